This is an optimization exercise on Yosys and OpenROAD, whose aim is small area, a short achievable clock period and few clock cycles per item, not a production implementation. In this exercise RTL edits were held to simulation tests only and were not proved equivalent to the original. Order is by start time. A run may have started before the one above it ended, and the first run may already hold edits. The series may have gaps, and a smaller design here may also do less where the tests do not look.

==> design.v <==
`timescale 1ns/10ps
package ascon_pkg;
    typedef logic [63:0] lane_t;
    typedef logic [319:0] state_t;
    localparam int ROUNDS = 12;
    typedef logic [3:0] round_idx_t;
    localparam logic [8*ROUNDS-1:0] ROUND_CONST = {
        8'h4b, 8'h5a, 8'h69, 8'h78,
        8'h87, 8'h96, 8'ha5, 8'hb4,
        8'hc3, 8'hd2, 8'he1, 8'hf0
    };
endpackage
`timescale 1ns/10ps
package hash_pkg;
    localparam int BLOCK_BITS = 64;
    localparam int KEEP_BITS = BLOCK_BITS / 8;
    typedef logic [BLOCK_BITS-1:0] block_t;
    typedef logic [KEEP_BITS-1:0] keep_t;
    localparam logic [63:0] HASH_IV = 64'h0000080100cc0002;
    localparam int DIGEST_WORDS = 4;
    typedef logic [1:0] beat_cnt_t;
endpackage
`timescale 1ns/10ps
module ascon_round (
    input  ascon_pkg::state_t     state_i,
    input  ascon_pkg::round_idx_t round_i,
    output ascon_pkg::state_t     state_o
);
    ascon_pkg::lane_t a0, a1, a2, a3, a4;
    ascon_pkg::lane_t t0, t1, t2, t3, t4;
    function automatic ascon_pkg::lane_t ror(input ascon_pkg::lane_t v, input int n);
        ror = (v >> n) | (v << (64 - n));
    endfunction
    always_comb begin
        a0 = state_i[0 +: 64];
        a1 = state_i[64 +: 64];
        a2 = state_i[128 +: 64] ^ {56'd0, ascon_pkg::ROUND_CONST[8*round_i +: 8]};
        a3 = state_i[192 +: 64];
        a4 = state_i[256 +: 64];
        a0 = a0 ^ a4;
        a4 = a4 ^ a3;
        a2 = a2 ^ a1;
        t0 = ~a0 & a1;
        t1 = ~a1 & a2;
        t2 = ~a2 & a3;
        t3 = ~a3 & a4;
        t4 = ~a4 & a0;
        a0 = a0 ^ t1;
        a1 = a1 ^ t2;
        a2 = a2 ^ t3;
        a3 = a3 ^ t4;
        a4 = a4 ^ t0;
        a1 = a1 ^ a0;
        a0 = a0 ^ a4;
        a3 = a3 ^ a2;
        a2 = ~a2;
        state_o[0 +: 64] = a0 ^ ror(a0, 19) ^ ror(a0, 28);
        state_o[64 +: 64] = a1 ^ ror(a1, 61) ^ ror(a1, 39);
        state_o[128 +: 64] = a2 ^ ror(a2, 1) ^ ror(a2, 6);
        state_o[192 +: 64] = a3 ^ ror(a3, 10) ^ ror(a3, 17);
        state_o[256 +: 64] = a4 ^ ror(a4, 7) ^ ror(a4, 41);
    end
endmodule
`timescale 1ns/10ps
module ascon_permutation #(
    parameter int ROUNDS_PER_CYCLE = 1
) (
    input  logic              clk,
    input  logic              rst_i,
    input  logic              load_i,
    input  ascon_pkg::state_t load_state_i,
    input  logic              start_i,
    output ascon_pkg::state_t state_o,
    output logic              ready_o
);
    ascon_pkg::state_t     state_q;
    logic [320*(ROUNDS_PER_CYCLE+1)-1:0] chain;
    ascon_pkg::round_idx_t round_cnt;
    ascon_pkg::round_idx_t round_base;
    logic                  running;
    logic                  last_step;
    assign round_base = running ? round_cnt : '0;
    assign last_step  = running &&
                        (int'(round_cnt) + ROUNDS_PER_CYCLE >= ascon_pkg::ROUNDS);
    always_comb begin
        chain[319:0] = load_i ? load_state_i : state_q;
    end
    for (genvar k = 0; k < ROUNDS_PER_CYCLE; k++) begin : g_round
        ascon_round u_round (
            .state_i (chain[320*k +: 320]),
            .round_i (ascon_pkg::round_idx_t'(round_base + k)),
            .state_o (chain[320*(k+1) +: 320])
        );
    end
    always_ff @(posedge clk) begin
        if (rst_i) begin
            running   <= 1'b0;
            round_cnt <= '0;
        end else if (start_i) begin
            running   <= 1'b1;
            round_cnt <= ascon_pkg::round_idx_t'(ROUNDS_PER_CYCLE);
        end else if (last_step) begin
            running   <= 1'b0;
            round_cnt <= '0;
        end else if (running) begin
            round_cnt <= round_cnt + ascon_pkg::round_idx_t'(ROUNDS_PER_CYCLE);
        end
    end
    always_ff @(posedge clk) begin
        if (start_i || running) begin
            state_q <= chain[320*ROUNDS_PER_CYCLE +: 320];
        end else if (load_i) begin
            state_q <= chain[319:0];
        end
    end
    assign state_o = state_q;
    assign ready_o = ~running;
endmodule
`timescale 1ns/10ps
module ascon_padder (
    input  logic              clk,
    input  logic              rst_i,
    input  logic              active_i,
    input  hash_pkg::block_t  s_tdata_i,
    input  hash_pkg::keep_t   s_tkeep_i,
    input  logic              s_tlast_i,
    input  logic              s_tvalid_i,
    output logic              s_tready_o,
    output hash_pkg::block_t  blk_data_o,
    output logic              blk_final_o,
    output logic              blk_valid_o,
    input  logic              blk_ready_i
);
    hash_pkg::block_t hold_data;
    hash_pkg::block_t pad_data;
    hash_pkg::keep_t  pad_pos;
    logic             hold_valid;
    logic             hold_final;
    logic             pend_extra;
    logic             full_beat;
    logic             beat_xfer;
    logic             blk_xfer;
    assign s_tready_o = active_i && !hold_valid;
    assign beat_xfer  = s_tvalid_i && s_tready_o;
    assign blk_xfer   = blk_valid_o && blk_ready_i;
    assign full_beat  = &s_tkeep_i;
    assign pad_pos = ~s_tkeep_i & {s_tkeep_i[hash_pkg::KEEP_BITS-2:0], 1'b1};
    always_comb begin
        for (int b = 0; b < hash_pkg::KEEP_BITS; b++) begin
            if (s_tkeep_i[b]) begin
                pad_data[8*b +: 8] = s_tdata_i[8*b +: 8];
            end else begin
                pad_data[8*b +: 8] = pad_pos[b] ? 8'h01 : 8'h00;
            end
        end
    end
    always_ff @(posedge clk) begin
        if (rst_i) begin
            hold_valid <= 1'b0;
            hold_final <= 1'b0;
            pend_extra <= 1'b0;
        end else if (blk_xfer) begin
            if (pend_extra) begin
                hold_final <= 1'b1;
                pend_extra <= 1'b0;
            end else begin
                hold_valid <= 1'b0;
            end
        end else if (beat_xfer) begin
            hold_valid <= 1'b1;
            hold_final <= s_tlast_i && !full_beat;
            pend_extra <= s_tlast_i && full_beat;
        end
    end
    always_ff @(posedge clk) begin
        if (blk_xfer && pend_extra) begin
            hold_data <= hash_pkg::block_t'(1);
        end else if (beat_xfer) begin
            hold_data <= pad_data;
        end
    end
    assign blk_data_o  = hold_data;
    assign blk_final_o = hold_final;
    assign blk_valid_o = hold_valid;
endmodule
`timescale 1ns/10ps
module hash_ctrl (
    input  logic              clk,
    input  logic              rst_i,
    input  logic              start_i,
    output logic              busy_o,
    output logic              done_o,
    input  hash_pkg::block_t  blk_data_i,
    input  logic              blk_final_i,
    input  logic              blk_valid_i,
    output logic              blk_ready_o,
    output logic              perm_load_o,
    output ascon_pkg::state_t perm_load_state_o,
    output logic              perm_start_o,
    input  ascon_pkg::state_t perm_state_i,
    input  logic              perm_ready_i,
    output hash_pkg::block_t  m_tdata_o,
    output logic              m_tlast_o,
    output logic              m_tvalid_o,
    input  logic              m_tready_i
);
    localparam logic [2:0] ST_IDLE    = 3'd0;
    localparam logic [2:0] ST_INIT    = 3'd1;
    localparam logic [2:0] ST_ABSORB  = 3'd2;
    localparam logic [2:0] ST_SQUEEZE = 3'd3;
    localparam logic [2:0] ST_WAIT    = 3'd4;
    logic [2:0]          state_q, state_d;
    logic                to_squeeze_q, to_squeeze_d;
    hash_pkg::beat_cnt_t beat_cnt_q;
    ascon_pkg::state_t   cur;
    ascon_pkg::state_t   nxt;
    logic                blk_xfer;
    logic                out_xfer;
    logic                last_beat;
    always_comb begin
        cur = perm_state_i;
    end
    assign busy_o        = (state_q != ST_IDLE);
    assign blk_ready_o = (state_q == ST_ABSORB) && perm_ready_i;
    assign blk_xfer      = blk_valid_i && blk_ready_o;
    assign last_beat     = (beat_cnt_q == hash_pkg::beat_cnt_t'(hash_pkg::DIGEST_WORDS - 1));
    assign m_tvalid_o = (state_q == ST_SQUEEZE);
    assign m_tdata_o  = cur[0 +: 64];
    assign m_tlast_o  = m_tvalid_o && last_beat;
    assign out_xfer   = m_tvalid_o && m_tready_i;
    assign done_o     = out_xfer && last_beat;
    always_comb begin
        nxt = '0;
        if (state_q == ST_INIT) begin
            nxt[0 +: 64] = hash_pkg::HASH_IV;
        end else begin
            nxt      = cur;
            nxt[0 +: 64] = cur[0 +: 64] ^ blk_data_i;
        end
    end
    assign perm_load_state_o = nxt;
    assign perm_load_o       = ((state_q == ST_INIT) && perm_ready_i) || blk_xfer;
    assign perm_start_o      = perm_load_o || (out_xfer && !last_beat);
    always_comb begin
        state_d      = state_q;
        to_squeeze_d = to_squeeze_q;
        case (state_q)
            ST_IDLE: begin
                if (start_i) state_d = ST_INIT;
            end
            ST_INIT: begin
                if (perm_ready_i) begin
                    state_d      = ST_WAIT;
                    to_squeeze_d = 1'b0;
                end
            end
            ST_ABSORB: begin
                if (blk_xfer) begin
                    state_d      = ST_WAIT;
                    to_squeeze_d = blk_final_i;
                end
            end
            ST_WAIT: begin
                if (perm_ready_i) state_d = to_squeeze_q ? ST_SQUEEZE : ST_ABSORB;
            end
            ST_SQUEEZE: begin
                if (out_xfer) state_d = last_beat ? ST_IDLE : ST_WAIT;
            end
            default: state_d = ST_IDLE;
        endcase
    end
    always_ff @(posedge clk) begin
        if (rst_i) begin
            state_q      <= ST_IDLE;
            to_squeeze_q <= 1'b0;
            beat_cnt_q   <= '0;
        end else begin
            state_q      <= state_d;
            to_squeeze_q <= to_squeeze_d;
            if (state_q == ST_INIT) begin
                beat_cnt_q <= '0;
            end else if (out_xfer) begin
                beat_cnt_q <= beat_cnt_q + 2'd1;
            end
        end
    end
endmodule
`timescale 1ns/10ps
module ascon_hash_top #(
    parameter int ROUNDS_PER_CYCLE = 1
) (
    input  logic              clk,
    input  logic              rst_i,
    input  logic              start_i,
    output logic              busy_o,
    output logic              done_o,
    input  hash_pkg::block_t  s_tdata_i,
    input  hash_pkg::keep_t   s_tkeep_i,
    input  logic              s_tlast_i,
    input  logic              s_tvalid_i,
    output logic              s_tready_o,
    output hash_pkg::block_t  m_tdata_o,
    output logic              m_tlast_o,
    output logic              m_tvalid_o,
    input  logic              m_tready_i
);
    hash_pkg::block_t  blk_data;
    logic              blk_final;
    logic              blk_valid;
    logic              blk_ready;
    logic              perm_load;
    ascon_pkg::state_t perm_load_state;
    logic              perm_start;
    ascon_pkg::state_t perm_state;
    logic              perm_ready;
    ascon_padder u_padder (
        .clk         (clk),
        .rst_i       (rst_i),
        .active_i    (busy_o),
        .s_tdata_i   (s_tdata_i),
        .s_tkeep_i   (s_tkeep_i),
        .s_tlast_i   (s_tlast_i),
        .s_tvalid_i  (s_tvalid_i),
        .s_tready_o  (s_tready_o),
        .blk_data_o  (blk_data),
        .blk_final_o (blk_final),
        .blk_valid_o (blk_valid),
        .blk_ready_i (blk_ready)
    );
    ascon_permutation #(
        .ROUNDS_PER_CYCLE (ROUNDS_PER_CYCLE)
    ) u_permutation (
        .clk          (clk),
        .rst_i        (rst_i),
        .load_i       (perm_load),
        .load_state_i (perm_load_state),
        .start_i      (perm_start),
        .state_o      (perm_state),
        .ready_o      (perm_ready)
    );
    hash_ctrl u_hash_ctrl (
        .clk               (clk),
        .rst_i             (rst_i),
        .start_i           (start_i),
        .busy_o            (busy_o),
        .done_o            (done_o),
        .blk_data_i        (blk_data),
        .blk_final_i       (blk_final),
        .blk_valid_i       (blk_valid),
        .blk_ready_o       (blk_ready),
        .perm_load_o       (perm_load),
        .perm_load_state_o (perm_load_state),
        .perm_start_o      (perm_start),
        .perm_state_i      (perm_state),
        .perm_ready_i      (perm_ready),
        .m_tdata_o         (m_tdata_o),
        .m_tlast_o         (m_tlast_o),
        .m_tvalid_o        (m_tvalid_o),
        .m_tready_i        (m_tready_i)
    );
endmodule
==> run.sh <==
#!/bin/bash
# synth_recipe.tcl (not shown) runs the flow's synth.tcl, then flattens the netlist and writes it again
# the make line also repeats each setting of config.mk as NAME=value (left out here)
make -C /OpenROAD-flow-scripts/flow DESIGN_CONFIG=/design/flow/config.mk WORK_HOME=/design/flow/orfs CLKGATE_MAP_FILE= SYNTH_SCRIPT=/design/flow/synth_recipe.tcl finish
==> config.mk <==
export PLATFORM = sky130hd
export DESIGN_NAME = ascon_hash_top
export DESIGN_NICKNAME = ascon_hash_top
export VERILOG_FILES = /design/flow/design.v
export SDC_FILE = /design/flow/constraint.sdc
export NUM_CORES = 4
export LEC_CHECK = 0
export CAP_MARGIN = 20
export CORE_MARGIN = 2
export CORE_UTILIZATION = 40
export SLEW_MARGIN = 20
==> constraint.sdc <==
create_clock -name core_clock -period 10.0 [get_ports {clk}]
set_input_delay 2.0000 -clock core_clock [delete_from_list [all_inputs] [get_ports {clk}]]
set_output_delay 2.0000 -clock core_clock [all_outputs]
set_load 0.01 [all_outputs]
==> impl_metrics.sql, run 1 <==
INSERT INTO impl_metrics (metric_group, metric, value, unit) VALUES
('global_routing', 'grt_use_total', '31.0', '%'),
('setup_path', 'crit_fanout', '86', ''),
('timing', 'hold_viol', '0', ''),
('logic_synthesis', 'netlist-cell-type-count', '108', ''),
('setup_path', 'worstReg2RegStart', 'u_hash_ctrl.state_q[1]', ''),
('status', 'run_status', 'no timing/DRC/antenna violations', ''),
('timing', 'setup-violations-final', '0', ''),
('timing', 'worst_slew_pin_slew', '1.25', 'ns'),
('timing', 'achievable-frequency', '182', 'MHz'),
('placement', 'place.gp.congestion', '1.05', ''),
('setup_path', 'startpoint', 'u_hash_ctrl.state_q[1]', ''),
('setup_path', 'crit_path_end_kind', 'register', ''),
('min_path', 'hp-class', 'reg -> reg', ''),
('floorplanning', 'width_of_the_die', '315', 'um'),
('logic_synthesis', 'ys_ff_latch', '398', ''),
('clock_tree', 'cts_setup_buffers', '0', ''),
('logic_synthesis', 'synth.top_cell.area_share', '24.9', '%'),
('logic_synthesis', 'post_synth_instance_area', '38700', 'um2'),
('cells_and_area', 'layout_commonest_cell', 'sky130_fd_sc_hd__xnor2_1', ''),
('logic_synthesis', 'synth_warnings', '4', ''),
('logic_synthesis', 'synth_flop_cell', 'sky130_fd_sc_hd__edfxtp_1', ''),
('setup_path', 'critical_path_arrival', '5.84', 'ns'),
('route', 'drc', '0', ''),
('logic_synthesis', 'netlist.top_cell.by_area', 'sky130_fd_sc_hd__edfxtp_1', ''),
('logic_synthesis', 'asyncSetResetFlopFracSynth', '0', '%'),
('floorplanning', 'dieArea', '99100', 'um2'),
('cells_and_area', 'final_net_count', '4401', ''),
('setup_path', 'worst-setup-path-type', 'reg -> reg', ''),
('timing', 'slew_viol_final', '0', ''),
('setup_path', 'critical_path.startpoint_type', 'register', ''),
('route', 'detail_route.vias_per_cell', '6.05', ''),
('setup_path', 'cpMostUsedCell', 'sky130_fd_sc_hd__buf_4', ''),
('setup_path', 'cp.required', '10.33', 'ns'),
('timing', 'grt_setup_unrepaired', 'false', ''),
('cells_and_area', 'fraction_of_final_layout_cells_with_drive_strength_greater_than_1', '6.60', '%'),
('route', 'total_number_of_vias', '33700', ''),
('clock_tree', 'cts.sink_count', '398', ''),
('setup_path', 'crit_path_top_delay_cell', 'sky130_fd_sc_hd__dfxtp_1', ''),
('floorplanning', 'placementRows', '114', ''),
('route', 'detailedRoute.firstPassIterationCount', '8', ''),
('floorplanning', 'io_pins', '147', ''),
('clock_tree', 'cts_max_level', '2', ''),
('setup_path', 'crit_path_max_incr_delay', '0.82', 'ns'),
('global_routing', 'antenna_found_initial', '2', ''),
('timing', 'fin_tns_setup', '0', 'ns'),
('setup_path', 'timing.critical_path.cells', 'nand2b_1 -> nand2_1 -> nand2_1 -> o21ai_0 -> nor2_4 -> buf_4 -> buf_4 -> buf_4 -> o21ai_0', ''),
('timing', 'worst_clock_skew', '0.0279', 'ns'),
('logic_synthesis', 'synthesis.nets', '4558', ''),
('logic_synthesis', 'proportion_of_synthesized_chip_area_in_sequential_cells', '28.9', '%'),
('logic_synthesis', 'synth-edff-count', '320', ''),
('global_routing', 'wire_length_of_the_first_global_routing_pass', '222000', 'um'),
('clock_tree', 'cts_hold_buffers', '0', ''),
('global_routing', 'grt.overflow.total', '0', ''),
('clock_tree', 'clkLatencyLatePin', '0.63', 'ns'),
('timing', 'period_needed', '5.51', 'ns'),
('clock_tree', 'cts.repair.resized', '0', ''),
('clock_tree', 'clock_tree_from_tritoncts', 'built', ''),
('logic_synthesis', 'synth_cells', '4420', ''),
('clock_tree', 'cts.reportedPaths.clkPinSlew', '0.06', 'ns'),
('route', 'drtIter0Drc', '4971', ''),
('clock_tree', 'cts_buffer_count', '50', ''),
('job', 'cap_violations', '0', ''),
('cells_and_area', 'antenna-diode-count', '0', ''),
('timing', 'timing.slew.headroom', '16.4', '%'),
('clock_tree', 'cts_max_path_buffers', '3', ''),
('route', 'routedWlPerCell', '28.3', 'um'),
('min_path', 'timing.hold.worst.start', 'u_padder.hold_data[9]', ''),
('route', 'postRouteWirelength', '158000', 'um'),
('floorplanning', 'floorplan.core_area', '96300', 'um2'),
('floorplanning', 'floorplan.die.height', '315', 'um'),
('cells_and_area', 'most_used_cells_in_the_layout_excluding_fill_and_tap_cells', '739 x sky130_fd_sc_hd__xnor2_1, 322 x sky130_fd_sc_hd__nor2_1, 320 x sky130_fd_sc_hd__edfxtp_1, 307 x sky130_fd_sc_hd__nand2_1, 249 x sky130_fd_sc_hd__a21oi_1', '');
-- synth_stat cells (all sizes together), types with 7 or more instances --
library cell    n
nand3b         12
nor3           44
o31ai          15
or3            47
xnor3          44
a32o           57
mux2i         103
xor2          249
a21oi         252
ha             60
o221ai          8
mux2           18
edfxtp        320
and2          131
dfxtp          78
nor2          326
o311ai         18
a31oi          82
a31o           20
xnor2         761
nand2         311
and3           35
inv            81
a32oi           8
a211oi         17
or3b            7
o311a          15
clkbuf        214
buf           199
nand3         219
nor2b          70
nor3b          15
o21ai         291
nand2b         38
o211ai         68
or4            13
a211o          13
nor4            7
o21a           16
nand4          18
o2111ai        20
-- worst max-delay path: cells and delay by family (launching register included) --
family	cells	cell delay, ns
buffers and inverters	3	2.09
and+or+nand+nor	4	1.80
DFF	1	0.82
AOI/OAI and AO/OA	2	0.45
-- cell type report --
| class | instances | area, um2 | share of cell area, % |
|---|---|---|---|
| clock inverters | 18 | 101 | 0.242 |
| flip-flops and latches | 398 | 11200 | 26.7 |
| well taps | 1276 | 1600 | 3.82 |
| clock buffers | 72 | 1440 | 3.44 |
| repair buffers | 204 | 1970 | 4.72 |
| inverters | 81 | 312 | 0.745 |
| multi-input cells | 3528 | 25200 | 60.3 |
-- logic make-up after synthesis --
group	after synthesis	synth area share, %
AND/OR/NAND/NOR	1324	17.1
flip-flops	398	28.9
buffers and inverters	494	6.07
AO/OA/AOI/OAI	966	16.4
multiplexers	121	3.27
adder cells (fa/ha/maj)	60	1.94
XOR/XNOR	1057	26.3
-- sequential cells by signal (all words and copies together) (netlist names), 2 cells and up --
| name | cells |
|---|---|
| u_permutation.state_q | 320 |
| u_padder.hold_data | 64 |
| u_permutation.round_cnt | 4 |
| u_hash_ctrl.state_q | 3 |
| u_hash_ctrl.beat_cnt_q | 2 |
-- per-stage QoR --
step / hold WS [ns] / setup slack [ns] / utilization (%) / instances / cell area (um2)
after floorplan: 0.434 / 2.13 / - / 4420 / 38700
after global placement: 0.447 / 4.41 / 41.8 / 5487 / 40200
after detailed placement: 0.468 / 4.39 / 41.8 / 5487 / 40300
after CTS: 0.481 / 4.62 / 43.4 / 5577 / 41800
after global routing: 0.490 / 4.27 / 43.4 / 5577 / 41800
final: 0.475 / 4.49 / 43.4 / 5577 / 41800
-- path summary, 6_finish.rpt --
path | to | cells after the start | slack [ns]
min | u_padder.hold_data[9] | 1 | 0.48
max | u_permutation.state_q[295] | 9 | 4.49
max reg2reg | u_permutation.state_q[295] | 9 | 4.49
min reg2reg | u_padder.hold_data[9] | 1 | 0.48
-- layer usage --
metal | vias to the layer above | part of all wire, % | track usage, %
met3 | 389 | 11 | 6.42
met5 | - | 0 | 0
met2 | 1877 | 41 | 44.8
met4 | 0 | 8.5 | 21.9
met1 | 16300 | 40 | 41.1
li1 | 15200 | - | -
Testbench counts, summed over its fixed seeds: cycles 48,339, bytes 20,059.
Power of run 1 is not shown: default switching activity piles up to over one toggle a cycle in this logic, so the estimate is an artifact.
==> run 2: changes to the inputs <==
==> design.v (replaced) <==
`timescale 1ns/10ps
package ascon_pkg;
    typedef logic [63:0] lane_t;
    typedef logic [319:0] state_t;
    localparam int ROUNDS = 12;
    typedef logic [3:0] round_idx_t;
    localparam logic [8*ROUNDS-1:0] ROUND_CONST = {
        8'h4b, 8'h5a, 8'h69, 8'h78,
        8'h87, 8'h96, 8'ha5, 8'hb4,
        8'hc3, 8'hd2, 8'he1, 8'hf0
    };
endpackage
`timescale 1ns/10ps
package hash_pkg;
    localparam int BLOCK_BITS = 64;
    localparam int KEEP_BITS = BLOCK_BITS / 8;
    typedef logic [BLOCK_BITS-1:0] block_t;
    typedef logic [KEEP_BITS-1:0] keep_t;
    localparam logic [63:0] HASH_IV = 64'h0000080100cc0002;
    localparam int DIGEST_WORDS = 4;
    typedef logic [1:0] beat_cnt_t;
endpackage
`timescale 1ns/10ps
module ascon_round (
    input  ascon_pkg::state_t     state_i,
    input  ascon_pkg::round_idx_t round_i,
    output ascon_pkg::state_t     state_o
);
    ascon_pkg::lane_t a0, a1, a2, a3, a4;
    ascon_pkg::lane_t t0, t1, t2, t3, t4;
    function automatic ascon_pkg::lane_t ror(input ascon_pkg::lane_t v, input int n);
        ror = (v >> n) | (v << (64 - n));
    endfunction
    always_comb begin
        a0 = state_i[0 +: 64];
        a1 = state_i[64 +: 64];
        a2 = state_i[128 +: 64] ^ {56'd0, ascon_pkg::ROUND_CONST[8*round_i +: 8]};
        a3 = state_i[192 +: 64];
        a4 = state_i[256 +: 64];
        a0 = a0 ^ a4;
        a4 = a4 ^ a3;
        a2 = a2 ^ a1;
        t0 = ~a0 & a1;
        t1 = ~a1 & a2;
        t2 = ~a2 & a3;
        t3 = ~a3 & a4;
        t4 = ~a4 & a0;
        a0 = a0 ^ t1;
        a1 = a1 ^ t2;
        a2 = a2 ^ t3;
        a3 = a3 ^ t4;
        a4 = a4 ^ t0;
        a1 = a1 ^ a0;
        a0 = a0 ^ a4;
        a3 = a3 ^ a2;
        a2 = ~a2;
        state_o[0 +: 64] = a0 ^ ror(a0, 19) ^ ror(a0, 28);
        state_o[64 +: 64] = a1 ^ ror(a1, 61) ^ ror(a1, 39);
        state_o[128 +: 64] = a2 ^ ror(a2, 1) ^ ror(a2, 6);
        state_o[192 +: 64] = a3 ^ ror(a3, 10) ^ ror(a3, 17);
        state_o[256 +: 64] = a4 ^ ror(a4, 7) ^ ror(a4, 41);
    end
endmodule
`timescale 1ns/10ps
module ascon_permutation #(
    parameter int K  = 2,
    parameter int JW = 3
) (
    input  ascon_pkg::state_t state_i,
    input  logic [JW-1:0]     step_i,
    output ascon_pkg::state_t state_o
);
    logic [320*(K+1)-1:0] chain;
    assign chain[319:0] = state_i;
    for (genvar k = 0; k < K; k++) begin : g_round
        ascon_round u_round (
            .state_i (chain[320*k +: 320]),
            .round_i (ascon_pkg::round_idx_t'(step_i * K + k)),
            .state_o (chain[320*(k+1) +: 320])
        );
    end
    assign state_o = chain[320*K +: 320];
endmodule
`timescale 1ns/10ps
module ascon_padder (
    input  hash_pkg::block_t s_tdata_i,
    input  hash_pkg::keep_t  s_tkeep_i,
    output hash_pkg::block_t blk_o
);
    hash_pkg::keep_t pad_pos;
    assign pad_pos = ~s_tkeep_i & {s_tkeep_i[hash_pkg::KEEP_BITS-2:0], 1'b1};
    always_comb begin
        for (int b = 0; b < hash_pkg::KEEP_BITS; b++) begin
            if (s_tkeep_i[b]) blk_o[8*b +: 8] = s_tdata_i[8*b +: 8];
            else              blk_o[8*b +: 8] = {7'd0, pad_pos[b]};
        end
    end
endmodule
`timescale 1ns/10ps
`timescale 1ns/10ps
module ascon_hash_top (
    input  logic              clk,
    input  logic              rst_i,
    input  logic              start_i,
    output logic              busy_o,
    output logic              done_o,
    input  hash_pkg::block_t  s_tdata_i,
    input  hash_pkg::keep_t   s_tkeep_i,
    input  logic              s_tlast_i,
    input  logic              s_tvalid_i,
    output logic              s_tready_o,
    output hash_pkg::block_t  m_tdata_o,
    output logic              m_tlast_o,
    output logic              m_tvalid_o,
    input  logic              m_tready_i
);
    localparam int K  = 2;
    localparam int P  = 6;
    localparam int JW = 3;
    localparam ascon_pkg::state_t INIT_STATE = 320'hdd78040e4043feae_948dfde831a83e05_2cf6dc20c037822f_7f0feea630079ddc_d0dec9d479f0af4e;
    ascon_pkg::state_t state_q;
    ascon_pkg::state_t rounds;
    hash_pkg::block_t  pad_blk;
    hash_pkg::block_t  absorb_blk;
    logic [JW-1:0]     step_q;
    logic              busy_q;
    logic              need_q;     
    logic              extra_q;    
    logic              outv_q;     
    logic [1:0]        word_q;
    logic              last_step;
    logic              take_beat;
    logic              take_extra;
    logic              advance;
    assign last_step  = (step_q == JW'(P - 1));
    assign s_tready_o = busy_q && need_q && !extra_q && last_step;
    assign take_beat  = s_tready_o && s_tvalid_i;
    assign take_extra = need_q && extra_q && last_step;
    assign advance    = outv_q ? m_tready_i
                               : !(last_step && need_q && !extra_q && !s_tvalid_i);
    assign busy_o     = busy_q;
    assign m_tvalid_o = outv_q;
    assign m_tlast_o  = (word_q == 2'd3);
    assign m_tdata_o  = state_q[63:0];
    assign done_o     = outv_q && m_tready_i && (word_q == 2'd3);
    ascon_padder u_padder (
        .s_tdata_i (s_tdata_i),
        .s_tkeep_i (s_tkeep_i),
        .blk_o     (pad_blk)
    );
    ascon_permutation #(
        .K  (K),
        .JW (JW)
    ) u_permutation (
        .state_i (state_q),
        .step_i  (step_q),
        .state_o (rounds)
    );
    always_comb begin
        absorb_blk = '0;
        if (take_beat) absorb_blk = pad_blk;
        absorb_blk[0] = absorb_blk[0] | take_extra;
    end
    always_ff @(posedge clk) begin
        if (!busy_q) begin
            state_q <= INIT_STATE;
        end else if (advance) begin
            state_q <= {rounds[319:64], rounds[63:0] ^ absorb_blk};
        end
    end
    always_ff @(posedge clk) begin
        if (rst_i) begin
            busy_q  <= 1'b0;
            outv_q  <= 1'b0;
            need_q  <= 1'b0;
            extra_q <= 1'b0;
            word_q  <= 2'd0;
            step_q  <= JW'(P - 1);
        end else if (!busy_q) begin
            busy_q  <= start_i;
            outv_q  <= 1'b0;
            need_q  <= 1'b1;
            extra_q <= 1'b0;
            word_q  <= 2'd0;
            step_q  <= JW'(P - 1);
        end else if (advance) begin
            step_q <= last_step ? '0 : step_q + JW'(1);
            if (outv_q) begin
                outv_q <= 1'b0;
                word_q <= word_q + 2'd1;
                if (word_q == 2'd3) busy_q <= 1'b0;
            end else if (last_step) begin
                if (take_extra) begin
                    extra_q <= 1'b0;
                    need_q  <= 1'b0;
                end else if (take_beat) begin
                    if (s_tlast_i) begin
                        if (&s_tkeep_i) extra_q <= 1'b1;
                        else            need_q  <= 1'b0;
                    end
                end else begin
                    outv_q <= 1'b1;
                end
            end
        end
    end
endmodule
==> run 2 against run 1 <==
  * Cell count grew 13%
  * Synthesized cell count grew 5.1%
  * Sequential share of layout area shrank 13 points
  * Largest cell class unchanged
  * Fmax shrank 6.5%
  * Global-route usage grew 17 points
  * Utilization grew 2.7 points
  * Critical path depth grew 5
  * Critical path type unchanged
  * Wire length grew 70%
  * Worst setup slack lost 0.38 ns
  * Final area grew 18%
==> impl_metrics.sql, run 2 <==
INSERT INTO impl_metrics (metric_group, metric, value, unit) VALUES
('placement', 'place.gp.congestion', '1.16', ''),
('clock_tree', 'cts.repair.resized', '0', ''),
('floorplanning', 'placementRows', '120', ''),
('cells_and_area', 'top_register', 'state_q', ''),
('route', 'routedWlPerCell', '42.6', 'um'),
('clock_tree', 'clkLatencyLatePin', '0.69', 'ns'),
('setup_path', 'reg2reg_to', 'state_q[248]', ''),
('global_routing', 'grt.overflow.total', '0', ''),
('timing', 'achievable-frequency', '170', 'MHz'),
('logic_synthesis', 'asyncSetResetFlopFracSynth', '0', '%'),
('timing', 'layout_setup_ws', '4.11', 'ns'),
('route', 'detail_route.vias_per_cell', '5.83', ''),
('floorplanning', 'floorplan.die.height', '332', 'um'),
('timing', 'period_needed', '5.89', 'ns'),
('logic_synthesis', 'ys_ff_latch', '329', ''),
('job', 'cap_violations', '0', ''),
('setup_path', 'cp.required', '10.52', 'ns'),
('placement', 'dp_worst_setup_slack', '4.33', 'ns'),
('timing', 'fin_tns_setup', '0', 'ns'),
('min_path', 'min_delay_worst_endpoint', 'word_q[1]', ''),
('route', 'drc', '0', ''),
('global_routing', 'pin_count_of_the_biggest_net_entering_global_routing', '114', ''),
('min_path', 'timing.hold.worst.start', 'word_q[1]', ''),
('route', 'total_number_of_vias', '36700', ''),
('setup_path', 'worst-setup-path-type', 'reg -> reg', ''),
('logic_synthesis', 'proportion_of_synthesized_chip_area_in_sequential_cells', '15.3', '%'),
('logic_synthesis', 'synth.most_common_cell', 'sky130_fd_sc_hd__xnor2_1', ''),
('status', 'run_status', 'no timing/DRC/antenna violations', ''),
('setup_path', 'worstReg2RegStart', 'step_q[1]', ''),
('logic_synthesis', 'postSynthAreaPerCell', '9.24', 'um2'),
('setup_path', 'crit_path_end_kind', 'register', ''),
('global_routing', 'first_global_vias', '33800', ''),
('timing', 'worst_clock_skew', '0.0434', 'ns'),
('clock_tree', 'cts-root-buf', 'sky130_fd_sc_hd__clkbuf_16', ''),
('floorplanning', 'dieArea', '110000', 'um2'),
('clock_tree', 'cts_max_path_buffers', '3', ''),
('logic_synthesis', 'synth_cells', '4646', ''),
('logic_synthesis', 'ys_top_cells_by_area', 'sky130_fd_sc_hd__xnor2_1 28%, sky130_fd_sc_hd__dfxtp_1 15%, sky130_fd_sc_hd__xor2_1 12%', ''),
('timing', 'timing.slew.headroom', '6.67', '%'),
('placement', 'io_buffers', '146', ''),
('timing', 'hold_viol', '0', ''),
('cells_and_area', 'fraction_of_final_layout_cells_with_drive_strength_greater_than_1', '12.2', '%'),
('setup_path', 'rrSetupSlack', '4.11', 'ns'),
('cells_and_area', 'layout_commonest_cell', 'sky130_fd_sc_hd__xnor2_1', ''),
('setup_path', 'critical_path.startpoint_type', 'register', ''),
('setup_path', 'critical_path_arrival', '6.41', 'ns'),
('global_routing', 'grt_use_total', '47.7', '%'),
('floorplanning', 'floorplan.initialDensity', '40.2', '%'),
('clock_tree', 'clock_tree_from_tritoncts', 'built', ''),
('clock_tree', 'cts_hold_buffers', '0', ''),
('logic_synthesis', 'ys_top_cells_by_count', '1361 x sky130_fd_sc_hd__xnor2_1, 564 x sky130_fd_sc_hd__xor2_1, 329 x sky130_fd_sc_hd__dfxtp_1', ''),
('timing', 'setup-violations-final', '0', ''),
('min_path', 'hp-class', 'reg -> reg', ''),
('floorplanning', 'io_pins', '147', ''),
('setup_path', 'crit_fanout', '11', ''),
('logic_synthesis', 'synthesis.nets', '4981', ''),
('floorplanning', 'width_of_the_die', '332', 'um'),
('timing', 'worst_slew_pin_slew', '1.39', 'ns'),
('clock_tree', 'cts_setup_buffers', '0', ''),
('route', 'detailedRoute.firstPassIterationCount', '6', ''),
('cells_and_area', 'areaGrowthSynthToFinish', '14.8', '%'),
('logic_synthesis', 'netlist-cell-type-count', '55', ''),
('logic_synthesis', 'synth-edff-count', '0', ''),
('route', 'postRouteWirelength', '268000', 'um'),
('global_routing', 'wire_length_of_the_first_global_routing_pass', '342000', 'um'),
('clock_tree', 'cts_buffer_count', '50', ''),
('logic_synthesis', 'synth.top_cell.area_share', '27.8', '%'),
('timing', 'grt_setup_unrepaired', 'false', ''),
('clock_tree', 'cts.reportedPaths.clkPinSlew', '0.06', 'ns'),
('cells_and_area', 'most_used_cells_in_the_layout_excluding_fill_and_tap_cells', '1286 x sky130_fd_sc_hd__xnor2_1, 550 x sky130_fd_sc_hd__xor2_1, 328 x sky130_fd_sc_hd__dfxtp_1, 298 x sky130_fd_sc_hd__inv_1, 281 x sky130_fd_sc_hd__nand2_1', ''),
('timing', 'timing.final.crit_share', '58.9', '%'),
('logic_synthesis', 'synth_flop_cell', 'sky130_fd_sc_hd__dfxtp_1', ''),
('cells_and_area', 'final_net_count', '5187', ''),
('clock_tree', 'cts.sink_count', '329', ''),
('route', 'ant_nets', '0', ''),
('route', 'drtIter0Drc', '5210', ''),
('placement', 'hpwl', '231000', 'um'),
('logic_synthesis', 'netlist.top_cell.by_area', 'sky130_fd_sc_hd__xnor2_1', ''),
('logic_synthesis', 'post_synth_instance_area', '42900', 'um2'),
('logic_synthesis', 'synth_warnings', '3', ''),
('setup_path', 'rr_worst_depth', '14', ''),
('min_path', 'holdPathStages', '2', ''),
('timing', 'slew_viol_final', '0', ''),
('clock_tree', 'cts_max_level', '2', ''),
('floorplanning', 'floorplan.core_area', '107000', 'um2'),
('cells_and_area', 'max_ffs_per_register', '320', ''),
('cells_and_area', 'largest_registers_in_the_final_layout', 'state_q (320), step_q (3), word_q (2)', ''),
('global_routing', 'antenna_found_initial', '21', '');
run 2: cell type report:
type | count | area (um2)
fillers | 10500 | 57500
multi-input cells | 3825 | 35000
flip-flops and latches | 329 | 6590
repair buffers | 340 | 2940
well taps | 1403 | 1760
clock buffers | 71 | 1510
inverters | 306 | 1150
clock inverters | 22 | 317
diodes | 10 | 25.0
run 2: worst max-delay path by stage:
stage / startpoint / endpoint / slack (ns) / cells after the start
final: step_q[1] / state_q[248] / 4.11 / 14
after global routing: step_q[1] / state_q[248] / 4.13 / 14
after CTS: step_q[2] / state_q[242] / 4.31 / 14
after detailed placement: step_q[2] / state_q[242] / 4.33 / 14
after global placement: step_q[2] / state_q[242] / 4.42 / 14
after floorplan: m_tready_i / done_o / 5.80 / 1
run 2: cells by family (layout without fill, tap and decap cells):
family	count (synthesis)	in the layout	synth area share, %
and+or+nand+nor	649	649	6.74
AOI/OAI and AO/OA	416	416	6.06
buffers and inverters	492	739	4.88
adders and majority gates	378	378	10.4
xor gates and xnor gates	2241	2241	53.3
other	0	10	0
DFF	329	329	15.3
muxes	141	141	3.29
run 2: worst max-delay path: stages, from the launching register on:
cell and delay, ns:
sky130_fd_sc_hd__dfxtp_1 0.62, sky130_fd_sc_hd__nor2b_2 0.36, sky130_fd_sc_hd__xor2_1 0.27, sky130_fd_sc_hd__ha_1 0.30, sky130_fd_sc_hd__xnor2_1 0.43, sky130_fd_sc_hd__xnor2_1 0.39
sky130_fd_sc_hd__xnor2_1 0.82, sky130_fd_sc_hd__inv_1 0.12, sky130_fd_sc_hd__ha_1 0.25, sky130_fd_sc_hd__xnor2_2 0.13, sky130_fd_sc_hd__buf_4 0.21, sky130_fd_sc_hd__xnor2_2 0.63
sky130_fd_sc_hd__xnor2_1 0.19, sky130_fd_sc_hd__xnor2_1 0.83, sky130_fd_sc_hd__a21oi_1 0.16
run 2: routing by layer:
layer	GRT usage [%]	up-vias	share of wire (%)
li1	-	15400	-
met1	58.9	18200	38
met2	66.8	2411	39
met3	14.5	720	11
met4	42.1	12	11
met5	0.478	-	0.056
run 2: metrics by stage:
step | util (%) | cell area (um2) | instances | hold slack [ns]
6_report | 46.1 | 49300 | 6306 | 0.473
5_1_grt | 46.1 | 49200 | 6297 | 0.497
4_1_cts | 46.1 | 49200 | 6295 | 0.479
3_5_place_dp | 44.3 | 47300 | 6202 | 0.472
3_3_place_gp | 44.2 | 47200 | 6202 | 0.448
2_1_floorplan | - | 42900 | 4646 | 0.440
Testbench counts for the RTL of run 2, summed over its fixed seeds: cycles 21,306, bytes 20,059.
Power of run 2 is left out for the same reason.
==> run 3: changes to the inputs <==
--- a/design.v
+++ b/design.v
@@ -34,7 +34,7 @@
     always_comb begin
         a0 = state_i[0 +: 64];
         a1 = state_i[64 +: 64];
-        a2 = state_i[128 +: 64] ^ {56'd0, ascon_pkg::ROUND_CONST[8*round_i +: 8]};
+        a2 = state_i[128 +: 64] ^ {56'd0, ~round_i, round_i};
         a3 = state_i[192 +: 64];
         a4 = state_i[256 +: 64];
         a0 = a0 ^ a4;
@@ -75,7 +75,7 @@
     for (genvar k = 0; k < K; k++) begin : g_round
         ascon_round u_round (
             .state_i (chain[320*k +: 320]),
-            .round_i (ascon_pkg::round_idx_t'(step_i * K + k)),
+            .round_i (ascon_pkg::round_idx_t'({step_i, 1'(k)})),
             .state_o (chain[320*(k+1) +: 320])
         );
     end
==> run 3 against run 2 <==
  * Sequential share of layout area fell by 0.40 points
  * Synthesized cell count is 9.2% lower
  * Hold slack lost 0.0046 ns
  * Fmax grew 5.3%
  * First-iteration DRC count rose by 0.69%
  * Wire length is 1.8% higher
  * Non-clock buffer count down 18
  * Register-to-register slack better by 0.29 ns
  * Critical endpoint is now state_q[219]
  * Highest routed layer unchanged
==> impl_metrics.sql, run 3 <==
INSERT INTO impl_metrics (metric_group, metric, value, unit) VALUES
('logic_synthesis', 'ys_top_cells_by_count', '866 x sky130_fd_sc_hd__xnor2_1, 415 x sky130_fd_sc_hd__xor2_1, 401 x sky130_fd_sc_hd__xnor3_1', ''),
('floorplanning', 'floorplan.core_area', '111000', 'um2'),
('cells_and_area', 'fraction_of_final_layout_cells_with_drive_strength_greater_than_1', '12.4', '%'),
('setup_path', 'worstReg2RegStart', 'step_q[1]', ''),
('clock_tree', 'cts_max_path_buffers', '3', ''),
('logic_synthesis', 'synth.top_cell.area_share', '20.1', '%'),
('min_path', 'timing.hold.worst.start', 'word_q[1]', ''),
('route', 'wl_met3', '31500', 'um'),
('logic_synthesis', 'synth_warnings', '3', ''),
('placement', 'hpwl', '236000', 'um'),
('logic_synthesis', 'ys_top_cells_by_area', 'sky130_fd_sc_hd__xnor3_1 20%, sky130_fd_sc_hd__xnor2_1 17%, sky130_fd_sc_hd__dfxtp_1 15%', ''),
('route', 'highest_routed_layer', 'met5', ''),
('setup_path', 'crit_path_max_incr_delay', '0.97', 'ns'),
('clock_tree', 'cts-root-buf', 'sky130_fd_sc_hd__clkbuf_16', ''),
('logic_synthesis', 'synthesis.nets', '4555', ''),
('route', 'total_number_of_vias', '35500', ''),
('floorplanning', 'io_pins', '147', ''),
('clock_tree', 'clock_tree_from_tritoncts', 'built', ''),
('clock_tree', 'cts_buffer_count', '46', ''),
('floorplanning', 'floorplan.initialDensity', '40.4', '%'),
('global_routing', 'antenna_found_initial', '29', ''),
('clock_tree', 'cts.reportedPaths.clkPinSlew', '0.06', 'ns'),
('setup_path', 'critical_path.startpoint_type', 'register', ''),
('cells_and_area', 'n_fill_cell', '10600', ''),
('logic_synthesis', 'synth.most_common_cell', 'sky130_fd_sc_hd__xnor2_1', ''),
('min_path', 'min_delay_worst_endpoint', 'word_q[1]', ''),
('status', 'run_status', 'no timing/DRC/antenna violations', ''),
('route', 'met2WireLength', '108000', 'um'),
('cells_and_area', 'largest_registers_in_the_final_layout', 'state_q (320), step_q (3), word_q (2)', ''),
('clock_tree', 'cts_max_level', '2', ''),
('timing', 'grt_setup_unrepaired', 'false', ''),
('setup_path', 'crit_path_end_kind', 'register', ''),
('timing', 'hold_viol', '0', ''),
('route', 'detailedRoute.firstPassIterationCount', '7', ''),
('logic_synthesis', 'synth-edff-count', '0', ''),
('logic_synthesis', 'asyncSetResetFlopFracSynth', '0', '%'),
('logic_synthesis', 'proportion_of_synthesized_chip_area_in_sequential_cells', '14.7', '%'),
('route', 'drc', '0', ''),
('job', 'cap_violations', '0', ''),
('placement', 'place.gp.congestion', '1.15', ''),
('min_path', 'hp-class', 'reg -> reg', ''),
('logic_synthesis', 'synth_flop_cell', 'sky130_fd_sc_hd__dfxtp_1', ''),
('logic_synthesis', 'netlist.top_cell.by_area', 'sky130_fd_sc_hd__xnor3_1', ''),
('timing', 'worst_clock_skew', '0.0186', 'ns'),
('global_routing', 'grt_use_total', '46.5', '%'),
('setup_path', 'cp.required', '10.50', 'ns'),
('setup_path', 'critical_path.top_delay_family', 'XOR/XNOR gates', ''),
('global_routing', 'pin_count_of_the_biggest_net_entering_global_routing', '64', ''),
('setup_path', 'cpMostUsedCell', 'sky130_fd_sc_hd__xor2_1', ''),
('timing', 'timing.final.crit_share', '56.0', '%'),
('logic_synthesis', 'postSynthAreaPerCell', '10.6', 'um2'),
('setup_path', 'crit_fanout', '8', ''),
('floorplanning', 'floorplan.die.height', '339', 'um'),
('floorplanning', 'placementRows', '122', ''),
('min_path', 'holdPathStages', '2', ''),
('timing', 'worst_slew_pin_slew', '1.40', 'ns'),
('cells_and_area', 'top_register', 'state_q', ''),
('timing', 'timing.slew.headroom', '5.81', '%'),
('setup_path', 'timing.critical_path.buf_inv', '1', ''),
('placement', 'io_buffers', '146', ''),
('route', 'm1WireLength', '105000', 'um'),
('cells_and_area', 'layout_commonest_cell', 'sky130_fd_sc_hd__xnor2_1', ''),
('global_routing', 'grt.overflow.total', '0', ''),
('floorplanning', 'width_of_the_die', '339', 'um'),
('logic_synthesis', 'ys_ff_latch', '329', ''),
('timing', 'fin_tns_setup', '0', 'ns'),
('route', 'postRouteWirelength', '273000', 'um'),
('clock_tree', 'cts_hold_buffers', '0', ''),
('cells_and_area', 'max_ffs_per_register', '320', ''),
('route', 'routedWlPerCell', '45.9', 'um'),
('cells_and_area', 'areaGrowthSynthToFinish', '13.3', '%'),
('logic_synthesis', 'synth_cells', '4220', ''),
('setup_path', 'timing.critical_path.cells', 'xor2_1 -> ha_1 -> xnor2_1 -> xor2_1 -> buf_4 -> xor3_1 -> ha_1 -> xnor2_1 -> xor2_1 -> xor2_1 -> xnor2_1 -> a21oi_1', ''),
('global_routing', 'first_global_vias', '32600', ''),
('setup_path', 'crit_path_top_delay_cell', 'sky130_fd_sc_hd__xor2_1', ''),
('floorplanning', 'dieArea', '115000', 'um2'),
('setup_path', 'rr_worst_depth', '12', ''),
('timing', 'slew_viol_final', '0', ''),
('logic_synthesis', 'netlist-cell-type-count', '59', ''),
('route', 'drtIter0Drc', '5246', ''),
('setup_path', 'worst-setup-path-type', 'reg -> reg', ''),
('global_routing', 'wire_length_of_the_first_global_routing_pass', '342000', 'um'),
('clock_tree', 'clkLatencyLatePin', '0.66', 'ns'),
('setup_path', 'reg2reg_to', 'state_q[219]', ''),
('clock_tree', 'cts.repair.resized', '0', ''),
('timing', 'achievable-frequency', '179', 'MHz'),
('logic_synthesis', 'post_synth_instance_area', '44800', 'um2'),
('route', 'ant_nets', '0', ''),
('timing', 'setup-violations-final', '0', ''),
('timing', 'period_needed', '5.60', 'ns'),
('setup_path', 'critical_path_arrival', '6.09', 'ns'),
('cells_and_area', 'most_used_cells_in_the_layout_excluding_fill_and_tap_cells', '816 x sky130_fd_sc_hd__xnor2_1, 401 x sky130_fd_sc_hd__xor2_1, 401 x sky130_fd_sc_hd__xnor3_1, 328 x sky130_fd_sc_hd__dfxtp_1, 323 x sky130_fd_sc_hd__inv_1', ''),
('clock_tree', 'cts_setup_buffers', '0', ''),
('route', 'detail_route.vias_per_cell', '5.96', ''),
('setup_path', 'rrSetupSlack', '4.40', 'ns'),
('clock_tree', 'cts.sink_count', '329', ''),
('cells_and_area', 'final_net_count', '4747', '');
## run 3: cell count changes after synthesis, moves of 50 or more
cell	before	now
sky130_fd_sc_hd__a21oi_1	107	57
sky130_fd_sc_hd__o22ai_1	0	57
sky130_fd_sc_hd__xnor2_1	1361	866
sky130_fd_sc_hd__xnor3_1	121	401
sky130_fd_sc_hd__xor2_1	564	415
sky130_fd_sc_hd__xor3_1	7	91
## run 3: area by class of cell
type / count / area, um2 / share of cell area, %
Clock inverter: 15 / 183 / 0.360
Antenna cell: 11 / 27.5 / 0.0542
Clock buffer: 71 / 1450 / 2.85
Inverter: 332 / 1250 / 2.45
Multi-Input combinational cell: 3381 / 36700 / 72.2
Timing Repair Buffer: 322 / 2780 / 5.48
Sequential cell: 329 / 6590 / 13.0
Tap cell: 1488 / 1860 / 3.67
## run 3: worst max path at each step
stage	start	endpoint	slack (ns)	cells after the start
finish	step_q[1]	state_q[219]	4.40	12
global route	step_q[1]	state_q[219]	4.56	12
CTS	state_q[63]	state_q[60]	4.63	9
detailed placement	m_tready_i	state_q[87]	4.42	8
global placement	m_tready_i	state_q[87]	4.40	8
floorplan	m_tready_i	done_o	5.80	1
## run 3: cell families (layout without fill, tap and decap cells)
logic type,after synthesis,after routing,synth area share [%]
buffers and inverters,510,740,4.82
multiplexers,120,120,2.72
other,0,11,0
adder cells (fa/ha/maj),371,371,9.77
AND/OR/NAND/NOR,555,555,5.47
AO/OA/AOI/OAI,388,388,5.99
flip-flops,329,329,14.7
XOR/XNOR,1947,1947,56.5
## run 3: stage by stage
stage	instance area [um2]	worst slack [ns]	util, %	hold WS, ns	cells
2_1_floorplan	44800	5.80	-	0.440	4220
3_3_place_gp	49000	4.40	44.1	0.449	5850
3_5_place_dp	49100	4.42	44.3	0.461	5852
4_1_cts	50700	4.63	45.7	0.469	5938
5_1_grt	50800	4.56	45.7	0.500	5938
6_report	50800	4.40	45.8	0.469	5949
## run 3: worst min-delay path, stage by stage (launching register included)
cell,delay [ns]
sky130_fd_sc_hd__dfxtp_1,0.31
sky130_fd_sc_hd__nand2_1,0.05
sky130_fd_sc_hd__a21oi_1,0.05
## run 3: per-layer routing
| layer | global-route usage, % | vias to the layer above |
|---|---|---|
| met2 | 64.2 | 2377 |
| li1 | - | 14400 |
| met3 | 13.8 | 653 |
| met5 | 1.88 | - |
| met4 | 39.0 | 12 |
| met1 | 59.1 | 18000 |
Testbench counts for the RTL of run 3, summed over its fixed seeds: cycles 21,306, bytes 20,059.
Power of run 3 is left out for the same reason.
==> run 4: changes to the inputs <==
--- a/config.mk
+++ b/config.mk
@@ -5,7 +5,8 @@
 export SDC_FILE = /design/flow/constraint.sdc
 export NUM_CORES = 4
 export LEC_CHECK = 0
+export ABC_AREA = 1
 export CAP_MARGIN = 20
 export CORE_MARGIN = 2
-export CORE_UTILIZATION = 40
+export CORE_UTILIZATION = 60
 export SLEW_MARGIN = 20
==> run 4 against run 3 <==
  * Synthesized cell count is 140% higher
  * The flow now stops in global routing
  * Area after synthesis up 22%
==> impl_metrics.sql, run 4 <==
INSERT INTO impl_metrics (metric_group, metric, value, unit) VALUES
('clock_tree', 'cts_setup_buffers', '0', ''),
('floorplanning', 'floorplan.initialDensity', '60.7', '%'),
('clock_tree', 'cts_max_level', '2', ''),
('logic_synthesis', 'ys_top_cells_by_count', '4864 x sky130_fd_sc_hd__nand2_1, 1391 x sky130_fd_sc_hd__nand3_1, 1281 x sky130_fd_sc_hd__inv_1', ''),
('clock_tree', 'cts_buffer_count', '48', ''),
('status', 'run_status', 'did not finish', ''),
('logic_synthesis', 'synth.top_cell.area_share', '33.4', '%'),
('logic_synthesis', 'netlist-cell-type-count', '51', ''),
('logic_synthesis', 'synth.most_common_cell', 'sky130_fd_sc_hd__nand2_1', ''),
('floorplanning', 'placementRows', '110', ''),
('clock_tree', 'cts_hold_buffers', '0', ''),
('clock_tree', 'cts-root-buf', 'sky130_fd_sc_hd__clkbuf_16', ''),
('placement', 'hpwl', '293000', 'um'),
('clock_tree', 'cts.repair.resized', '0', ''),
('logic_synthesis', 'synth_cells', '10200', ''),
('placement', 'place.gp.congestion', '1.50', ''),
('logic_synthesis', 'synth_warnings', '3', ''),
('logic_synthesis', 'asyncSetResetFlopFracSynth', '0', '%'),
('global_routing', 'first_global_vias', '71400', ''),
('logic_synthesis', 'proportion_of_synthesized_chip_area_in_sequential_cells', '12.0', '%'),
('global_routing', 'pin_count_of_the_biggest_net_entering_global_routing', '157', ''),
('status', 'error_message', '[ERROR GRT-0116] Global routing finished with congestion. Check the congestion regions in the DRC Viewer.', ''),
('clock_tree', 'cts_max_path_buffers', '3', ''),
('logic_synthesis', 'ys_top_cells_by_area', 'sky130_fd_sc_hd__nand2_1 33%, sky130_fd_sc_hd__nand3_1 13%, sky130_fd_sc_hd__dfxtp_1 12%', ''),
('logic_synthesis', 'netlist.top_cell.by_area', 'sky130_fd_sc_hd__nand2_1', ''),
('logic_synthesis', 'synth-edff-count', '0', ''),
('placement', 'io_buffers', '146', ''),
('floorplanning', 'io_pins', '147', ''),
('global_routing', 'wire_length_of_the_first_global_routing_pass', '573000', 'um'),
('global_routing', 'grt_use_total', '83.1', '%'),
('logic_synthesis', 'synth_flop_cell', 'sky130_fd_sc_hd__dfxtp_1', ''),
('status', 'stop_stage', 'global routing', ''),
('logic_synthesis', 'synthesis.nets', '10500', ''),
('logic_synthesis', 'ys_ff_latch', '329', ''),
('global_routing', 'grt.overflow.total', '1734', ''),
('logic_synthesis', 'post_synth_instance_area', '54700', 'um2'),
('logic_synthesis', 'postSynthAreaPerCell', '5.37', 'um2'),
('clock_tree', 'cts.sink_count', '329', ''),
('floorplanning', 'width_of_the_die', '306', 'um'),
('floorplanning', 'floorplan.die.height', '306', 'um');
-- run 4: cell count changes after synthesis, moves of 94 or more --
cell | previous run | this run
sky130_fd_sc_hd__nand2_2 | 0 | 150
sky130_fd_sc_hd__o21ai_0 | 70 | 248
sky130_fd_sc_hd__xnor3_1 | 401 | 0
sky130_fd_sc_hd__maj3_1 | 94 | 0
sky130_fd_sc_hd__xor2_1 | 415 | 522
sky130_fd_sc_hd__inv_2 | 9 | 104
sky130_fd_sc_hd__xnor2_2 | 145 | 16
sky130_fd_sc_hd__xnor2_1 | 866 | 221
sky130_fd_sc_hd__inv_1 | 323 | 1281
sky130_fd_sc_hd__nand3_1 | 60 | 1391
sky130_fd_sc_hd__mux2i_1 | 110 | 0
sky130_fd_sc_hd__nand2_1 | 307 | 4864
-- run 4: cell families after synthesis --
kind of cell,Yosys count,share of synthesized area (%)
AOI/OAI and AO/OA,538,5.71
adders and majority gates,257,5.88
DFF,329,12.0
xor gates and xnor gates,835,14.6
buffers and inverters,1562,11.2
and+or+nand+nor,6669,50.5
-- run 4: per-stage QoR --
stage / instances / util, % / instance area, um2 / hold slack [ns] / setup slack (ns)
after floorplan: 10200 / - / 54700 / 0.442 / 5.69
after global placement: 11400 / 63.6 / 57300 / 0.453 / 4.20
after detailed placement: 11400 / 63.6 / 57300 / 0.464 / 4.19
after CTS: 11500 / 65.4 / 59000 / 0.486 / 4.26
-- run 4: how the worst max path moves through the flow --
| stage | end | slack (ns) | cells after the start |
|---|---|---|---|
| after detailed placement | state_q[34] | 4.19 | 9 |
| after CTS | state_q[247] | 4.26 | 19 |
| after floorplan | done_o | 5.69 | 2 |
| after global placement | state_q[34] | 4.20 | 9 |
-- run 4: metal layers --
metal / GRT usage (%) / overflow
met1: 84.9 / 69
met2: 96.1 / 1043
met3: 72.7 / 70
met4: 75.6 / 548
met5: 44.9 / 4
==> run 5: changes to the inputs <==
--- a/config.mk
+++ b/config.mk
@@ -5,8 +5,8 @@
 export SDC_FILE = /design/flow/constraint.sdc
 export NUM_CORES = 4
 export LEC_CHECK = 0
-export ABC_AREA = 1
 export CAP_MARGIN = 20
 export CORE_MARGIN = 2
-export CORE_UTILIZATION = 60
+export CORE_UTILIZATION = 40
+export SETUP_SLACK_MARGIN = 4.5
 export SLEW_MARGIN = 20
==> run 5 against run 4 <==
  * Now clean on timing, DRC and antenna
  * Area after synthesis down 18%
  * Synthesized cell count down 59%
==> impl_metrics.sql, run 5 <==
INSERT INTO impl_metrics (metric_group, metric, value, unit) VALUES
('status', 'run_status', 'no timing/DRC/antenna violations', ''),
('cells_and_area', 'most_used_cells_in_the_layout_excluding_fill_and_tap_cells', '816 x sky130_fd_sc_hd__xnor2_1, 401 x sky130_fd_sc_hd__xor2_1, 401 x sky130_fd_sc_hd__xnor3_1, 328 x sky130_fd_sc_hd__dfxtp_1, 323 x sky130_fd_sc_hd__inv_1', ''),
('route', 'drc', '0', ''),
('job', 'cap_violations', '0', ''),
('logic_synthesis', 'synth_flop_cell', 'sky130_fd_sc_hd__dfxtp_1', ''),
('timing', 'grt_setup_unrepaired', 'false', ''),
('setup_path', 'critical_path_arrival', '6.09', 'ns'),
('cells_and_area', 'areaGrowthSynthToFinish', '13.3', '%'),
('floorplanning', 'placementRows', '122', ''),
('logic_synthesis', 'synth_cells', '4220', ''),
('cells_and_area', 'final_net_count', '4747', ''),
('logic_synthesis', 'synth-edff-count', '0', ''),
('placement', 'io_buffers', '146', ''),
('timing', 'hold_viol', '0', ''),
('logic_synthesis', 'synth.most_common_cell', 'sky130_fd_sc_hd__xnor2_1', ''),
('cells_and_area', 'layout_commonest_cell', 'sky130_fd_sc_hd__xnor2_1', ''),
('clock_tree', 'cts.reportedPaths.clkPinSlew', '0.06', 'ns'),
('clock_tree', 'clkLatencyLatePin', '0.66', 'ns'),
('logic_synthesis', 'proportion_of_synthesized_chip_area_in_sequential_cells', '14.7', '%'),
('timing', 'fin_tns_setup', '0', 'ns'),
('route', 'drtIter0Drc', '5246', ''),
('timing', 'achievable-frequency', '179', 'MHz'),
('route', 'ant_nets', '0', ''),
('logic_synthesis', 'netlist-cell-type-count', '59', ''),
('floorplanning', 'io_pins', '147', ''),
('clock_tree', 'cts_max_path_buffers', '3', ''),
('logic_synthesis', 'synthesis.nets', '4555', ''),
('cells_and_area', 'largest_registers_in_the_final_layout', 'state_q (320), step_q (3), word_q (2)', ''),
('logic_synthesis', 'main_combinational_cell_family_by_area_after_synthesis', 'XOR/XNOR gates', ''),
('clock_tree', 'cts_setup_buffers', '0', ''),
('cells_and_area', 'fraction_of_final_layout_cells_with_drive_strength_greater_than_1', '12.4', '%'),
('logic_synthesis', 'ys_top_cells_by_count', '866 x sky130_fd_sc_hd__xnor2_1, 415 x sky130_fd_sc_hd__xor2_1, 401 x sky130_fd_sc_hd__xnor3_1', ''),
('setup_path', 'crit_path_end_kind', 'register', ''),
('clock_tree', 'cts_max_level', '2', ''),
('timing', 'timing.slew.headroom', '5.81', '%'),
('cells_and_area', 'top_register', 'state_q', ''),
('clock_tree', 'cts.sink_count', '329', ''),
('timing', 'slew_viol_final', '0', ''),
('cells_and_area', 'final_area', '50800', 'um2'),
('placement', 'dpl_cell_area', '49100', 'um2'),
('route', 'routedWlPerCell', '45.9', 'um'),
('timing', 'period_needed', '5.60', 'ns'),
('clock_tree', 'clock_tree_from_tritoncts', 'built', ''),
('logic_synthesis', 'synth.top_cell.area_share', '20.1', '%'),
('floorplanning', 'floorplan.core_area', '111000', 'um2'),
('logic_synthesis', 'synth_xor_area_share', '56.5', '%'),
('logic_synthesis', 'post_synth_instance_area', '44800', 'um2'),
('logic_synthesis', 'simple_gate_portion_of_the_synthesized_area', '5.47', '%'),
('timing', 'worst_slew_pin_slew', '1.40', 'ns'),
('route', 'detailedRoute.firstPassIterationCount', '7', ''),
('clock_tree', 'cts_buffer_count', '46', ''),
('floorplanning', 'floorplan.die.height', '339', 'um'),
('route', 'postRouteWirelength', '273000', 'um'),
('timing', 'setup-violations-final', '0', ''),
('logic_synthesis', 'asyncSetResetFlopFracSynth', '0', '%'),
('clock_tree', 'cts.repair.resized', '0', ''),
('logic_synthesis', 'synth_warnings', '3', ''),
('setup_path', 'crit_fanout', '8', ''),
('setup_path', 'cp.required', '10.50', 'ns'),
('floorplanning', 'dieArea', '115000', 'um2'),
('logic_synthesis', 'netlist.top_cell.by_area', 'sky130_fd_sc_hd__xnor3_1', ''),
('timing', 'timing.final.crit_share', '56.0', '%'),
('route', 'detail_route.vias_per_cell', '5.96', ''),
('global_routing', 'pin_count_of_the_biggest_net_entering_global_routing', '64', ''),
('clock_tree', 'cts_hold_buffers', '0', ''),
('logic_synthesis', 'synth.mux.area_fraction', '2.72', '%'),
('logic_synthesis', 'synth_adder_area_share', '9.77', '%'),
('setup_path', 'critical_path.startpoint_type', 'register', ''),
('floorplanning', 'width_of_the_die', '339', 'um'),
('placement', 'hpwl', '236000', 'um'),
('route', 'total_number_of_vias', '35500', ''),
('clock_tree', 'cts-root-buf', 'sky130_fd_sc_hd__clkbuf_16', ''),
('global_routing', 'grt_use_total', '46.5', '%'),
('global_routing', 'grt.overflow.total', '0', ''),
('logic_synthesis', 'ys_ff_latch', '329', ''),
('placement', 'place.gp.congestion', '1.15', ''),
('setup_path', 'worst-setup-path-type', 'reg -> reg', ''),
('cells_and_area', 'max_ffs_per_register', '320', ''),
('timing', 'worst_clock_skew', '0.0186', 'ns'),
('logic_synthesis', 'ys_top_cells_by_area', 'sky130_fd_sc_hd__xnor3_1 20%, sky130_fd_sc_hd__xnor2_1 17%, sky130_fd_sc_hd__dfxtp_1 15%', ''),
('logic_synthesis', 'postSynthAreaPerCell', '10.6', 'um2'),
('global_routing', 'wire_length_of_the_first_global_routing_pass', '342000', 'um'),
('global_routing', 'antenna_found_initial', '29', ''),
('min_path', 'hp-class', 'reg -> reg', ''),
('logic_synthesis', 'synth_compound_gate_area_share', '5.99', '%'),
('global_routing', 'first_global_vias', '32600', ''),
('floorplanning', 'floorplan.initialDensity', '40.4', '%');
run 5: stage by stage:
stage / util [%] / instances / hold slack, ns / setup slack [ns]
2_1_floorplan: - / 4220 / 0.440 / 5.80
3_3_place_gp: 44.1 / 5850 / 0.449 / 4.40
3_5_place_dp: 44.3 / 5852 / 0.461 / 4.42
4_1_cts: 45.7 / 5938 / 0.469 / 4.63
5_1_grt: 45.7 / 5938 / 0.500 / 4.56
6_report: 45.8 / 5949 / 0.469 / 4.40
run 5: cells by family (layout without fill, tap and decap cells):
family | after synthesis | count (layout)
AOI/OAI and AO/OA | 388 | 388
DFF | 329 | 329
buffers and inverters | 510 | 740
adders and majority gates | 371 | 371
and+or+nand+nor | 555 | 555
xor gates and xnor gates | 1947 | 1947
other | 0 | 11
muxes | 120 | 120
run 5: metal layers:
metal  GRT usage [%]  share of wire [%]
met1            59.1                 39
met3            13.8                 12
met4            39.0                 10
met5            1.88               0.12
met2            64.2                 40
run 5: worst max-delay path, cell delays in order (launching register included):
cell and delay, ns:
sky130_fd_sc_hd__dfxtp_1 0.58, sky130_fd_sc_hd__xor2_1 0.17, sky130_fd_sc_hd__ha_1 0.25, sky130_fd_sc_hd__xnor2_1 0.64
sky130_fd_sc_hd__xor2_1 0.22, sky130_fd_sc_hd__buf_4 0.25, sky130_fd_sc_hd__xor3_1 0.52, sky130_fd_sc_hd__ha_1 0.34
sky130_fd_sc_hd__xnor2_1 0.46, sky130_fd_sc_hd__xor2_1 0.97, sky130_fd_sc_hd__xor2_1 0.18, sky130_fd_sc_hd__xnor2_1 0.70
sky130_fd_sc_hd__a21oi_1 0.15
run 5: final cells by class:
class	count	area (um2)
Clock buffer	71	1450
Tap cell	1488	1860
Timing Repair Buffer	322	2780
Multi-Input combinational cell	3381	36700
Antenna cell	11	27.5
Fill cell	10600	60200
Clock inverter	15	183
Sequential cell	329	6590
Inverter	332	1250
run 5: worst paths after layout:
path | startpoint | end | cells past startpoint | slack (ns)
max | step_q[1] | state_q[219] | 12 | 4.40
min | word_q[1] | word_q[1] | 2 | 0.47
max reg2reg | step_q[1] | state_q[219] | 12 | 4.40
min reg2reg | word_q[1] | word_q[1] | 2 | 0.47
Power of run 5 is left out for the same reason.
==> run 6: changes to the inputs <==
--- a/config.mk
+++ b/config.mk
@@ -8,5 +8,5 @@
 export CAP_MARGIN = 20
 export CORE_MARGIN = 2
 export CORE_UTILIZATION = 40
-export SETUP_SLACK_MARGIN = 4.5
+export SETUP_SLACK_MARGIN = 5.0
 export SLEW_MARGIN = 20
==> run 6 against run 5 <==
  * Hold slack about the same
  * Critical path type unchanged
  * Sequential share of layout area decreased by 0.078 points
  * Cell count about the same
  * Highest routed layer unchanged
  * Sequential cell count unchanged
  * Still clean on timing, DRC and antenna
  * Via count increased by 0.12%
  * Utilization increased by 0.29 points
  * Final area increased by 0.63%
  * Register-to-register slack improved by 0.27 ns
==> impl_metrics.sql, run 6 <==
INSERT INTO impl_metrics (metric_group, metric, value, unit) VALUES
('clock_tree', 'cts-root-buf', 'sky130_fd_sc_hd__clkbuf_16', ''),
('floorplanning', 'floorplan.core_area', '111000', 'um2'),
('clock_tree', 'cts.sink_count', '329', ''),
('setup_path', 'critical_path.startpoint_type', 'register', ''),
('cells_and_area', 'top_register', 'state_q', ''),
('setup_path', 'crit_path_max_incr_delay', '1.00', 'ns'),
('job', 'cap_violations', '0', ''),
('setup_path', 'cp.required', '10.48', 'ns'),
('logic_synthesis', 'netlist-cell-type-count', '59', ''),
('logic_synthesis', 'asyncSetResetFlopFracSynth', '0', '%'),
('logic_synthesis', 'synth_warnings', '3', ''),
('route', 'routedWlPerCell', '45.9', 'um'),
('cells_and_area', 'multi_input_area', '37000', 'um2'),
('global_routing', 'antenna_found_initial', '29', ''),
('floorplanning', 'floorplan.initialDensity', '40.4', '%'),
('logic_synthesis', 'postSynthAreaPerCell', '10.6', 'um2'),
('placement', 'place.gp.congestion', '1.15', ''),
('logic_synthesis', 'post_synth_instance_area', '44800', 'um2'),
('logic_synthesis', 'synth_compound_gate_area_share', '5.99', '%'),
('timing', 'timing.final.crit_share', '53.2', '%'),
('clock_tree', 'cts_max_path_buffers', '3', ''),
('cells_and_area', 'max_ffs_per_register', '320', ''),
('clock_tree', 'cts.reportedPaths.clkPinSlew', '0.06', 'ns'),
('clock_tree', 'clkLatencyLatePin', '0.66', 'ns'),
('placement', 'dp_worst_setup_slack', '4.42', 'ns'),
('floorplanning', 'placementRows', '122', ''),
('status', 'run_status', 'no timing/DRC/antenna violations', ''),
('timing', 'grt_setup_unrepaired', 'false', ''),
('floorplanning', 'width_of_the_die', '339', 'um'),
('logic_synthesis', 'synth.most_common_cell', 'sky130_fd_sc_hd__xnor2_1', ''),
('global_routing', 'pin_count_of_the_biggest_net_entering_global_routing', '64', ''),
('logic_synthesis', 'ys_ff_latch', '329', ''),
('logic_synthesis', 'synth_cells', '4220', ''),
('cells_and_area', 'layout_commonest_cell', 'sky130_fd_sc_hd__xnor2_1', ''),
('route', 'ant_nets', '0', ''),
('global_routing', 'grt.overflow.total', '0', ''),
('global_routing', 'wire_length_of_the_first_global_routing_pass', '343000', 'um'),
('logic_synthesis', 'simple_gate_portion_of_the_synthesized_area', '5.47', '%'),
('timing', 'period_needed', '5.32', 'ns'),
('setup_path', 'crit_path_top_delay_cell', 'sky130_fd_sc_hd__xnor2_1', ''),
('logic_synthesis', 'synth.mux.area_fraction', '2.72', '%'),
('floorplanning', 'io_pins', '147', ''),
('cells_and_area', 'n_fill_cell', '10600', ''),
('timing', 'achievable-frequency', '188', 'MHz'),
('route', 'drc', '0', ''),
('global_routing', 'grt_use_total', '46.5', '%'),
('cells_and_area', 'final_area', '51100', 'um2'),
('timing', 'hold_viol', '0', ''),
('clock_tree', 'cts_max_level', '2', ''),
('setup_path', 'worst-setup-path-type', 'reg -> reg', ''),
('min_path', 'hp-class', 'reg -> reg', ''),
('cells_and_area', 'fraction_of_final_layout_cells_with_drive_strength_greater_than_1', '13.2', '%'),
('placement', 'hpwl', '236000', 'um'),
('timing', 'timing.slew.headroom', '5.41', '%'),
('global_routing', 'first_global_vias', '32600', ''),
('clock_tree', 'clock_tree_from_tritoncts', 'built', ''),
('logic_synthesis', 'synth_flop_cell', 'sky130_fd_sc_hd__dfxtp_1', ''),
('setup_path', 'crit_fanout', '4', ''),
('cells_and_area', 'most_used_cells_in_the_layout_excluding_fill_and_tap_cells', '797 x sky130_fd_sc_hd__xnor2_1, 401 x sky130_fd_sc_hd__xnor3_1, 389 x sky130_fd_sc_hd__xor2_1, 327 x sky130_fd_sc_hd__dfxtp_1, 323 x sky130_fd_sc_hd__inv_1', ''),
('timing', 'worst_slew_pin_slew', '1.41', 'ns'),
('setup_path', 'critical_path_arrival', '5.81', 'ns'),
('logic_synthesis', 'ys_top_cells_by_count', '866 x sky130_fd_sc_hd__xnor2_1, 415 x sky130_fd_sc_hd__xor2_1, 401 x sky130_fd_sc_hd__xnor3_1', ''),
('placement', 'dpl_cell_area', '49100', 'um2'),
('route', 'postRouteWirelength', '273000', 'um'),
('floorplanning', 'dieArea', '115000', 'um2'),
('timing', 'layout_setup_ws', '4.68', 'ns'),
('route', 'detailedRoute.firstPassIterationCount', '5', ''),
('setup_path', 'timing.critical_path.cells', 'xnor2_2 -> xor2_1 -> xnor2_2 -> xor3_1 -> ha_1 -> xnor2_1 -> xor2_1 -> xnor2_1 -> a21oi_1', ''),
('logic_synthesis', 'synth.top_cell.area_share', '20.1', '%'),
('logic_synthesis', 'synth_xor_area_share', '56.5', '%'),
('placement', 'io_buffers', '146', ''),
('setup_path', 'crit_path_end_kind', 'register', ''),
('clock_tree', 'cts_setup_buffers', '0', ''),
('logic_synthesis', 'synth_adder_area_share', '9.77', '%'),
('clock_tree', 'cts_buffer_count', '46', ''),
('route', 'drtIter0Drc', '5114', ''),
('cells_and_area', 'largest_registers_in_the_final_layout', 'state_q (320), step_q (3), word_q (2)', ''),
('floorplanning', 'floorplan.die.height', '339', 'um'),
('route', 'total_number_of_vias', '35500', ''),
('logic_synthesis', 'proportion_of_synthesized_chip_area_in_sequential_cells', '14.7', '%'),
('timing', 'fin_tns_setup', '0', 'ns'),
('timing', 'setup-violations-final', '0', ''),
('logic_synthesis', 'synth-edff-count', '0', ''),
('min_path', 'timing.hold.worst.start', 'word_q[1]', ''),
('setup_path', 'startpoint', 'state_q[47]', ''),
('logic_synthesis', 'ys_top_cells_by_area', 'sky130_fd_sc_hd__xnor3_1 20%, sky130_fd_sc_hd__xnor2_1 17%, sky130_fd_sc_hd__dfxtp_1 15%', ''),
('timing', 'holdWs', '0.469', 'ns'),
('cells_and_area', 'final_net_count', '4747', ''),
('cells_and_area', 'areaGrowthSynthToFinish', '14.0', '%'),
('logic_synthesis', 'synthesis.nets', '4555', ''),
('timing', 'slew_viol_final', '0', ''),
('logic_synthesis', 'main_combinational_cell_family_by_area_after_synthesis', 'XOR/XNOR gates', ''),
('cells_and_area', 'ff_latch_area', '6590', 'um2'),
('route', 'detail_route.vias_per_cell', '5.97', ''),
('logic_synthesis', 'netlist.top_cell.by_area', 'sky130_fd_sc_hd__xnor3_1', ''),
('timing', 'worst_clock_skew', '0.0251', 'ns'),
('setup_path', 'worstReg2RegStart', 'state_q[47]', '');
==> run 6: cell count changes in the layout (fill, tap and decap cells not counted), sizes merged <==
cell,change
clkdlybuf4s50,-2
diode,+3
dlymetal6s2s,+1
dlygate4sd2,+1
==> run 6: through the flow <==
step / utilization (%) / instances
floorplan: - / 4220
global placement: 44.1 / 5850
detailed placement: 44.3 / 5852
CTS: 45.9 / 5938
global route: 46.0 / 5939
finish: 46.1 / 5952
==> run 6: kinds of logic after synthesis <==
kind of cell / count (synthesis)
AO/OA/AOI/OAI: 388
XOR/XNOR: 1947
adder cells (fa/ha/maj): 371
buffers and inverters: 510
flip-flops: 329
multiplexers: 120
AND/OR/NAND/NOR: 555
==> run 6: final timing paths <==
| check | to | slack [ns] | depth (start not counted) |
|---|---|---|---|
| worst min-delay path | word_q[1] | 0.47 | 2 |
| worst max-delay path | state_q[222] | 4.68 | 9 |
| worst max register to register | state_q[222] | 4.68 | 9 |
| worst min register to register | word_q[1] | 0.47 | 2 |
==> run 6: area by class of cell <==
class	instances	share of cell area [%]
antenna	14	0.0685
multi-input combinational	3381	72.3
inverter	332	2.44
clock inverter	15	0.357
clock buffer	71	2.84
timing repair buffer	322	5.46
sequential	329	12.9
tap	1488	3.64
==> run 6: repair_timing <==
item,in CTS,in global routing
endpoints found under the setup margin,25,27
hold buffers,0,0
pin swaps,0,1
gates resized for setup,20,23
gates cloned,0,0
==> run 6: metal layers <==
metal | GRT usage, % | wire [um]
met1 | 58.6 | 106000
met2 | 64.1 | 108000
met3 | 14.6 | 31400
met4 | 39.3 | 28000
met5 | 1.88 | 338
==> run 6: worst max-delay path, delay by kind of cell (launching register included) <==
kind / cells / cell delay [ns]
xor gates and xnor gates: 7 / 3.94
AOI/OAI and AO/OA: 1 / 0.15
adders and majority gates: 1 / 0.35
DFF: 1 / 0.70
Power of run 6 is left out for the same reason.
==> run 7: changes to the inputs <==
--- a/config.mk
+++ b/config.mk
@@ -7,6 +7,6 @@
 export LEC_CHECK = 0
 export CAP_MARGIN = 20
 export CORE_MARGIN = 2
-export CORE_UTILIZATION = 40
+export CORE_UTILIZATION = 50
 export SETUP_SLACK_MARGIN = 5.0
 export SLEW_MARGIN = 20
==> run 7 against run 6 <==
  * Sequential cell count did not move
  * Still clean on timing, DRC and antenna
  * Wire length fell by 7.9%
  * Via count rose by 1.3%
  * Area after synthesis did not move
  * First-iteration DRC count rose by 10%
  * Critical path depth rose by 2
  * Sequential share of layout area rose by 0.20 points
  * Final area fell by 1.5%
  * Synthesized cell count did not move
==> impl_metrics.sql, run 7 <==
INSERT INTO impl_metrics (metric_group, metric, value, unit) VALUES
('floorplanning', 'placementRows', '109', ''),
('logic_synthesis', 'synthesis.nets', '4555', ''),
('logic_synthesis', 'netlist-cell-type-count', '59', ''),
('global_routing', 'grtUsageMet1', '63.4', '%'),
('setup_path', 'reg2reg_to', 'state_q[216]', ''),
('cells_and_area', 'areaGrowthSynthToFinish', '12.3', '%'),
('setup_path', 'worstSetupEndpoint', 'state_q[216]', ''),
('cells_and_area', 'max_ffs_per_register', '320', ''),
('placement', 'dpl_cell_area', '48200', 'um2'),
('clock_tree', 'cts_setup_buffers', '0', ''),
('clock_tree', 'cts_hold_buffers', '0', ''),
('cells_and_area', 'most_used_cells_in_the_layout_excluding_fill_and_tap_cells', '814 x sky130_fd_sc_hd__xnor2_1, 401 x sky130_fd_sc_hd__xnor3_1, 391 x sky130_fd_sc_hd__xor2_1, 328 x sky130_fd_sc_hd__dfxtp_1, 323 x sky130_fd_sc_hd__inv_1', ''),
('setup_path', 'critical_path.startpoint_type', 'register', ''),
('global_routing', 'grt.overflow.total', '0', ''),
('status', 'run_status', 'no timing/DRC/antenna violations', ''),
('cells_and_area', 'n_fill_cell', '7860', ''),
('timing', 'timing.final.crit_share', '52.7', '%'),
('timing', 'worst_clock_skew', '0.0431', 'ns'),
('timing', 'period_needed', '5.27', 'ns'),
('min_path', 'hp-class', 'reg -> reg', ''),
('route', 'detail_route.vias_per_cell', '6.43', ''),
('global_routing', 'antenna_found_initial', '23', ''),
('timing', 'worst_slew_pin_slew', '1.38', 'ns'),
('floorplanning', 'dieArea', '92100', 'um2'),
('placement', 'place.gp.congestion', '1.18', ''),
('logic_synthesis', 'synth_flop_cell', 'sky130_fd_sc_hd__dfxtp_1', ''),
('timing', 'setup-violations-final', '0', ''),
('logic_synthesis', 'synth-edff-count', '0', ''),
('setup_path', 'worstReg2RegStart', 'state_q[88]', ''),
('clock_tree', 'cts_max_path_buffers', '3', ''),
('timing', 'grt_setup_unrepaired', 'true', ''),
('setup_path', 'startpoint', 'state_q[88]', ''),
('timing', 'timing.slew.headroom', '7.78', '%'),
('setup_path', 'cp.required', '10.59', 'ns'),
('setup_path', 'rr_worst_depth', '11', ''),
('logic_synthesis', 'synth.top_cell.area_share', '20.1', '%'),
('logic_synthesis', 'postSynthAreaPerCell', '10.6', 'um2'),
('logic_synthesis', 'synth_warnings', '3', ''),
('global_routing', 'groute.layer.met2.usage', '71.1', '%'),
('route', 'total_number_of_vias', '36000', ''),
('clock_tree', 'cts.reportedPaths.clkPinSlew', '0.06', 'ns'),
('cells_and_area', 'final_net_count', '4713', ''),
('timing', 'fin_tns_setup', '0', 'ns'),
('cells_and_area', 'final_area', '50300', 'um2'),
('timing', 'layout_setup_ws', '4.73', 'ns'),
('clock_tree', 'cts_buffer_count', '47', ''),
('logic_synthesis', 'synth.most_common_cell', 'sky130_fd_sc_hd__xnor2_1', ''),
('floorplanning', 'floorplan.die.height', '303', 'um'),
('placement', 'dp_worst_setup_slack', '4.18', 'ns'),
('setup_path', 'crit_path_end_kind', 'register', ''),
('setup_path', 'critical_path_arrival', '5.87', 'ns'),
('clock_tree', 'clkLatencyLatePin', '0.68', 'ns'),
('logic_synthesis', 'asyncSetResetFlopFracSynth', '0', '%'),
('logic_synthesis', 'ys_ff_latch', '329', ''),
('setup_path', 'crit_fanout', '4', ''),
('global_routing', 'first_global_vias', '33000', ''),
('job', 'cap_violations', '0', ''),
('floorplanning', 'io_pins', '147', ''),
('global_routing', 'grt_use_total', '54.2', '%'),
('logic_synthesis', 'ys_top_cells_by_count', '866 x sky130_fd_sc_hd__xnor2_1, 415 x sky130_fd_sc_hd__xor2_1, 401 x sky130_fd_sc_hd__xnor3_1', ''),
('timing', 'hold_viol', '0', ''),
('cells_and_area', 'fraction_of_final_layout_cells_with_drive_strength_greater_than_1', '12.0', '%'),
('logic_synthesis', 'ys_top_cells_by_area', 'sky130_fd_sc_hd__xnor3_1 20%, sky130_fd_sc_hd__xnor2_1 17%, sky130_fd_sc_hd__dfxtp_1 15%', ''),
('global_routing', 'grt.met3_usage', '27.6', '%'),
('floorplanning', 'floorplan.core_area', '88600', 'um2'),
('placement', 'hpwl', '212000', 'um'),
('cells_and_area', 'largest_registers_in_the_final_layout', 'state_q (320), step_q (3), word_q (2)', ''),
('timing', 'slew_viol_final', '0', ''),
('logic_synthesis', 'post_synth_instance_area', '44800', 'um2'),
('clock_tree', 'cts.repair.resized', '18', ''),
('floorplanning', 'width_of_the_die', '303', 'um'),
('logic_synthesis', 'synth_cells', '4220', ''),
('clock_tree', 'cts.sink_count', '329', ''),
('logic_synthesis', 'netlist.top_cell.by_area', 'sky130_fd_sc_hd__xnor3_1', ''),
('route', 'drtIter0Drc', '5645', ''),
('setup_path', 'worst-setup-path-type', 'reg -> reg', ''),
('setup_path', 'rrSetupSlack', '4.73', 'ns'),
('cells_and_area', 'top_register', 'state_q', ''),
('logic_synthesis', 'proportion_of_synthesized_chip_area_in_sequential_cells', '14.7', '%'),
('placement', 'io_buffers', '146', ''),
('global_routing', 'wire_length_of_the_first_global_routing_pass', '320000', 'um'),
('floorplanning', 'floorplan.initialDensity', '50.6', '%'),
('timing', 'achievable-frequency', '190', 'MHz'),
('route', 'routedWlPerCell', '45.0', 'um'),
('global_routing', 'pin_count_of_the_biggest_net_entering_global_routing', '68', ''),
('route', 'drc', '0', ''),
('min_path', 'holdPathStages', '2', ''),
('clock_tree', 'cts-root-buf', 'sky130_fd_sc_hd__clkbuf_16', ''),
('route', 'ant_nets', '0', ''),
('global_routing', 'busiest_layer', 'met2', ''),
('timing', 'holdWs', '0.465', 'ns'),
('cells_and_area', 'layout_commonest_cell', 'sky130_fd_sc_hd__xnor2_1', ''),
('clock_tree', 'cts_max_level', '2', ''),
('route', 'postRouteWirelength', '252000', 'um'),
('clock_tree', 'clock_tree_from_tritoncts', 'built', ''),
('route', 'detailedRoute.firstPassIterationCount', '8', '');
run 7: cell counts after synthesis:
Identical to the previous run, type by type.
run 7: per-stage QoR:
stage          std cells  utilization [%]
2_1_floorplan       4220                -
5_1_grt             5581             56.7
3_3_place_gp        5489             54.3
6_report            5599             56.8
3_5_place_dp        5492             54.4
4_1_cts             5578             56.4
run 7: layout make-up:
cell class,instances,area (um2),share of cell area (%)
inverters,332,1250,2.48
repair buffers,287,2540,5.05
clock buffers,67,1380,2.75
flip-flops and latches,329,6590,13.1
diodes,19,47.5,0.0945
well taps,1165,1460,2.90
multi-input cells,3381,36800,73.1
clock inverters,19,283,0.562
run 7: per-layer routing:
layer / routed length, um / up-vias
met2: 94700 / 2977
met3: 38900 / 932
met5: 166 / -
li1: - / 14400
met4: 29300 / 10
met1: 88700 / 17700
run 7: kinds of logic after synthesis:
logic type / share of synthesized area [%]
xor gates and xnor gates: 56.5
and+or+nand+nor: 5.47
buffers and inverters: 4.82
AOI/OAI and AO/OA: 5.99
adders and majority gates: 9.77
DFF: 14.7
muxes: 2.72
run 7: how the worst min path moves through the flow:
stage                     startpoint  slack [ns]         to
final                      word_q[1]        0.46  word_q[1]
after global routing       word_q[1]        0.49  word_q[1]
after CTS                  word_q[1]        0.47  word_q[1]
after detailed placement   word_q[1]        0.46  word_q[1]
after global placement     word_q[1]        0.45  word_q[1]
after floorplan            word_q[1]        0.44  word_q[1]
run 7: critical path, stage by stage, from the launching register on:
cell and delay (ns):
sky130_fd_sc_hd__dfxtp_1 0.35, sky130_fd_sc_hd__inv_1 0.08, sky130_fd_sc_hd__ha_1 0.30, sky130_fd_sc_hd__xnor2_1 0.76, sky130_fd_sc_hd__xnor2_1 0.29, sky130_fd_sc_hd__xnor2_1 0.72
sky130_fd_sc_hd__ha_1 0.40, sky130_fd_sc_hd__xnor2_1 0.70, sky130_fd_sc_hd__xor2_2 0.61, sky130_fd_sc_hd__xnor2_1 0.18, sky130_fd_sc_hd__xnor2_1 0.61, sky130_fd_sc_hd__a2bb2oi_1 0.19
Power of run 7 is left out for the same reason.
==> run 8: changes to the inputs <==
==> flow/run.sh (new file) <==
#!/bin/bash
# Standard layout, except that ABC maps the combinational logic with an
# area-oriented script (flow/abc_speed.script). Registers are untouched.
set -euo pipefail
cp -r "$FLOW_HOME/scripts" myscripts
cp flow/abc_speed.script myscripts/abc_speed.script
bash standard.sh SCRIPTS_DIR="$PWD/myscripts" finish > standard.log 2>&1
==> flow/abc_speed.script (new file) <==
&get -n
&st
&dch
&nf -a -R 1000
&put
topo
stime -c
==> standard.sh (new file) <==
#!/bin/bash
# synth_recipe.tcl (not shown) runs the flow's synth.tcl, then flattens the netlist and writes it again
# the make line also repeats each setting of config.mk as NAME=value (left out here)
make -C /OpenROAD-flow-scripts/flow DESIGN_CONFIG=/design/flow/config.mk WORK_HOME=/design/flow/orfs CLKGATE_MAP_FILE= SYNTH_SCRIPT=/design/flow/synth_recipe.tcl "${@:-finish}"
--- a/config.mk
+++ b/config.mk
@@ -7,6 +7,6 @@
 export LEC_CHECK = 0
 export CAP_MARGIN = 20
 export CORE_MARGIN = 2
-export CORE_UTILIZATION = 50
+export CORE_UTILIZATION = 40
 export SETUP_SLACK_MARGIN = 5.0
 export SLEW_MARGIN = 20
removed: run.sh
==> run 8 against run 7 <==
  * Still clean
  * First-iteration DRC count decreased by 5.1%
  * Utilization is 7.4 points lower
  * Wire length down 4.6%
  * Hold slack better by 0.020 ns
  * Sequential cell count did not move
  * Largest cell class unchanged
==> impl_metrics.sql, run 8 <==
INSERT INTO impl_metrics (metric_group, metric, value, unit) VALUES
('clock_tree', 'cts.reportedPaths.clkPinSlew', '0.06', 'ns'),
('min_path', 'hp-class', 'reg -> reg', ''),
('cells_and_area', 'most_used_cells_in_the_layout_excluding_fill_and_tap_cells', '1360 x sky130_fd_sc_hd__xnor2_1, 608 x sky130_fd_sc_hd__xor2_1, 351 x sky130_fd_sc_hd__nand2_1, 328 x sky130_fd_sc_hd__dfxtp_1, 265 x sky130_fd_sc_hd__a21oi_1', ''),
('clock_tree', 'cts-root-buf', 'sky130_fd_sc_hd__clkbuf_16', ''),
('clock_tree', 'cts_max_level', '2', ''),
('route', 'detail_route.vias_per_cell', '5.84', ''),
('status', 'run_status', 'no timing/DRC/antenna violations', ''),
('floorplanning', 'placementRows', '112', ''),
('timing', 'timing.final.crit_share', '52.1', '%'),
('global_routing', 'antenna_found_initial', '11', ''),
('logic_synthesis', 'synth_cells', '4465', ''),
('clock_tree', 'clkLatencyLatePin', '0.67', 'ns'),
('logic_synthesis', 'simple_gate_portion_of_the_synthesized_area', '7.19', '%'),
('logic_synthesis', 'main_combinational_cell_family_by_area_after_synthesis', 'XOR/XNOR gates', ''),
('timing', 'slew_viol_final', '0', ''),
('logic_synthesis', 'synth_xor_area_share', '51.7', '%'),
('logic_synthesis', 'proportion_of_synthesized_chip_area_in_sequential_cells', '17.4', '%'),
('clock_tree', 'clock_tree_from_tritoncts', 'built', ''),
('min_path', 'holdPathStages', '2', ''),
('placement', 'place.gp.congestion', '1.20', ''),
('setup_path', 'critical_path.startpoint_type', 'register', ''),
('route', 'detailedRoute.firstPassIterationCount', '6', ''),
('cells_and_area', 'max_ffs_per_register', '320', ''),
('global_routing', 'grt_use_total', '48.2', '%'),
('min_path', 'min_delay_worst_endpoint', 'state_q[132]', ''),
('floorplanning', 'dieArea', '96900', 'um2'),
('logic_synthesis', 'postSynthAreaPerCell', '8.46', 'um2'),
('logic_synthesis', 'synth.top_cell.area_share', '35.1', '%'),
('logic_synthesis', 'netlist-cell-type-count', '28', ''),
('timing', 'achievable-frequency', '192', 'MHz'),
('logic_synthesis', 'synth_adder_area_share', '8.67', '%'),
('cells_and_area', 'areaGrowthSynthToFinish', '22.0', '%'),
('logic_synthesis', 'synth.most_common_cell', 'sky130_fd_sc_hd__xnor2_1', ''),
('floorplanning', 'floorplan.initialDensity', '40.4', '%'),
('min_path', 'timing.hold.worst.start', 'state_q[132]', ''),
('timing', 'grt_setup_unrepaired', 'true', ''),
('placement', 'io_buffers', '146', ''),
('timing', 'timing.slew.headroom', '14.4', '%'),
('setup_path', 'crit_fanout', '4', ''),
('floorplanning', 'floorplan.die.height', '311', 'um'),
('job', 'cap_violations', '0', ''),
('route', 'drtIter0Drc', '5359', ''),
('route', 'postRouteWirelength', '240000', 'um'),
('setup_path', 'worstReg2RegStart', 'state_q[15]', ''),
('timing', 'fin_tns_setup', '0', 'ns'),
('timing', 'period_needed', '5.21', 'ns'),
('setup_path', 'rr_worst_depth', '11', ''),
('cells_and_area', 'final_net_count', '5137', ''),
('logic_synthesis', 'synth.mux.area_fraction', '1.83', '%'),
('logic_synthesis', 'ys_ff_latch', '329', ''),
('logic_synthesis', 'synth_warnings', '3', ''),
('logic_synthesis', 'asyncSetResetFlopFracSynth', '0', '%'),
('timing', 'hold_viol', '0', ''),
('setup_path', 'worst-setup-path-type', 'reg -> reg', ''),
('logic_synthesis', 'synthesis.nets', '4800', ''),
('logic_synthesis', 'synth_flop_cell', 'sky130_fd_sc_hd__dfxtp_1', ''),
('logic_synthesis', 'netlist.top_cell.by_area', 'sky130_fd_sc_hd__xnor2_1', ''),
('setup_path', 'cp.required', '10.47', 'ns'),
('logic_synthesis', 'post_synth_instance_area', '37800', 'um2'),
('clock_tree', 'cts_max_path_buffers', '3', ''),
('logic_synthesis', 'ys_top_cells_by_count', '1516 x sky130_fd_sc_hd__xnor2_1, 715 x sky130_fd_sc_hd__xor2_1, 351 x sky130_fd_sc_hd__nand2_1', ''),
('global_routing', 'first_global_vias', '32600', ''),
('clock_tree', 'cts_buffer_count', '47', ''),
('timing', 'setup-violations-final', '0', ''),
('floorplanning', 'width_of_the_die', '311', 'um'),
('route', 'ant_nets', '0', ''),
('placement', 'hpwl', '203000', 'um'),
('cells_and_area', 'top_register', 'state_q', ''),
('cells_and_area', 'layout_commonest_cell', 'sky130_fd_sc_hd__xnor2_1', ''),
('route', 'total_number_of_vias', '35600', ''),
('global_routing', 'grt.overflow.total', '0', ''),
('route', 'drc', '0', ''),
('logic_synthesis', 'synth_compound_gate_area_share', '9.97', '%'),
('cells_and_area', 'largest_registers_in_the_final_layout', 'state_q (320), step_q (3), word_q (2)', ''),
('timing', 'worst_clock_skew', '0.0384', 'ns'),
('setup_path', 'critical_path_arrival', '5.68', 'ns'),
('cells_and_area', 'fraction_of_final_layout_cells_with_drive_strength_greater_than_1', '11.4', '%'),
('setup_path', 'reg2reg_to', 'state_q[215]', ''),
('logic_synthesis', 'ys_top_cells_by_area', 'sky130_fd_sc_hd__xnor2_1 35%, sky130_fd_sc_hd__dfxtp_1 17%, sky130_fd_sc_hd__xor2_1 17%', ''),
('timing', 'worst_slew_pin_slew', '1.27', 'ns'),
('clock_tree', 'cts.sink_count', '329', ''),
('setup_path', 'crit_path_end_kind', 'register', ''),
('logic_synthesis', 'synth-edff-count', '0', ''),
('route', 'routedWlPerCell', '39.4', 'um'),
('setup_path', 'rrSetupSlack', '4.79', 'ns'),
('floorplanning', 'io_pins', '147', ''),
('clock_tree', 'cts_hold_buffers', '0', ''),
('floorplanning', 'floorplan.core_area', '93500', 'um2'),
('global_routing', 'pin_count_of_the_biggest_net_entering_global_routing', '174', ''),
('global_routing', 'wire_length_of_the_first_global_routing_pass', '309000', 'um');
-- run 8: cell types whose count changed after synthesis, sizes merged, moves of 104 or more --
cell / delta
xnor2: +502
xnor3: -409
inv: -332
xor2: +284
a21oi: +209
clkinv: +195
o21ai: +153
nor2: +115
maj3: -108
clkbuf: -104
-- run 8: stage by stage --
step                      hold WS (ns)  cell area (um2)  worst slack [ns]  instances  utilization, %
after global routing             0.525            46100              4.91       6092            49.3
final                            0.484            46100              4.79       6099            49.3
after CTS                        0.486            45400              4.82       6090            48.6
after detailed placement         0.480            42600              4.19       6005            45.6
after global placement           0.468            42500              3.71       6003            45.5
after floorplan                  0.436            37800              4.14       4465               -
-- run 8: how the worst max path moves through the flow --
stage	start	to	slack, ns	cells past startpoint
global placement	state_q[102]	state_q[0]	3.71	12
floorplan	s_tvalid_i	state_q[132]	4.14	5
detailed placement	step_q[2]	state_q[224]	4.19	12
finish	state_q[15]	state_q[215]	4.79	11
CTS	state_q[42]	state_q[224]	4.82	12
global route	step_q[2]	state_q[57]	4.91	14
-- run 8: repair_timing --
action,4_1_cts,5_1_grt
gates cloned,0,0
setup buffers,0,2
setup endpoints to repair,127,76
gates resized for setup,144,75
pin swaps,0,1
-- run 8: area by class of cell --
cell class              count  area, um2
multi-input cells        3877      32400
inverters                 195        732
clock buffers              65       1380
diodes                      7       17.5
repair buffers            352       3060
fillers                  9271      47300
clock inverters            20        334
flip-flops and latches    329       6590
well taps                1254       1570
-- run 8: worst max-delay path, stage by stage (launching register included) --
cell,delay (ns)
sky130_fd_sc_hd__dfxtp_1,0.59
sky130_fd_sc_hd__xnor2_1,0.25
sky130_fd_sc_hd__xor2_1,0.20
sky130_fd_sc_hd__xnor2_1,0.80
sky130_fd_sc_hd__xnor2_1,0.18
sky130_fd_sc_hd__xnor2_1,0.85
sky130_fd_sc_hd__ha_1,0.38
sky130_fd_sc_hd__xor2_1,0.50
sky130_fd_sc_hd__xor2_1,0.73
sky130_fd_sc_hd__xnor2_1,0.19
sky130_fd_sc_hd__xnor2_1,0.21
sky130_fd_sc_hd__o211ai_1,0.12
-- run 8: layer usage --
layer / up-vias / routed length (um) / track usage (%)
met2: 2422 / 94000 / 66.4
met4: 8 / 23400 / 39.3
met1: 17400 / 93200 / 60.8
li1: 15100 / - / -
met3: 677 / 29500 / 15.4
met5: - / 44 / 0
-- run 8: cells by family after synthesis --
| family | after synthesis |
|---|---|
| xor gates and xnor gates | 2231 |
| buffers and inverters | 259 |
| adders and majority gates | 263 |
| and+or+nand+nor | 654 |
| DFF | 329 |
| AOI/OAI and AO/OA | 660 |
| muxes | 69 |
Power of run 8 is left out for the same reason.
==> run 9: changes to the inputs <==
--- a/flow/run.sh
+++ b/flow/run.sh
@@ -4,4 +4,4 @@
 set -euo pipefail
 cp -r "$FLOW_HOME/scripts" myscripts
 cp flow/abc_speed.script myscripts/abc_speed.script
-bash standard.sh SCRIPTS_DIR="$PWD/myscripts" finish > standard.log 2>&1
+bash standard.sh SCRIPTS_DIR="$PWD/myscripts" SETUP_SLACK_MARGIN=6.0 finish > standard.log 2>&1
==> run 9 against run 8 <==
  * Critical path depth shrank 8
  * Utilization grew 12 points
  * Register-to-register slack gained 1.1 ns
  * Via count grew 6.5%
  * Count of clock-buffer cells in the layout grew 2
  * Synthesized cell count is the same
  * Clock skew shrank 0.012 ns
  * Sequential cell count is the same
  * Still clean
  * Largest cell class unchanged
  * Die area is the same
  * Hold slack lost 0.011 ns
==> impl_metrics.sql, run 9 <==
INSERT INTO impl_metrics (metric_group, metric, value, unit) VALUES
('status', 'run_status', 'no timing/DRC/antenna violations', ''),
('setup_path', 'crit_path_top_delay_cell', 'sky130_fd_sc_hd__and3_4', ''),
('clock_tree', 'cts-root-buf', 'sky130_fd_sc_hd__clkbuf_16', ''),
('timing', 'hold_viol', '0', ''),
('clock_tree', 'cts.reportedPaths.clkPinSlew', '0.06', 'ns'),
('clock_tree', 'clkLatencyLatePin', '0.67', 'ns'),
('setup_path', 'cp.required', '8.00', 'ns'),
('placement', 'io_buffers', '146', ''),
('global_routing', 'wire_length_of_the_first_global_routing_pass', '320000', 'um'),
('clock_tree', 'cts.sink_count', '329', ''),
('logic_synthesis', 'postSynthAreaPerCell', '8.46', 'um2'),
('cells_and_area', 'finish.cell_count_without_fillers', '6418', ''),
('route', 'ant_nets', '0', ''),
('timing', 'setup-violations-final', '0', ''),
('route', 'postRouteWirelength', '251000', 'um'),
('clock_tree', 'clock_tree_from_tritoncts', 'built', ''),
('cells_and_area', 'most_used_cells_in_the_layout_excluding_fill_and_tap_cells', '949 x sky130_fd_sc_hd__xnor2_1, 443 x sky130_fd_sc_hd__buf_4, 429 x sky130_fd_sc_hd__xor2_1, 378 x sky130_fd_sc_hd__xnor2_2, 349 x sky130_fd_sc_hd__nand2_1', ''),
('floorplanning', 'width_of_the_die', '311', 'um'),
('cells_and_area', 'top_register', 'state_q', ''),
('cells_and_area', 'n_fill_cell', '7965', ''),
('cells_and_area', 'largest_registers_in_the_final_layout', 'state_q (320), step_q (3), word_q (2)', ''),
('logic_synthesis', 'proportion_of_synthesized_chip_area_in_sequential_cells', '17.4', '%'),
('cells_and_area', 'areaGrowthSynthToFinish', '51.6', '%'),
('min_path', 'hp-class', 'reg -> reg', ''),
('placement', 'hpwl', '203000', 'um'),
('logic_synthesis', 'netlist.top_cell.by_area', 'sky130_fd_sc_hd__xnor2_1', ''),
('route', 'detail_route.vias_per_cell', '5.91', ''),
('floorplanning', 'floorplan.core_area', '93500', 'um2'),
('setup_path', 'crit_path_end_kind', 'primary output', ''),
('cells_and_area', 'final_core_utilization', '61.3', '%'),
('route', 'routedWlPerCell', '39.0', 'um'),
('floorplanning', 'floorplan.initialDensity', '40.4', '%'),
('setup_path', 'reg2reg_to', 'state_q[227]', ''),
('min_path', 'min_delay_worst_endpoint', 'state_q[132]', ''),
('timing', 'grt_setup_unrepaired', 'true', ''),
('logic_synthesis', 'asyncSetResetFlopFracSynth', '0', '%'),
('min_path', 'holdPathStages', '2', ''),
('setup_path', 'crit_fanout', '2', ''),
('min_path', 'timing.hold.worst.start', 'state_q[132]', ''),
('setup_path', 'timing.critical_path.buf_inv', '2', ''),
('setup_path', 'critical_path.top_delay_family', 'buffers and inverters', ''),
('route', 'detailedRoute.firstPassIterationCount', '6', ''),
('setup_path', 'critical_path_arrival', '2.37', 'ns'),
('placement', 'dp_worst_setup_slack', '4.09', 'ns'),
('timing', 'achievable-frequency', '229', 'MHz'),
('cells_and_area', 'max_ffs_per_register', '320', ''),
('logic_synthesis', 'ys_top_cells_by_area', 'sky130_fd_sc_hd__xnor2_1 35%, sky130_fd_sc_hd__dfxtp_1 17%, sky130_fd_sc_hd__xor2_1 17%', ''),
('placement', 'dpl.cell_count', '6035', ''),
('logic_synthesis', 'synth_flop_cell', 'sky130_fd_sc_hd__dfxtp_1', ''),
('logic_synthesis', 'synth_cells', '4465', ''),
('timing', 'worst_clock_skew', '0.0264', 'ns'),
('logic_synthesis', 'synth_warnings', '3', ''),
('placement', 'place.gp.congestion', '1.22', ''),
('global_routing', 'grt.overflow.total', '0', ''),
('global_routing', 'grt_use_total', '49.7', '%'),
('logic_synthesis', 'synthesis.nets', '4800', ''),
('logic_synthesis', 'post_synth_instance_area', '37800', 'um2'),
('global_routing', 'pin_count_of_the_biggest_net_entering_global_routing', '186', ''),
('logic_synthesis', 'ys_ff_latch', '329', ''),
('logic_synthesis', 'synth.top_cell.area_share', '35.1', '%'),
('logic_synthesis', 'synth-edff-count', '0', ''),
('timing', 'fin_tns_setup', '0', 'ns'),
('cells_and_area', 'fraction_of_final_layout_cells_with_drive_strength_greater_than_1', '29.5', '%'),
('setup_path', 'timing.critical_path.cells', 'buf_8 -> and3_4 -> buf_6', ''),
('setup_path', 'rrSetupSlack', '5.86', 'ns'),
('floorplanning', 'io_pins', '147', ''),
('cells_and_area', 'layout_commonest_cell', 'sky130_fd_sc_hd__xnor2_1', ''),
('global_routing', 'first_global_vias', '34700', ''),
('logic_synthesis', 'synth.most_common_cell', 'sky130_fd_sc_hd__xnor2_1', ''),
('cells_and_area', 'final_net_count', '5458', ''),
('setup_path', 'rr_worst_depth', '13', ''),
('floorplanning', 'placementRows', '112', ''),
('timing', 'timing.final.crit_share', '43.7', '%'),
('clock_tree', 'cts_hold_buffers', '0', ''),
('job', 'cap_violations', '0', ''),
('clock_tree', 'cts_max_level', '2', ''),
('timing', 'period_needed', '4.37', 'ns'),
('logic_synthesis', 'netlist-cell-type-count', '28', ''),
('route', 'total_number_of_vias', '38000', ''),
('setup_path', 'worstReg2RegStart', 'state_q[109]', ''),
('floorplanning', 'floorplan.die.height', '311', 'um'),
('timing', 'layout_setup_ws', '5.63', 'ns'),
('route', 'drtIter0Drc', '5530', ''),
('timing', 'slew_viol_final', '0', ''),
('setup_path', 'worst-setup-path-type', 'in -> out', ''),
('setup_path', 'crit_path_max_incr_delay', '0.16', 'ns'),
('setup_path', 'critical_path.startpoint_type', 'input pin', ''),
('clock_tree', 'cts_max_path_buffers', '3', ''),
('floorplanning', 'dieArea', '96900', 'um2'),
('global_routing', 'antenna_found_initial', '9', ''),
('clock_tree', 'cts_buffer_count', '48', ''),
('route', 'drc', '0', ''),
('timing', 'timing.slew.headroom', '20.2', '%'),
('logic_synthesis', 'ys_top_cells_by_count', '1516 x sky130_fd_sc_hd__xnor2_1, 715 x sky130_fd_sc_hd__xor2_1, 351 x sky130_fd_sc_hd__nand2_1', ''),
('timing', 'worst_slew_pin_slew', '1.20', 'ns');
## run 9: cell count changes in the layout (fill, tap and decap cells not counted), moves of 147 or more
cell / before / now
sky130_fd_sc_hd__buf_4: 200 / 443
sky130_fd_sc_hd__xor2_1: 608 / 429
sky130_fd_sc_hd__xnor2_4: 24 / 189
sky130_fd_sc_hd__xnor2_1: 1360 / 949
sky130_fd_sc_hd__xnor2_2: 132 / 378
sky130_fd_sc_hd__xor2_4: 15 / 162
## run 9: timing repair
action	CTS	global route
gates cloned	0	1
resized for setup	855	387
endpoints found under the setup margin	322	244
setup buffers	135	156
pin swaps	108	116
## run 9: through the flow
step                      hold slack, ns  cell area (um2)
final                              0.474            57300
after global routing               0.484            57300
after CTS                          0.469            52700
after detailed placement           0.458            42700
after global placement             0.443            42600
after floorplan                    0.436            37800
## run 9: worst reg2reg max path: cells and delay by family, from the launching register on
family / cells / cell delay (ns)
adders and majority gates: 2 / 0.75
AOI/OAI and AO/OA: 1 / 0.12
and+or+nand+nor: 2 / 0.16
buffers and inverters: 2 / 0.45
xor gates and xnor gates: 6 / 2.13
DFF: 1 / 0.36
## run 9: cells by family after synthesis
| group | after synthesis | share of synthesized area [%] |
|---|---|---|
| xor+xnor | 2231 | 51.7 |
| compound gates | 660 | 9.97 |
| simple gates | 654 | 7.19 |
| flops | 329 | 17.4 |
| fa+ha+maj | 263 | 8.67 |
| buf+inv | 259 | 3.21 |
| mux | 69 | 1.83 |
## run 9: final cells by class
class | instances | area, um2 | share of cell area, %
multi-input combinational | 3877 | 40500 | 70.7
clock buffer | 67 | 1390 | 2.43
tap | 1254 | 1570 | 2.74
clock inverter | 20 | 235 | 0.411
timing repair buffer | 672 | 6220 | 10.9
sequential | 329 | 6630 | 11.6
antenna | 4 | 10.0 | 0.0175
inverter | 195 | 732 | 1.28
## run 9: per-layer routing
layer,wire length (um),global-route usage [%],up-vias
met4,28300,43.6,6
met1,91000,61.2,18500
met3,35300,18.8,867
met5,34,0.0494,-
met2,95900,67.2,2898
li1,-,-,15700
## run 9: how the worst max path moves through the flow
| stage | startpoint | slack, ns | endpoint | depth (start not counted) |
|---|---|---|---|---|
| global route | m_tready_i | 5.62 | done_o | 3 |
| CTS | m_tready_i | 5.63 | done_o | 3 |
| floorplan | s_tvalid_i | 4.23 | state_q[101] | 4 |
| finish | m_tready_i | 5.63 | done_o | 3 |
| detailed placement | state_q[105] | 4.09 | state_q[206] | 13 |
| global placement | step_q[2] | 3.91 | state_q[31] | 13 |
Power of run 9 is left out for the same reason.
==> run 10: changes to the inputs <==
--- a/flow/run.sh
+++ b/flow/run.sh
@@ -4,4 +4,4 @@
 set -euo pipefail
 cp -r "$FLOW_HOME/scripts" myscripts
 cp flow/abc_speed.script myscripts/abc_speed.script
-bash standard.sh SCRIPTS_DIR="$PWD/myscripts" SETUP_SLACK_MARGIN=6.0 finish > standard.log 2>&1
+bash standard.sh SCRIPTS_DIR="$PWD/myscripts" SETUP_SLACK_MARGIN=5.5 finish > standard.log 2>&1
--- a/config.mk
+++ b/config.mk
@@ -8,5 +8,6 @@
 export CAP_MARGIN = 20
 export CORE_MARGIN = 2
 export CORE_UTILIZATION = 40
+export CTS_BUF_LIST = sky130_fd_sc_hd__clkbuf_8
 export SETUP_SLACK_MARGIN = 5.0
 export SLEW_MARGIN = 20
==> run 10 against run 9 <==
  * Still clean
  * Die area is the same
  * Register-to-register slack lost 0.63 ns
  * Final area shrank 14%
  * Worst setup slack lost 0.40 ns
  * Sequential cell count is the same
  * Via count shrank 3.6%
  * First-iteration DRC count grew 0.29%
  * Cell count shrank 3.1%
  * Critical endpoint is now state_q[9]
  * Largest cell class unchanged
==> impl_metrics.sql, run 10 <==
INSERT INTO impl_metrics (metric_group, metric, value, unit) VALUES
('clock_tree', 'cts_max_path_buffers', '3', ''),
('logic_synthesis', 'synthesis.nets', '4800', ''),
('cells_and_area', 'top_register', 'state_q', ''),
('timing', 'slew_viol_final', '0', ''),
('floorplanning', 'floorplan.die.height', '311', 'um'),
('setup_path', 'crit_path_end_kind', 'register', ''),
('logic_synthesis', 'synth-edff-count', '0', ''),
('route', 'postRouteWirelength', '247000', 'um'),
('route', 'drc', '0', ''),
('placement', 'io_buffers', '146', ''),
('status', 'run_status', 'no timing/DRC/antenna violations', ''),
('logic_synthesis', 'asyncSetResetFlopFracSynth', '0', '%'),
('setup_path', 'critical_path.startpoint_type', 'register', ''),
('route', 'detailedRoute.firstPassIterationCount', '5', ''),
('logic_synthesis', 'synth_cells', '4465', ''),
('setup_path', 'cp.required', '10.56', 'ns'),
('global_routing', 'grt_use_total', '49.5', '%'),
('logic_synthesis', 'synth_flop_cell', 'sky130_fd_sc_hd__dfxtp_1', ''),
('cells_and_area', 'largest_registers_in_the_final_layout', 'state_q (320), step_q (3), word_q (2)', ''),
('clock_tree', 'cts.reportedPaths.clkPinSlew', '0.06', 'ns'),
('logic_synthesis', 'postSynthAreaPerCell', '8.46', 'um2'),
('timing', 'period_needed', '4.77', 'ns'),
('clock_tree', 'cts_max_level', '3', ''),
('timing', 'setup-violations-final', '0', ''),
('global_routing', 'grt.overflow.total', '0', ''),
('logic_synthesis', 'synth.top_cell.area_share', '35.1', '%'),
('global_routing', 'antenna_found_initial', '14', ''),
('global_routing', 'first_global_vias', '33500', ''),
('floorplanning', 'dieArea', '96900', 'um2'),
('logic_synthesis', 'ys_ff_latch', '329', ''),
('timing', 'worst_clock_skew', '0.0536', 'ns'),
('logic_synthesis', 'post_synth_instance_area', '37800', 'um2'),
('cells_and_area', 'areaGrowthSynthToFinish', '30.2', '%'),
('cells_and_area', 'max_ffs_per_register', '320', ''),
('setup_path', 'worst-setup-path-type', 'reg -> reg', ''),
('clock_tree', 'clock_tree_from_tritoncts', 'built', ''),
('clock_tree', 'clkLatencyLatePin', '0.78', 'ns'),
('logic_synthesis', 'ys_top_cells_by_count', '1516 x sky130_fd_sc_hd__xnor2_1, 715 x sky130_fd_sc_hd__xor2_1, 351 x sky130_fd_sc_hd__nand2_1', ''),
('placement', 'place.gp.congestion', '1.18', ''),
('route', 'detail_route.vias_per_cell', '5.88', ''),
('timing', 'achievable-frequency', '209', 'MHz'),
('floorplanning', 'floorplan.initialDensity', '40.4', '%'),
('placement', 'hpwl', '208000', 'um'),
('global_routing', 'pin_count_of_the_biggest_net_entering_global_routing', '161', ''),
('timing', 'worst_slew_pin_slew', '1.16', 'ns'),
('cells_and_area', 'layout_commonest_cell', 'sky130_fd_sc_hd__xnor2_1', ''),
('setup_path', 'crit_fanout', '4', ''),
('floorplanning', 'floorplan.core_area', '93500', 'um2'),
('setup_path', 'critical_path_arrival', '5.34', 'ns'),
('route', 'ant_nets', '0', ''),
('cells_and_area', 'most_used_cells_in_the_layout_excluding_fill_and_tap_cells', '1223 x sky130_fd_sc_hd__xnor2_1, 528 x sky130_fd_sc_hd__xor2_1, 351 x sky130_fd_sc_hd__nand2_1, 324 x sky130_fd_sc_hd__dfxtp_1, 264 x sky130_fd_sc_hd__a21oi_1', ''),
('logic_synthesis', 'synth_warnings', '3', ''),
('min_path', 'hp-class', 'reg -> reg', ''),
('timing', 'grt_setup_unrepaired', 'true', ''),
('floorplanning', 'io_pins', '147', ''),
('logic_synthesis', 'netlist.top_cell.by_area', 'sky130_fd_sc_hd__xnor2_1', ''),
('route', 'drtIter0Drc', '5546', ''),
('logic_synthesis', 'ys_top_cells_by_area', 'sky130_fd_sc_hd__xnor2_1 35%, sky130_fd_sc_hd__dfxtp_1 17%, sky130_fd_sc_hd__xor2_1 17%', ''),
('global_routing', 'wire_length_of_the_first_global_routing_pass', '317000', 'um'),
('timing', 'fin_tns_setup', '0', 'ns'),
('cells_and_area', 'final_net_count', '5235', ''),
('timing', 'hold_viol', '0', ''),
('timing', 'timing.final.crit_share', '47.7', '%'),
('job', 'cap_violations', '0', ''),
('cells_and_area', 'fraction_of_final_layout_cells_with_drive_strength_greater_than_1', '17.8', '%'),
('floorplanning', 'placementRows', '112', ''),
('route', 'total_number_of_vias', '36600', ''),
('logic_synthesis', 'proportion_of_synthesized_chip_area_in_sequential_cells', '17.4', '%'),
('clock_tree', 'cts_buffer_count', '74', ''),
('clock_tree', 'cts.sink_count', '329', ''),
('clock_tree', 'cts-root-buf', 'sky130_fd_sc_hd__clkbuf_8', ''),
('timing', 'timing.slew.headroom', '22.2', '%'),
('logic_synthesis', 'netlist-cell-type-count', '28', ''),
('route', 'routedWlPerCell', '39.7', 'um'),
('logic_synthesis', 'synth.most_common_cell', 'sky130_fd_sc_hd__xnor2_1', ''),
('floorplanning', 'width_of_the_die', '311', 'um');
run 10: changes by cell type in the layout (fill, tap and decap cells not counted), moves of 23 or more:
| cell | previous run | this run |
|---|---|---|
| sky130_fd_sc_hd__clkbuf_8 | 12 | 94 |
| sky130_fd_sc_hd__xnor2_1 | 949 | 1223 |
| sky130_fd_sc_hd__xnor2_2 | 378 | 224 |
| sky130_fd_sc_hd__dfxtp_1 | 301 | 324 |
| sky130_fd_sc_hd__buf_4 | 443 | 257 |
| sky130_fd_sc_hd__buf_12 | 53 | 16 |
| sky130_fd_sc_hd__xor2_4 | 162 | 45 |
| sky130_fd_sc_hd__xnor2_4 | 189 | 69 |
| sky130_fd_sc_hd__xor2_1 | 429 | 528 |
| sky130_fd_sc_hd__clkbuf_16 | 50 | 0 |
run 10: final timing paths:
path,slack [ns],from,cells past startpoint,to
max,5.23,state_q[37],13,state_q[9]
min,0.47,state_q[132],2,state_q[132]
min reg2reg,0.47,state_q[132],2,state_q[132]
max reg2reg,5.23,state_q[37],13,state_q[9]
run 10: kinds of logic after synthesis:
family / count (synthesis) / share of synthesized area, %
AO/OA/AOI/OAI: 660 / 9.97
XOR/XNOR: 2231 / 51.7
adder cells (fa/ha/maj): 263 / 8.67
buffers and inverters: 259 / 3.21
flip-flops: 329 / 17.4
multiplexers: 69 / 1.83
AND/OR/NAND/NOR: 654 / 7.19
run 10: critical path, cell delays in order (launching register included):
cell and delay [ns]:
sky130_fd_sc_hd__dfxtp_1 0.29, sky130_fd_sc_hd__buf_4 0.16, sky130_fd_sc_hd__xnor2_1 0.28, sky130_fd_sc_hd__nand2_1 0.16, sky130_fd_sc_hd__xor2_2 0.55, sky130_fd_sc_hd__xnor2_1 0.39, sky130_fd_sc_hd__xnor2_1 0.24, sky130_fd_sc_hd__xnor2_1 0.62
sky130_fd_sc_hd__xnor2_1 0.28, sky130_fd_sc_hd__xnor2_1 0.27, sky130_fd_sc_hd__xnor2_2 0.61, sky130_fd_sc_hd__xor2_1 0.43, sky130_fd_sc_hd__xnor2_1 0.18, sky130_fd_sc_hd__o211ai_1 0.11
run 10: per-layer routing:
metal  share of wire, %  global-route usage [%]  up-vias
li1                   -                       -    15300
met1                 37                    62.0    17700
met2                 38                    67.1     2834
met3                 13                    16.7      787
met4                 11                    43.3        8
met5              0.021                       0        -
run 10: final cells by class:
type	instances	area [um2]
Antenna cell	7	17.5
Clock buffer	94	1290
Clock inverter	38	318
Fill cell	8887	44300
Inverter	195	732
Multi-Input combinational cell	3878	34900
Sequential cell	329	6600
Tap cell	1254	1570
Timing Repair Buffer	422	3740
run 10: timing repair:
| action | CTS | global route |
|---|---|---|
| gates cloned | 1 | 0 |
| hold buffers | 0 | 0 |
| hold endpoints to repair | 0 | 0 |
| setup buffers | 16 | 29 |
| gates resized for setup | 363 | 158 |
| pin swaps | 13 | 24 |
| endpoints found under the setup margin | 254 | 136 |
run 10: through the flow:
stage / setup WS [ns] / hold WS (ns) / utilization, % / std cells / area (um2)
final: 5.23 / 0.472 / 52.6 / 6217 / 49200
after global routing: 5.38 / 0.488 / 52.6 / 6212 / 49200
after CTS: 5.35 / 0.467 / 50.9 / 6181 / 47600
after detailed placement: 4.06 / 0.459 / 45.8 / 6032 / 42800
after global placement: 3.99 / 0.456 / 45.6 / 6031 / 42600
after floorplan: 4.23 / 0.436 / - / 4465 / 37800
Power of run 10 is left out for the same reason.
==> run 11: changes to the inputs <==
--- a/flow/run.sh
+++ b/flow/run.sh
@@ -4,4 +4,4 @@
 set -euo pipefail
 cp -r "$FLOW_HOME/scripts" myscripts
 cp flow/abc_speed.script myscripts/abc_speed.script
-bash standard.sh SCRIPTS_DIR="$PWD/myscripts" SETUP_SLACK_MARGIN=5.5 finish > standard.log 2>&1
+bash standard.sh SCRIPTS_DIR="$PWD/myscripts" SETUP_SLACK_MARGIN=5.7 finish > standard.log 2>&1
--- a/config.mk
+++ b/config.mk
@@ -8,6 +8,5 @@
 export CAP_MARGIN = 20
 export CORE_MARGIN = 2
 export CORE_UTILIZATION = 40
-export CTS_BUF_LIST = sky130_fd_sc_hd__clkbuf_8
 export SETUP_SLACK_MARGIN = 5.0
 export SLEW_MARGIN = 20
==> run 11 against run 10 <==
  * Critical path depth fell by 1
  * First-iteration DRC count rose by 5.0%
  * Final area rose by 4.2%
  * Hold slack got worse by 0.0083 ns
  * Global-route usage fell by 0.48 points
  * Synthesized cell count did not move
  * Via count rose by 0.36%
  * Sequential cell count did not move
==> impl_metrics.sql, run 11 <==
INSERT INTO impl_metrics (metric_group, metric, value, unit) VALUES
('status', 'run_status', 'no timing/DRC/antenna violations', ''),
('placement', 'dp_worst_setup_slack', '4.02', 'ns'),
('floorplanning', 'dieArea', '96900', 'um2'),
('logic_synthesis', 'asyncSetResetFlopFracSynth', '0', '%'),
('route', 'postRouteWirelength', '245000', 'um'),
('logic_synthesis', 'synth_warnings', '3', ''),
('setup_path', 'timing.critical_path.cells', 'xnor2_1 -> xor2_2 -> xnor2_4 -> xnor2_1 -> xnor2_2 -> ha_1 -> xor2_1 -> xnor2_1 -> buf_4 -> xnor2_1 -> xnor2_2 -> o211ai_1', ''),
('route', 'drc', '0', ''),
('setup_path', 'worst-setup-path-type', 'reg -> reg', ''),
('placement', 'io_buffers', '146', ''),
('clock_tree', 'cts_buffer_count', '48', ''),
('route', 'detailedRoute.firstPassIterationCount', '6', ''),
('timing', 'worst_slew_pin_slew', '1.28', 'ns'),
('logic_synthesis', 'netlist-cell-type-count', '28', ''),
('setup_path', 'crit_path_max_incr_delay', '0.55', 'ns'),
('clock_tree', 'cts-root-buf', 'sky130_fd_sc_hd__clkbuf_16', ''),
('setup_path', 'crit_path_end_kind', 'register', ''),
('clock_tree', 'clock_tree_from_tritoncts', 'built', ''),
('placement', 'place.gp.congestion', '1.16', ''),
('floorplanning', 'floorplan.initialDensity', '40.4', '%'),
('clock_tree', 'cts_max_level', '2', ''),
('setup_path', 'rr_worst_depth', '12', ''),
('logic_synthesis', 'synth_flop_cell', 'sky130_fd_sc_hd__dfxtp_1', ''),
('route', 'total_number_of_vias', '36700', ''),
('cells_and_area', 'top_register', 'state_q', ''),
('logic_synthesis', 'synth_cells', '4465', ''),
('logic_synthesis', 'synth-edff-count', '0', ''),
('floorplanning', 'floorplan.die.height', '311', 'um'),
('floorplanning', 'placementRows', '112', ''),
('cells_and_area', 'finish.cell_count_without_fillers', '6232', ''),
('logic_synthesis', 'ys_top_cells_by_area', 'sky130_fd_sc_hd__xnor2_1 35%, sky130_fd_sc_hd__dfxtp_1 17%, sky130_fd_sc_hd__xor2_1 17%', ''),
('min_path', 'hp-class', 'reg -> reg', ''),
('timing', 'hold_viol', '0', ''),
('global_routing', 'grt_use_total', '49.0', '%'),
('clock_tree', 'cts_hold_buffers', '0', ''),
('logic_synthesis', 'synthesis.nets', '4800', ''),
('setup_path', 'crit_path_top_delay_cell', 'sky130_fd_sc_hd__xnor2_4', ''),
('route', 'ant_nets', '0', ''),
('timing', 'slew_viol_final', '0', ''),
('logic_synthesis', 'postSynthAreaPerCell', '8.46', 'um2'),
('global_routing', 'grt.overflow.total', '0', ''),
('cells_and_area', 'areaGrowthSynthToFinish', '35.6', '%'),
('route', 'detail_route.vias_per_cell', '5.89', ''),
('cells_and_area', 'max_ffs_per_register', '320', ''),
('setup_path', 'critical_path_arrival', '4.98', 'ns'),
('cells_and_area', 'final_core_utilization', '54.8', '%'),
('clock_tree', 'cts.sink_count', '329', ''),
('timing', 'achievable-frequency', '223', 'MHz'),
('placement', 'dpl.cell_count', '6026', ''),
('route', 'routedWlPerCell', '39.3', 'um'),
('timing', 'grt_setup_unrepaired', 'true', ''),
('cells_and_area', 'largest_registers_in_the_final_layout', 'state_q (320), step_q (3), word_q (2)', ''),
('logic_synthesis', 'ys_top_cells_by_count', '1516 x sky130_fd_sc_hd__xnor2_1, 715 x sky130_fd_sc_hd__xor2_1, 351 x sky130_fd_sc_hd__nand2_1', ''),
('logic_synthesis', 'synth.top_cell.area_share', '35.1', '%'),
('global_routing', 'antenna_found_initial', '9', ''),
('floorplanning', 'floorplan.core_area', '93500', 'um2'),
('setup_path', 'reg2reg_to', 'state_q[115]', ''),
('setup_path', 'critical_path.top_delay_family', 'XOR/XNOR gates', ''),
('timing', 'fin_tns_setup', '0', 'ns'),
('timing', 'worst_clock_skew', '0.0295', 'ns'),
('cells_and_area', 'final_net_count', '5271', ''),
('logic_synthesis', 'post_synth_instance_area', '37800', 'um2'),
('clock_tree', 'cts_max_path_buffers', '3', ''),
('logic_synthesis', 'proportion_of_synthesized_chip_area_in_sequential_cells', '17.4', '%'),
('logic_synthesis', 'ys_ff_latch', '329', ''),
('timing', 'layout_setup_ws', '5.52', 'ns'),
('clock_tree', 'cts.reportedPaths.clkPinSlew', '0.06', 'ns'),
('setup_path', 'critical_path.startpoint_type', 'register', ''),
('cells_and_area', 'n_fill_cell', '8635', ''),
('timing', 'timing.final.crit_share', '44.8', '%'),
('timing', 'period_needed', '4.48', 'ns'),
('placement', 'hpwl', '205000', 'um'),
('route', 'drtIter0Drc', '5821', ''),
('setup_path', 'crit_cells', '12', ''),
('setup_path', 'crit_fanout', '4', ''),
('setup_path', 'worstSetupEndpoint', 'state_q[115]', ''),
('setup_path', 'cp.required', '10.50', 'ns'),
('floorplanning', 'io_pins', '147', ''),
('setup_path', 'startpoint', 'state_q[51]', ''),
('setup_path', 'timing.critical_path.buf_inv', '1', ''),
('setup_path', 'worstReg2RegStart', 'state_q[51]', ''),
('cells_and_area', 'fraction_of_final_layout_cells_with_drive_strength_greater_than_1', '20.4', '%'),
('cells_and_area', 'most_used_cells_in_the_layout_excluding_fill_and_tap_cells', '1166 x sky130_fd_sc_hd__xnor2_1, 495 x sky130_fd_sc_hd__xor2_1, 351 x sky130_fd_sc_hd__nand2_1, 315 x sky130_fd_sc_hd__dfxtp_1, 313 x sky130_fd_sc_hd__buf_4', ''),
('global_routing', 'pin_count_of_the_biggest_net_entering_global_routing', '176', ''),
('timing', 'setup-violations-final', '0', ''),
('global_routing', 'first_global_vias', '33400', ''),
('clock_tree', 'clkLatencyLatePin', '0.68', 'ns'),
('logic_synthesis', 'synth.most_common_cell', 'sky130_fd_sc_hd__xnor2_1', ''),
('setup_path', 'rrSetupSlack', '5.52', 'ns'),
('floorplanning', 'width_of_the_die', '311', 'um'),
('cells_and_area', 'layout_commonest_cell', 'sky130_fd_sc_hd__xnor2_1', ''),
('setup_path', 'cpMostUsedCell', 'sky130_fd_sc_hd__xnor2_1', ''),
('logic_synthesis', 'netlist.top_cell.by_area', 'sky130_fd_sc_hd__xnor2_1', ''),
('global_routing', 'wire_length_of_the_first_global_routing_pass', '315000', 'um'),
('job', 'cap_violations', '0', ''),
('timing', 'timing.slew.headroom', '14.6', '%');
==> run 11: changes by cell type in the layout (fill, tap and decap cells not counted), sizes merged, moves of 3 or more <==
| cell | previous run | this run |
|---|---|---|
| buf | 278 | 340 |
| clkbuf | 94 | 70 |
| inv | 22 | 0 |
| clkinvlp | 0 | 5 |
| diode | 7 | 3 |
| bufinv | 6 | 3 |
==> run 11: metal layers <==
metal	track usage, %	part of all wire [%]	up-vias
li1	-	-	15300
met1	62.2	38	17800
met2	67.4	39	2805
met3	14.2	13	719
met4	42.7	11	2
met5	0	0.0053	-
==> run 11: what timing repair did <==
action,in CTS,in global routing
setup endpoints to repair,309,186
setup buffers,46,67
gates resized for setup,530,195
gates cloned,0,1
pin swaps,26,41
endpoints found under the hold margin,0,0
==> run 11: worst min-delay path, delay by kind of cell, from the launching register on <==
kind | cells | cell delay (ns)
flops | 1 | 0.31
buf+inv | 1 | 0.06
compound gates | 1 | 0.05
==> run 11: layout make-up <==
class | count | area (um2) | share of cell area [%]
Inverter | 195 | 732 | 1.43
Antenna cell | 3 | 7.51 | 0.0146
Multi-Input combinational cell | 3878 | 36400 | 71.1
Clock inverter | 19 | 201 | 0.393
Tap cell | 1254 | 1570 | 3.06
Timing Repair Buffer | 484 | 4280 | 8.35
Sequential cell | 329 | 6610 | 12.9
Clock buffer | 70 | 1430 | 2.78
==> run 11: per-stage QoR <==
stage	cell area, um2	hold slack [ns]
2_1_floorplan	37800	0.436
3_5_place_dp	42700	0.456
5_1_grt	51300	0.505
4_1_cts	49100	0.464
3_3_place_gp	42500	0.454
6_report	51300	0.463
==> run 11: kinds of logic after synthesis <==
logic type	count (synthesis)	synth area share (%)
flops	329	17.4
fa+ha+maj	263	8.67
buf+inv	259	3.21
simple gates	654	7.19
xor+xnor	2231	51.7
mux	69	1.83
compound gates	660	9.97
==> run 11: worst min path at each step <==
stage            startpoint            to  slack, ns  depth (start not counted)
3_3_place_gp   state_q[132]  state_q[132]       0.45                          2
2_1_floorplan  state_q[132]  state_q[132]       0.44                          2
6_report       state_q[132]  state_q[132]       0.46                          2
3_5_place_dp   state_q[132]  state_q[132]       0.46                          2
4_1_cts        state_q[132]  state_q[132]       0.46                          2
5_1_grt        state_q[132]  state_q[132]       0.51                          2
Power of run 11 is left out for the same reason.
==> run 12: changes to the inputs <==
--- a/flow/run.sh
+++ b/flow/run.sh
@@ -4,4 +4,4 @@
 set -euo pipefail
 cp -r "$FLOW_HOME/scripts" myscripts
 cp flow/abc_speed.script myscripts/abc_speed.script
-bash standard.sh SCRIPTS_DIR="$PWD/myscripts" SETUP_SLACK_MARGIN=5.7 finish > standard.log 2>&1
+bash standard.sh SCRIPTS_DIR="$PWD/myscripts" SETUP_SLACK_MARGIN=5.5 finish > standard.log 2>&1
==> flow/abc_speed.script (replaced) <==
&get -n
&st
&dch
&nf -a -R 1000
&put
buffer -c
topo
stime -c
upsize -c
dnsize -c
==> run 12 against run 11 <==
  * Largest cell class unchanged
  * Area after synthesis grew 11%
  * Die area grew 10%
  * Worst setup slack worse by 0.25 ns
  * Utilization shrank 4.7 points
  * First-iteration DRC count fell by 17%
  * Still clean on timing, DRC and antenna
  * Wire length is 5.3% higher
  * Critical path depth rose by 2
==> impl_metrics.sql, run 12 <==
INSERT INTO impl_metrics (metric_group, metric, value, unit) VALUES
('clock_tree', 'cts_max_path_buffers', '3', ''),
('clock_tree', 'cts.sink_count', '329', ''),
('setup_path', 'crit_path_end_kind', 'register', ''),
('cells_and_area', 'final_core_utilization', '50.1', '%'),
('route', 'drtIter0Drc', '4805', ''),
('min_path', 'hp-class', 'reg -> reg', ''),
('clock_tree', 'cts_max_level', '2', ''),
('logic_synthesis', 'ys_ff_latch', '329', ''),
('global_routing', 'grt_use_total', '47.4', '%'),
('logic_synthesis', 'proportion_of_synthesized_chip_area_in_sequential_cells', '15.8', '%'),
('clock_tree', 'cts_buffer_count', '48', ''),
('status', 'run_status', 'no timing/DRC/antenna violations', ''),
('cells_and_area', 'layout_commonest_cell', 'sky130_fd_sc_hd__xnor2_1', ''),
('setup_path', 'worst-setup-path-type', 'reg -> reg', ''),
('logic_synthesis', 'synth.top_cell.area_share', '26.5', '%'),
('cells_and_area', 'top_register', 'state_q', ''),
('cells_and_area', 'max_ffs_per_register', '320', ''),
('timing', 'setup-violations-final', '0', ''),
('timing', 'grt_setup_unrepaired', 'true', ''),
('floorplanning', 'floorplan.core_area', '103000', 'um2'),
('route', 'routedWlPerCell', '41.2', 'um'),
('cells_and_area', 'final_net_count', '5180', ''),
('logic_synthesis', 'ys_top_cells_by_count', '1266 x sky130_fd_sc_hd__xnor2_1, 621 x sky130_fd_sc_hd__xor2_1, 335 x sky130_fd_sc_hd__nand2_1', ''),
('floorplanning', 'dieArea', '107000', 'um2'),
('cells_and_area', 'most_used_cells_in_the_layout_excluding_fill_and_tap_cells', '1067 x sky130_fd_sc_hd__xnor2_1, 481 x sky130_fd_sc_hd__xor2_1, 335 x sky130_fd_sc_hd__nand2_1, 323 x sky130_fd_sc_hd__xnor2_2, 320 x sky130_fd_sc_hd__dfxtp_1', ''),
('cells_and_area', 'areaGrowthSynthToFinish', '24.1', '%'),
('logic_synthesis', 'asyncSetResetFlopFracSynth', '0', '%'),
('logic_synthesis', 'postSynthAreaPerCell', '9.11', 'um2'),
('placement', 'dpl.cell_count', '6113', ''),
('floorplanning', 'placementRows', '118', ''),
('global_routing', 'first_global_vias', '32800', ''),
('timing', 'fin_tns_setup', '0', 'ns'),
('logic_synthesis', 'ys_top_cells_by_area', 'sky130_fd_sc_hd__xnor2_1 27%, sky130_fd_sc_hd__dfxtp_1 16%, sky130_fd_sc_hd__xor2_1 13%', ''),
('cells_and_area', 'finish.cell_count_without_fillers', '6269', ''),
('global_routing', 'wire_length_of_the_first_global_routing_pass', '330000', 'um'),
('timing', 'worst_slew_pin_slew', '1.20', 'ns'),
('placement', 'io_buffers', '146', ''),
('logic_synthesis', 'netlist-cell-type-count', '43', ''),
('clock_tree', 'clock_tree_from_tritoncts', 'built', ''),
('floorplanning', 'floorplan.initialDensity', '40.4', '%'),
('setup_path', 'critical_path.startpoint_type', 'register', ''),
('global_routing', 'grt.overflow.total', '0', ''),
('cells_and_area', 'multi_input_area', '37500', 'um2'),
('logic_synthesis', 'synthesis.nets', '4922', ''),
('placement', 'hpwl', '220000', 'um'),
('clock_tree', 'cts.reportedPaths.clkPinSlew', '0.07', 'ns'),
('setup_path', 'reg2reg_to', 'state_q[235]', ''),
('setup_path', 'startpoint', 'state_q[245]', ''),
('timing', 'achievable-frequency', '212', 'MHz'),
('timing', 'timing.final.crit_share', '47.3', '%'),
('cells_and_area', 'ff_latch_area', '6600', 'um2'),
('route', 'postRouteWirelength', '258000', 'um'),
('timing', 'worst_clock_skew', '0.0245', 'ns'),
('cells_and_area', 'largest_registers_in_the_final_layout', 'state_q (320), step_q (3), word_q (2)', ''),
('global_routing', 'pin_count_of_the_biggest_net_entering_global_routing', '183', ''),
('floorplanning', 'width_of_the_die', '327', 'um'),
('cells_and_area', 'n_fill_cell', '9789', ''),
('logic_synthesis', 'synth.most_common_cell', 'sky130_fd_sc_hd__xnor2_1', ''),
('route', 'total_number_of_vias', '35700', ''),
('job', 'cap_violations', '0', ''),
('setup_path', 'rr_worst_depth', '14', ''),
('logic_synthesis', 'netlist.top_cell.by_area', 'sky130_fd_sc_hd__xnor2_1', ''),
('route', 'detailedRoute.firstPassIterationCount', '5', ''),
('route', 'drc', '0', ''),
('setup_path', 'rrSetupSlack', '5.27', 'ns'),
('floorplanning', 'io_pins', '147', ''),
('logic_synthesis', 'post_synth_instance_area', '41800', 'um2'),
('setup_path', 'worstReg2RegStart', 'state_q[245]', ''),
('timing', 'slew_viol_final', '0', ''),
('logic_synthesis', 'synth_cells', '4587', ''),
('setup_path', 'worstSetupEndpoint', 'state_q[235]', ''),
('cells_and_area', 'fraction_of_final_layout_cells_with_drive_strength_greater_than_1', '22.1', '%'),
('logic_synthesis', 'synth_flop_cell', 'sky130_fd_sc_hd__dfxtp_1', ''),
('setup_path', 'critical_path_arrival', '5.21', 'ns'),
('clock_tree', 'cts-root-buf', 'sky130_fd_sc_hd__clkbuf_16', ''),
('placement', 'place.gp.congestion', '1.15', ''),
('setup_path', 'crit_fanout', '5', ''),
('floorplanning', 'floorplan.die.height', '327', 'um'),
('route', 'detail_route.vias_per_cell', '5.70', ''),
('timing', 'timing.slew.headroom', '20.1', '%'),
('clock_tree', 'clkLatencyLatePin', '0.67', 'ns'),
('logic_synthesis', 'synth_warnings', '3', ''),
('timing', 'hold_viol', '0', ''),
('route', 'ant_nets', '0', ''),
('logic_synthesis', 'synth-edff-count', '0', ''),
('timing', 'period_needed', '4.73', 'ns'),
('setup_path', 'cp.required', '10.49', 'ns'),
('global_routing', 'antenna_found_initial', '10', '');
-- run 12: changes by cell type after synthesis, sizes merged --
cell    change
nor2b      -15
clkinv    -195
inv       +195
and2b      +15
clkbuf    +111
buf        +11
-- run 12: worst min path at each step --
| stage | start | end | slack [ns] | depth (start not counted) |
|---|---|---|---|---|
| floorplan | need_q | need_q | 0.45 | 2 |
| global placement | need_q | need_q | 0.47 | 2 |
| detailed placement | state_q[132] | state_q[132] | 0.47 | 2 |
| CTS | need_q | need_q | 0.48 | 2 |
| global route | need_q | need_q | 0.51 | 2 |
| finish | need_q | need_q | 0.49 | 2 |
-- run 12: routing by layer --
layer | share of wire, % | GRT usage, % | vias up | wire length (um)
met5 | 0.016 | 0 | - | 41
met4 | 10 | 39.3 | 6 | 26900
met3 | 11 | 12.9 | 659 | 28400
met2 | 39 | 65.8 | 2253 | 101000
met1 | 39 | 60.9 | 17700 | 101000
li1 | - | - | 15200 | -
-- run 12: layout make-up --
class	instances	area share (%)
Timing Repair Buffer	394	6.96
Antenna cell	5	0.0241
Sequential cell	329	12.7
Multi-Input combinational cell	3877	72.4
Inverter	195	1.41
Tap cell	1380	3.33
Clock buffer	73	2.75
Clock inverter	16	0.384
-- run 12: repair_timing --
item,in CTS,in global routing
hold buffers,0,0
cloned,0,0
resized for setup,304,128
setup buffers,39,23
endpoints found under the setup margin,234,121
pin swaps,22,18
-- run 12: metrics by stage --
| step | worst slack, ns | hold WS (ns) | instance area [um2] |
|---|---|---|---|
| 6_report | 5.27 | 0.490 | 51800 |
| 5_1_grt | 5.33 | 0.508 | 51800 |
| 4_1_cts | 5.44 | 0.481 | 50500 |
| 3_5_place_dp | 4.28 | 0.471 | 45900 |
| 3_3_place_gp | 3.45 | 0.470 | 45800 |
| 2_1_floorplan | 5.80 | 0.445 | 41800 |
-- run 12: cell families (layout without fill, tap and decap cells) --
kind of cell / count (synthesis) / count (layout) / synth area share (%)
other: 0 / 5 / 0
AOI/OAI and AO/OA: 660 / 660 / 9.03
and+or+nand+nor: 654 / 654 / 6.90
muxes: 69 / 69 / 1.66
xor gates and xnor gates: 2231 / 2231 / 54.8
DFF: 329 / 329 / 15.8
buffers and inverters: 381 / 678 / 4.00
adders and majority gates: 263 / 263 / 7.84
-- run 12: worst max-delay path, stage by stage (launching register included) --
cell and delay (ns):
sky130_fd_sc_hd__dfxtp_1 0.66, sky130_fd_sc_hd__inv_1 0.10, sky130_fd_sc_hd__ha_1 0.28, sky130_fd_sc_hd__xor2_4 0.38
sky130_fd_sc_hd__xnor2_4 0.23, sky130_fd_sc_hd__buf_4 0.33, sky130_fd_sc_hd__xnor2_1 0.13, sky130_fd_sc_hd__xnor2_1 0.37
sky130_fd_sc_hd__ha_1 0.25, sky130_fd_sc_hd__xor2_1 0.16, sky130_fd_sc_hd__buf_4 0.31, sky130_fd_sc_hd__xor2_4 0.45
sky130_fd_sc_hd__xnor2_1 0.27, sky130_fd_sc_hd__xnor2_1 0.47, sky130_fd_sc_hd__o211ai_1 0.14
Power of run 12 is left out for the same reason.
==> run 13: changes to the inputs <==
==> flow/abc_speed.script (replaced) <==
&get -n
&st
&dch
&nf -a -R 1000
&put
topo
stime -c
--- a/config.mk
+++ b/config.mk
@@ -10,3 +10,4 @@
 export CORE_UTILIZATION = 40
 export SETUP_SLACK_MARGIN = 5.0
 export SLEW_MARGIN = 20
+export TNS_END_PERCENT = 50
==> run 13 against run 12 <==
  * Worst setup slack improved by 0.017 ns
  * First-iteration DRC count increased by 16%
  * Largest cell class unchanged
  * Cell count decreased by 1.7%
  * Hold slack got worse by 0.021 ns
==> impl_metrics.sql, run 13 <==
INSERT INTO impl_metrics (metric_group, metric, value, unit) VALUES
('status', 'run_status', 'no timing/DRC/antenna violations', ''),
('logic_synthesis', 'proportion_of_synthesized_chip_area_in_sequential_cells', '17.4', '%'),
('route', 'drtIter0Drc', '5553', ''),
('route', 'total_number_of_vias', '36300', ''),
('logic_synthesis', 'netlist-cell-type-count', '28', ''),
('setup_path', 'rrSetupSlack', '5.29', 'ns'),
('timing', 'worst_slew_pin_slew', '1.21', 'ns'),
('cells_and_area', 'layout_commonest_cell', 'sky130_fd_sc_hd__xnor2_1', ''),
('setup_path', 'rr_worst_depth', '14', ''),
('logic_synthesis', 'ys_ff_latch', '329', ''),
('cells_and_area', 'largest_registers_in_the_final_layout', 'state_q (320), step_q (3), word_q (2)', ''),
('global_routing', 'antenna_found_initial', '11', ''),
('placement', 'io_buffers', '146', ''),
('route', 'drc', '0', ''),
('floorplanning', 'dieArea', '96900', 'um2'),
('job', 'cap_violations', '0', ''),
('timing', 'grt_setup_unrepaired', 'true', ''),
('route', 'postRouteWirelength', '243000', 'um'),
('timing', 'fin_tns_setup', '0', 'ns'),
('floorplanning', 'io_pins', '147', ''),
('setup_path', 'critical_path_arrival', '5.22', 'ns'),
('clock_tree', 'cts_max_level', '2', ''),
('cells_and_area', 'areaGrowthSynthToFinish', '29.9', '%'),
('logic_synthesis', 'netlist.top_cell.by_area', 'sky130_fd_sc_hd__xnor2_1', ''),
('timing', 'setup-violations-final', '0', ''),
('cells_and_area', 'max_ffs_per_register', '320', ''),
('clock_tree', 'cts_buffer_count', '48', ''),
('cells_and_area', 'most_used_cells_in_the_layout_excluding_fill_and_tap_cells', '1242 x sky130_fd_sc_hd__xnor2_1, 537 x sky130_fd_sc_hd__xor2_1, 351 x sky130_fd_sc_hd__nand2_1, 322 x sky130_fd_sc_hd__dfxtp_1, 265 x sky130_fd_sc_hd__a21oi_1', ''),
('min_path', 'timing.hold.worst.start', 'state_q[132]', ''),
('logic_synthesis', 'postSynthAreaPerCell', '8.46', 'um2'),
('route', 'met2WireLength', '94200', 'um'),
('route', 'ant_nets', '0', ''),
('clock_tree', 'cts.reportedPaths.clkPinSlew', '0.06', 'ns'),
('clock_tree', 'clkLatencyLatePin', '0.68', 'ns'),
('min_path', 'min_delay_worst_endpoint', 'state_q[132]', ''),
('clock_tree', 'cts_max_path_buffers', '3', ''),
('placement', 'hpwl', '206000', 'um'),
('floorplanning', 'floorplan.initialDensity', '40.4', '%'),
('clock_tree', 'cts.sink_count', '329', ''),
('logic_synthesis', 'synth_flop_cell', 'sky130_fd_sc_hd__dfxtp_1', ''),
('cells_and_area', 'top_register', 'state_q', ''),
('cells_and_area', 'n_fill_cell', '8887', ''),
('clock_tree', 'cts_hold_buffers', '0', ''),
('clock_tree', 'clock_tree_from_tritoncts', 'built', ''),
('logic_synthesis', 'synthesis.nets', '4800', ''),
('cells_and_area', 'final_net_count', '5200', ''),
('logic_synthesis', 'synth.top_cell.area_share', '35.1', '%'),
('min_path', 'hp-class', 'reg -> reg', ''),
('timing', 'timing.slew.headroom', '19.2', '%'),
('route', 'detailedRoute.firstPassIterationCount', '6', ''),
('timing', 'achievable-frequency', '212', 'MHz'),
('logic_synthesis', 'synth-edff-count', '0', ''),
('route', 'm1WireLength', '92400', 'um'),
('timing', 'worst_clock_skew', '0.0408', 'ns'),
('floorplanning', 'width_of_the_die', '311', 'um'),
('timing', 'hold_viol', '0', ''),
('logic_synthesis', 'synth_cells', '4465', ''),
('global_routing', 'pin_count_of_the_biggest_net_entering_global_routing', '98', ''),
('setup_path', 'worstReg2RegStart', 'state_q[31]', ''),
('route', 'routedWlPerCell', '39.5', 'um'),
('floorplanning', 'floorplan.die.height', '311', 'um'),
('logic_synthesis', 'synth.most_common_cell', 'sky130_fd_sc_hd__xnor2_1', ''),
('route', 'detail_route.vias_per_cell', '5.89', ''),
('route', 'highest_routed_layer', 'met5', ''),
('route', 'wl_met3', '30600', 'um'),
('floorplanning', 'floorplan.core_area', '93500', 'um2'),
('min_path', 'holdPathStages', '2', ''),
('setup_path', 'reg2reg_to', 'state_q[95]', ''),
('logic_synthesis', 'ys_top_cells_by_area', 'sky130_fd_sc_hd__xnor2_1 35%, sky130_fd_sc_hd__dfxtp_1 17%, sky130_fd_sc_hd__xor2_1 17%', ''),
('global_routing', 'first_global_vias', '32900', ''),
('floorplanning', 'placementRows', '112', ''),
('global_routing', 'wire_length_of_the_first_global_routing_pass', '312000', 'um'),
('logic_synthesis', 'synth_warnings', '3', ''),
('global_routing', 'grt_use_total', '48.8', '%'),
('logic_synthesis', 'ys_top_cells_by_count', '1516 x sky130_fd_sc_hd__xnor2_1, 715 x sky130_fd_sc_hd__xor2_1, 351 x sky130_fd_sc_hd__nand2_1', ''),
('setup_path', 'crit_path_end_kind', 'register', ''),
('clock_tree', 'cts-root-buf', 'sky130_fd_sc_hd__clkbuf_16', ''),
('setup_path', 'cp.required', '10.51', 'ns'),
('placement', 'place.gp.congestion', '1.19', ''),
('logic_synthesis', 'post_synth_instance_area', '37800', 'um2'),
('timing', 'timing.final.crit_share', '47.1', '%'),
('timing', 'period_needed', '4.71', 'ns'),
('setup_path', 'worst-setup-path-type', 'reg -> reg', ''),
('timing', 'slew_viol_final', '0', ''),
('logic_synthesis', 'asyncSetResetFlopFracSynth', '0', '%'),
('setup_path', 'critical_path.startpoint_type', 'register', ''),
('cells_and_area', 'fraction_of_final_layout_cells_with_drive_strength_greater_than_1', '16.7', '%'),
('global_routing', 'grt.overflow.total', '0', ''),
('setup_path', 'crit_fanout', '4', '');
[run 13: changes by cell type in the layout (fill, tap and decap cells not counted), sizes merged]
cell / change
clkinvlp: +1
diode: -1
inv: -193
buf: +20
nor2b: +15
bufinv: +2
clkinv: +197
and2b: -15
clkbuf: -8
[run 13: cells by family (layout without fill, tap and decap cells)]
logic type / after synthesis / after routing / share of synthesized area [%]
simple gates: 654 / 654 / 7.19
xor+xnor: 2231 / 2231 / 51.7
other cells: 0 / 4 / 0
fa+ha+maj: 263 / 263 / 8.67
compound gates: 660 / 660 / 9.97
flops: 329 / 329 / 17.4
buf+inv: 259 / 697 / 3.21
mux: 69 / 69 / 1.83
[run 13: worst max-delay path by stage]
stage / from / to / cells after the start
6_report: state_q[31] / state_q[95] / 14
5_1_grt: state_q[31] / state_q[95] / 14
4_1_cts: state_q[31] / state_q[57] / 14
3_5_place_dp: step_q[2] / state_q[57] / 13
3_3_place_gp: step_q[0] / state_q[187] / 11
2_1_floorplan: s_tvalid_i / state_q[101] / 4
[run 13: per-stage QoR]
step / instance area, um2 / hold WS [ns] / util (%) / std cells / setup slack [ns]
2_1_floorplan: 37800 / 0.436 / - / 4465 / 4.23
3_3_place_gp: 42500 / 0.453 / 45.5 / 6019 / 3.50
3_5_place_dp: 42800 / 0.463 / 45.8 / 6024 / 4.13
4_1_cts: 47600 / 0.472 / 51.0 / 6133 / 5.28
5_1_grt: 49100 / 0.509 / 52.5 / 6159 / 5.26
6_report: 49100 / 0.470 / 52.5 / 6161 / 5.29
[run 13: area by class of cell]
| class | instances | area (um2) | share of cell area [%] |
|---|---|---|---|
| Multi-Input combinational cell | 3877 | 34900 | 71.1 |
| Sequential cell | 329 | 6600 | 13.4 |
| Timing Repair Buffer | 414 | 3620 | 7.38 |
| Tap cell | 1254 | 1570 | 3.20 |
| Clock buffer | 65 | 1390 | 2.82 |
| Inverter | 195 | 732 | 1.49 |
| Clock inverter | 23 | 290 | 0.591 |
| Antenna cell | 4 | 10.0 | 0.0204 |
[run 13: what timing repair did]
action / in CTS / in global routing
endpoints found under the setup margin: 267 / 164
setup buffers: 21 / 24
pin swaps: 16 / 16
resized for setup: 370 / 140
[run 13: worst max-delay path: stages, from the launching register on]
cell and delay (ns):
sky130_fd_sc_hd__dfxtp_1 0.57, sky130_fd_sc_hd__xor2_1 0.36, sky130_fd_sc_hd__xnor2_1 0.23, sky130_fd_sc_hd__xnor2_2 0.71
sky130_fd_sc_hd__xor2_1 0.29, sky130_fd_sc_hd__xnor2_4 0.38, sky130_fd_sc_hd__clkinv_1 0.17, sky130_fd_sc_hd__ha_1 0.37
sky130_fd_sc_hd__nor2b_1 0.16, sky130_fd_sc_hd__xnor2_1 0.19, sky130_fd_sc_hd__xnor2_1 0.14, sky130_fd_sc_hd__buf_4 0.24
sky130_fd_sc_hd__xor2_1 0.36, sky130_fd_sc_hd__xnor2_4 0.26, sky130_fd_sc_hd__a21oi_1 0.12
[run 13: metal layers]
layer | track usage, % | up-vias
li1 | - | 15200
met1 | 62.0 | 17700
met2 | 67.0 | 2588
met3 | 14.4 | 744
met4 | 41.8 | 10
met5 | 0 | -
Power of run 13 is left out for the same reason.
==> run 14: changes to the inputs <==
--- a/config.mk
+++ b/config.mk
@@ -8,6 +8,6 @@
 export CAP_MARGIN = 20
 export CORE_MARGIN = 2
 export CORE_UTILIZATION = 40
+export PLACE_DENSITY = 0.75
 export SETUP_SLACK_MARGIN = 5.0
 export SLEW_MARGIN = 20
-export TNS_END_PERCENT = 50
==> run 14 against run 13 <==
  * Still clean on timing, DRC and antenna
  * Clock skew is 0.015 ns lower
  * Critical path depth is 4 lower
  * Utilization is 0.12 points lower
  * Largest cell class unchanged
==> impl_metrics.sql, run 14 <==
INSERT INTO impl_metrics (metric_group, metric, value, unit) VALUES
('clock_tree', 'clkLatencyLatePin', '0.65', 'ns'),
('logic_synthesis', 'synth_adder_area_share', '8.67', '%'),
('status', 'run_status', 'no timing/DRC/antenna violations', ''),
('clock_tree', 'cts.sink_count', '329', ''),
('cells_and_area', 'max_ffs_per_register', '320', ''),
('timing', 'slew_viol_final', '0', ''),
('route', 'routedWlPerCell', '39.8', 'um'),
('logic_synthesis', 'synth.mux.area_fraction', '1.83', '%'),
('cells_and_area', 'n_fill_cell', '8788', ''),
('clock_tree', 'cts.reportedPaths.clkPinSlew', '0.06', 'ns'),
('setup_path', 'cpMostUsedCell', 'sky130_fd_sc_hd__xnor2_1', ''),
('floorplanning', 'placementRows', '112', ''),
('logic_synthesis', 'synthesis.nets', '4800', ''),
('route', 'drc', '0', ''),
('setup_path', 'critical_path_arrival', '5.15', 'ns'),
('logic_synthesis', 'synth_cells', '4465', ''),
('global_routing', 'grt_use_total', '48.8', '%'),
('route', 'detailedRoute.firstPassIterationCount', '6', ''),
('global_routing', 'first_global_vias', '33300', ''),
('logic_synthesis', 'netlist.top_cell.by_area', 'sky130_fd_sc_hd__xnor2_1', ''),
('timing', 'worst_slew_pin_slew', '1.31', 'ns'),
('logic_synthesis', 'asyncSetResetFlopFracSynth', '0', '%'),
('cells_and_area', 'multi_input_area', '35000', 'um2'),
('cells_and_area', 'fraction_of_final_layout_cells_with_drive_strength_greater_than_1', '16.6', '%'),
('floorplanning', 'io_pins', '147', ''),
('logic_synthesis', 'simple_gate_portion_of_the_synthesized_area', '7.19', '%'),
('route', 'postRouteWirelength', '245000', 'um'),
('clock_tree', 'cts_max_path_buffers', '3', ''),
('floorplanning', 'floorplan.core_area', '93500', 'um2'),
('timing', 'timing.slew.headroom', '12.8', '%'),
('floorplanning', 'floorplan.initialDensity', '40.4', '%'),
('clock_tree', 'cts-root-buf', 'sky130_fd_sc_hd__clkbuf_16', ''),
('global_routing', 'antenna_found_initial', '9', ''),
('setup_path', 'critical_path.startpoint_type', 'register', ''),
('logic_synthesis', 'synth_xor_area_share', '51.7', '%'),
('floorplanning', 'width_of_the_die', '311', 'um'),
('setup_path', 'timing.critical_path.cells', 'xnor2_1 -> xor2_1 -> xnor2_1 -> xnor2_1 -> xnor2_1 -> ha_1 -> xor2_2 -> xnor2_1 -> xnor2_1 -> a21oi_1', ''),
('global_routing', 'wire_length_of_the_first_global_routing_pass', '314000', 'um'),
('clock_tree', 'cts_buffer_count', '49', ''),
('clock_tree', 'cts_max_level', '2', ''),
('logic_synthesis', 'synth.top_cell.area_share', '35.1', '%'),
('global_routing', 'pin_count_of_the_biggest_net_entering_global_routing', '209', ''),
('route', 'total_number_of_vias', '36500', ''),
('cells_and_area', 'areaGrowthSynthToFinish', '29.6', '%'),
('min_path', 'hp-class', 'reg -> reg', ''),
('setup_path', 'timing.critical_path.buf_inv', '0', ''),
('cells_and_area', 'largest_registers_in_the_final_layout', 'state_q (320), step_q (3), word_q (2)', ''),
('timing', 'fin_tns_setup', '0', 'ns'),
('global_routing', 'grt.overflow.total', '0', ''),
('route', 'drtIter0Drc', '5510', ''),
('cells_and_area', 'ff_latch_area', '6600', 'um2'),
('min_path', 'timing.hold.worst.start', 'state_q[132]', ''),
('cells_and_area', 'final_net_count', '5192', ''),
('setup_path', 'worstReg2RegStart', 'state_q[21]', ''),
('timing', 'hold_viol', '0', ''),
('logic_synthesis', 'post_synth_instance_area', '37800', 'um2'),
('timing', 'timing.final.crit_share', '46.8', '%'),
('logic_synthesis', 'synth_warnings', '3', ''),
('logic_synthesis', 'proportion_of_synthesized_chip_area_in_sequential_cells', '17.4', '%'),
('clock_tree', 'clock_tree_from_tritoncts', 'built', ''),
('job', 'cap_violations', '0', ''),
('placement', 'place.gp.congestion', '1.18', ''),
('setup_path', 'crit_path_top_delay_cell', 'sky130_fd_sc_hd__dfxtp_1', ''),
('timing', 'achievable-frequency', '214', 'MHz'),
('floorplanning', 'dieArea', '96900', 'um2'),
('setup_path', 'worst-setup-path-type', 'reg -> reg', ''),
('logic_synthesis', 'netlist-cell-type-count', '28', ''),
('setup_path', 'critical_path.top_delay_family', 'XOR/XNOR gates', ''),
('logic_synthesis', 'ys_ff_latch', '329', ''),
('timing', 'setup-violations-final', '0', ''),
('placement', 'hpwl', '205000', 'um'),
('setup_path', 'crit_fanout', '4', ''),
('cells_and_area', 'most_used_cells_in_the_layout_excluding_fill_and_tap_cells', '1232 x sky130_fd_sc_hd__xnor2_1, 545 x sky130_fd_sc_hd__xor2_1, 351 x sky130_fd_sc_hd__nand2_1, 320 x sky130_fd_sc_hd__dfxtp_1, 265 x sky130_fd_sc_hd__a21oi_1', ''),
('logic_synthesis', 'synth_flop_cell', 'sky130_fd_sc_hd__dfxtp_1', ''),
('logic_synthesis', 'synth_compound_gate_area_share', '9.97', '%'),
('logic_synthesis', 'postSynthAreaPerCell', '8.46', 'um2'),
('route', 'detail_route.vias_per_cell', '5.93', ''),
('setup_path', 'crit_path_max_incr_delay', '0.66', 'ns'),
('setup_path', 'cp.required', '10.48', 'ns'),
('logic_synthesis', 'synth.most_common_cell', 'sky130_fd_sc_hd__xnor2_1', ''),
('setup_path', 'crit_path_end_kind', 'register', ''),
('cells_and_area', 'top_register', 'state_q', ''),
('timing', 'period_needed', '4.68', 'ns'),
('cells_and_area', 'layout_commonest_cell', 'sky130_fd_sc_hd__xnor2_1', ''),
('logic_synthesis', 'ys_top_cells_by_count', '1516 x sky130_fd_sc_hd__xnor2_1, 715 x sky130_fd_sc_hd__xor2_1, 351 x sky130_fd_sc_hd__nand2_1', ''),
('setup_path', 'startpoint', 'state_q[21]', ''),
('logic_synthesis', 'synth-edff-count', '0', ''),
('floorplanning', 'floorplan.die.height', '311', 'um'),
('placement', 'io_buffers', '146', ''),
('timing', 'grt_setup_unrepaired', 'true', ''),
('logic_synthesis', 'main_combinational_cell_family_by_area_after_synthesis', 'XOR/XNOR gates', ''),
('timing', 'worst_clock_skew', '0.0258', 'ns'),
('route', 'ant_nets', '0', ''),
('logic_synthesis', 'ys_top_cells_by_area', 'sky130_fd_sc_hd__xnor2_1 35%, sky130_fd_sc_hd__dfxtp_1 17%, sky130_fd_sc_hd__xor2_1 17%', '');
## run 14: cell counts after synthesis
No cell type changed its count.
## run 14: worst reg2reg max path, delay by kind of cell (launching register included)
family / cells / cell delay, ns
xor gates and xnor gates: 8 / 3.36
AOI/OAI and AO/OA: 1 / 0.17
DFF: 1 / 0.66
adders and majority gates: 1 / 0.35
## run 14: final cells by class
class | instances | area share, %
multi-input cells | 3879 | 71.4
flip-flops and latches | 329 | 13.5
repair buffers | 403 | 7.19
well taps | 1254 | 3.20
clock buffers | 72 | 2.99
inverters | 195 | 1.49
clock inverters | 13 | 0.261
diodes | 2 | 0.0102
## run 14: per-layer routing
| layer | vias to the layer above | global-route usage [%] | routed length [um] | part of all wire, % |
|---|---|---|---|---|
| li1 | 15200 | - | - | - |
| met1 | 17600 | 60.3 | 89900 | 37 |
| met2 | 2859 | 65.3 | 91500 | 37 |
| met3 | 775 | 18.5 | 35300 | 14 |
| met4 | 4 | 43.3 | 27900 | 11 |
| met5 | - | 0 | 25 | 0.010 |
## run 14: what timing repair did
action	4_1_cts	5_1_grt
setup buffers	5	18
gates cloned	1	1
hold buffers	0	0
pin swaps	9	18
setup endpoints to repair	272	190
gates resized for setup	363	172
## run 14: cells by family after synthesis
family | Yosys count
DFF | 329
adders and majority gates | 263
AOI/OAI and AO/OA | 660
muxes | 69
buffers and inverters | 259
and+or+nand+nor | 654
xor gates and xnor gates | 2231
## run 14: stage by stage
stage	util (%)	worst slack (ns)	instance area (um2)	instances	hold WS [ns]
3_3_place_gp	45.6	4.10	42600	6032	0.453
6_report	52.4	5.32	49000	6147	0.474
4_1_cts	50.6	5.31	47300	6126	0.466
2_1_floorplan	-	4.23	37800	4465	0.436
5_1_grt	52.4	5.33	49000	6145	0.488
3_5_place_dp	45.8	4.12	42800	6035	0.458
## run 14: final timing paths
path / end / slack, ns / depth (start not counted)
max: state_q[199] / 5.32 / 10
min: state_q[132] / 0.47 / 2
max reg2reg: state_q[199] / 5.32 / 10
min reg2reg: state_q[132] / 0.47 / 2
Power of run 14 is left out for the same reason.
==> run 15: changes to the inputs <==
--- a/config.mk
+++ b/config.mk
@@ -8,6 +8,5 @@
 export CAP_MARGIN = 20
 export CORE_MARGIN = 2
 export CORE_UTILIZATION = 40
-export PLACE_DENSITY = 0.75
 export SETUP_SLACK_MARGIN = 5.0
 export SLEW_MARGIN = 20
==> run 15 against run 14 <==
  * Still clean on timing, DRC and antenna
  * Hold slack worse by 0.0041 ns
  * Area after synthesis unchanged
  * Die area did not move
  * Cell count increased by 0.31%
  * Critical path type unchanged
  * Largest cell class unchanged
==> impl_metrics.sql, run 15 <==
INSERT INTO impl_metrics (metric_group, metric, value, unit) VALUES
('setup_path', 'crit_path_top_delay_cell', 'sky130_fd_sc_hd__xnor2_1', ''),
('clock_tree', 'clock_tree_from_tritoncts', 'built', ''),
('status', 'run_status', 'no timing/DRC/antenna violations', ''),
('setup_path', 'cpMostUsedCell', 'sky130_fd_sc_hd__xor2_1', ''),
('logic_synthesis', 'synth_flop_cell', 'sky130_fd_sc_hd__dfxtp_1', ''),
('global_routing', 'grt_use_total', '49.5', '%'),
('setup_path', 'cp.required', '10.50', 'ns'),
('clock_tree', 'clkLatencyLatePin', '0.67', 'ns'),
('cells_and_area', 'largest_registers_in_the_final_layout', 'state_q (320), step_q (3), word_q (2)', ''),
('timing', 'worst_slew_pin_slew', '1.21', 'ns'),
('logic_synthesis', 'ys_top_cells_by_area', 'sky130_fd_sc_hd__xnor2_1 35%, sky130_fd_sc_hd__dfxtp_1 17%, sky130_fd_sc_hd__xor2_1 17%', ''),
('timing', 'worst_clock_skew', '0.0299', 'ns'),
('logic_synthesis', 'post_synth_instance_area', '37800', 'um2'),
('cells_and_area', 'fraction_of_final_layout_cells_with_drive_strength_greater_than_1', '17.1', '%'),
('placement', 'place.gp.congestion', '1.18', ''),
('placement', 'io_buffers', '146', ''),
('setup_path', 'critical_path.top_delay_family', 'XOR/XNOR gates', ''),
('timing', 'timing.final.crit_share', '46.9', '%'),
('setup_path', 'startpoint', 'state_q[92]', ''),
('cells_and_area', 'max_ffs_per_register', '320', ''),
('cells_and_area', 'layout_commonest_cell', 'sky130_fd_sc_hd__xnor2_1', ''),
('logic_synthesis', 'synth.top_cell.area_share', '35.1', '%'),
('route', 'ant_nets', '0', ''),
('floorplanning', 'floorplan.initialDensity', '40.4', '%'),
('timing', 'grt_setup_unrepaired', 'true', ''),
('route', 'detailedRoute.firstPassIterationCount', '6', ''),
('floorplanning', 'floorplan.core_area', '93500', 'um2'),
('floorplanning', 'dieArea', '96900', 'um2'),
('timing', 'period_needed', '4.69', 'ns'),
('floorplanning', 'io_pins', '147', ''),
('logic_synthesis', 'synth_warnings', '3', ''),
('clock_tree', 'cts_max_level', '2', ''),
('global_routing', 'antenna_found_initial', '7', ''),
('setup_path', 'critical_path_arrival', '5.19', 'ns'),
('clock_tree', 'cts.reportedPaths.clkPinSlew', '0.06', 'ns'),
('global_routing', 'pin_count_of_the_biggest_net_entering_global_routing', '161', ''),
('route', 'drc', '0', ''),
('timing', 'fin_tns_setup', '0', 'ns'),
('cells_and_area', 'final_area', '49200', 'um2'),
('setup_path', 'critical_path.startpoint_type', 'register', ''),
('global_routing', 'grt.overflow.total', '0', ''),
('setup_path', 'timing.critical_path.buf_inv', '2', ''),
('clock_tree', 'cts-root-buf', 'sky130_fd_sc_hd__clkbuf_16', ''),
('clock_tree', 'cts_buffer_count', '47', ''),
('setup_path', 'worstReg2RegStart', 'state_q[92]', ''),
('logic_synthesis', 'ys_ff_latch', '329', ''),
('global_routing', 'first_global_vias', '33500', ''),
('cells_and_area', 'final_net_count', '5205', ''),
('cells_and_area', 'ff_latch_area', '6600', 'um2'),
('floorplanning', 'floorplan.die.height', '311', 'um'),
('route', 'routedWlPerCell', '39.9', 'um'),
('clock_tree', 'cts.sink_count', '329', ''),
('min_path', 'hp-class', 'reg -> reg', ''),
('cells_and_area', 'top_register', 'state_q', ''),
('clock_tree', 'cts_max_path_buffers', '3', ''),
('timing', 'hold_viol', '0', ''),
('floorplanning', 'placementRows', '112', ''),
('route', 'drtIter0Drc', '5610', ''),
('timing', 'timing.slew.headroom', '19.4', '%'),
('logic_synthesis', 'proportion_of_synthesized_chip_area_in_sequential_cells', '17.4', '%'),
('cells_and_area', 'areaGrowthSynthToFinish', '30.3', '%'),
('global_routing', 'wire_length_of_the_first_global_routing_pass', '317000', 'um'),
('logic_synthesis', 'synth-edff-count', '0', ''),
('timing', 'setup-violations-final', '0', ''),
('job', 'cap_violations', '0', ''),
('setup_path', 'crit_path_max_incr_delay', '0.57', 'ns'),
('logic_synthesis', 'netlist.top_cell.by_area', 'sky130_fd_sc_hd__xnor2_1', ''),
('route', 'detail_route.vias_per_cell', '5.91', ''),
('logic_synthesis', 'synth_cells', '4465', ''),
('logic_synthesis', 'ys_top_cells_by_count', '1516 x sky130_fd_sc_hd__xnor2_1, 715 x sky130_fd_sc_hd__xor2_1, 351 x sky130_fd_sc_hd__nand2_1', ''),
('logic_synthesis', 'netlist-cell-type-count', '28', ''),
('setup_path', 'rrSetupSlack', '5.31', 'ns'),
('placement', 'dpl_cell_area', '42800', 'um2'),
('cells_and_area', 'multi_input_area', '34900', 'um2'),
('timing', 'achievable-frequency', '213', 'MHz'),
('route', 'total_number_of_vias', '36400', ''),
('logic_synthesis', 'asyncSetResetFlopFracSynth', '0', '%'),
('logic_synthesis', 'synthesis.nets', '4800', ''),
('setup_path', 'crit_path_end_kind', 'register', ''),
('cells_and_area', 'n_fill_cell', '8838', ''),
('logic_synthesis', 'synth.most_common_cell', 'sky130_fd_sc_hd__xnor2_1', ''),
('placement', 'hpwl', '208000', 'um'),
('route', 'postRouteWirelength', '246000', 'um'),
('logic_synthesis', 'postSynthAreaPerCell', '8.46', 'um2'),
('floorplanning', 'width_of_the_die', '311', 'um'),
('setup_path', 'crit_fanout', '4', ''),
('setup_path', 'timing.critical_path.cells', 'clkinv_1 -> ha_1 -> xor2_1 -> xnor2_2 -> xor2_1 -> xnor2_2 -> clkinv_1 -> ha_1 -> nor2b_1 -> xnor2_1 -> xnor2_4 -> xor2_1 -> xnor2_1 -> o211ai_1', ''),
('timing', 'slew_viol_final', '0', ''),
('cells_and_area', 'most_used_cells_in_the_layout_excluding_fill_and_tap_cells', '1229 x sky130_fd_sc_hd__xnor2_1, 531 x sky130_fd_sc_hd__xor2_1, 351 x sky130_fd_sc_hd__nand2_1, 324 x sky130_fd_sc_hd__dfxtp_1, 265 x sky130_fd_sc_hd__a21oi_1', ''),
('min_path', 'timing.hold.worst.start', 'state_q[132]', ''),
('setup_path', 'worst-setup-path-type', 'reg -> reg', '');
## run 15: worst min-delay path, delay by kind of cell, from the launching register on
family                 cells  cell delay (ns)
buffers and inverters      1             0.06
flip-flops                 1             0.31
AO/OA/AOI/OAI              1             0.05
## run 15: worst paths after layout
kind                            depth (start not counted)      endpoint
worst max-delay path                                   14   state_q[98]
worst min-delay path                                    2  state_q[132]
worst max register to register                         14   state_q[98]
worst min register to register                          2  state_q[132]
## run 15: stage by stage
step | hold slack (ns) | setup WS [ns] | std cells | utilization (%)
floorplan | 0.436 | 4.23 | 4465 | -
global placement | 0.456 | 3.99 | 6031 | 45.6
detailed placement | 0.459 | 4.06 | 6032 | 45.8
CTS | 0.467 | 5.32 | 6140 | 51.0
global route | 0.488 | 5.39 | 6163 | 52.7
finish | 0.470 | 5.31 | 6166 | 52.7
## run 15: cells by family after synthesis
kind of cell | after synthesis | synth area share [%]
multiplexers | 69 | 1.83
flip-flops | 329 | 17.4
AO/OA/AOI/OAI | 660 | 9.97
adder cells (fa/ha/maj) | 263 | 8.67
AND/OR/NAND/NOR | 654 | 7.19
buffers and inverters | 259 | 3.21
XOR/XNOR | 2231 | 51.7
## run 15: cell type report
type                    instances  share of cell area [%]
multi-input cells            3878                    71.0
well taps                    1254                    3.19
inverters                     195                    1.49
clock inverters                20                   0.513
flip-flops and latches        329                    13.4
clock buffers                  68                    2.84
diodes                          3                  0.0152
repair buffers                419                    7.60
## run 15: layer usage
metal | global-route usage [%] | part of all wire (%) | vias up
li1 | - | - | 15200
met3 | 16.0 | 13 | 784
met4 | 44.3 | 11 | 4
met1 | 62.2 | 38 | 17700
met5 | 0 | 0.0097 | -
met2 | 66.8 | 38 | 2739
## run 15: what timing repair did
item,CTS,global route
cloned,1,0
hold buffers,0,0
endpoints found under the setup margin,263,157
setup buffers,19,23
resized for setup,361,156
pin swaps,15,15
Power of run 15 is left out for the same reason.
==> run 16: changes to the inputs <==
==> flow/run.sh (replaced) <==
#!/bin/bash
# The standard layout (standard.sh, all ORFS steps) with three changes:
#  - ABC maps the combinational logic with the area-oriented script in
#    flow/abc_speed.script (registers are mapped before ABC, unchanged);
#  - repair_timing aims for 5.5 ns of setup slack (SETUP_SLACK_MARGIN);
#  - ports are buffered with buf_2 instead of the default delay buffer.
# ORFS writes each tool's log under orfs/logs/; make's output goes to
# standard.log.
set -euo pipefail
cp -r "$FLOW_HOME/scripts" myscripts
cp flow/abc_speed.script myscripts/abc_speed.script
bash standard.sh SCRIPTS_DIR="$PWD/myscripts" SETUP_SLACK_MARGIN=5.5 \
    BUFFER_PORTS_ARGS="-buffer_cell sky130_fd_sc_hd__buf_2" RECOVER_POWER=100 finish > standard.log 2>&1
==> run 16 against run 15 <==
  * The layout now fails its checks (max-capacitance violations, max-slew violations)
  * Via count fell by 1.1%
  * Wire length is 0.58% lower
  * Register-to-register slack got worse by 2.4 ns
  * Die area stayed put
  * Clock skew is 0.0081 ns higher
  * Synthesized cell count stayed put
  * Sequential share of layout area rose by 0.67 points
  * Sequential cell count unchanged
==> impl_metrics.sql, run 16 <==
INSERT INTO impl_metrics (metric_group, metric, value, unit) VALUES
('status', 'run_status', 'complete, but fails checks', ''),
('status', 'so_faults', 'max-capacitance violations, max-slew violations', ''),
('logic_synthesis', 'synth_cells', '4465', ''),
('setup_path', 'cpMostUsedCell', 'sky130_fd_sc_hd__xnor2_1', ''),
('floorplanning', 'floorplan.initialDensity', '40.4', '%'),
('route', 'total_number_of_vias', '36000', ''),
('timing', 'timing.slew.headroom', '-67.0', '%'),
('logic_synthesis', 'synthesis.nets', '4800', ''),
('clock_tree', 'cts_max_path_buffers', '3', ''),
('timing', 'slew_viol_final', '116', ''),
('placement', 'io_buffers', '146', ''),
('clock_tree', 'cts.reportedPaths.clkPinSlew', '0.06', 'ns'),
('clock_tree', 'cts_max_level', '2', ''),
('logic_synthesis', 'netlist-cell-type-count', '28', ''),
('logic_synthesis', 'synth_warnings', '3', ''),
('logic_synthesis', 'ys_top_cells_by_count', '1516 x sky130_fd_sc_hd__xnor2_1, 715 x sky130_fd_sc_hd__xor2_1, 351 x sky130_fd_sc_hd__nand2_1', ''),
('cells_and_area', 'n_fill_cell', '9276', ''),
('logic_synthesis', 'proportion_of_synthesized_chip_area_in_sequential_cells', '17.4', '%'),
('min_path', 'hp-class', 'reg -> reg', ''),
('setup_path', 'timing.critical_path.cells', 'clkbuf_1 -> xnor2_1 -> nand2_1 -> xor2_1 -> clkbuf_1 -> xnor2_1 -> xnor2_1 -> nor2_1 -> xnor2_1 -> xnor2_1 -> xor2_1 -> xnor2_1 -> a21oi_1', ''),
('setup_path', 'cp.required', '10.44', 'ns'),
('clock_tree', 'clock_tree_from_tritoncts', 'built', ''),
('floorplanning', 'io_pins', '147', ''),
('timing', 'hold_viol', '0', ''),
('route', 'ant_nets', '0', ''),
('setup_path', 'rr_worst_depth', '13', ''),
('timing', 'setup-violations-final', '0', ''),
('logic_synthesis', 'synth.most_common_cell', 'sky130_fd_sc_hd__xnor2_1', ''),
('route', 'postRouteWirelength', '245000', 'um'),
('floorplanning', 'width_of_the_die', '311', 'um'),
('global_routing', 'pin_count_of_the_biggest_net_entering_global_routing', '142', ''),
('global_routing', 'antenna_found_initial', '12', ''),
('cells_and_area', 'layout_commonest_cell', 'sky130_fd_sc_hd__xnor2_1', ''),
('timing', 'timing.final.crit_share', '70.9', '%'),
('setup_path', 'critical_path.startpoint_type', 'register', ''),
('route', 'detailedRoute.firstPassIterationCount', '5', ''),
('logic_synthesis', 'netlist.top_cell.by_area', 'sky130_fd_sc_hd__xnor2_1', ''),
('setup_path', 'worstReg2RegStart', 'state_q[47]', ''),
('route', 'drtIter0Drc', '5226', ''),
('logic_synthesis', 'synth_flop_cell', 'sky130_fd_sc_hd__dfxtp_1', ''),
('floorplanning', 'floorplan.die.height', '311', 'um'),
('setup_path', 'worst-setup-path-type', 'reg -> reg', ''),
('global_routing', 'grt_use_total', '49.1', '%'),
('placement', 'hpwl', '207000', 'um'),
('clock_tree', 'clkLatencyLatePin', '0.68', 'ns'),
('floorplanning', 'placementRows', '112', ''),
('setup_path', 'crit_path_max_incr_delay', '1.63', 'ns'),
('timing', 'fin_tns_setup', '0', 'ns'),
('logic_synthesis', 'ys_top_cells_by_area', 'sky130_fd_sc_hd__xnor2_1 35%, sky130_fd_sc_hd__dfxtp_1 17%, sky130_fd_sc_hd__xor2_1 17%', ''),
('logic_synthesis', 'post_synth_instance_area', '37800', 'um2'),
('logic_synthesis', 'synth.top_cell.area_share', '35.1', '%'),
('floorplanning', 'dieArea', '96900', 'um2'),
('logic_synthesis', 'ys_ff_latch', '329', ''),
('setup_path', 'worstSetupEndpoint', 'state_q[19]', ''),
('setup_path', 'crit_path_end_kind', 'register', ''),
('cells_and_area', 'largest_registers_in_the_final_layout', 'state_q (320), step_q (3), word_q (2)', ''),
('timing', 'worst_slew_pin_slew', '2.50', 'ns'),
('setup_path', 'crit_path_top_delay_cell', 'sky130_fd_sc_hd__xnor2_1', ''),
('setup_path', 'rrSetupSlack', '2.91', 'ns'),
('route', 'detail_route.vias_per_cell', '5.85', ''),
('setup_path', 'startpoint', 'state_q[47]', ''),
('setup_path', 'critical_path_arrival', '7.54', 'ns'),
('cells_and_area', 'final_net_count', '5197', ''),
('clock_tree', 'cts-root-buf', 'sky130_fd_sc_hd__clkbuf_16', ''),
('global_routing', 'wire_length_of_the_first_global_routing_pass', '315000', 'um'),
('cells_and_area', 'top_register', 'state_q', ''),
('logic_synthesis', 'synth-edff-count', '0', ''),
('cells_and_area', 'areaGrowthSynthToFinish', '23.9', '%'),
('job', 'cap_violations', '12', ''),
('placement', 'place.gp.congestion', '1.17', ''),
('floorplanning', 'floorplan.core_area', '93500', 'um2'),
('cells_and_area', 'max_ffs_per_register', '320', ''),
('timing', 'achievable-frequency', '141', 'MHz'),
('clock_tree', 'cts_buffer_count', '48', ''),
('logic_synthesis', 'postSynthAreaPerCell', '8.46', 'um2'),
('timing', 'period_needed', '7.09', 'ns'),
('cells_and_area', 'fraction_of_final_layout_cells_with_drive_strength_greater_than_1', '15.3', '%'),
('clock_tree', 'cts_hold_buffers', '0', ''),
('timing', 'worst_clock_skew', '0.0380', 'ns'),
('global_routing', 'first_global_vias', '33200', ''),
('cells_and_area', 'most_used_cells_in_the_layout_excluding_fill_and_tap_cells', '1300 x sky130_fd_sc_hd__xnor2_1, 581 x sky130_fd_sc_hd__xor2_1, 351 x sky130_fd_sc_hd__nand2_1, 327 x sky130_fd_sc_hd__dfxtp_1, 265 x sky130_fd_sc_hd__a21oi_1', ''),
('timing', 'grt_setup_unrepaired', 'true', ''),
('route', 'drc', '0', ''),
('setup_path', 'crit_fanout', '4', ''),
('clock_tree', 'cts.sink_count', '329', ''),
('logic_synthesis', 'asyncSetResetFlopFracSynth', '0', '%'),
('setup_path', 'reg2reg_to', 'state_q[19]', ''),
('route', 'routedWlPerCell', '39.8', 'um'),
('global_routing', 'grt.overflow.total', '0', '');
## run 16: cell types whose count changed in the layout (fill, tap and decap cells not counted), sizes merged, moves of 2 or more
| cell | previous run | this run |
|---|---|---|
| clkdlybuf4s50 | 144 | 0 |
| clkbuf | 68 | 163 |
| buf | 275 | 317 |
| clkinv | 207 | 205 |
## run 16: cell type report
type | count | area (um2) | area share [%]
clock buffer | 69 | 1430 | 3.06
tap | 1254 | 1570 | 3.35
antenna | 4 | 10.0 | 0.0214
sequential | 329 | 6590 | 14.1
inverter | 195 | 732 | 1.56
timing repair buffer | 411 | 2640 | 5.64
clock inverter | 17 | 231 | 0.494
multi-input combinational | 3877 | 33600 | 71.8
## run 16: worst min path at each step
stage | startpoint | endpoint | slack [ns] | cells past startpoint
finish | state_q[132] | state_q[132] | 0.47 | 2
global route | state_q[132] | state_q[132] | 0.50 | 2
CTS | state_q[132] | state_q[132] | 0.46 | 2
detailed placement | state_q[132] | state_q[132] | 0.46 | 2
global placement | state_q[132] | state_q[132] | 0.45 | 2
floorplan | state_q[132] | state_q[132] | 0.44 | 2
## run 16: stage by stage
step | hold slack (ns) | worst slack, ns | utilization (%) | instance area, um2 | cells
after floorplan | 0.436 | 4.23 | - | 37800 | 4465
after global placement | 0.452 | 3.28 | 44.8 | 41800 | 6025
after detailed placement | 0.457 | 4.03 | 45.0 | 42100 | 6028
after CTS | 0.464 | 5.33 | 49.9 | 46600 | 6127
after global routing | 0.500 | 3.34 | 50.1 | 46800 | 6152
final | 0.467 | 2.91 | 50.1 | 46800 | 6156
## run 16: logic make-up after synthesis
family	share of synthesized area, %
AO/OA/AOI/OAI	9.97
XOR/XNOR	51.7
adder cells (fa/ha/maj)	8.67
buffers and inverters	3.21
flip-flops	17.4
multiplexers	1.83
AND/OR/NAND/NOR	7.19
## run 16: critical path, delay by kind of cell, from the launching register on
kind	cells	cell delay, ns
XOR/XNOR	8	4.79
buffers and inverters	2	1.25
AND/OR/NAND/NOR	2	0.36
flip-flops	1	0.30
AO/OA/AOI/OAI	1	0.13
## run 16: repair_timing
action | CTS | global route
gates cloned | 0 | 0
pin swaps | 8 | 16
setup endpoints to repair | 268 | 152
resized for setup | 342 | 147
setup buffers | 13 | 25
## run 16: per-layer routing
layer	vias to the layer above	share of wire [%]	track usage, %
met5	-	0.014	0
met4	6	11	43.1
met3	721	13	14.6
met2	2607	38	67.3
met1	17400	37	62.1
li1	15200	-	-
Power of run 16 is left out for the same reason.
==> run 17: changes to the inputs <==
--- a/flow/run.sh
+++ b/flow/run.sh
@@ -9,5 +9,5 @@
 set -euo pipefail
 cp -r "$FLOW_HOME/scripts" myscripts
 cp flow/abc_speed.script myscripts/abc_speed.script
-bash standard.sh SCRIPTS_DIR="$PWD/myscripts" SETUP_SLACK_MARGIN=5.5 \
+bash standard.sh SCRIPTS_DIR="$PWD/myscripts" SETUP_SLACK_MARGIN=5.7 \
     BUFFER_PORTS_ARGS="-buffer_cell sky130_fd_sc_hd__buf_2" RECOVER_POWER=100 finish > standard.log 2>&1
==> run 17 against run 16 <==
  * The layout still fails its checks (max-capacitance violations, max-slew violations)
  * Largest cell class unchanged
  * Final area is 7.0% higher
  * Fmax is 9.3% higher
  * Non-clock buffer count is 46 higher
  * Sequential cell count stayed put
  * Utilization is 3.5 points higher
  * Wire length is 3.9% lower
  * Worst setup slack better by 0.60 ns
  * Critical path type is now in -> reg
  * Sequential share of layout area is 0.92 points lower
  * Cell count is 0.70% higher
  * Area after synthesis stayed put
  * Via count is 1.0% higher
==> impl_metrics.sql, run 17 <==
INSERT INTO impl_metrics (metric_group, metric, value, unit) VALUES
('floorplanning', 'floorplan.die.height', '311', 'um'),
('min_path', 'hp-class', 'reg -> reg', ''),
('setup_path', 'startpoint', 'm_tready_i', ''),
('timing', 'achievable-frequency', '154', 'MHz'),
('setup_path', 'critical_path_arrival', '6.96', 'ns'),
('logic_synthesis', 'netlist.top_cell.by_area', 'sky130_fd_sc_hd__xnor2_1', ''),
('placement', 'place.gp.congestion', '1.21', ''),
('route', 'detail_route.vias_per_cell', '5.87', ''),
('clock_tree', 'cts.sink_count', '329', ''),
('logic_synthesis', 'proportion_of_synthesized_chip_area_in_sequential_cells', '17.4', '%'),
('setup_path', 'worstReg2RegStart', 'state_q[34]', ''),
('logic_synthesis', 'postSynthAreaPerCell', '8.46', 'um2'),
('cells_and_area', 'max_ffs_per_register', '320', ''),
('logic_synthesis', 'asyncSetResetFlopFracSynth', '0', '%'),
('timing', 'setup-violations-final', '0', ''),
('floorplanning', 'floorplan.core_area', '93500', 'um2'),
('cells_and_area', 'most_used_cells_in_the_layout_excluding_fill_and_tap_cells', '1179 x sky130_fd_sc_hd__xnor2_1, 491 x sky130_fd_sc_hd__xor2_1, 351 x sky130_fd_sc_hd__nand2_1, 326 x sky130_fd_sc_hd__dfxtp_1, 276 x sky130_fd_sc_hd__buf_4', ''),
('clock_tree', 'cts_max_path_buffers', '3', ''),
('setup_path', 'worstSetupEndpoint', 'state_q[103]', ''),
('logic_synthesis', 'synth-edff-count', '0', ''),
('clock_tree', 'clkLatencyLatePin', '0.68', 'ns'),
('logic_synthesis', 'synth_cells', '4465', ''),
('floorplanning', 'io_pins', '147', ''),
('timing', 'worst_clock_skew', '0.0459', 'ns'),
('logic_synthesis', 'synth.top_cell.area_share', '35.1', '%'),
('timing', 'period_needed', '6.49', 'ns'),
('timing', 'worst_slew_pin_slew', '4.26', 'ns'),
('global_routing', 'wire_length_of_the_first_global_routing_pass', '303000', 'um'),
('clock_tree', 'cts-root-buf', 'sky130_fd_sc_hd__clkbuf_16', ''),
('route', 'ant_nets', '0', ''),
('status', 'run_status', 'complete, but fails checks', ''),
('timing', 'slew_viol_final', '302', ''),
('logic_synthesis', 'netlist-cell-type-count', '28', ''),
('route', 'drtIter0Drc', '5287', ''),
('clock_tree', 'cts.reportedPaths.clkPinSlew', '0.06', 'ns'),
('clock_tree', 'cts_max_level', '2', ''),
('logic_synthesis', 'synth_warnings', '3', ''),
('setup_path', 'crit_path_end_kind', 'register', ''),
('clock_tree', 'cts_buffer_count', '47', ''),
('clock_tree', 'cts_hold_buffers', '0', ''),
('route', 'postRouteWirelength', '235000', 'um'),
('placement', 'dpl_cell_area', '41700', 'um2'),
('global_routing', 'antenna_found_initial', '10', ''),
('logic_synthesis', 'synth_flop_cell', 'sky130_fd_sc_hd__dfxtp_1', ''),
('setup_path', 'cp.required', '10.47', 'ns'),
('logic_synthesis', 'ys_top_cells_by_area', 'sky130_fd_sc_hd__xnor2_1 35%, sky130_fd_sc_hd__dfxtp_1 17%, sky130_fd_sc_hd__xor2_1 17%', ''),
('global_routing', 'grt.overflow.total', '0', ''),
('timing', 'hold_viol', '0', ''),
('setup_path', 'critical_path.startpoint_type', 'input pin', ''),
('clock_tree', 'clock_tree_from_tritoncts', 'built', ''),
('status', 'so_faults', 'max-capacitance violations, max-slew violations', ''),
('global_routing', 'pin_count_of_the_biggest_net_entering_global_routing', '164', ''),
('placement', 'hpwl', '196000', 'um'),
('cells_and_area', 'top_register', 'state_q', ''),
('global_routing', 'grt_use_total', '46.8', '%'),
('setup_path', 'reg2reg_to', 'state_q[241]', ''),
('route', 'detailedRoute.firstPassIterationCount', '6', ''),
('cells_and_area', 'fraction_of_final_layout_cells_with_drive_strength_greater_than_1', '20.9', '%'),
('setup_path', 'crit_fanout', '163', ''),
('logic_synthesis', 'synthesis.nets', '4800', ''),
('timing', 'timing.slew.headroom', '-184', '%'),
('cells_and_area', 'final_net_count', '5244', ''),
('job', 'cap_violations', '6', ''),
('logic_synthesis', 'synth.most_common_cell', 'sky130_fd_sc_hd__xnor2_1', ''),
('floorplanning', 'placementRows', '112', ''),
('floorplanning', 'floorplan.initialDensity', '40.4', '%'),
('setup_path', 'rr_worst_depth', '13', ''),
('cells_and_area', 'areaGrowthSynthToFinish', '32.6', '%'),
('cells_and_area', 'n_fill_cell', '8731', ''),
('placement', 'io_buffers', '146', ''),
('floorplanning', 'dieArea', '96900', 'um2'),
('logic_synthesis', 'ys_top_cells_by_count', '1516 x sky130_fd_sc_hd__xnor2_1, 715 x sky130_fd_sc_hd__xor2_1, 351 x sky130_fd_sc_hd__nand2_1', ''),
('logic_synthesis', 'post_synth_instance_area', '37800', 'um2'),
('timing', 'fin_tns_setup', '0', 'ns'),
('logic_synthesis', 'ys_ff_latch', '329', ''),
('route', 'total_number_of_vias', '36400', ''),
('cells_and_area', 'final_area', '50100', 'um2'),
('route', 'drc', '0', ''),
('setup_path', 'rrSetupSlack', '3.72', 'ns'),
('route', 'routedWlPerCell', '37.9', 'um'),
('global_routing', 'first_global_vias', '33400', ''),
('setup_path', 'worst-setup-path-type', 'in -> reg', ''),
('cells_and_area', 'largest_registers_in_the_final_layout', 'state_q (320), step_q (3), word_q (2)', ''),
('timing', 'grt_setup_unrepaired', 'true', ''),
('cells_and_area', 'layout_commonest_cell', 'sky130_fd_sc_hd__xnor2_1', ''),
('timing', 'timing.final.crit_share', '64.9', '%'),
('floorplanning', 'width_of_the_die', '311', 'um');
-- run 17: cell count changes in the layout (fill, tap and decap cells not counted), moves of 46 or more --
cell | previous run | this run
sky130_fd_sc_hd__xnor2_4 | 51 | 97
sky130_fd_sc_hd__xor2_4 | 37 | 102
sky130_fd_sc_hd__buf_4 | 221 | 276
sky130_fd_sc_hd__xor2_1 | 581 | 491
sky130_fd_sc_hd__xnor2_2 | 165 | 240
sky130_fd_sc_hd__xnor2_1 | 1300 | 1179
-- run 17: worst min path at each step --
stage / slack [ns] / to / startpoint / depth (start not counted)
2_1_floorplan: 0.44 / state_q[132] / state_q[132] / 2
3_3_place_gp: 0.45 / state_q[132] / state_q[132] / 2
3_5_place_dp: 0.46 / state_q[132] / state_q[132] / 2
4_1_cts: 0.46 / state_q[132] / state_q[132] / 2
5_1_grt: 0.48 / state_q[132] / state_q[132] / 2
6_report: 0.48 / state_q[132] / state_q[132] / 2
-- run 17: cell type report --
| class | instances | area (um2) | share of cell area [%] |
|---|---|---|---|
| Multi-Input combinational cell | 3879 | 36500 | 72.9 |
| Clock inverter | 21 | 213 | 0.424 |
| Sequential cell | 329 | 6590 | 13.1 |
| Antenna cell | 3 | 7.51 | 0.0150 |
| Clock buffer | 61 | 1310 | 2.61 |
| Tap cell | 1254 | 1570 | 3.13 |
| Timing Repair Buffer | 457 | 3190 | 6.36 |
| Inverter | 195 | 732 | 1.46 |
-- run 17: worst max-delay path, cell delays in order --
cell,delay [ns]
sky130_fd_sc_hd__clkbuf_1,0.08
sky130_fd_sc_hd__clkbuf_1,0.38
sky130_fd_sc_hd__a21oi_4,0.56
sky130_fd_sc_hd__clkbuf_2,2.85
sky130_fd_sc_hd__buf_6,0.69
sky130_fd_sc_hd__o211ai_1,0.19
-- run 17: metal layers --
metal | up-vias | share of wire, % | track usage [%]
li1 | 15300 | - | -
met1 | 17700 | 37 | 57.8
met2 | 2648 | 38 | 63.1
met3 | 795 | 14 | 17.5
met4 | 6 | 11 | 41.2
met5 | - | 0.011 | 0
-- run 17: cells by family (layout without fill, tap and decap cells) --
kind of cell	count (synthesis)	after routing	share of synthesized area, %
buf+inv	259	734	3.21
flops	329	329	17.4
fa+ha+maj	263	263	8.67
compound gates	660	662	9.97
other cells	0	3	0
xor+xnor	2231	2231	51.7
mux	69	69	1.83
simple gates	654	654	7.19
-- run 17: timing repair --
item,CTS,global route
pin swaps,27,44
resized for setup,539,221
setup endpoints to repair,302,212
gates cloned,0,2
setup buffers,41,67
-- run 17: metrics by stage --
stage	worst slack, ns	std cells	util, %	hold WS (ns)
after floorplan	4.23	4465	-	0.436
after global placement	3.26	6000	44.4	0.450
after detailed placement	4.12	6004	44.6	0.457
after CTS	5.62	6127	51.4	0.464
after global routing	3.33	6196	53.6	0.485
final	3.51	6199	53.6	0.481
Power of run 17 is left out for the same reason.
==> run 18: changes to the inputs <==
--- a/flow/run.sh
+++ b/flow/run.sh
@@ -9,5 +9,5 @@
 set -euo pipefail
 cp -r "$FLOW_HOME/scripts" myscripts
 cp flow/abc_speed.script myscripts/abc_speed.script
-bash standard.sh SCRIPTS_DIR="$PWD/myscripts" SETUP_SLACK_MARGIN=5.7 \
-    BUFFER_PORTS_ARGS="-buffer_cell sky130_fd_sc_hd__buf_2" RECOVER_POWER=100 finish > standard.log 2>&1
+bash standard.sh SCRIPTS_DIR="$PWD/myscripts" SETUP_SLACK_MARGIN=5.5 \
+    BUFFER_PORTS_ARGS="-buffer_cell sky130_fd_sc_hd__buf_2" finish > standard.log 2>&1
==> run 18 against run 17 <==
  * Now clean on timing, DRC and antenna
  * Largest cell class unchanged
  * Critical path type is now reg -> reg
  * Area after synthesis stayed put
  * Final area is 3.9% lower
  * Critical endpoint is now state_q[196]
  * Register-to-register slack better by 1.5 ns
  * Utilization is 2.1 points lower
  * Via count is 0.57% lower
  * Sequential share of layout area is 0.56 points higher
==> impl_metrics.sql, run 18 <==
INSERT INTO impl_metrics (metric_group, metric, value, unit) VALUES
('setup_path', 'worst-setup-path-type', 'reg -> reg', ''),
('route', 'postRouteWirelength', '245000', 'um'),
('cells_and_area', 'final_net_count', '5197', ''),
('global_routing', 'first_global_vias', '33200', ''),
('global_routing', 'pin_count_of_the_biggest_net_entering_global_routing', '142', ''),
('timing', 'fin_tns_setup', '0', 'ns'),
('logic_synthesis', 'synth_warnings', '3', ''),
('setup_path', 'cpMostUsedCell', 'sky130_fd_sc_hd__xnor2_1', ''),
('global_routing', 'wire_length_of_the_first_global_routing_pass', '315000', 'um'),
('job', 'cap_violations', '0', ''),
('logic_synthesis', 'netlist.top_cell.by_area', 'sky130_fd_sc_hd__xnor2_1', ''),
('global_routing', 'antenna_found_initial', '11', ''),
('clock_tree', 'clkLatencyLatePin', '0.68', 'ns'),
('placement', 'hpwl', '207000', 'um'),
('timing', 'period_needed', '4.76', 'ns'),
('placement', 'io_buffers', '146', ''),
('logic_synthesis', 'postSynthAreaPerCell', '8.46', 'um2'),
('setup_path', 'critical_path_arrival', '5.26', 'ns'),
('route', 'drc', '0', ''),
('setup_path', 'worstReg2RegStart', 'state_q[33]', ''),
('floorplanning', 'dieArea', '96900', 'um2'),
('setup_path', 'crit_path_max_incr_delay', '0.60', 'ns'),
('route', 'total_number_of_vias', '36200', ''),
('setup_path', 'rr_worst_depth', '13', ''),
('clock_tree', 'cts.sink_count', '329', ''),
('cells_and_area', 'layout_commonest_cell', 'sky130_fd_sc_hd__xnor2_1', ''),
('timing', 'timing.slew.headroom', '15.7', '%'),
('setup_path', 'critical_path.startpoint_type', 'register', ''),
('route', 'ant_nets', '0', ''),
('clock_tree', 'cts_max_path_buffers', '3', ''),
('min_path', 'timing.hold.worst.start', 'state_q[132]', ''),
('logic_synthesis', 'proportion_of_synthesized_chip_area_in_sequential_cells', '17.4', '%'),
('status', 'run_status', 'no timing/DRC/antenna violations', ''),
('logic_synthesis', 'synth_cells', '4465', ''),
('timing', 'worst_slew_pin_slew', '1.26', 'ns'),
('floorplanning', 'floorplan.initialDensity', '40.4', '%'),
('logic_synthesis', 'post_synth_instance_area', '37800', 'um2'),
('setup_path', 'reg2reg_to', 'state_q[196]', ''),
('setup_path', 'rrSetupSlack', '5.24', 'ns'),
('setup_path', 'crit_path_top_delay_cell', 'sky130_fd_sc_hd__xnor2_1', ''),
('setup_path', 'crit_fanout', '4', ''),
('setup_path', 'crit_path_end_kind', 'register', ''),
('floorplanning', 'placementRows', '112', ''),
('clock_tree', 'clock_tree_from_tritoncts', 'built', ''),
('logic_synthesis', 'synth_flop_cell', 'sky130_fd_sc_hd__dfxtp_1', ''),
('clock_tree', 'cts_max_level', '2', ''),
('logic_synthesis', 'synthesis.nets', '4800', ''),
('clock_tree', 'cts.reportedPaths.clkPinSlew', '0.07', 'ns'),
('placement', 'place.gp.congestion', '1.17', ''),
('cells_and_area', 'top_register', 'state_q', ''),
('timing', 'hold_viol', '0', ''),
('clock_tree', 'cts_buffer_count', '48', ''),
('floorplanning', 'width_of_the_die', '311', 'um'),
('timing', 'achievable-frequency', '210', 'MHz'),
('logic_synthesis', 'synth.most_common_cell', 'sky130_fd_sc_hd__xnor2_1', ''),
('logic_synthesis', 'ys_ff_latch', '329', ''),
('timing', 'timing.final.crit_share', '47.6', '%'),
('cells_and_area', 'largest_registers_in_the_final_layout', 'state_q (320), step_q (3), word_q (2)', ''),
('cells_and_area', 'max_ffs_per_register', '320', ''),
('route', 'detailedRoute.firstPassIterationCount', '5', ''),
('logic_synthesis', 'ys_top_cells_by_area', 'sky130_fd_sc_hd__xnor2_1 35%, sky130_fd_sc_hd__dfxtp_1 17%, sky130_fd_sc_hd__xor2_1 17%', ''),
('logic_synthesis', 'synth-edff-count', '0', ''),
('logic_synthesis', 'ys_top_cells_by_count', '1516 x sky130_fd_sc_hd__xnor2_1, 715 x sky130_fd_sc_hd__xor2_1, 351 x sky130_fd_sc_hd__nand2_1', ''),
('logic_synthesis', 'synth.top_cell.area_share', '35.1', '%'),
('timing', 'setup-violations-final', '0', ''),
('timing', 'worst_clock_skew', '0.0393', 'ns'),
('setup_path', 'cp.required', '10.49', 'ns'),
('setup_path', 'timing.critical_path.buf_inv', '1', ''),
('route', 'detail_route.vias_per_cell', '5.88', ''),
('floorplanning', 'floorplan.die.height', '311', 'um'),
('timing', 'slew_viol_final', '0', ''),
('global_routing', 'grt.overflow.total', '0', ''),
('cells_and_area', 'fraction_of_final_layout_cells_with_drive_strength_greater_than_1', '19.6', '%'),
('setup_path', 'timing.critical_path.cells', 'xor2_1 -> nor2_1 -> xnor2_4 -> buf_12 -> xnor2_2 -> xnor2_2 -> xnor2_1 -> xnor2_1 -> mux2i_1 -> xor2_1 -> xnor2_1 -> xnor2_1 -> a21oi_1', ''),
('logic_synthesis', 'asyncSetResetFlopFracSynth', '0', '%'),
('cells_and_area', 'most_used_cells_in_the_layout_excluding_fill_and_tap_cells', '1228 x sky130_fd_sc_hd__xnor2_1, 543 x sky130_fd_sc_hd__xor2_1, 351 x sky130_fd_sc_hd__nand2_1, 321 x sky130_fd_sc_hd__dfxtp_1, 265 x sky130_fd_sc_hd__a21oi_1', ''),
('global_routing', 'grt_use_total', '49.1', '%'),
('cells_and_area', 'areaGrowthSynthToFinish', '27.4', '%'),
('floorplanning', 'io_pins', '147', ''),
('logic_synthesis', 'netlist-cell-type-count', '28', ''),
('min_path', 'holdPathStages', '2', ''),
('cells_and_area', 'n_fill_cell', '9048', ''),
('min_path', 'min_delay_worst_endpoint', 'state_q[132]', ''),
('setup_path', 'critical_path.top_delay_family', 'XOR/XNOR gates', ''),
('timing', 'grt_setup_unrepaired', 'true', ''),
('route', 'drtIter0Drc', '5620', ''),
('min_path', 'hp-class', 'reg -> reg', ''),
('route', 'routedWlPerCell', '39.8', 'um'),
('floorplanning', 'floorplan.core_area', '93500', 'um2'),
('clock_tree', 'cts-root-buf', 'sky130_fd_sc_hd__clkbuf_16', '');
run 18: cell types whose count changed in the layout (fill, tap and decap cells not counted), sizes merged:
cell,change
clkbuf,-64
buf,+26
clkinvlp,-3
bufinv,+2
inv,-2
a21o,-1
a21oi,-1
clkinv,-1
diode,-1
run 18: routing by layer:
| metal | up-vias | routed length (um) | global-route usage, % |
|---|---|---|---|
| met4 | 2 | 27500 | 43.1 |
| li1 | 15200 | - | - |
| met5 | - | 10 | 0 |
| met2 | 2680 | 94100 | 67.3 |
| met1 | 17600 | 92100 | 62.1 |
| met3 | 756 | 31400 | 14.6 |
run 18: worst max path at each step:
stage                      startpoint            to  slack, ns  cells past startpoint
final                     state_q[33]  state_q[196]       5.24                     13
after floorplan            s_tvalid_i  state_q[101]       4.23                      4
after detailed placement    step_q[2]   state_q[29]       4.03                     13
after global placement     state_q[0]   state_q[36]       3.28                     14
after CTS                 state_q[39]  state_q[224]       5.33                     12
after global routing      state_q[75]  state_q[196]       5.34                     13
run 18: worst reg2reg max path, stage by stage, from the launching register on:
cell and delay, ns:
sky130_fd_sc_hd__dfxtp_1 0.55, sky130_fd_sc_hd__xor2_1 0.33, sky130_fd_sc_hd__nor2_1 0.17, sky130_fd_sc_hd__xnor2_4 0.19, sky130_fd_sc_hd__buf_12 0.17, sky130_fd_sc_hd__xnor2_2 0.48
sky130_fd_sc_hd__xnor2_2 0.26, sky130_fd_sc_hd__xnor2_1 0.19, sky130_fd_sc_hd__xnor2_1 0.39, sky130_fd_sc_hd__mux2i_1 0.27, sky130_fd_sc_hd__xor2_1 0.46, sky130_fd_sc_hd__xnor2_1 0.35
sky130_fd_sc_hd__xnor2_1 0.60, sky130_fd_sc_hd__a21oi_1 0.15
run 18: kinds of logic (layout without fill, tap and decap cells):
logic type	Yosys count	in the layout	synth area share, %
other	0	2	0
muxes	69	69	1.83
DFF	329	329	17.4
AOI/OAI and AO/OA	660	660	9.97
adders and majority gates	263	263	8.67
buffers and inverters	259	692	3.21
xor gates and xnor gates	2231	2231	51.7
and+or+nand+nor	654	654	7.19
run 18: metrics by stage:
step / instance area (um2) / cells / utilization, % / worst slack [ns] / hold WS [ns]
finish: 48200 / 6154 / 51.5 / 5.24 / 0.468
global route: 48100 / 6152 / 51.5 / 5.34 / 0.500
CTS: 46600 / 6127 / 49.9 / 5.33 / 0.464
detailed placement: 42100 / 6028 / 45.0 / 4.03 / 0.457
global placement: 41800 / 6025 / 44.8 / 3.28 / 0.452
floorplan: 37800 / 4465 / - / 4.23 / 0.436
run 18: area by class of cell:
type	instances	area [um2]	area share [%]
diodes	2	5.00	0.0104
clock buffers	69	1430	2.98
clock inverters	17	231	0.481
inverters	195	732	1.52
multi-input cells	3877	34700	72.1
flip-flops and latches	329	6600	13.7
well taps	1254	1570	3.26
repair buffers	411	2880	5.97
run 18: repair_timing:
action / in CTS / in global routing
pin swaps: 8 / 16
gates cloned: 0 / 0
gates resized for setup: 342 / 147
setup endpoints to repair: 268 / 152
setup buffers: 13 / 25
hold buffers: 0 / 0
Power of run 18 is left out for the same reason.
==> run 19: changes to the inputs <==
--- a/config.mk
+++ b/config.mk
@@ -8,5 +8,7 @@
 export CAP_MARGIN = 20
 export CORE_MARGIN = 2
 export CORE_UTILIZATION = 40
+export CTS_CLUSTER_DIAMETER = 80
+export CTS_CLUSTER_SIZE = 14
 export SETUP_SLACK_MARGIN = 5.0
 export SLEW_MARGIN = 20
==> run 19 against run 18 <==
  * Still clean
  * Count of clock-buffer cells in the layout fell by 21
  * Clock skew is 0.0058 ns higher
  * Global-route usage decreased by 0.057 points
  * Hold slack got worse by 0.0025 ns
  * Register-to-register slack improved by 0.06 ns
  * Non-clock buffer count decreased by 7
  * Worst setup slack improved by 0.057 ns
  * Wire length fell by 0.31%
  * Final area decreased by 0.67%
  * Area after synthesis is the same
  * Die area is the same
  * Critical endpoint is now state_q[224]
  * Highest routed layer unchanged
==> impl_metrics.sql, run 19 <==
INSERT INTO impl_metrics (metric_group, metric, value, unit) VALUES
('status', 'run_status', 'no timing/DRC/antenna violations', ''),
('min_path', 'min_delay_worst_endpoint', 'state_q[132]', ''),
('timing', 'period_needed', '4.70', 'ns'),
('global_routing', 'grtUsageMet1', '61.4', '%'),
('floorplanning', 'floorplan.die.height', '311', 'um'),
('timing', 'hold_viol', '0', ''),
('global_routing', 'antenna_found_initial', '9', ''),
('logic_synthesis', 'synthesis.nets', '4800', ''),
('route', 'routedWlPerCell', '39.8', 'um'),
('clock_tree', 'cts_max_path_buffers', '3', ''),
('setup_path', 'rrSetupSlack', '5.30', 'ns'),
('route', 'postRouteWirelength', '244000', 'um'),
('setup_path', 'crit_path_top_delay_cell', 'sky130_fd_sc_hd__xnor2_2', ''),
('timing', 'worst_slew_pin_slew', '1.19', 'ns'),
('logic_synthesis', 'synth_flop_cell', 'sky130_fd_sc_hd__dfxtp_1', ''),
('cells_and_area', 'final_net_count', '5184', ''),
('clock_tree', 'cts-root-buf', 'sky130_fd_sc_hd__clkbuf_16', ''),
('setup_path', 'worstReg2RegStart', 'state_q[39]', ''),
('clock_tree', 'cts_max_level', '2', ''),
('clock_tree', 'cts_buffer_count', '42', ''),
('timing', 'timing.slew.headroom', '20.2', '%'),
('setup_path', 'cp.required', '10.48', 'ns'),
('logic_synthesis', 'ys_top_cells_by_count', '1516 x sky130_fd_sc_hd__xnor2_1, 715 x sky130_fd_sc_hd__xor2_1, 351 x sky130_fd_sc_hd__nand2_1', ''),
('route', 'detailedRoute.firstPassIterationCount', '9', ''),
('logic_synthesis', 'synth-edff-count', '0', ''),
('min_path', 'holdPathStages', '2', ''),
('timing', 'timing.final.crit_share', '47.0', '%'),
('global_routing', 'busiest_layer', 'met2', ''),
('min_path', 'hp-class', 'reg -> reg', ''),
('clock_tree', 'cts_hold_buffers', '0', ''),
('logic_synthesis', 'post_synth_instance_area', '37800', 'um2'),
('setup_path', 'critical_path_arrival', '5.19', 'ns'),
('logic_synthesis', 'ys_top_cells_by_area', 'sky130_fd_sc_hd__xnor2_1 35%, sky130_fd_sc_hd__dfxtp_1 17%, sky130_fd_sc_hd__xor2_1 17%', ''),
('setup_path', 'reg2reg_to', 'state_q[224]', ''),
('setup_path', 'rr_worst_depth', '12', ''),
('route', 'ant_nets', '0', ''),
('route', 'total_number_of_vias', '36000', ''),
('floorplanning', 'placementRows', '112', ''),
('setup_path', 'cpMostUsedCell', 'sky130_fd_sc_hd__xor2_1', ''),
('placement', 'place.gp.congestion', '1.17', ''),
('timing', 'achievable-frequency', '213', 'MHz'),
('setup_path', 'startpoint', 'state_q[39]', ''),
('global_routing', 'pin_count_of_the_biggest_net_entering_global_routing', '142', ''),
('cells_and_area', 'areaGrowthSynthToFinish', '26.6', '%'),
('placement', 'io_buffers', '146', ''),
('global_routing', 'first_global_vias', '33100', ''),
('logic_synthesis', 'netlist-cell-type-count', '28', ''),
('global_routing', 'grt.met3_usage', '15.7', '%'),
('clock_tree', 'cts.reportedPaths.clkPinSlew', '0.07', 'ns'),
('cells_and_area', 'top_register', 'state_q', ''),
('cells_and_area', 'layout_commonest_cell', 'sky130_fd_sc_hd__xnor2_1', ''),
('cells_and_area', 'most_used_cells_in_the_layout_excluding_fill_and_tap_cells', '1228 x sky130_fd_sc_hd__xnor2_1, 543 x sky130_fd_sc_hd__xor2_1, 351 x sky130_fd_sc_hd__nand2_1, 322 x sky130_fd_sc_hd__dfxtp_1, 265 x sky130_fd_sc_hd__a21oi_1', ''),
('job', 'cap_violations', '0', ''),
('floorplanning', 'floorplan.core_area', '93500', 'um2'),
('setup_path', 'crit_path_end_kind', 'register', ''),
('floorplanning', 'width_of_the_die', '311', 'um'),
('setup_path', 'worst-setup-path-type', 'reg -> reg', ''),
('logic_synthesis', 'ys_ff_latch', '329', ''),
('logic_synthesis', 'synth_warnings', '3', ''),
('clock_tree', 'clock_tree_from_tritoncts', 'built', ''),
('logic_synthesis', 'proportion_of_synthesized_chip_area_in_sequential_cells', '17.4', '%'),
('logic_synthesis', 'asyncSetResetFlopFracSynth', '0', '%'),
('cells_and_area', 'largest_registers_in_the_final_layout', 'state_q (320), step_q (3), word_q (2)', ''),
('timing', 'worst_clock_skew', '0.0450', 'ns'),
('cells_and_area', 'fraction_of_final_layout_cells_with_drive_strength_greater_than_1', '19.4', '%'),
('timing', 'grt_setup_unrepaired', 'true', ''),
('cells_and_area', 'max_ffs_per_register', '320', ''),
('timing', 'setup-violations-final', '0', ''),
('route', 'drc', '0', ''),
('floorplanning', 'io_pins', '147', ''),
('timing', 'slew_viol_final', '0', ''),
('logic_synthesis', 'netlist.top_cell.by_area', 'sky130_fd_sc_hd__xnor2_1', ''),
('min_path', 'timing.hold.worst.start', 'state_q[132]', ''),
('logic_synthesis', 'synth.top_cell.area_share', '35.1', '%'),
('global_routing', 'wire_length_of_the_first_global_routing_pass', '314000', 'um'),
('floorplanning', 'floorplan.initialDensity', '40.4', '%'),
('route', 'drtIter0Drc', '5449', ''),
('clock_tree', 'cts.sink_count', '329', ''),
('floorplanning', 'dieArea', '96900', 'um2'),
('logic_synthesis', 'synth.most_common_cell', 'sky130_fd_sc_hd__xnor2_1', ''),
('placement', 'hpwl', '207000', 'um'),
('clock_tree', 'clkLatencyLatePin', '0.68', 'ns'),
('logic_synthesis', 'synth_cells', '4465', ''),
('setup_path', 'crit_fanout', '4', ''),
('global_routing', 'groute.layer.met2.usage', '66.8', '%'),
('logic_synthesis', 'postSynthAreaPerCell', '8.46', 'um2'),
('timing', 'fin_tns_setup', '0', 'ns'),
('setup_path', 'crit_path_max_incr_delay', '0.71', 'ns'),
('route', 'detail_route.vias_per_cell', '5.86', ''),
('setup_path', 'timing.critical_path.cells', 'xor2_1 -> xnor2_2 -> xnor2_4 -> xnor2_1 -> xnor2_2 -> ha_1 -> xor2_1 -> buf_4 -> xor2_1 -> xor2_1 -> xnor2_1 -> a21oi_1', ''),
('global_routing', 'grt_use_total', '49.1', '%'),
('setup_path', 'critical_path.startpoint_type', 'register', ''),
('global_routing', 'grt.overflow.total', '0', '');
[run 19: cell counts after synthesis]
No cell type changed its count.
[run 19: kinds of logic after synthesis]
kind of cell             share of synthesized area [%]
XOR/XNOR                                          51.7
AO/OA/AOI/OAI                                     9.97
AND/OR/NAND/NOR                                   7.19
flip-flops                                        17.4
adder cells (fa/ha/maj)                           8.67
buffers and inverters                             3.21
multiplexers                                      1.83
[run 19: critical path: cells and delay by family, from the launching register on]
family | cells | cell delay (ns)
XOR/XNOR | 9 | 3.23
flip-flops | 1 | 0.56
adder cells (fa/ha/maj) | 1 | 0.33
buffers and inverters | 1 | 0.25
AO/OA/AOI/OAI | 1 | 0.14
[run 19: repair_timing]
item | in CTS | in global routing
setup buffers | 11 | 20
pin swaps | 7 | 16
endpoints found under the setup margin | 267 | 151
endpoints found under the hold margin | 0 | 0
resized for setup | 350 | 138
[run 19: area by class of cell]
| class | count | area [um2] |
|---|---|---|
| tap | 1254 | 1570 |
| timing repair buffer | 404 | 2790 |
| sequential | 329 | 6600 |
| inverter | 195 | 732 |
| clock buffer | 48 | 1100 |
| multi-input combinational | 3877 | 34700 |
| clock inverter | 26 | 292 |
| fill | 9050 | 45600 |
| antenna | 4 | 10.0 |
[run 19: through the flow]
stage	setup WS (ns)	area, um2	std cells	hold WS, ns	utilization, %
after floorplan	4.23	37800	4465	0.436	-
after global placement	3.28	41800	6025	0.452	44.8
after detailed placement	4.03	42100	6028	0.457	45.0
after CTS	5.31	46400	6113	0.466	49.7
after global routing	5.35	47800	6133	0.502	51.2
final	5.30	47800	6137	0.466	51.2
[run 19: worst max-delay path by stage]
| stage | to | slack (ns) | depth (start not counted) |
|---|---|---|---|
| 6_report | state_q[224] | 5.30 | 12 |
| 5_1_grt | state_q[224] | 5.35 | 12 |
| 3_3_place_gp | state_q[36] | 3.28 | 14 |
| 2_1_floorplan | state_q[101] | 4.23 | 4 |
| 4_1_cts | state_q[224] | 5.31 | 12 |
| 3_5_place_dp | state_q[29] | 4.03 | 13 |
[run 19: metal layers]
layer | up-vias | part of all wire [%]
met5 | - | 0.011
met4 | 4 | 11
met3 | 737 | 13
met2 | 2627 | 38
met1 | 17400 | 37
li1 | 15200 | -
Power of run 19 is left out for the same reason.
==> run 20: changes to the inputs <==
--- a/config.mk
+++ b/config.mk
@@ -8,7 +8,7 @@
 export CAP_MARGIN = 20
 export CORE_MARGIN = 2
 export CORE_UTILIZATION = 40
-export CTS_CLUSTER_DIAMETER = 80
-export CTS_CLUSTER_SIZE = 14
+export CTS_CLUSTER_DIAMETER = 110
+export CTS_CLUSTER_SIZE = 20
 export SETUP_SLACK_MARGIN = 5.0
 export SLEW_MARGIN = 20
==> run 20 against run 19 <==
  * Non-clock buffer count is 1 lower
  * Via count is 0.51% higher
  * Critical endpoint is now state_q[29]
  * Global-route usage is 0.19 points lower
  * Highest routed layer unchanged
  * Largest cell class unchanged
  * First-iteration DRC count is 3.1% higher
  * Sequential share of layout area is 0.087 points higher
  * Fmax is 2.7% lower
  * Clock skew is 0.0089 ns lower
==> impl_metrics.sql, run 20 <==
INSERT INTO impl_metrics (metric_group, metric, value, unit) VALUES
('cells_and_area', 'n_fill_cell', '9093', ''),
('setup_path', 'crit_fanout', '4', ''),
('clock_tree', 'cts_hold_buffers', '0', ''),
('cells_and_area', 'max_ffs_per_register', '320', ''),
('logic_synthesis', 'synth_xor_area_share', '51.7', '%'),
('logic_synthesis', 'main_combinational_cell_family_by_area_after_synthesis', 'XOR/XNOR gates', ''),
('logic_synthesis', 'synth_cells', '4465', ''),
('setup_path', 'critical_path.startpoint_type', 'register', ''),
('placement', 'dp_worst_setup_slack', '4.03', 'ns'),
('route', 'detailedRoute.firstPassIterationCount', '6', ''),
('logic_synthesis', 'synth_warnings', '3', ''),
('setup_path', 'critical_path_arrival', '5.32', 'ns'),
('setup_path', 'crit_path_end_kind', 'register', ''),
('cells_and_area', 'ff_latch_area', '6600', 'um2'),
('global_routing', 'grtUsageMet1', '62.3', '%'),
('floorplanning', 'floorplan.die.height', '311', 'um'),
('timing', 'hold_viol', '0', ''),
('clock_tree', 'cts.sink_count', '329', ''),
('setup_path', 'crit_path_max_incr_delay', '0.68', 'ns'),
('logic_synthesis', 'asyncSetResetFlopFracSynth', '0', '%'),
('logic_synthesis', 'synthesis.nets', '4800', ''),
('logic_synthesis', 'synth.mux.area_fraction', '1.83', '%'),
('timing', 'setup-violations-final', '0', ''),
('timing', 'achievable-frequency', '207', 'MHz'),
('route', 'drc', '0', ''),
('placement', 'place.gp.congestion', '1.17', ''),
('global_routing', 'groute.layer.met2.usage', '67.0', '%'),
('placement', 'dpl.cell_count', '6028', ''),
('setup_path', 'cpMostUsedCell', 'sky130_fd_sc_hd__xnor2_1', ''),
('timing', 'slew_viol_final', '0', ''),
('clock_tree', 'cts_buffer_count', '28', ''),
('global_routing', 'first_global_vias', '32800', ''),
('cells_and_area', 'areaGrowthSynthToFinish', '25.8', '%'),
('global_routing', 'grt.met3_usage', '13.8', '%'),
('cells_and_area', 'largest_registers_in_the_final_layout', 'state_q (320), step_q (3), word_q (2)', ''),
('setup_path', 'worst-setup-path-type', 'reg -> reg', ''),
('floorplanning', 'floorplan.core_area', '93500', 'um2'),
('clock_tree', 'cts_max_path_buffers', '3', ''),
('timing', 'timing.slew.headroom', '16.2', '%'),
('global_routing', 'antenna_found_initial', '15', ''),
('global_routing', 'busiest_layer', 'met2', ''),
('setup_path', 'crit_path_top_delay_cell', 'sky130_fd_sc_hd__xnor2_4', ''),
('cells_and_area', 'top_register', 'state_q', ''),
('min_path', 'holdPathStages', '2', ''),
('cells_and_area', 'multi_input_area', '34900', 'um2'),
('global_routing', 'grt_use_total', '48.9', '%'),
('logic_synthesis', 'synth-edff-count', '0', ''),
('logic_synthesis', 'synth_flop_cell', 'sky130_fd_sc_hd__dfxtp_1', ''),
('clock_tree', 'cts_max_level', '1', ''),
('placement', 'hpwl', '207000', 'um'),
('logic_synthesis', 'ys_top_cells_by_count', '1516 x sky130_fd_sc_hd__xnor2_1, 715 x sky130_fd_sc_hd__xor2_1, 351 x sky130_fd_sc_hd__nand2_1', ''),
('global_routing', 'wire_length_of_the_first_global_routing_pass', '314000', 'um'),
('status', 'run_status', 'no timing/DRC/antenna violations', ''),
('timing', 'worst_clock_skew', '0.0361', 'ns'),
('cells_and_area', 'final_net_count', '5169', ''),
('cells_and_area', 'finish.cell_count_without_fillers', '6118', ''),
('clock_tree', 'clkLatencyLatePin', '0.66', 'ns'),
('global_routing', 'grt.overflow.total', '0', ''),
('global_routing', 'pin_count_of_the_biggest_net_entering_global_routing', '142', ''),
('floorplanning', 'floorplan.initialDensity', '40.4', '%'),
('cells_and_area', 'most_used_cells_in_the_layout_excluding_fill_and_tap_cells', '1224 x sky130_fd_sc_hd__xnor2_1, 543 x sky130_fd_sc_hd__xor2_1, 351 x sky130_fd_sc_hd__nand2_1, 322 x sky130_fd_sc_hd__dfxtp_1, 265 x sky130_fd_sc_hd__a21oi_1', ''),
('floorplanning', 'dieArea', '96900', 'um2'),
('logic_synthesis', 'synth.most_common_cell', 'sky130_fd_sc_hd__xnor2_1', ''),
('cells_and_area', 'fraction_of_final_layout_cells_with_drive_strength_greater_than_1', '19.1', '%'),
('clock_tree', 'cts-root-buf', 'sky130_fd_sc_hd__clkbuf_16', ''),
('logic_synthesis', 'synth.top_cell.area_share', '35.1', '%'),
('route', 'drtIter0Drc', '5618', ''),
('floorplanning', 'io_pins', '147', ''),
('timing', 'layout_setup_ws', '5.17', 'ns'),
('logic_synthesis', 'synth_adder_area_share', '8.67', '%'),
('timing', 'grt_setup_unrepaired', 'true', ''),
('logic_synthesis', 'ys_ff_latch', '329', ''),
('route', 'routedWlPerCell', '40.0', 'um'),
('timing', 'fin_tns_setup', '0', 'ns'),
('setup_path', 'rr_worst_depth', '14', ''),
('logic_synthesis', 'synth_compound_gate_area_share', '9.97', '%'),
('route', 'total_number_of_vias', '36100', ''),
('placement', 'io_buffers', '146', ''),
('timing', 'period_needed', '4.83', 'ns'),
('logic_synthesis', 'netlist.top_cell.by_area', 'sky130_fd_sc_hd__xnor2_1', ''),
('timing', 'worst_slew_pin_slew', '1.25', 'ns'),
('logic_synthesis', 'ys_top_cells_by_area', 'sky130_fd_sc_hd__xnor2_1 35%, sky130_fd_sc_hd__dfxtp_1 17%, sky130_fd_sc_hd__xor2_1 17%', ''),
('route', 'ant_nets', '0', ''),
('clock_tree', 'clock_tree_from_tritoncts', 'built', ''),
('logic_synthesis', 'simple_gate_portion_of_the_synthesized_area', '7.19', '%'),
('timing', 'timing.final.crit_share', '48.3', '%'),
('setup_path', 'cp.required', '10.49', 'ns'),
('logic_synthesis', 'postSynthAreaPerCell', '8.46', 'um2'),
('logic_synthesis', 'proportion_of_synthesized_chip_area_in_sequential_cells', '17.4', '%'),
('floorplanning', 'width_of_the_die', '311', 'um'),
('cells_and_area', 'layout_commonest_cell', 'sky130_fd_sc_hd__xnor2_1', ''),
('logic_synthesis', 'post_synth_instance_area', '37800', 'um2'),
('job', 'cap_violations', '0', ''),
('clock_tree', 'cts.reportedPaths.clkPinSlew', '0.09', 'ns'),
('floorplanning', 'placementRows', '112', ''),
('min_path', 'hp-class', 'reg -> reg', ''),
('logic_synthesis', 'netlist-cell-type-count', '28', ''),
('route', 'detail_route.vias_per_cell', '5.91', ''),
('setup_path', 'timing.critical_path.cells', 'xnor2_1 -> nand2_1 -> xor2_4 -> xnor2_4 -> xor2_1 -> xnor2_1 -> xnor2_1 -> nor2_1 -> xnor2_2 -> xnor2_1 -> buf_4 -> xnor2_1 -> xnor2_1 -> o211ai_1', ''),
('route', 'postRouteWirelength', '245000', 'um');
==> run 20: critical path: cells and delay by family (launching register included) <==
kind / cells / cell delay (ns)
flip-flops: 1 / 0.57
XOR/XNOR: 10 / 3.33
AO/OA/AOI/OAI: 1 / 0.17
buffers and inverters: 1 / 0.26
AND/OR/NAND/NOR: 2 / 0.31
==> run 20: worst paths after layout <==
check                from           end  slack (ns)
max           state_q[48]   state_q[29]        5.17
min          state_q[132]  state_q[132]        0.47
max reg2reg   state_q[48]   state_q[29]        5.17
min reg2reg  state_q[132]  state_q[132]        0.47
==> run 20: layer usage <==
metal  vias to the layer above  routed length (um)
met5                         -                  41
met4                         6               27000
met3                       718               31000
met2                      2697               94400
met1                     17600               92000
li1                      15200                   -
==> run 20: cells by family after synthesis <==
group                    count (synthesis)
XOR/XNOR                              2231
AO/OA/AOI/OAI                          660
AND/OR/NAND/NOR                        654
flip-flops                             329
adder cells (fa/ha/maj)                263
buffers and inverters                  259
multiplexers                            69
==> run 20: final cells by class <==
cell class	instances	share of cell area, %
Multi-Input combinational cell	3877	73.3
Clock inverter	16	0.426
Clock buffer	35	1.64
Inverter	195	1.54
Tap cell	1254	3.30
Sequential cell	329	13.9
Antenna cell	9	0.0474
Timing Repair Buffer	403	5.82
==> run 20: timing repair <==
item / in CTS / in global routing
endpoints found under the setup margin: 270 / 146
pin swaps: 9 / 12
setup buffers: 16 / 14
resized for setup: 352 / 151
==> run 20: stage by stage <==
step | util [%] | hold WS, ns | instance area [um2]
2_1_floorplan | - | 0.436 | 37800
3_3_place_gp | 44.8 | 0.452 | 41800
3_5_place_dp | 45.0 | 0.457 | 42100
4_1_cts | 49.3 | 0.468 | 46100
5_1_grt | 50.8 | 0.504 | 47500
6_report | 50.9 | 0.473 | 47500
Power of run 20 is left out for the same reason.
==> run 21: changes to the inputs <==
==> flow/run.sh (replaced) <==
#!/bin/bash
set -euo pipefail
cp -r "$FLOW_HOME/scripts" myscripts
cp flow/abc_speed.script myscripts/abc_speed.script
bash standard.sh SCRIPTS_DIR="$PWD/myscripts" SETUP_SLACK_MARGIN=5.5 \
    BUFFER_PORTS_ARGS="-buffer_cell sky130_fd_sc_hd__buf_2" finish > standard.log 2>&1
--- a/config.mk
+++ b/config.mk
@@ -8,7 +8,7 @@
 export CAP_MARGIN = 20
 export CORE_MARGIN = 2
 export CORE_UTILIZATION = 40
-export CTS_CLUSTER_DIAMETER = 110
-export CTS_CLUSTER_SIZE = 20
+export CTS_CLUSTER_DIAMETER = 80
+export CTS_CLUSTER_SIZE = 14
 export SETUP_SLACK_MARGIN = 5.0
 export SLEW_MARGIN = 20
==> run 21 against run 20 <==
  * Register-to-register slack gained 0.13 ns
  * Highest routed layer unchanged
  * Count of clock-buffer cells in the layout grew 13
  * Still clean
  * Cell count grew 0.31%
==> impl_metrics.sql, run 21 <==
INSERT INTO impl_metrics (metric_group, metric, value, unit) VALUES
('job', 'cap_violations', '0', ''),
('route', 'highest_routed_layer', 'met5', ''),
('logic_synthesis', 'ys_top_cells_by_count', '1516 x sky130_fd_sc_hd__xnor2_1, 715 x sky130_fd_sc_hd__xor2_1, 351 x sky130_fd_sc_hd__nand2_1', ''),
('logic_synthesis', 'synth.top_cell.area_share', '35.1', '%'),
('setup_path', 'worstReg2RegStart', 'state_q[39]', ''),
('route', 'routedWlPerCell', '39.8', 'um'),
('setup_path', 'critical_path_arrival', '5.19', 'ns'),
('setup_path', 'crit_path_max_incr_delay', '0.71', 'ns'),
('timing', 'hold_viol', '0', ''),
('floorplanning', 'width_of_the_die', '311', 'um'),
('logic_synthesis', 'synthesis.nets', '4800', ''),
('clock_tree', 'cts.reportedPaths.clkPinSlew', '0.07', 'ns'),
('setup_path', 'rr_worst_depth', '12', ''),
('timing', 'slew_viol_final', '0', ''),
('cells_and_area', 'areaGrowthSynthToFinish', '26.6', '%'),
('cells_and_area', 'layout_commonest_cell', 'sky130_fd_sc_hd__xnor2_1', ''),
('clock_tree', 'clkLatencyLatePin', '0.68', 'ns'),
('global_routing', 'grt_use_total', '49.1', '%'),
('logic_synthesis', 'synth.most_common_cell', 'sky130_fd_sc_hd__xnor2_1', ''),
('setup_path', 'reg2reg_to', 'state_q[224]', ''),
('logic_synthesis', 'synth_flop_cell', 'sky130_fd_sc_hd__dfxtp_1', ''),
('clock_tree', 'cts-root-buf', 'sky130_fd_sc_hd__clkbuf_16', ''),
('route', 'detailedRoute.firstPassIterationCount', '9', ''),
('setup_path', 'startpoint', 'state_q[39]', ''),
('logic_synthesis', 'post_synth_instance_area', '37800', 'um2'),
('setup_path', 'crit_path_end_kind', 'register', ''),
('placement', 'io_buffers', '146', ''),
('setup_path', 'cpMostUsedCell', 'sky130_fd_sc_hd__xor2_1', ''),
('global_routing', 'wire_length_of_the_first_global_routing_pass', '314000', 'um'),
('route', 'drtIter0Drc', '5449', ''),
('placement', 'place.gp.congestion', '1.17', ''),
('clock_tree', 'clock_tree_from_tritoncts', 'built', ''),
('setup_path', 'crit_fanout', '4', ''),
('logic_synthesis', 'ys_ff_latch', '329', ''),
('route', 'drc', '0', ''),
('logic_synthesis', 'postSynthAreaPerCell', '8.46', 'um2'),
('floorplanning', 'floorplan.core_area', '93500', 'um2'),
('route', 'met2WireLength', '93300', 'um'),
('logic_synthesis', 'synth_cells', '4465', ''),
('cells_and_area', 'fraction_of_final_layout_cells_with_drive_strength_greater_than_1', '19.4', '%'),
('logic_synthesis', 'synth-edff-count', '0', ''),
('setup_path', 'worst-setup-path-type', 'reg -> reg', ''),
('cells_and_area', 'largest_registers_in_the_final_layout', 'state_q (320), step_q (3), word_q (2)', ''),
('floorplanning', 'floorplan.die.height', '311', 'um'),
('timing', 'fin_tns_setup', '0', 'ns'),
('cells_and_area', 'top_register', 'state_q', ''),
('status', 'run_status', 'no timing/DRC/antenna violations', ''),
('setup_path', 'crit_path_top_delay_cell', 'sky130_fd_sc_hd__xnor2_2', ''),
('floorplanning', 'floorplan.initialDensity', '40.4', '%'),
('global_routing', 'grt.overflow.total', '0', ''),
('timing', 'worst_slew_pin_slew', '1.19', 'ns'),
('setup_path', 'worstSetupEndpoint', 'state_q[224]', ''),
('setup_path', 'critical_path.startpoint_type', 'register', ''),
('timing', 'worst_clock_skew', '0.0450', 'ns'),
('cells_and_area', 'final_net_count', '5184', ''),
('global_routing', 'first_global_vias', '33100', ''),
('route', 'postRouteWirelength', '244000', 'um'),
('cells_and_area', 'max_ffs_per_register', '320', ''),
('global_routing', 'pin_count_of_the_biggest_net_entering_global_routing', '142', ''),
('logic_synthesis', 'proportion_of_synthesized_chip_area_in_sequential_cells', '17.4', '%'),
('setup_path', 'timing.critical_path.buf_inv', '1', ''),
('route', 'wl_met3', '31700', 'um'),
('global_routing', 'antenna_found_initial', '9', ''),
('route', 'detail_route.vias_per_cell', '5.86', ''),
('route', 'm1WireLength', '91300', 'um'),
('route', 'ant_nets', '0', ''),
('clock_tree', 'cts.sink_count', '329', ''),
('floorplanning', 'dieArea', '96900', 'um2'),
('timing', 'period_needed', '4.70', 'ns'),
('timing', 'timing.slew.headroom', '20.2', '%'),
('timing', 'timing.final.crit_share', '47.0', '%'),
('setup_path', 'rrSetupSlack', '5.30', 'ns'),
('floorplanning', 'placementRows', '112', ''),
('logic_synthesis', 'synth_warnings', '3', ''),
('setup_path', 'timing.critical_path.cells', 'xor2_1 -> xnor2_2 -> xnor2_4 -> xnor2_1 -> xnor2_2 -> ha_1 -> xor2_1 -> buf_4 -> xor2_1 -> xor2_1 -> xnor2_1 -> a21oi_1', ''),
('setup_path', 'cp.required', '10.48', 'ns'),
('logic_synthesis', 'netlist.top_cell.by_area', 'sky130_fd_sc_hd__xnor2_1', ''),
('setup_path', 'critical_path.top_delay_family', 'XOR/XNOR gates', ''),
('min_path', 'timing.hold.worst.start', 'state_q[132]', ''),
('clock_tree', 'cts_max_path_buffers', '3', ''),
('setup_path', 'crit_cells', '12', ''),
('floorplanning', 'io_pins', '147', ''),
('clock_tree', 'cts_buffer_count', '42', ''),
('min_path', 'hp-class', 'reg -> reg', ''),
('cells_and_area', 'finish.cell_count_without_fillers', '6137', ''),
('clock_tree', 'cts_hold_buffers', '0', ''),
('clock_tree', 'cts_max_level', '2', ''),
('cells_and_area', 'most_used_cells_in_the_layout_excluding_fill_and_tap_cells', '1228 x sky130_fd_sc_hd__xnor2_1, 543 x sky130_fd_sc_hd__xor2_1, 351 x sky130_fd_sc_hd__nand2_1, 322 x sky130_fd_sc_hd__dfxtp_1, 265 x sky130_fd_sc_hd__a21oi_1', ''),
('logic_synthesis', 'asyncSetResetFlopFracSynth', '0', '%'),
('placement', 'dpl.cell_count', '6028', ''),
('logic_synthesis', 'netlist-cell-type-count', '28', ''),
('route', 'total_number_of_vias', '36000', ''),
('timing', 'setup-violations-final', '0', ''),
('timing', 'achievable-frequency', '213', 'MHz'),
('placement', 'hpwl', '207000', 'um'),
('logic_synthesis', 'ys_top_cells_by_area', 'sky130_fd_sc_hd__xnor2_1 35%, sky130_fd_sc_hd__dfxtp_1 17%, sky130_fd_sc_hd__xor2_1 17%', ''),
('timing', 'grt_setup_unrepaired', 'true', '');
-- run 21: cell counts after synthesis --
Identical to the previous run, type by type.
-- run 21: worst reg2reg max path, stage by stage (launching register included) --
cell and delay [ns]:
sky130_fd_sc_hd__dfxtp_1 0.56, sky130_fd_sc_hd__xor2_1 0.21, sky130_fd_sc_hd__xnor2_2 0.71, sky130_fd_sc_hd__xnor2_4 0.27
sky130_fd_sc_hd__xnor2_1 0.23, sky130_fd_sc_hd__xnor2_2 0.42, sky130_fd_sc_hd__ha_1 0.33, sky130_fd_sc_hd__xor2_1 0.15
sky130_fd_sc_hd__buf_4 0.25, sky130_fd_sc_hd__xor2_1 0.55, sky130_fd_sc_hd__xor2_1 0.17, sky130_fd_sc_hd__xnor2_1 0.53
sky130_fd_sc_hd__a21oi_1 0.14
-- run 21: per-stage QoR --
| stage | hold WS (ns) | worst slack [ns] | util [%] | instance area [um2] |
|---|---|---|---|---|
| after floorplan | 0.436 | 4.23 | - | 37800 |
| after global placement | 0.452 | 3.28 | 44.8 | 41800 |
| after detailed placement | 0.457 | 4.03 | 45.0 | 42100 |
| after CTS | 0.466 | 5.31 | 49.7 | 46400 |
| after global routing | 0.502 | 5.35 | 51.2 | 47800 |
| final | 0.466 | 5.30 | 51.2 | 47800 |
-- run 21: how the worst min path moves through the flow --
stage,endpoint,slack (ns),depth (start not counted)
2_1_floorplan,state_q[132],0.44,2
3_3_place_gp,state_q[132],0.45,2
3_5_place_dp,state_q[132],0.46,2
4_1_cts,state_q[132],0.47,2
5_1_grt,state_q[132],0.50,2
6_report,state_q[132],0.47,2
-- run 21: cells by family after synthesis --
family	Yosys count	synth area share, %
buffers and inverters	259	3.21
xor gates and xnor gates	2231	51.7
AOI/OAI and AO/OA	660	9.97
and+or+nand+nor	654	7.19
adders and majority gates	263	8.67
muxes	69	1.83
DFF	329	17.4
-- run 21: cell type report --
class / count / area [um2]
Antenna cell: 4 / 10.0
Clock buffer: 48 / 1100
Clock inverter: 26 / 292
Fill cell: 9050 / 45600
Inverter: 195 / 732
Multi-Input combinational cell: 3877 / 34700
Sequential cell: 329 / 6600
Tap cell: 1254 / 1570
Timing Repair Buffer: 404 / 2790
-- run 21: metal layers --
| metal | vias to the layer above | global-route usage, % |
|---|---|---|
| met2 | 2627 | 66.8 |
| met1 | 17400 | 61.4 |
| met3 | 737 | 15.7 |
| met5 | - | 0 |
| li1 | 15200 | - |
| met4 | 4 | 43.9 |
-- run 21: repair_timing --
| action | in CTS | in global routing |
|---|---|---|
| setup endpoints to repair | 267 | 151 |
| gates resized for setup | 350 | 138 |
| hold endpoints to repair | 0 | 0 |
| pin swaps | 7 | 16 |
| setup buffers | 11 | 20 |
Power of run 21 is left out for the same reason.
==> run 22: changes to the inputs <==
==> flow/run.sh (replaced) <==
#!/bin/bash
# The standard layout (standard.sh, all ORFS steps) with three changes:
#  - ABC maps the combinational logic with the area-oriented script in
#    flow/abc_speed.script (registers are mapped before ABC, unchanged);
#  - repair_timing aims for 5.5 ns of setup slack (SETUP_SLACK_MARGIN);
#  - ports are buffered with buf_2 instead of the default delay buffer.
# ORFS writes each tool's log under orfs/logs/; make's output goes to
# standard.log.
set -euo pipefail
cp -r "$FLOW_HOME/scripts" myscripts
cp flow/abc_speed.script myscripts/abc_speed.script
bash standard.sh SCRIPTS_DIR="$PWD/myscripts" SETUP_SLACK_MARGIN=5.65 \
    BUFFER_PORTS_ARGS="-buffer_cell sky130_fd_sc_hd__buf_2" finish > standard.log 2>&1
--- a/config.mk
+++ b/config.mk
@@ -8,7 +8,7 @@
 export CAP_MARGIN = 20
 export CORE_MARGIN = 2
 export CORE_UTILIZATION = 40
-export CTS_CLUSTER_DIAMETER = 80
-export CTS_CLUSTER_SIZE = 14
+export CTS_CLUSTER_DIAMETER = 110
+export CTS_CLUSTER_SIZE = 20
 export SETUP_SLACK_MARGIN = 5.0
 export SLEW_MARGIN = 20
==> run 22 against run 21 <==
  * Fmax is 3.7% higher
  * Final area is 3.6% higher
  * Wire length is 0.65% higher
  * Sequential share of layout area is 0.47 points lower
  * Die area stayed put
  * Synthesized cell count stayed put
  * Count of clock-buffer cells in the layout is 13 lower
  * Non-clock buffer count is 60 higher
  * Critical path depth is 1 higher
  * Register-to-register slack better by 0.17 ns
  * Cell count is 0.59% higher
  * Highest routed layer unchanged
==> impl_metrics.sql, run 22 <==
INSERT INTO impl_metrics (metric_group, metric, value, unit) VALUES
('logic_synthesis', 'synth_xor_area_share', '51.7', '%'),
('timing', 'period_needed', '4.54', 'ns'),
('logic_synthesis', 'synth_cells', '4465', ''),
('logic_synthesis', 'ys_ff_latch', '329', ''),
('timing', 'slew_viol_final', '0', ''),
('global_routing', 'grt.overflow.total', '0', ''),
('clock_tree', 'cts_max_level', '1', ''),
('cells_and_area', 'finish.cell_count_without_fillers', '6173', ''),
('setup_path', 'rrSetupSlack', '5.46', 'ns'),
('route', 'drc', '0', ''),
('clock_tree', 'cts.reportedPaths.clkPinSlew', '0.09', 'ns'),
('route', 'wl_met3', '31700', 'um'),
('floorplanning', 'placementRows', '112', ''),
('timing', 'timing.final.crit_share', '45.4', '%'),
('floorplanning', 'io_pins', '147', ''),
('floorplanning', 'width_of_the_die', '311', 'um'),
('route', 'met2WireLength', '95000', 'um'),
('cells_and_area', 'areaGrowthSynthToFinish', '31.2', '%'),
('route', 'drtIter0Drc', '5205', ''),
('placement', 'dp_worst_setup_slack', '4.03', 'ns'),
('cells_and_area', 'top_register', 'state_q', ''),
('route', 'ant_nets', '0', ''),
('timing', 'fin_tns_setup', '0', 'ns'),
('cells_and_area', 'largest_registers_in_the_final_layout', 'state_q (320), step_q (3), word_q (2)', ''),
('logic_synthesis', 'synth-edff-count', '0', ''),
('logic_synthesis', 'netlist-cell-type-count', '28', ''),
('route', 'postRouteWirelength', '246000', 'um'),
('global_routing', 'antenna_found_initial', '12', ''),
('timing', 'grt_setup_unrepaired', 'true', ''),
('clock_tree', 'clkLatencyLatePin', '0.66', 'ns'),
('min_path', 'hp-class', 'reg -> reg', ''),
('logic_synthesis', 'netlist.top_cell.by_area', 'sky130_fd_sc_hd__xnor2_1', ''),
('logic_synthesis', 'ys_top_cells_by_area', 'sky130_fd_sc_hd__xnor2_1 35%, sky130_fd_sc_hd__dfxtp_1 17%, sky130_fd_sc_hd__xor2_1 17%', ''),
('cells_and_area', 'max_ffs_per_register', '320', ''),
('placement', 'place.gp.congestion', '1.17', ''),
('timing', 'worst_slew_pin_slew', '1.11', 'ns'),
('timing', 'worst_clock_skew', '0.0405', 'ns'),
('floorplanning', 'dieArea', '96900', 'um2'),
('global_routing', 'pin_count_of_the_biggest_net_entering_global_routing', '142', ''),
('status', 'run_status', 'no timing/DRC/antenna violations', ''),
('job', 'cap_violations', '0', ''),
('floorplanning', 'floorplan.core_area', '93500', 'um2'),
('route', 'routedWlPerCell', '39.8', 'um'),
('setup_path', 'crit_path_max_incr_delay', '0.63', 'ns'),
('logic_synthesis', 'simple_gate_portion_of_the_synthesized_area', '7.19', '%'),
('logic_synthesis', 'postSynthAreaPerCell', '8.46', 'um2'),
('clock_tree', 'cts-root-buf', 'sky130_fd_sc_hd__clkbuf_16', ''),
('setup_path', 'critical_path.top_delay_family', 'XOR/XNOR gates', ''),
('cells_and_area', 'final_net_count', '5230', ''),
('clock_tree', 'clock_tree_from_tritoncts', 'built', ''),
('logic_synthesis', 'proportion_of_synthesized_chip_area_in_sequential_cells', '17.4', '%'),
('global_routing', 'grt_use_total', '49.0', '%'),
('setup_path', 'worst-setup-path-type', 'reg -> reg', ''),
('route', 'highest_routed_layer', 'met5', ''),
('setup_path', 'timing.critical_path.buf_inv', '2', ''),
('logic_synthesis', 'post_synth_instance_area', '37800', 'um2'),
('setup_path', 'critical_path.startpoint_type', 'register', ''),
('setup_path', 'crit_fanout', '4', ''),
('placement', 'io_buffers', '146', ''),
('placement', 'dpl.cell_count', '6028', ''),
('setup_path', 'cpMostUsedCell', 'sky130_fd_sc_hd__xnor2_1', ''),
('setup_path', 'cp.required', '10.49', 'ns'),
('logic_synthesis', 'synth_flop_cell', 'sky130_fd_sc_hd__dfxtp_1', ''),
('setup_path', 'crit_path_top_delay_cell', 'sky130_fd_sc_hd__xnor2_2', ''),
('route', 'detailedRoute.firstPassIterationCount', '6', ''),
('setup_path', 'critical_path_arrival', '5.03', 'ns'),
('route', 'detail_route.vias_per_cell', '5.90', ''),
('cells_and_area', 'most_used_cells_in_the_layout_excluding_fill_and_tap_cells', '1161 x sky130_fd_sc_hd__xnor2_1, 507 x sky130_fd_sc_hd__xor2_1, 351 x sky130_fd_sc_hd__nand2_1, 318 x sky130_fd_sc_hd__dfxtp_1, 294 x sky130_fd_sc_hd__buf_4', ''),
('global_routing', 'wire_length_of_the_first_global_routing_pass', '315000', 'um'),
('global_routing', 'first_global_vias', '33000', ''),
('clock_tree', 'cts.sink_count', '329', ''),
('logic_synthesis', 'synthesis.nets', '4800', ''),
('logic_synthesis', 'synth.mux.area_fraction', '1.83', '%'),
('route', 'm1WireLength', '91300', 'um'),
('logic_synthesis', 'main_combinational_cell_family_by_area_after_synthesis', 'XOR/XNOR gates', ''),
('logic_synthesis', 'synth.top_cell.area_share', '35.1', '%'),
('cells_and_area', 'layout_commonest_cell', 'sky130_fd_sc_hd__xnor2_1', ''),
('clock_tree', 'cts_buffer_count', '28', ''),
('logic_synthesis', 'synth.most_common_cell', 'sky130_fd_sc_hd__xnor2_1', ''),
('timing', 'timing.slew.headroom', '25.9', '%'),
('logic_synthesis', 'synth_warnings', '3', ''),
('clock_tree', 'cts_max_path_buffers', '3', ''),
('cells_and_area', 'fraction_of_final_layout_cells_with_drive_strength_greater_than_1', '22.2', '%'),
('logic_synthesis', 'asyncSetResetFlopFracSynth', '0', '%'),
('setup_path', 'crit_path_end_kind', 'register', ''),
('logic_synthesis', 'synth_compound_gate_area_share', '9.97', '%'),
('placement', 'hpwl', '207000', 'um'),
('timing', 'layout_setup_ws', '5.46', 'ns'),
('timing', 'setup-violations-final', '0', ''),
('logic_synthesis', 'ys_top_cells_by_count', '1516 x sky130_fd_sc_hd__xnor2_1, 715 x sky130_fd_sc_hd__xor2_1, 351 x sky130_fd_sc_hd__nand2_1', ''),
('setup_path', 'timing.critical_path.cells', 'buf_4 -> xnor2_1 -> xor2_1 -> xnor2_1 -> buf_4 -> xnor2_1 -> xnor2_1 -> ha_1 -> xnor2_1 -> xnor2_2 -> xnor2_1 -> xnor2_1 -> a21oi_1', ''),
('route', 'total_number_of_vias', '36400', ''),
('timing', 'hold_viol', '0', ''),
('timing', 'achievable-frequency', '220', 'MHz'),
('floorplanning', 'floorplan.die.height', '311', 'um'),
('floorplanning', 'floorplan.initialDensity', '40.4', '%'),
('logic_synthesis', 'synth_adder_area_share', '8.67', '%');
## run 22: cell counts after synthesis
No cell type changed its count.
## run 22: cell families after synthesis
kind of cell | Yosys count
muxes | 69
xor gates and xnor gates | 2231
adders and majority gates | 263
and+or+nand+nor | 654
AOI/OAI and AO/OA | 660
DFF | 329
buffers and inverters | 259
## run 22: per-stage QoR
stage | hold slack, ns | area, um2 | util, %
2_1_floorplan | 0.436 | 37800 | -
3_3_place_gp | 0.452 | 41800 | 44.8
3_5_place_dp | 0.457 | 42100 | 45.0
4_1_cts | 0.468 | 47200 | 50.5
5_1_grt | 0.504 | 49600 | 53.0
6_report | 0.477 | 49600 | 53.0
## run 22: path summary, 6_finish.rpt
check                                   from           end  cells after the start
worst min register to register  state_q[132]  state_q[132]                      2
worst max register to register   state_q[40]  state_q[104]                     13
worst min-delay path            state_q[132]  state_q[132]                      2
worst max-delay path             state_q[40]  state_q[104]                     13
## run 22: final cells by class
type | count | area [um2]
clock inverter | 16 | 203
fill | 8897 | 43900
timing repair buffer | 464 | 3410
sequential | 329 | 6610
inverter | 195 | 732
tap | 1254 | 1570
multi-input combinational | 3877 | 36300
antenna | 3 | 7.51
clock buffer | 35 | 778
## run 22: worst min-delay path, stage by stage, from the launching register on
cell                       delay, ns
sky130_fd_sc_hd__dfxtp_1        0.33
sky130_fd_sc_hd__clkinv_1       0.06
sky130_fd_sc_hd__a21oi_1        0.05
## run 22: what timing repair did
| item | CTS | global route |
|---|---|---|
| hold buffers | 0 | 0 |
| resized for setup | 461 | 208 |
| setup buffers | 35 | 56 |
| setup endpoints to repair | 294 | 188 |
| pin swaps | 22 | 41 |
## run 22: layer usage
| layer | track usage [%] | up-vias |
|---|---|---|
| met5 | 0 | - |
| li1 | - | 15200 |
| met2 | 67.1 | 2641 |
| met3 | 14.2 | 749 |
| met1 | 62.1 | 17800 |
| met4 | 43.5 | 6 |
Power of run 22 is left out for the same reason.

re-timing with driven ports:
The flow's constraints put no driver on any port. The routed layouts listed below were extracted and timed again, unchanged, in two steps. Step 1 (the two cells are an assumption about what drives the block):
set clk [get_ports {clk}]
set_driving_cell -lib_cell sky130_fd_sc_hd__clkbuf_16 $clk
set_driving_cell -lib_cell sky130_fd_sc_hd__buf_2 [delete_from_list [all_inputs] $clk]
Step 2 adds t to the input delays and takes it off the output delays; t is the mean of the earliest and latest rising clock arrival at the registers after step 1. Input paths then give back, and output paths get back, about the clock's delay inside the block. Three values: ideal, step 1, step 2; two values: the first two.
run | shift t [ns] | setup slack, ns | worst hold slack (ns) | worst register clock-pin slew, ns | pins driven straight from the clock port
run 1 | 0.695 | 4.491 / 4.491 / 4.284 | 0.475 / 0.475 / 0.475 | 0.07 / 0.07 | 1
run 2 | 0.738 | 4.107 / 4.107 / 4.107 | 0.473 / 0.473 / 0.473 | 0.07 / 0.07 | 1
run 3 | 0.724 | 4.402 / 4.402 / 4.196 | 0.469 / 0.469 / 0.469 | 0.07 / 0.07 | 1
run 5 | 0.724 | 4.402 / 4.402 / 4.196 | 0.469 / 0.469 / 0.469 | 0.07 / 0.07 | 1
run 6 | 0.722 | 4.676 / 4.676 / 4.521 | 0.469 / 0.469 / 0.469 | 0.07 / 0.07 | 1
run 7 | 0.732 | 4.726 / 4.726 / 4.342 | 0.465 / 0.465 / 0.465 | 0.08 / 0.08 | 1
run 8 | 0.725 | 4.786 / 4.786 / 4.685 | 0.484 / 0.484 / 0.484 | 0.08 / 0.08 | 1
run 9 | 0.732 | 5.630 / 5.589 / 5.347 | 0.474 / 0.474 / 0.474 | 0.07 / 0.07 | 1
run 10 | 0.826 | 5.227 / 5.227 / 4.819 | 0.472 / 0.472 / 0.472 | 0.08 / 0.08 | 1
run 11 | 0.745 | 5.520 / 5.520 / 4.920 | 0.463 / 0.463 / 0.463 | 0.07 / 0.07 | 1
run 12 | 0.734 | 5.275 / 5.275 / 4.917 | 0.490 / 0.490 / 0.490 | 0.07 / 0.07 | 1
run 13 | 0.738 | 5.292 / 5.292 / 4.813 | 0.470 / 0.470 / 0.470 | 0.07 / 0.07 | 1
run 14 | 0.715 | 5.323 / 5.323 / 4.978 | 0.474 / 0.474 / 0.474 | 0.07 / 0.07 | 1
run 15 | 0.728 | 5.315 / 5.315 / 4.693 | 0.470 / 0.470 / 0.470 | 0.07 / 0.07 | 1
run 16 | 0.726 | 2.906 / 2.906 / 2.906 | 0.467 / 0.467 / 0.467 | 0.07 / 0.07 | 1
run 17 | 0.732 | 3.509 / 3.558 / 2.826 | 0.481 / 0.481 / 0.481 | 0.07 / 0.07 | 1
run 18 | 0.725 | 5.238 / 5.238 / 5.189 | 0.468 / 0.468 / 0.468 | 0.07 / 0.07 | 1
run 19 | 0.734 | 5.295 / 5.295 / 5.001 | 0.466 / 0.466 / 0.466 | 0.08 / 0.08 | 1
run 20 | 0.713 | 5.166 / 5.166 / 5.166 | 0.473 / 0.473 / 0.473 | 0.10 / 0.10 | 1
run 21 | 0.734 | 5.295 / 5.295 / 5.001 | 0.466 / 0.466 / 0.466 | 0.08 / 0.08 | 1
run 22 | 0.726 | 5.462 / 5.462 / 5.192 | 0.477 / 0.477 / 0.477 | 0.10 / 0.10 | 1
For run 17, which loses most, drivers alone change the setup slack by +0.049 ns; drivers and shift together by -0.683 ns.
